This design comes from an exercise in tuning for small area, a short achievable clock period and few clock cycles per item on the open sky130 flow, not from production work. Where RTL was checked, it was by simulation tests only, not by an equivalence proof against the original. The runs stand in the order in which they began. Some may have run side by side, so a run need not build on the results above it, and the first need not be the original design. The series may have gaps, and a smaller design here may also do less where the tests do not look. No functional check of the RTL was part of runs 5, 8 to 10 and 13.

==> flow/design.v <==
`default_nettype none
package idt_pkg;
	localparam int LEVEL_BITS = 12;
	localparam int IN_COL_BITS = 12;
	typedef enum logic [1:0] {
		KIND_INDENT = 2'd0,
		KIND_DEDENT = 2'd1,
		KIND_ERROR  = 2'd2
	} token_kind_t;
	typedef enum logic [1:0] {
		ERR_NONE     = 2'd0,
		ERR_DEPTH    = 2'd1,
		ERR_MISMATCH = 2'd2
	} error_code_t;
	typedef enum logic [1:0] {
		ST_IDLE,
		ST_POP_RD,
		ST_POP_WR,
		ST_ERR_OUT
	} state_t;
	typedef struct packed {
		logic                  last;
		logic [LEVEL_BITS-1:0] level;
		error_code_t           code;
		token_kind_t           kind;
	} result_t;
endpackage
`default_nettype wire
`default_nettype none
module idt_stack_ram #(
	parameter int DEPTH = 64,
	parameter int WIDTH = 12
) (
	input  wire logic                     clk,
	input  wire logic                     wr_en,
	input  wire logic [$clog2(DEPTH)-1:0] wr_addr,
	input  wire logic [WIDTH-1:0]         wr_data,
	input  wire logic                     rd_en,
	input  wire logic [$clog2(DEPTH)-1:0] rd_addr,
	output logic      [WIDTH-1:0]         rd_data
);
	logic [WIDTH-1:0] mem [DEPTH];
	always_ff @(posedge clk) begin
		if (wr_en) begin
			mem[wr_addr] <= wr_data;
		end
	end
	always_ff @(posedge clk) begin
		if (rd_en) begin
			rd_data <= mem[rd_addr];
		end
	end
endmodule
`default_nettype wire
`default_nettype none
module idt_ctrl #(
	parameter int STACK_DEPTH = 64,
	parameter int COLUMN_BITS = 12
) (
	input  wire logic                          clk,
	input  wire logic                          arst_n,
	input  wire logic                          in_valid,
	output logic                               in_ready,
	input  wire logic [idt_pkg::IN_COL_BITS-1:0] in_col,
	input  wire logic                          in_skip,
	output logic                               out_valid,
	input  wire logic                          out_ready,
	output idt_pkg::result_t                   out_res,
	output logic                               mem_wr_en,
	output logic [$clog2(STACK_DEPTH)-1:0]     mem_wr_addr,
	output logic [COLUMN_BITS-1:0]             mem_wr_data,
	output logic                               mem_rd_en,
	output logic [$clog2(STACK_DEPTH)-1:0]     mem_rd_addr,
	input  wire logic [COLUMN_BITS-1:0]        mem_rd_data
);
	localparam int AW = $clog2(STACK_DEPTH);
	localparam int CW = $clog2(STACK_DEPTH + 1);
	localparam int LB = idt_pkg::LEVEL_BITS;
	idt_pkg::state_t                 state_q, state_d;
	logic [CW-1:0]          count_q, count_d;
	logic [COLUMN_BITS-1:0] top_q, top_d;
	logic [COLUMN_BITS-1:0] col_q, col_d;
	logic                   failed_q, failed_d;
	logic                   out_valid_q, out_valid_d;
	idt_pkg::result_t                out_res_q, out_res_d;
	logic                   out_free;
	logic [COLUMN_BITS-1:0] col_in;
	logic [CW-1:0]          count_m2;
	logic [COLUMN_BITS-1:0] below_top;
	assign col_in   = COLUMN_BITS'(in_col);
	assign count_m2 = count_q - CW'(2);
	assign out_free = !out_valid_q || out_ready;
	assign below_top = (count_q == CW'(2)) ? '0 : mem_rd_data;
	assign mem_wr_addr = count_q[AW-1:0];
	assign mem_wr_data = col_in;
	assign mem_rd_addr = count_m2[AW-1:0];
	assign in_ready  = (state_q == idt_pkg::ST_IDLE) && out_free;
	assign out_valid = out_valid_q;
	assign out_res   = out_res_q;
	always_comb begin
		state_d     = state_q;
		count_d     = count_q;
		top_d       = top_q;
		col_d       = col_q;
		failed_d    = failed_q;
		out_valid_d = out_valid_q && !out_ready;
		out_res_d   = out_res_q;
		mem_wr_en   = 1'b0;
		mem_rd_en   = 1'b0;
		unique case (state_q)
			idt_pkg::ST_IDLE: begin
				if (in_valid && in_ready) begin
					if (failed_q) begin
						out_valid_d = 1'b1;
						out_res_d.last = 1'b1;
						out_res_d.level = LB'(top_q);
						out_res_d.code = idt_pkg::ERR_NONE;
						out_res_d.kind = idt_pkg::KIND_ERROR;
					end else if (!in_skip) begin
						if (col_in > top_q) begin
							out_valid_d = 1'b1;
							if (count_q == CW'(STACK_DEPTH)) begin
								failed_d  = 1'b1;
								out_res_d.last = 1'b1;
								out_res_d.level = LB'(top_q);
								out_res_d.code = idt_pkg::ERR_DEPTH;
								out_res_d.kind = idt_pkg::KIND_ERROR;
							end else begin
								mem_wr_en = 1'b1;
								count_d   = count_q + CW'(1);
								top_d     = col_in;
								out_res_d.last = 1'b1;
								out_res_d.level = LB'(col_in);
								out_res_d.code = idt_pkg::ERR_NONE;
								out_res_d.kind = idt_pkg::KIND_INDENT;
							end
						end else if (col_in < top_q) begin
							col_d   = col_in;
							state_d = idt_pkg::ST_POP_RD;
						end
					end
				end
			end
			idt_pkg::ST_POP_RD: begin
				mem_rd_en = 1'b1;
				state_d   = idt_pkg::ST_POP_WR;
			end
			idt_pkg::ST_POP_WR: begin
				if (out_free) begin
					count_d     = count_q - CW'(1);
					top_d       = below_top;
					out_valid_d = 1'b1;
					out_res_d.last = 1'b0;
					out_res_d.level = LB'(below_top);
					out_res_d.code = idt_pkg::ERR_NONE;
					out_res_d.kind = idt_pkg::KIND_DEDENT;
					if (below_top > col_q) begin
						state_d = idt_pkg::ST_POP_RD;
					end else if (below_top == col_q) begin
						out_res_d.last = 1'b1;
						state_d        = idt_pkg::ST_IDLE;
					end else begin
						state_d = idt_pkg::ST_ERR_OUT;
					end
				end
			end
			idt_pkg::ST_ERR_OUT: begin
				if (out_free) begin
					failed_d    = 1'b1;
					out_valid_d = 1'b1;
					out_res_d.last = 1'b1;
					out_res_d.level = LB'(top_q);
					out_res_d.code = idt_pkg::ERR_MISMATCH;
					out_res_d.kind = idt_pkg::KIND_ERROR;
					state_d     = idt_pkg::ST_IDLE;
				end
			end
			default: begin
				state_d = idt_pkg::ST_IDLE;
			end
		endcase
	end
	always_ff @(posedge clk or negedge arst_n) begin
		if (!arst_n) begin
			state_q     <= idt_pkg::ST_IDLE;
			count_q     <= CW'(1);
			top_q       <= '0;
			failed_q    <= 1'b0;
			out_valid_q <= 1'b0;
		end else begin
			state_q     <= state_d;
			count_q     <= count_d;
			top_q       <= top_d;
			failed_q    <= failed_d;
			out_valid_q <= out_valid_d;
		end
	end
	always_ff @(posedge clk) begin
		col_q     <= col_d;
		out_res_q <= out_res_d;
	end
endmodule
`default_nettype wire
`default_nettype none
module indent_dedent_tracker_core #(
	parameter int STACK_DEPTH = 64,
	parameter int COLUMN_BITS = 12
) (
	input  wire logic        clk,
	input  wire logic        arst_n,
	input  wire logic        s_tvalid,
	output logic             s_tready,
	input  wire logic [15:0] s_tdata,   
	input  wire logic [0:0]  s_tuser,   
	output logic             m_tvalid,
	input  wire logic        m_tready,
	output logic [15:0]      m_tdata,   
	output logic [1:0]       m_tuser,   
	output logic             m_tlast
);
	localparam int AW = $clog2(STACK_DEPTH);
	idt_pkg::result_t                res;
	logic                   wr_en;
	logic [AW-1:0]          wr_addr;
	logic [COLUMN_BITS-1:0] wr_data;
	logic                   rd_en;
	logic [AW-1:0]          rd_addr;
	logic [COLUMN_BITS-1:0] rd_data;
	idt_ctrl #(
		.STACK_DEPTH (STACK_DEPTH),
		.COLUMN_BITS (COLUMN_BITS)
	) u_ctrl (
		.clk         (clk),
		.arst_n      (arst_n),
		.in_valid    (s_tvalid),
		.in_ready    (s_tready),
		.in_col      (s_tdata[idt_pkg::IN_COL_BITS-1:0]),
		.in_skip     (s_tuser[0]),
		.out_valid   (m_tvalid),
		.out_ready   (m_tready),
		.out_res     (res),
		.mem_wr_en   (wr_en),
		.mem_wr_addr (wr_addr),
		.mem_wr_data (wr_data),
		.mem_rd_en   (rd_en),
		.mem_rd_addr (rd_addr),
		.mem_rd_data (rd_data)
	);
	idt_stack_ram #(
		.DEPTH (STACK_DEPTH),
		.WIDTH (COLUMN_BITS)
	) u_stack (
		.clk     (clk),
		.wr_en   (wr_en),
		.wr_addr (wr_addr),
		.wr_data (wr_data),
		.rd_en   (rd_en),
		.rd_addr (rd_addr),
		.rd_data (rd_data)
	);
	assign m_tdata = {2'b00, res.level, res.code};
	assign m_tuser = res.kind;
	assign m_tlast = res.last;
endmodule
`default_nettype wire
==> flow/run.sh <==
#!/bin/bash
# synth_recipe.tcl (not shown) runs the flow's synth.tcl, then flattens the netlist and writes it again
# the make line also repeats each setting of config.mk as NAME=value (left out here)
make -C /OpenROAD-flow-scripts/flow DESIGN_CONFIG=/design/flow/config.mk WORK_HOME=/design/flow/orfs CLKGATE_MAP_FILE= SYNTH_SCRIPT=/design/flow/synth_recipe.tcl finish
==> flow/config.mk <==
export PLATFORM = sky130hd
export DESIGN_NAME = indent_dedent_tracker_core
export DESIGN_NICKNAME = indent_dedent_tracker_core
export VERILOG_FILES = /design/flow/design.v
export SDC_FILE = /design/flow/constraint.sdc
export NUM_CORES = 4
export LEC_CHECK = 0
export CAP_MARGIN = 20
export CORE_MARGIN = 2
export CORE_UTILIZATION = 40
export PLACE_DENSITY = 0.6
export SLEW_MARGIN = 20
==> flow/constraint.sdc <==
create_clock -name core_clock -period 5.0 [get_ports {clk}]
set_input_delay 1.0000 -clock core_clock [delete_from_list [all_inputs] [get_ports {clk}]]
set_output_delay 1.0000 -clock core_clock [all_outputs]
set_load 0.01 [all_outputs]
==> results.cfg, run 1 <==
[outcome]
status = no timing/DRC/antenna violations

[drt]
wire_per_inst_um = 25.4
drtAntennaViolNets = 0
drtIter0Drc = 1665
dr.pass1.iters = 5
vias = 15962
remaining_drc_errors = 0
wirelength_um = 72900
drt-vias-per-instance = 5.56

[clock_tree]
cts_root_buf = clkbuf_16
cts_setup_buffers = 0
worst_skew_pair.late_latency_ns = 0.62
numCtsBuffers = 86
cts_htree_levels = 3
path_clk_slew_ns = 0.06
cts_hold_buf = 0
clock_path_buffers = 3
cts.repair.resized = 0
cts_tree = built
cts.sinks = 832

[timing]
fin_crit_ns = 3.92
tightest_slew_ns = 0.999
relSlewSlack_pct = 33.0
skew_ns = 0.0136
fin_crit_sh_pct = 78.4
tns_ns = 0
max_freq_mhz = 255
hold_viol_final = 0
fin_ws_ns = 1.08
finalMaxSlewViolations = 0
setup_viol = 0
rsz0062_at_grt = no

[logic_synthesis]
synthCells = 1590
synth_common_cells = 809 x edfxtp_1, 240 x mux4_2, 89 x nor2_1
synth_area_um2 = 33500
synth_top_area_share_pct = 72.5
synth_edf_count = 809
netlist-cell-type-count = 61
ys_seq_elements = 832
synth_area_leaders = edfxtp_1 73%, mux4_2 16%, dfrtp_1 1.6%
synth_top_cell_by_area = edfxtp_1
syn_avg_cell_area_um2 = 21.1
synth_top_flop_cell = edfxtp_1
synth.most_common_cell = edfxtp_1
yosysSeqAreaShare_pct = 74.3
synth_warnings = 2
async_flop_share_pct = 2.76

[die]
rows = 106
core-area_um2 = 83300
ios = 42
die-area_um2 = 86000
fp.dieH_um = 293
start_util_pct = 40.2
die_w_um = 293

[global_routing]
antenna_found_initial = 0
grt_remaining_overflow = 0
grt_pass1_vias = 16293
grt_max_degree = 105
grt_pass1_wl_um = 109000
grtUsageTotal_pct = 17.1

[worst_setup_path]
startpoint = u_ctrl.state_q[1]$_DFFE_PN0P_
worstPathArrival_ns = 2.92
crit_fanout = 22
required_ns = 4.00
crit_path_end_kind = primary output
critPathLaunchType = register
r2r_start = u_ctrl.state_q[1]$_DFFE_PN0P_
worstSetupPathType = reg -> out
ff2ff_path_depth = 7

[layout]
drive_above_1_share_pct = 26.9
n_antenna_cell = 0
nNetsFinal = 1788
utilization_pct = 45.8
fillCellCount = 6918
area_growth_pct = 14.0

[placement]
io_buffer_count = 35
gp_congestion = 0.797
dpl_worst_slack_ns = 1.05
hpwl_um = 45100

[job]
maxCapViolations = 0

[worst_hold_path]
hold_class = in -> async
metal layers:
layer | GRT usage, % | vias to the layer above | wire length [µm]
li1 | - | 6921 | -
met1 | 24.6 | 8538 | 32700
met2 | 27.5 | 428 | 35300
met3 | 2.56 | 75 | 3570
met4 | 4.67 | 0 | 1290
met5 | 0 | - | 0
cell type report:
class                   count  area [µm²]  area share (%)
clock buffers             108        2320            6.08
clock inverters            43         284           0.744
inverters                  37         139           0.364
multi-input cells         639        8140            21.3
flip-flops and latches    832       24900            65.2
well taps                1080        1350            3.54
repair buffers            131        1070            2.80
flip-flops by register name (all words and copies together) (netlist names):
name	count
u_stack.mem	768
u_ctrl.out_res_q	17
u_ctrl.state_q	2
u_ctrl.col_q	12
u_ctrl.out_valid_q	1
u_ctrl.top_q	12
u_stack.rd_data	12
u_ctrl.failed_q	1
u_ctrl.count_q	7
cells by family after synthesis:
family	synth area share [%]
flops	74.3
xor+xnor	0.183
simple gates	2.64
buf+inv	1.55
mux	16.9
fa+ha+maj	1.52
other cells	0.0112
compound gates	2.89
final timing paths:
path,endpoint,slack [ns]
max in group asynchronous,u_ctrl.count_q[1]$_DFFE_PN0P_,4.16
min reg2reg,u_ctrl.top_q[1]$_DFFE_PN0P_,0.52
max,s_tready,1.08
max reg2reg,u_stack.mem[61][11]$_DFFE_PP_,1.36
min,u_ctrl.state_q[0]$_DFFE_PN0P_,0.38
min in group core_clock,u_ctrl.top_q[1]$_DFFE_PN0P_,0.52
critical path, cell delays in order (launching register included):
cell,delay (ns)
dfrtp_1,0.43
inv_1,0.21
ha_1,0.73
inv_1,0.22
nor2_1,0.15
clkdlybuf4s50_1,0.55
metrics by stage:
stage	hold WS, ns	cell area [µm²]	instances
global placement	0.492	35600	2719
CTS	0.364	38200	2870
global route	0.391	38200	2870
floorplan	0.473	33500	1591
detailed placement	0.501	35600	2719
finish	0.382	38200	2870
cells in the final DEF (no fill, tap or decap), types with 21 or more instances in the layout:
cell / n
mux4_2: 240
a22o_1: 24
ha_1: 38
inv_1: 37
nor2_1: 89
nand2_1: 32
a22oi_1: 24
edfxtp_1: 809
clkinv_1: 22
clkbuf_16: 90
dfrtp_1: 21
buf_4: 91
clkdlybuf4s50_1: 22
Testbench counts, summed over its fixed seeds: cycles 7,817, lines 4,800.
Power of run 1 is not shown: the default activity estimate is doubtful for this run.
==> run 2, diff against run 1 <==
==> flow/design.v (replaced) <==
`default_nettype none
package idt_pkg;
	localparam int LEVEL_BITS = 12;
	localparam int IN_COL_BITS = 12;
	typedef enum logic [1:0] {
		KIND_INDENT = 2'd0,
		KIND_DEDENT = 2'd1,
		KIND_ERROR  = 2'd2
	} token_kind_t;
	typedef enum logic [1:0] {
		ERR_NONE     = 2'd0,
		ERR_DEPTH    = 2'd1,
		ERR_MISMATCH = 2'd2
	} error_code_t;
	typedef struct packed {
		logic                  last;
		logic [LEVEL_BITS-1:0] level;
		error_code_t           code;
		token_kind_t           kind;
	} result_t;
endpackage
`default_nettype wire
`default_nettype none
module idt_stack_ram #(
	parameter int DEPTH = 64,
	parameter int WIDTH = 12
) (
	input  wire logic             clk,
	input  wire logic             push,
	input  wire logic             pop,
	input  wire logic [WIDTH-1:0] wr_data,
	output logic      [WIDTH-1:0] top,
	output logic      [WIDTH-1:0] second
);
	localparam int N = DEPTH - 1;
	logic [WIDTH-1:0] mem [N];
	always_ff @(posedge clk) begin
		if (push) begin
			mem[0] <= wr_data;
			for (int i = 1; i < N; i++) mem[i] <= mem[i-1];
		end else if (pop) begin
			for (int i = 0; i < N - 1; i++) mem[i] <= mem[i+1];
		end
	end
	assign top    = mem[0];
	assign second = mem[1];
endmodule
`default_nettype wire
`default_nettype none
module idt_ctrl #(
	parameter int STACK_DEPTH = 64,
	parameter int COLUMN_BITS = 12
) (
	input  wire logic                   clk,
	input  wire logic                   arst_n,
	input  wire logic                   in_valid,
	output logic                        in_take,
	input  wire logic [COLUMN_BITS-1:0] in_col,
	input  wire logic                   in_skip,
	output logic                        out_valid,
	input  wire logic                   out_ready,
	output idt_pkg::result_t            out_res,
	output logic                        st_push,
	output logic                        st_pop,
	input  wire logic [COLUMN_BITS-1:0] st_top,
	input  wire logic [COLUMN_BITS-1:0] st_second
);
	localparam int DW = $clog2(STACK_DEPTH);
	localparam int LB = idt_pkg::LEVEL_BITS;
	logic [DW-1:0]          d_q, d_d;
	logic                   ge1_q, ge1_d;    
	logic                   ge2_q, ge2_d;    
	logic                   full_q, full_d;  
	logic                   halted_q, halted_d;
	logic                   busy_q, busy_d;  
	logic                   errp_q, errp_d;  
	logic [COLUMN_BITS-1:0] col_q, col_d;
	logic                   out_valid_q, out_valid_d;
	idt_pkg::result_t       out_res_q, out_res_d;
	logic                   out_free;
	logic [COLUMN_BITS-1:0] top, sec, col_e;
	logic                   in_gt, in_lt, sec_gt, sec_eq;
	assign out_free = !out_valid_q || out_ready;
	assign top      = ge1_q ? st_top : '0;
	assign sec      = ge2_q ? st_second : '0;
	assign col_e    = busy_q ? col_q : in_col;
	assign in_gt    = in_col > top;
	assign in_lt    = in_col < top;
	assign sec_gt   = sec > col_e;
	assign sec_eq   = sec == col_e;
	assign out_valid = out_valid_q;
	assign out_res   = out_res_q;
	always_comb begin
		d_d         = d_q;
		halted_d    = halted_q;
		busy_d      = busy_q;
		errp_d      = errp_q;
		col_d       = col_q;
		out_valid_d = out_valid_q && !out_ready;
		out_res_d   = out_res_q;
		in_take     = 1'b0;
		st_push     = 1'b0;
		st_pop      = 1'b0;
		if (errp_q) begin
			if (out_free) begin
				errp_d         = 1'b0;
				halted_d       = 1'b1;
				out_valid_d    = 1'b1;
				out_res_d.last  = 1'b1;
				out_res_d.level = LB'(top);
				out_res_d.code  = idt_pkg::ERR_MISMATCH;
				out_res_d.kind  = idt_pkg::KIND_ERROR;
			end
		end else if (busy_q) begin
			if (out_free) begin
				st_pop = 1'b1;
			end
		end else if (in_valid && out_free) begin
			in_take = 1'b1;
			col_d   = in_col;
			if (halted_q) begin
				out_valid_d    = 1'b1;
				out_res_d.last  = 1'b1;
				out_res_d.level = LB'(top);
				out_res_d.code  = idt_pkg::ERR_NONE;
				out_res_d.kind  = idt_pkg::KIND_ERROR;
			end else if (!in_skip) begin
				if (in_gt) begin
					out_valid_d = 1'b1;
					out_res_d.last = 1'b1;
					if (full_q) begin
						halted_d        = 1'b1;
						out_res_d.level = LB'(top);
						out_res_d.code  = idt_pkg::ERR_DEPTH;
						out_res_d.kind  = idt_pkg::KIND_ERROR;
					end else begin
						st_push         = 1'b1;
						out_res_d.level = LB'(in_col);
						out_res_d.code  = idt_pkg::ERR_NONE;
						out_res_d.kind  = idt_pkg::KIND_INDENT;
					end
				end else if (in_lt) begin
					st_pop = 1'b1;
				end
			end
		end
		if (st_pop) begin
			busy_d          = sec_gt;
			errp_d          = !sec_gt && !sec_eq;
			out_valid_d     = 1'b1;
			out_res_d.last  = sec_eq;
			out_res_d.level = LB'(sec);
			out_res_d.code  = idt_pkg::ERR_NONE;
			out_res_d.kind  = idt_pkg::KIND_DEDENT;
		end
		ge1_d  = ge1_q;
		ge2_d  = ge2_q;
		full_d = full_q;
		if (st_push) begin
			d_d    = d_q + DW'(1);
			ge1_d  = 1'b1;
			ge2_d  = ge1_q;
			full_d = d_q == DW'(STACK_DEPTH - 2);
		end else if (st_pop) begin
			d_d    = d_q - DW'(1);
			ge1_d  = ge2_q;
			ge2_d  = d_q >= DW'(3);
			full_d = 1'b0;
		end
	end
	always_ff @(posedge clk or negedge arst_n) begin
		if (!arst_n) begin
			d_q         <= '0;
			ge1_q       <= 1'b0;
			ge2_q       <= 1'b0;
			full_q      <= 1'b0;
			halted_q    <= 1'b0;
			busy_q      <= 1'b0;
			errp_q      <= 1'b0;
			out_valid_q <= 1'b0;
		end else begin
			d_q         <= d_d;
			ge1_q       <= ge1_d;
			ge2_q       <= ge2_d;
			full_q      <= full_d;
			halted_q    <= halted_d;
			busy_q      <= busy_d;
			errp_q      <= errp_d;
			out_valid_q <= out_valid_d;
		end
	end
	always_ff @(posedge clk) begin
		col_q     <= col_d;
		out_res_q <= out_res_d;
	end
endmodule
`default_nettype wire
`default_nettype none
module indent_dedent_tracker_core #(
	parameter int STACK_DEPTH = 64,
	parameter int COLUMN_BITS = 12
) (
	input  wire logic        clk,
	input  wire logic        arst_n,
	input  wire logic        s_tvalid,
	output logic             s_tready,
	input  wire logic [15:0] s_tdata,   
	input  wire logic [0:0]  s_tuser,   
	output logic             m_tvalid,
	input  wire logic        m_tready,
	output logic [15:0]      m_tdata,   
	output logic [1:0]       m_tuser,   
	output logic             m_tlast
);
	localparam int CB = idt_pkg::IN_COL_BITS;
	logic          head_v_q, rdy_q;
	logic [CB:0]   head_q, skid_q;    
	logic          acc, take;
	logic [CB:0]   in_item;
	assign s_tready = rdy_q;
	assign acc      = s_tvalid && rdy_q;
	assign in_item  = {s_tuser[0], s_tdata[CB-1:0]};
	always_ff @(posedge clk or negedge arst_n) begin
		if (!arst_n) begin
			head_v_q <= 1'b0;
			rdy_q    <= 1'b1;
		end else begin
			if (!head_v_q || take) begin
				head_v_q <= !rdy_q || acc;
				rdy_q    <= 1'b1;
			end else begin
				rdy_q    <= rdy_q && !acc;
			end
		end
	end
	always_ff @(posedge clk) begin
		if (!head_v_q || take) begin
			head_q <= rdy_q ? in_item : skid_q;
		end
		if (rdy_q) begin
			skid_q <= in_item;
		end
	end
	idt_pkg::result_t       res;
	logic                   push, pop;
	logic [COLUMN_BITS-1:0] st_top, st_second;
	idt_ctrl #(
		.STACK_DEPTH (STACK_DEPTH),
		.COLUMN_BITS (COLUMN_BITS)
	) u_ctrl (
		.clk       (clk),
		.arst_n    (arst_n),
		.in_valid  (head_v_q),
		.in_take   (take),
		.in_col    (head_q[CB-1:0]),
		.in_skip   (head_q[CB]),
		.out_valid (m_tvalid),
		.out_ready (m_tready),
		.out_res   (res),
		.st_push   (push),
		.st_pop    (pop),
		.st_top    (st_top),
		.st_second (st_second)
	);
	idt_stack_ram #(
		.DEPTH (STACK_DEPTH),
		.WIDTH (COLUMN_BITS)
	) u_stack (
		.clk     (clk),
		.push    (push),
		.pop     (pop),
		.wr_data (head_q[CB-1:0]),
		.top     (st_top),
		.second  (st_second)
	);
	assign m_tdata = {2'b00, res.level, res.code};
	assign m_tuser = res.kind;
	assign m_tlast = res.last;
endmodule
`default_nettype wire
==> results.cfg, run 2 <==
[clock_tree]
numCtsBuffers = 88
cts_root_buf = clkbuf_16
worst_skew_pair.late_latency_ns = 0.63
clock_path_buffers = 3
cts_setup_buffers = 0
cts_hold_buf = 0
cts_tree = built
cts.repair.resized = 0
path_clk_slew_ns = 0.06
cts_htree_levels = 3
cts.sinks = 826

[timing]
setup_viol = 0
fin_crit_ns = 4.23
relSlewSlack_pct = 40.1
tightest_slew_ns = 0.898
fin_crit_sh_pct = 84.7
fin_ws_ns = 0.766
rsz0062_at_grt = no
skew_ns = 0.0274
max_freq_mhz = 236
hold_viol_final = 0
finalMaxSlewViolations = 0

[worst_setup_path]
required_ns = 5.52
crit_fanout = 20
crit_path_cell_trace = nand2_1 -> ha_1 -> nand4_1 -> o41ai_2 -> or4_4 -> a31oi_4 -> inv_1 -> fa_1 -> a21o_1 -> a21oi_1 -> xnor2_1 -> mux2_2
worstPathArrival_ns = 4.75
rr_endpoint = u_ctrl.d_q[4]$_DFFE_PN0P_
r2r_start = u_ctrl.ge1_q$_DFFE_PN0P_
worstSetupPathType = reg -> reg
critPathLaunchType = register
slowest_delay_ns = 0.90
crit_path_end_kind = register
slowest_stage = dfrtp_1
r2r_slack_ns = 0.77
ff2ff_path_depth = 12

[global_routing]
antenna_found_initial = 0
grt_pass1_wl_um = 88500
grtUsageTotal_pct = 11.4
grt_remaining_overflow = 0
grt_max_degree = 114
grt_pass1_vias = 16892

[logic_synthesis]
synth_edf_count = 794
synth_common_cells = 794 x edfxtp_1, 600 x mux2_1, 161 x mux2_2
synthCells = 1922
syn_avg_cell_area_um2 = 18.7
yosysSeqAreaShare_pct = 68.4
synth_area_um2 = 35900
ys_seq_elements = 826
synth_top_area_share_pct = 66.4
synth.most_common_cell = edfxtp_1
async_flop_share_pct = 1.82
synth_top_flop_cell = edfxtp_1
synth_warnings = 4
netlist-cell-type-count = 56
synth_area_leaders = edfxtp_1 66%, mux2_1 19%, mux2_2 5.0%
synth_top_cell_by_area = edfxtp_1

[placement]
gp_congestion = 0.813
dpl_worst_slack_ns = 0.497
io_buffer_count = 35
hpwl_um = 33100

[layout]
drive_above_1_share_pct = 16.7
max_flop_register = u_stack.mem
reg_top3 = u_stack.mem: 756 flops, u_ctrl.out_res_q: 17 flops
area_growth_pct = 11.1
n_antenna_cell = 0
layout_common_cells = 794 x edfxtp_1, 600 x mux2_1, 161 x mux2_2
nNetsFinal = 2040
layout_commonest_cell = edfxtp_1
utilization_pct = 45.0
largest_reg_flops = 756

[die]
ios = 42
die-area_um2 = 92200
die_w_um = 304
rows = 109
fp.dieH_um = 304
start_util_pct = 40.5
core-area_um2 = 88600

[drt]
drtAntennaViolNets = 0
vias = 16116
wire_per_inst_um = 16.6
remaining_drc_errors = 0
drt-vias-per-instance = 5.01
dr.pass1.iters = 5
wirelength_um = 53500
drtIter0Drc = 922

[job]
maxCapViolations = 0

[outcome]
status = no timing/DRC/antenna violations

[worst_hold_path]
hold_path.startpoint = u_stack.mem[61][6]$_DFFE_PP_
hold_end = u_stack.mem[62][6]$_DFFE_PN_
hold_class = reg -> reg
min_path_cells = 0
[run 2: changes by cell type in the layout (fill, tap and decap cells not counted), moves of 24 or more]
cell     previous run  this run
inv_1              37        11
nor2_1             89        19
mux2_1              0       600
mux2_2             12       161
a22oi_1            24         0
mux4_2            240         0
buf_4              91        28
[run 2: layout make-up]
class | count | area [µm²]
well taps | 1165 | 1460
fillers | 7626 | 48800
multi-input cells | 984 | 10200
clock buffers | 103 | 2310
flip-flops and latches | 826 | 24600
clock inverters | 50 | 477
inverters | 12 | 48.8
repair buffers | 78 | 861
[run 2: metal layers]
| layer | routed length [µm] | track usage, % | vias up |
|---|---|---|---|
| met3 | 1680 | 2.43 | 79 |
| met1 | 25900 | 15.7 | 8189 |
| met5 | 0 | 0 | - |
| met2 | 24900 | 18.2 | 180 |
| met4 | 1080 | 3.58 | 0 |
| li1 | - | - | 7668 |
[run 2: how the worst max path moves through the flow]
stage / start / end / slack [ns] / cells after the start
final: u_ctrl.ge1_q$_DFFE_PN0P_ / u_ctrl.d_q[4]$_DFFE_PN0P_ / 0.77 / 12
after global routing: u_ctrl.ge1_q$_DFFE_PN0P_ / u_ctrl.d_q[4]$_DFFE_PN0P_ / 0.51 / 12
after CTS: u_ctrl.ge1_q$_DFFE_PN0P_ / u_ctrl.d_q[4]$_DFFE_PN0P_ / 0.78 / 12
after detailed placement: m_tready / u_ctrl.d_q[5]$_DFFE_PN0P_ / 0.50 / 12
after global placement: m_tready / u_ctrl.d_q[4]$_DFFE_PN0P_ / 0.55 / 11
after floorplan: u_ctrl.ge1_q$_DFFE_PN0P_ / u_stack.mem[0][0]$_DFFE_PP_ / -8.56 / 10
[run 2: through the flow]
stage,hold slack [ns],cell area [µm²],TNS [ns],instances
after CTS,0.450,39900,0,3218
final,0.444,39900,0,3218
after global routing,0.468,39900,0,3218
after detailed placement,0.436,37100,0,3065
after floorplan,0.419,36000,-6371.25,1923
after global placement,0.428,37100,0,3065
[run 2: cell families after synthesis]
family	Yosys count	synth area share, %
adder cells (fa/ha/maj)	29	1.03
buffers and inverters	113	3.50
AO/OA/AOI/OAI	68	1.26
AND/OR/NAND/NOR	106	1.49
XOR/XNOR	5	0.122
other	1	0.0104
flip-flops	826	68.4
multiplexers	774	24.2
[run 2: worst max-delay path: cells and delay by family (launching register included)]
kind                       cells  cell delay [ns]
buffers and inverters          1             0.27
xor gates and xnor gates       1             0.08
and+or+nand+nor                3             0.87
DFF                            1             0.90
AOI/OAI and AO/OA              4             0.86
adders and majority gates      2             0.86
muxes                          1             0.26
Testbench counts for the RTL of run 2, summed over its fixed seeds: cycles 5,306, lines 4,800.
Power of run 2 is not shown: the default activity estimate is doubtful for this run.
==> run 3, diff against run 2 <==
--- a/flow/design.v
+++ b/flow/design.v
@@ -27,4 +27,5 @@
 ) (
 	input  wire logic             clk,
+	input  wire logic             arst_n,
 	input  wire logic             push,
 	input  wire logic             pop,
@@ -35,11 +36,18 @@
 	localparam int N = DEPTH - 1;
 	logic [WIDTH-1:0] mem [N];
+	logic hold;
+	assign hold = !push && !pop;
+	always_ff @(posedge clk or negedge arst_n) begin
+		if (!arst_n) begin
+			mem[0] <= '0;
+		end else begin
+			mem[0] <= ({WIDTH{push}} & wr_data) | ({WIDTH{pop}} & mem[1]) | ({WIDTH{hold}} & mem[0]);
+		end
+	end
 	always_ff @(posedge clk) begin
-		if (push) begin
-			mem[0] <= wr_data;
-			for (int i = 1; i < N; i++) mem[i] <= mem[i-1];
-		end else if (pop) begin
-			for (int i = 0; i < N - 1; i++) mem[i] <= mem[i+1];
-		end
+		for (int i = 1; i < N - 1; i++) begin
+			mem[i] <= ({WIDTH{push}} & mem[i-1]) | ({WIDTH{pop}} & mem[i+1]) | ({WIDTH{hold}} & mem[i]);
+		end
+		mem[N-1] <= ({WIDTH{push}} & mem[N-2]) | ({WIDTH{hold}} & mem[N-1]);
 	end
 	assign top    = mem[0];
@@ -69,6 +77,4 @@
 	localparam int LB = idt_pkg::LEVEL_BITS;
 	logic [DW-1:0]          d_q, d_d;
-	logic                   ge1_q, ge1_d;    
-	logic                   ge2_q, ge2_d;    
 	logic                   full_q, full_d;  
 	logic                   halted_q, halted_d;
@@ -82,6 +88,6 @@
 	logic                   in_gt, in_lt, sec_gt, sec_eq;
 	assign out_free = !out_valid_q || out_ready;
-	assign top      = ge1_q ? st_top : '0;
-	assign sec      = ge2_q ? st_second : '0;
+	assign top      = st_top;
+	assign sec      = st_second;
 	assign col_e    = busy_q ? col_q : in_col;
 	assign in_gt    = in_col > top;
@@ -154,16 +160,10 @@
 			out_res_d.kind  = idt_pkg::KIND_DEDENT;
 		end
-		ge1_d  = ge1_q;
-		ge2_d  = ge2_q;
 		full_d = full_q;
 		if (st_push) begin
 			d_d    = d_q + DW'(1);
-			ge1_d  = 1'b1;
-			ge2_d  = ge1_q;
 			full_d = d_q == DW'(STACK_DEPTH - 2);
 		end else if (st_pop) begin
 			d_d    = d_q - DW'(1);
-			ge1_d  = ge2_q;
-			ge2_d  = d_q >= DW'(3);
 			full_d = 1'b0;
 		end
@@ -172,6 +172,4 @@
 		if (!arst_n) begin
 			d_q         <= '0;
-			ge1_q       <= 1'b0;
-			ge2_q       <= 1'b0;
 			full_q      <= 1'b0;
 			halted_q    <= 1'b0;
@@ -181,6 +179,4 @@
 		end else begin
 			d_q         <= d_d;
-			ge1_q       <= ge1_d;
-			ge2_q       <= ge2_d;
 			full_q      <= full_d;
 			halted_q    <= halted_d;
@@ -268,4 +264,5 @@
 	) u_stack (
 		.clk     (clk),
+		.arst_n  (arst_n),
 		.push    (push),
 		.pop     (pop),
==> results.cfg, run 3 <==
[outcome]
status = no timing/DRC/antenna violations

[logic_synthesis]
netlist-cell-type-count = 53
synth_top_cell_by_area = dfxtp_1
synth_area_leaders = dfxtp_1 48%, a221o_1 23%, and2_1 14%
synth_area_um2 = 32000
synthCells = 2786
yosysSeqAreaShare_pct = 53.1
syn_avg_cell_area_um2 = 11.5
synth_top_flop_cell = dfxtp_1
synth.most_common_cell = dfxtp_1
synth_common_cells = 761 x dfxtp_1, 745 x a221o_1, 708 x and2_1
async_flop_share_pct = 3.03
synth_warnings = 4
synth_top_area_share_pct = 47.6
synth_edf_count = 38
ys_seq_elements = 824

[timing]
max_freq_mhz = 245
rsz0062_at_grt = no
setup_viol = 0
skew_ns = 0.0225
fin_crit_sh_pct = 81.5
hold_viol_final = 0
tns_ns = 0
tightest_slew_ns = 0.844
fin_crit_ns = 4.08
relSlewSlack_pct = 43.1
finalMaxSlewViolations = 0

[layout]
largest_reg_flops = 756
utilization_pct = 45.5
fillCellCount = 7191
drive_above_1_share_pct = 7.36
layout_commonest_cell = dfxtp_1
final_area_um2 = 36000
layout_common_cells = 761 x dfxtp_1, 745 x a221o_1, 708 x and2_1
nNetsFinal = 2736
max_flop_register = u_stack.mem
reg_top3 = u_stack.mem: 756 flops, u_ctrl.out_res_q: 17 flops
area_growth_pct = 12.4
n_antenna_cell = 0

[die]
core-area_um2 = 79100
fp.dieH_um = 287
die-area_um2 = 82400
start_util_pct = 40.5
die_w_um = 287
ios = 42
rows = 103

[global_routing]
grt_remaining_overflow = 0
grtUsageTotal_pct = 14.3
grt_pass1_vias = 20654
grt_pass1_wl_um = 103000
grt_max_degree = 364
antenna_found_initial = 0

[drt]
vias = 21458
drt-vias-per-instance = 5.63
remaining_drc_errors = 0
dr.pass1.iters = 5
wirelength_um = 59300
drtAntennaViolNets = 0
drtIter0Drc = 1549
wire_per_inst_um = 15.6

[clock_tree]
numCtsBuffers = 87
path_clk_slew_ns = 0.06
worst_skew_pair.late_latency_ns = 0.63
cts_root_buf = clkbuf_16
cts_hold_buf = 0
cts_setup_buffers = 0
clock_path_buffers = 3
cts.sinks = 824
cts_tree = built
cts.repair.resized = 0
cts_htree_levels = 3

[placement]
io_buffer_count = 35
hpwl_um = 31800
placed_area_um2 = 32900
gp_congestion = 0.845

[worst_setup_path]
worstPathArrival_ns = 4.63
crit_fanout = 195
critPathLaunchType = register
r2r_slack_ns = 0.92
worstSetupPathType = reg -> reg
ff2ff_path_depth = 9
required_ns = 5.56
rr_endpoint = u_stack.mem[59][6]$_DFF_P_
crit_path_end_kind = register
r2r_start = head_q[11]$_DFFE_PP_

[worst_hold_path]
hold_class = reg -> reg
hold_end = u_ctrl.out_res_q[1]$_SDFFE_PN0P_
hold_path.startpoint = u_ctrl.out_res_q[1]$_SDFFE_PN0P_
min_path_cells = 2

[job]
maxCapViolations = 0
-- run 3: cell count changes after synthesis, moves of 13 or more --
| cell | before | now |
|---|---|---|
| a21oi_1 | 22 | 9 |
| a221o_1 | 0 | 745 |
| and2_1 | 12 | 708 |
| and3_1 | 1 | 26 |
| buf_2 | 5 | 140 |
| buf_8 | 54 | 0 |
| clkbuf_1 | 12 | 104 |
| dfxtp_1 | 17 | 761 |
| edfxtp_1 | 794 | 38 |
| mux2_1 | 600 | 0 |
| mux2_2 | 161 | 16 |
| nand2_1 | 28 | 14 |
| nand3_1 | 23 | 5 |
-- run 3: worst max path at each step --
stage / from / end / slack [ns] / cells past startpoint
final: head_q[11]$_DFFE_PP_ / u_stack.mem[59][6]$_DFF_P_ / 0.92 / 9
after global placement: m_tready / u_stack.mem[42][5]$_DFF_P_ / 0.84 / 9
after global routing: head_q[11]$_DFFE_PP_ / u_stack.mem[37][4]$_DFF_P_ / 0.57 / 10
after detailed placement: m_tready / u_stack.mem[27][3]$_DFF_P_ / 0.76 / 9
after CTS: head_q[1]$_DFFE_PP_ / u_stack.mem[41][4]$_DFF_P_ / 0.97 / 9
after floorplan: m_tready / u_ctrl.d_q[5]$_DFFE_PN0P_ / 1.31 / 14
-- run 3: stage by stage --
| step | instances | hold slack, ns | setup slack [ns] |
|---|---|---|---|
| after CTS | 3808 | 0.466 | 0.968 |
| after global placement | 3645 | 0.437 | 0.843 |
| after floorplan | 2787 | 0.434 | 1.31 |
| after global routing | 3810 | 0.487 | 0.567 |
| final | 3810 | 0.460 | 0.924 |
| after detailed placement | 3645 | 0.450 | 0.760 |
-- run 3: critical path: stages, from the launching register on --
cell      delay [ns]
edfxtp_1        0.51
ha_1            0.38
a21oi_1         0.14
o21ai_0         0.31
o31a_2          0.48
buf_12          0.24
a21oi_4         0.50
buf_12          0.40
buf_16          0.56
a221o_1         0.26
-- run 3: cells by family after synthesis --
family | Yosys count | synth area share, %
flip-flops | 824 | 53.1
AO/OA/AOI/OAI | 811 | 24.9
AND/OR/NAND/NOR | 793 | 15.2
buffers and inverters | 284 | 4.19
multiplexers | 40 | 1.31
adder cells (fa/ha/maj) | 29 | 1.16
XOR/XNOR | 4 | 0.109
other | 1 | 0.0117
-- run 3: layout make-up --
class                   instances  area, µm²  share of cell area, %
inverters                      24       91.3                  0.254
clock buffers                 137       2700                   7.50
clock inverters                26        373                   1.04
well taps                    1050       1310                   3.65
multi-input cells            1679      13700                   38.1
repair buffers                 70        828                   2.30
flip-flops and latches        824      17000                   47.2
-- run 3: routing by layer --
metal | share of wire [%] | routed length [µm] | global-route usage [%] | vias to the layer above
li1 | - | - | - | 10536
met1 | 49 | 29300 | 19.9 | 10602
met2 | 45 | 26700 | 22.6 | 226
met3 | 3.3 | 1980 | 2.72 | 94
met4 | 2.1 | 1250 | 4.41 | 0
met5 | 0 | 0 | 0 | -
Testbench counts for the RTL of run 3, summed over its fixed seeds: cycles 5,306, lines 4,800.
Power of run 3 is not shown: the default activity estimate is doubtful for this run.
==> run 4, diff against run 3 <==
--- a/flow/config.mk
+++ b/flow/config.mk
@@ -10,3 +10,4 @@
 export CORE_UTILIZATION = 40
 export PLACE_DENSITY = 0.6
+export SETUP_SLACK_MARGIN = 3.2
 export SLEW_MARGIN = 20
==> results.cfg, run 4 <==
[logic_synthesis]
yosysSeqAreaShare_pct = 53.1
async_flop_share_pct = 3.03
ys_seq_elements = 824
synth_top_flop_cell = dfxtp_1
syn_avg_cell_area_um2 = 11.5
synth.most_common_cell = dfxtp_1
synth_area_um2 = 32000
netlist-cell-type-count = 53
synth_edf_count = 38
synthCells = 2786
synth_top_cell_by_area = dfxtp_1
synth_top_area_share_pct = 47.6
synth_warnings = 4
synth_common_cells = 761 x dfxtp_1, 745 x a221o_1, 708 x and2_1
synth_area_leaders = dfxtp_1 48%, a221o_1 23%, and2_1 14%

[die]
die_w_um = 287
rows = 103
fp.dieH_um = 287
start_util_pct = 40.5
ios = 42
die-area_um2 = 82400
core-area_um2 = 79100

[layout]
reg_top3 = u_stack.mem: 756 flops, u_ctrl.out_res_q: 17 flops
nNetsFinal = 3028
drive_above_1_share_pct = 18.3
n_antenna_cell = 0
largest_reg_flops = 756
area_growth_pct = 33.5
layout_commonest_cell = dfxtp_1
layout_common_cells = 757 x dfxtp_1, 745 x a221o_1, 706 x and2_1
fillCellCount = 6493
max_flop_register = u_stack.mem

[global_routing]
grtUsageTotal_pct = 21.2
grt_pass1_wl_um = 141000
grt_remaining_overflow = 0
grt_pass1_vias = 24357
grt_max_degree = 102
antenna_found_initial = 0

[clock_tree]
numCtsBuffers = 87
clock_path_buffers = 3
worst_skew_pair.late_latency_ns = 0.65
cts.sinks = 824
cts_tree = built
cts_root_buf = clkbuf_16
cts_htree_levels = 3
path_clk_slew_ns = 0.06

[drt]
dr.pass1.iters = 6
drtIter0Drc = 2110
drt-vias-per-instance = 6.04
drtAntennaViolNets = 0
vias = 24748
wirelength_um = 92700
remaining_drc_errors = 0
wire_per_inst_um = 22.6

[timing]
tightest_slew_ns = 0.993
hold_viol_final = 0
max_freq_mhz = 325
tns_ns = 0
finalMaxSlewViolations = 0
fin_crit_sh_pct = 61.5
relSlewSlack_pct = 33.6
skew_ns = 0.0153
rsz0062_at_grt = yes
fin_crit_ns = 3.07
setup_viol = 0

[outcome]
status = no timing/DRC/antenna violations

[placement]
hpwl_um = 31700
gp_congestion = 0.792
io_buffer_count = 35

[worst_setup_path]
crit_fanout = 21
worstSetupPathType = reg -> reg
critPathLaunchType = register
r2r_start = head_q[1]$_DFFE_PP_
crit_path_end_kind = register
ff2ff_path_depth = 12
worstPathArrival_ns = 3.59
startpoint = head_q[1]$_DFFE_PP_
required_ns = 5.52

[worst_hold_path]
hold_class = reg -> reg
min_path_cells = 2
hold_path.startpoint = u_ctrl.out_res_q[1]$_SDFFE_PN0P_

[job]
maxCapViolations = 0
==> run 4: cell counts after synthesis <==
No cell type changed its count.
==> run 4: metal layers <==
layer	global-route usage, %	vias to the layer above	part of all wire, %
li1	-	11242	-
met1	28.8	12654	45
met2	34.5	673	47
met3	3.03	179	4.8
met4	7.37	0	3.0
met5	0	-	0
==> run 4: critical path, cell delays in order, from the launching register on <==
cell and delay [ns]:
edfxtp_1 0.45, ha_1 0.34, nor2b_4 0.13, o211ai_1 0.27
a211oi_4 0.13, buf_6 0.15, o41ai_4 0.32, a21oi_4 0.15
buf_12 0.19, buf_12 0.18, buf_12 0.13, buf_16 0.15
a221o_1 0.32
==> run 4: final timing paths <==
check / end / slack [ns]
setup / recovery: u_stack.mem[57][0]$_DFF_P_ / 1.93
hold / removal: u_ctrl.out_res_q[1]$_SDFFE_PN0P_ / 0.45
setup reg to reg: u_stack.mem[57][0]$_DFF_P_ / 1.93
hold reg to reg: u_ctrl.out_res_q[1]$_SDFFE_PN0P_ / 0.45
max in group asynchronous: u_ctrl.busy_q$_DFFE_PN0N_ / 3.93
min in group asynchronous: u_stack.mem[0][7]$_DFF_PN0_ / 0.75
==> run 4: area by class of cell <==
cell class / count / area [µm²] / area share (%)
flip-flops and latches: 824 / 17000 / 39.8
multi-input cells: 1680 / 14100 / 32.9
repair buffers: 361 / 7290 / 17.0
clock buffers: 125 / 2540 / 5.95
well taps: 1050 / 1310 / 3.07
clock inverters: 32 / 420 / 0.983
inverters: 24 / 103 / 0.240
==> run 4: cells by family (layout without fill, tap and decap cells) <==
logic type	Yosys count	in the layout	synth area share (%)
adders and majority gates	29	29	1.16
buffers and inverters	284	542	4.19
DFF	824	824	53.1
AOI/OAI and AO/OA	811	811	24.9
and+or+nand+nor	793	794	15.2
muxes	40	40	1.31
other	1	2	0.0117
xor gates and xnor gates	4	4	0.109
==> run 4: what timing repair did <==
item                                    4_1_cts  5_1_grt
endpoints found under the setup margin      842      841
gates cloned                                137       36
hold buffers                                  0        0
pin swaps                                    33       30
setup buffers                                93       33
hold endpoints to repair                      0        0
resized for setup                           326       55
==> run 4: stage by stage <==
| step | worst slack, ns | instance area (µm²) | hold WS (ns) | cells | util (%) |
|---|---|---|---|---|---|
| final | 1.93 | 42800 | 0.454 | 4096 | 54.0 |
| after global routing | 1.88 | 42800 | 0.484 | 4096 | 54.0 |
| after CTS | 2.00 | 41400 | 0.456 | 4027 | 52.4 |
| after detailed placement | 1.06 | 32900 | 0.445 | 3640 | 41.6 |
| after global placement | 1.14 | 32900 | 0.441 | 3640 | 41.6 |
| after floorplan | 1.78 | 32500 | 0.434 | 2787 | - |
Power of run 4 is not shown: the default activity estimate is doubtful for this run.
==> run 5, diff against run 4 <==
--- a/flow/design.v
+++ b/flow/design.v
@@ -66,4 +66,5 @@
 	input  wire logic [COLUMN_BITS-1:0] in_col,
 	input  wire logic                   in_skip,
+	input  wire logic [COLUMN_BITS-1:0] in_nxt_col,
 	output logic                        out_valid,
 	input  wire logic                   out_ready,
@@ -81,4 +82,6 @@
 	logic                   busy_q, busy_d;  
 	logic                   errp_q, errp_d;  
+	logic [DW-1:0]          owe_q, owe_d;    
+	logic                   owing;           
 	logic [COLUMN_BITS-1:0] col_q, col_d;
 	logic                   out_valid_q, out_valid_d;
@@ -87,10 +90,13 @@
 	logic [COLUMN_BITS-1:0] top, sec, col_e;
 	logic                   in_gt, in_lt, sec_gt, sec_eq;
+	logic                   gt_q, lt_q, gt_d, lt_d;
+	logic                   head_load;
 	assign out_free = !out_valid_q || out_ready;
+	assign owing    = owe_q != '0;
 	assign top      = st_top;
 	assign sec      = st_second;
 	assign col_e    = busy_q ? col_q : in_col;
-	assign in_gt    = in_col > top;
-	assign in_lt    = in_col < top;
+	assign in_gt    = gt_q;
+	assign in_lt    = lt_q;
 	assign sec_gt   = sec > col_e;
 	assign sec_eq   = sec == col_e;
@@ -102,4 +108,5 @@
 		busy_d      = busy_q;
 		errp_d      = errp_q;
+		owe_d       = owe_q;
 		col_d       = col_q;
 		out_valid_d = out_valid_q && !out_ready;
@@ -122,4 +129,17 @@
 				st_pop = 1'b1;
 			end
+			if (in_valid && (in_skip || in_col == col_q)) begin
+				in_take = 1'b1;
+				owe_d   = owe_q + DW'(1);
+			end
+		end else if (owing) begin
+			if (out_free) begin
+				owe_d          = owe_q - DW'(1);
+				out_valid_d    = 1'b1;
+				out_res_d.last  = 1'b1;
+				out_res_d.level = LB'(top);
+				out_res_d.code  = idt_pkg::ERR_NONE;
+				out_res_d.kind  = idt_pkg::KIND_ERROR;
+			end
 		end else if (in_valid && out_free) begin
 			in_take = 1'b1;
@@ -151,7 +171,31 @@
 			end
 		end
+		head_load = in_take || !in_valid;
+		if (head_load) begin
+			if (st_push) begin
+				gt_d = in_nxt_col > in_col;
+				lt_d = in_nxt_col < in_col;
+			end else if (st_pop) begin
+				gt_d = in_nxt_col > sec;
+				lt_d = in_nxt_col < sec;
+			end else begin
+				gt_d = in_nxt_col > top;
+				lt_d = in_nxt_col < top;
+			end
+		end else begin
+			if (st_pop) begin
+				gt_d = in_col > sec;
+				lt_d = in_col < sec;
+			end else begin
+				gt_d = in_col > top;
+				lt_d = in_col < top;
+			end
+		end
 		if (st_pop) begin
 			busy_d          = sec_gt;
 			errp_d          = !sec_gt && !sec_eq;
+			if (sec_eq) begin
+				owe_d = '0;
+			end
 			out_valid_d     = 1'b1;
 			out_res_d.last  = sec_eq;
@@ -176,4 +220,5 @@
 			busy_q      <= 1'b0;
 			errp_q      <= 1'b0;
+			owe_q       <= '0;
 			out_valid_q <= 1'b0;
 		end else begin
@@ -183,4 +228,5 @@
 			busy_q      <= busy_d;
 			errp_q      <= errp_d;
+			owe_q       <= owe_d;
 			out_valid_q <= out_valid_d;
 		end
@@ -188,4 +234,6 @@
 	always_ff @(posedge clk) begin
 		col_q     <= col_d;
+		gt_q      <= gt_d;
+		lt_q      <= lt_d;
 		out_res_q <= out_res_d;
 	end
@@ -251,4 +299,5 @@
 		.in_col    (head_q[CB-1:0]),
 		.in_skip   (head_q[CB]),
+		.in_nxt_col (rdy_q ? in_item[CB-1:0] : skid_q[CB-1:0]),
 		.out_valid (m_tvalid),
 		.out_ready (m_tready),
--- a/flow/config.mk
+++ b/flow/config.mk
@@ -10,4 +10,3 @@
 export CORE_UTILIZATION = 40
 export PLACE_DENSITY = 0.6
-export SETUP_SLACK_MARGIN = 3.2
 export SLEW_MARGIN = 20
==> results.cfg, run 5 <==
[die]
ios = 42
die-area_um2 = 84900
core-area_um2 = 82000
die_w_um = 291
fp.dieH_um = 291
start_util_pct = 40.3
rows = 105

[clock_tree]
cts.sinks = 832
worst_skew_pair.late_latency_ns = 0.65
cts.repair.resized = 0
cts_setup_buffers = 0
cts_htree_levels = 3
cts_hold_buf = 0
numCtsBuffers = 91
path_clk_slew_ns = 0.05
cts_root_buf = clkbuf_16
cts_tree = built
clock_path_buffers = 3

[global_routing]
grt_pass1_wl_um = 114000
antenna_found_initial = 4
grtUsageTotal_pct = 15.4
grt_pass1_vias = 23100
grt_max_degree = 202
grt_remaining_overflow = 0

[layout]
layout_common_cells = 1511 x nand2_1, 763 x dfxtp_1, 733 x a22oi_1
n_antenna_cell = 0
largest_reg_flops = 756
nNetsFinal = 3781
reg_top3 = u_stack.mem: 756 flops, u_ctrl.out_res_q: 17 flops
drive_above_1_share_pct = 5.46
final_area_um2 = 37100
area_growth_pct = 12.4
layout_commonest_cell = nand2_1
fillCellCount = 7869
max_flop_register = u_stack.mem

[logic_synthesis]
synth_compound_area_share_pct = 20.0
synth_top_area_share_pct = 46.2
syn_avg_cell_area_um2 = 8.72
synthAdderAreaFrac_pct = 3.02
synthCells = 3790
async_flop_share_pct = 3.73
synth_warnings = 4
synthSimpleGateAreaFrac_pct = 19.1
netlist-cell-type-count = 62
synth.most_common_cell = nand2_1
synth_area_um2 = 33000
synth_top_cell_by_area = dfxtp_1
synth_top_flop_cell = dfxtp_1
yosys-mux-area-fraction_pct = 0.939
synth_comb_area_leader = compound AO/OA/AOI/OAI gates
yosysSeqAreaShare_pct = 52.0
synth-xor-area-share_pct = 0.451
synth_area_leaders = dfxtp_1 46%, nand2_1 17%, a22oi_1 17%
ys_seq_elements = 832
synth_edf_count = 38
synth_common_cells = 1511 x nand2_1, 763 x dfxtp_1, 734 x a22oi_1

[timing]
setup_viol = 0
tightest_slew_ns = 1.04
tns_ns = 0
fin_crit_ns = 3.45
rsz0062_at_grt = no
finalMaxSlewViolations = 0
max_freq_mhz = 290
fin_crit_sh_pct = 69.0
fin_ws_ns = 1.55
hold_viol_final = 0
whs_ns = 0.443
skew_ns = 0.0309
relSlewSlack_pct = 30.4

[worst_setup_path]
r2r_start = u_ctrl.owe_q[1]$_DFF_PN0_
rr_endpoint = u_ctrl.d_q[5]$_DFFE_PN0P_
crit_path_end_kind = register
crit_path_cell_trace = clkdlybuf4s50_1 -> nor2b_1 -> nor3_1 -> and4_4 -> inv_1 -> ha_1 -> a21o_1 -> a21oi_1 -> o21ai_0 -> nor2_1 -> a21oi_1 -> xnor2_1
worstSetupPathType = in -> reg
slowest_delay_ns = 0.46
ff2ff_path_depth = 13
r2r_slack_ns = 1.56
cpMostUsedCell = a21oi_1
critPathLaunchType = primary input
worstPathArrival_ns = 3.96
crit_fanout = 12
required_ns = 5.50
slowest_stage = nor2b_1
cp.buffers_inverters = 2
cp_top_family = simple AND/OR/NAND/NOR gates

[drt]
wirelength_um = 67100
drt-vias-per-instance = 5.27
dr.pass1.iters = 5
drtIter0Drc = 2266
drtAntennaViolNets = 0
vias = 25401
remaining_drc_errors = 0
wire_per_inst_um = 13.9

[outcome]
status = no timing/DRC/antenna violations

[worst_hold_path]
hold_end = u_ctrl.out_res_q[0]$_SDFFE_PP1P_
hold_path.startpoint = u_ctrl.out_res_q[0]$_SDFFE_PP1P_
min_path_cells = 2
hold_class = reg -> reg

[placement]
placed_area_um2 = 33900
gp_congestion = 0.808
io_buffer_count = 35
dpl_worst_slack_ns = 0.934
hpwl_um = 39100

[job]
maxCapViolations = 0
-- run 5: per-layer routing --
layer / GRT usage [%] / up-vias / wire length [µm] / share of wire (%)
met5: 0 / - / 43 / 0.064
met4: 5.14 / 6 / 1750 / 2.6
met3: 2.89 / 119 / 2330 / 3.5
met2: 24.0 / 313 / 29800 / 44
met1: 21.4 / 11956 / 33200 / 49
li1: - / 13007 / - / -
-- run 5: per-stage QoR --
stage	cells	util, %
CTS	4822	45.3
global route	4822	45.3
global placement	4657	41.3
finish	4822	45.3
floorplan	3791	-
detailed placement	4658	41.3
-- run 5: worst min-delay path, cell delays in order (launching register included) --
cell and delay (ns):
dfxtp_1 0.31, nand2_1 0.05, nand2_1 0.04
-- run 5: final cells by class --
type / instances / area, µm² / area share [%]
inverter: 46 / 173 / 0.465
sequential: 832 / 17200 / 46.3
tap: 1070 / 1340 / 3.61
clock inverter: 36 / 514 / 1.39
timing repair buffer: 67 / 793 / 2.14
clock buffer: 128 / 2710 / 7.31
multi-input combinational: 2643 / 14400 / 38.8
-- run 5: how the worst max path moves through the flow --
| stage | from | end | slack [ns] | depth (start not counted) |
|---|---|---|---|---|
| 2_1_floorplan | m_tready | u_ctrl.d_q[5]$_DFFE_PN0P_ | 1.65 | 13 |
| 3_3_place_gp | m_tready | u_ctrl.d_q[5]$_DFFE_PN0P_ | 0.99 | 12 |
| 3_5_place_dp | m_tready | u_ctrl.d_q[5]$_DFFE_PN0P_ | 0.93 | 12 |
| 4_1_cts | u_ctrl.owe_q[1]$_DFF_PN0_ | u_ctrl.d_q[5]$_DFFE_PN0P_ | 1.58 | 13 |
| 5_1_grt | u_ctrl.owe_q[1]$_DFF_PN0_ | u_ctrl.d_q[5]$_DFFE_PN0P_ | 1.23 | 13 |
| 6_report | m_tready | u_ctrl.d_q[5]$_DFFE_PN0P_ | 1.55 | 12 |
-- run 5: cells by family (layout without fill, tap and decap cells) --
kind of cell               Yosys count  count (layout)
and+or+nand+nor                   1621            1621
DFF                                832             832
muxes                               29              29
buffers and inverters              316             277
AOI/OAI and AO/OA                  895             895
other                                1               2
xor gates and xnor gates            17              17
adders and majority gates           79              79
Power of run 5 is not shown: the default activity estimate is doubtful for this run.
==> run 6, diff against run 5 <==
--- a/flow/design.v
+++ b/flow/design.v
@@ -24,5 +24,6 @@
 module idt_stack_ram #(
 	parameter int DEPTH = 64,
-	parameter int WIDTH = 12
+	parameter int WIDTH = 12,
+	parameter int LOW   = 6
 ) (
 	input  wire logic             clk,
@@ -30,27 +31,69 @@
 	input  wire logic             push,
 	input  wire logic             pop,
+	input  wire logic             zin,
+	input  wire logic             zout,
 	input  wire logic [WIDTH-1:0] wr_data,
 	output logic      [WIDTH-1:0] top,
-	output logic      [WIDTH-1:0] second
+	output logic      [WIDTH-1:0] second,
+	output logic                  hs_eq_ht,   
+	output logic                  hs_is_0,    
+	output logic                  hs_is_1,    
+	output logic                  next_bit    
 );
-	localparam int N = DEPTH - 1;
-	logic [WIDTH-1:0] mem [N];
-	logic hold;
-	assign hold = !push && !pop;
+	localparam int N  = DEPTH - 1;
+	localparam int HW = WIDTH - LOW;
+	localparam int NB = N + (1 << HW) - 1;
+	logic [LOW-1:0] mem [N];
+	logic [HW-1:0]  ht_q, hs_q;
+	logic [NB-1:0]  bits;
+	logic hold, b_dn, b_up, b_hold, b_in;
+	assign hold   = !push && !pop;
+	assign b_dn   = push || zin;
+	assign b_up   = pop || zout;
+	assign b_hold = !b_dn && !b_up;
+	assign b_in   = push;
 	always_ff @(posedge clk or negedge arst_n) begin
 		if (!arst_n) begin
 			mem[0] <= '0;
 		end else begin
-			mem[0] <= ({WIDTH{push}} & wr_data) | ({WIDTH{pop}} & mem[1]) | ({WIDTH{hold}} & mem[0]);
+			mem[0] <= ({LOW{push}} & wr_data[LOW-1:0]) | ({LOW{pop}} & mem[1]) | ({LOW{hold}} & mem[0]);
 		end
 	end
 	always_ff @(posedge clk) begin
 		for (int i = 1; i < N - 1; i++) begin
-			mem[i] <= ({WIDTH{push}} & mem[i-1]) | ({WIDTH{pop}} & mem[i+1]) | ({WIDTH{hold}} & mem[i]);
+			mem[i] <= ({LOW{push}} & mem[i-1]) | ({LOW{pop}} & mem[i+1]) | ({LOW{hold}} & mem[i]);
 		end
-		mem[N-1] <= ({WIDTH{push}} & mem[N-2]) | ({WIDTH{hold}} & mem[N-1]);
+		mem[N-1] <= ({LOW{push}} & mem[N-2]) | ({LOW{hold}} & mem[N-1]);
 	end
-	assign top    = mem[0];
-	assign second = mem[1];
+	always_ff @(posedge clk) begin
+		bits[0] <= (b_dn & b_in) | (b_up & bits[1]) | (b_hold & bits[0]);
+		for (int i = 1; i < NB - 1; i++) begin
+			bits[i] <= (b_dn & bits[i-1]) | (b_up & bits[i+1]) | (b_hold & bits[i]);
+		end
+		bits[NB-1] <= (b_dn & bits[NB-2]) | (b_hold & bits[NB-1]);
+	end
+	always_ff @(posedge clk or negedge arst_n) begin
+		if (!arst_n) begin
+			ht_q <= '0;
+			hs_q <= '0;
+		end else begin
+			if (push) begin
+				ht_q <= wr_data[WIDTH-1:LOW];
+				hs_q <= ht_q;
+			end else if (pop) begin
+				ht_q <= hs_q;
+			end else if (zin) begin
+				hs_q <= hs_q + HW'(1);
+			end else if (zout) begin
+				hs_q <= hs_q - HW'(1);
+			end
+		end
+	end
+	assign top      = {ht_q, mem[0]};
+	assign second   = {hs_q, mem[1]};
+	assign hs_eq_ht = hs_q == ht_q;
+	assign hs_is_0  = hs_q == '0;
+	assign hs_is_1  = hs_q == HW'(1);
+	assign next_bit = bits[1];
 endmodule
 `default_nettype wire
@@ -72,4 +115,10 @@
 	output logic                        st_push,
 	output logic                        st_pop,
+	output logic                        st_zin,
+	output logic                        st_zout,
+	input  wire logic                   st_hs_eq_ht,
+	input  wire logic                   st_hs_is_0,
+	input  wire logic                   st_hs_is_1,
+	input  wire logic                   st_next_bit,
 	input  wire logic [COLUMN_BITS-1:0] st_top,
 	input  wire logic [COLUMN_BITS-1:0] st_second
@@ -84,4 +133,5 @@
 	logic [DW-1:0]          owe_q, owe_d;    
 	logic                   owing;           
+	logic                   fix_q, fix_d;    
 	logic [COLUMN_BITS-1:0] col_q, col_d;
 	logic                   out_valid_q, out_valid_d;
@@ -115,5 +165,11 @@
 		st_push     = 1'b0;
 		st_pop      = 1'b0;
-		if (errp_q) begin
+		st_zin      = 1'b0;
+		st_zout     = 1'b0;
+		fix_d       = fix_q;
+		if (fix_q) begin
+			st_zout = 1'b1;
+			fix_d   = !st_next_bit && !st_hs_is_1;
+		end else if (errp_q) begin
 			if (out_free) begin
 				errp_d         = 1'b0;
@@ -142,4 +198,6 @@
 				out_res_d.kind  = idt_pkg::KIND_ERROR;
 			end
+		end else if (in_valid && out_free && !(st_hs_eq_ht || halted_q || in_skip || !in_gt || full_q)) begin
+			st_zin = 1'b1;
 		end else if (in_valid && out_free) begin
 			in_take = 1'b1;
@@ -193,4 +251,5 @@
 		end
 		if (st_pop) begin
+			fix_d           = !st_next_bit && !st_hs_is_0;
 			busy_d          = sec_gt;
 			errp_d          = !sec_gt && !sec_eq;
@@ -221,4 +280,5 @@
 			errp_q      <= 1'b0;
 			owe_q       <= '0;
+			fix_q       <= 1'b0;
 			out_valid_q <= 1'b0;
 		end else begin
@@ -229,4 +289,5 @@
 			errp_q      <= errp_d;
 			owe_q       <= owe_d;
+			fix_q       <= fix_d;
 			out_valid_q <= out_valid_d;
 		end
@@ -287,5 +348,6 @@
 	end
 	idt_pkg::result_t       res;
-	logic                   push, pop;
+	logic                   push, pop, zin, zout;
+	logic                   hs_eq_ht, hs_is_0, hs_is_1, next_bit;
 	logic [COLUMN_BITS-1:0] st_top, st_second;
 	idt_ctrl #(
@@ -305,4 +367,10 @@
 		.st_push   (push),
 		.st_pop    (pop),
+		.st_zin    (zin),
+		.st_zout   (zout),
+		.st_hs_eq_ht (hs_eq_ht),
+		.st_hs_is_0  (hs_is_0),
+		.st_hs_is_1  (hs_is_1),
+		.st_next_bit (next_bit),
 		.st_top    (st_top),
 		.st_second (st_second)
@@ -316,7 +384,13 @@
 		.push    (push),
 		.pop     (pop),
+		.zin     (zin),
+		.zout    (zout),
 		.wr_data (head_q[CB-1:0]),
 		.top     (st_top),
-		.second  (st_second)
+		.second  (st_second),
+		.hs_eq_ht (hs_eq_ht),
+		.hs_is_0  (hs_is_0),
+		.hs_is_1  (hs_is_1),
+		.next_bit (next_bit)
 	);
 	assign m_tdata = {2'b00, res.level, res.code};
==> results.cfg, run 6 <==
[outcome]
status = no timing/DRC/antenna violations

[logic_synthesis]
netlist-cell-type-count = 71
synth_common_cells = 1019 x nand2_1, 517 x dfxtp_1, 481 x a22oi_1
synth.most_common_cell = nand2_1
syn_avg_cell_area_um2 = 8.83
synth_area_leaders = dfxtp_1 42%, nand2_1 15%, a22oi_1 15%
async_flop_share_pct = 6.41
synth_area_um2 = 24900
synth_top_flop_cell = dfxtp_1
synth_top_cell_by_area = dfxtp_1
yosysSeqAreaShare_pct = 50.1
synthCells = 2813
synth_top_area_share_pct = 41.6
synth_warnings = 4
ys_seq_elements = 593
synth_edf_count = 38

[placement]
placed_cells = 3513
hpwl_um = 31800
io_buffer_count = 35
gp_congestion = 0.924

[clock_tree]
cts.repair.resized = 0
cts_hold_buf = 0
cts_tree = built
cts_htree_levels = 3
worst_skew_pair.late_latency_ns = 0.60
cts_setup_buffers = 0
cts.sinks = 593
clock_path_buffers = 3
path_clk_slew_ns = 0.06
numCtsBuffers = 67
cts_root_buf = clkbuf_16

[timing]
setup_viol = 0
hold_viol_final = 0
finalMaxSlewViolations = 0
skew_ns = 0.0226
tightest_slew_ns = 0.986
max_freq_mhz = 313
fin_crit_sh_pct = 63.9
tns_ns = 0
rsz0062_at_grt = no
fin_crit_ns = 3.19
relSlewSlack_pct = 34.3

[die]
ios = 42
rows = 91
fp.dieH_um = 253
die_w_um = 253
die-area_um2 = 64100
core-area_um2 = 61600
start_util_pct = 40.3

[worst_setup_path]
worstSetupPathType = reg -> reg
worstPathArrival_ns = 3.73
crit_path_end_kind = register
required_ns = 5.53
rr_endpoint = u_stack.mem[35][5]$_DFF_P_
crit_fanout = 145
slowest_stage = a31oi_1
r2r_start = u_ctrl.owe_q[0]$_DFF_PN0_
slowest_delay_ns = 0.54
r2r_slack_ns = 1.81
critPathLaunchType = register
crit_path_cell_trace = inv_1 -> ha_1 -> and3b_1 -> a31oi_1 -> nor2_4 -> a21oi_4 -> buf_12 -> buf_12 -> nand2_1 -> nand2_1
startpoint = u_ctrl.owe_q[0]$_DFF_PN0_
ff2ff_path_depth = 10

[drt]
vias = 19573
drtAntennaViolNets = 0
wire_per_inst_um = 14.3
drt-vias-per-instance = 5.38
remaining_drc_errors = 0
wirelength_um = 52000
drtIter0Drc = 1585
dr.pass1.iters = 5

[layout]
stdcell_count = 3638
largest_reg_flops = 378
layout_commonest_cell = nand2_1
reg_top3 = u_stack.mem: 378 flops, u_stack.bits: 126 flops, u_ctrl.out_res_q: 17 flops
drive_above_1_share_pct = 5.82
max_flop_register = u_stack.mem
area_growth_pct = 11.6
fillCellCount = 5675
nNetsFinal = 2850
layout_common_cells = 1019 x nand2_1, 517 x dfxtp_1, 481 x a22oi_1

[global_routing]
grtUsageTotal_pct = 16.0
grt_pass1_vias = 17856
grt_pass1_wl_um = 87400
grt_max_degree = 199
grt_remaining_overflow = 0
antenna_found_initial = 1

[worst_hold_path]
hold_class = in -> async

[job]
maxCapViolations = 0
run 6: worst max path at each step:
stage,end,slack (ns)
floorplan,u_ctrl.d_q[5]$_DFFE_PN0P_,1.58
global placement,u_ctrl.d_q[5]$_DFFE_PN0P_,1.23
detailed placement,u_ctrl.d_q[5]$_DFFE_PN0P_,1.25
CTS,u_ctrl.d_q[5]$_DFFE_PN0P_,1.83
global route,u_ctrl.d_q[5]$_DFFE_PN0P_,1.54
finish,u_stack.mem[35][5]$_DFF_P_,1.81
run 6: metal layers:
metal	GRT usage (%)	up-vias	part of all wire [%]
met5	0	-	0
met4	5.75	0	2.4
met3	2.82	92	4.2
met2	26.3	327	47
met1	21.2	9392	46
li1	-	9762	-
run 6: cells by family (layout without fill, tap and decap cells):
kind of cell / after synthesis / after routing / share of synthesized area (%)
simple gates: 1183 / 1183 / 19.0
compound gates: 657 / 657 / 19.5
flops: 593 / 593 / 50.1
buf+inv: 243 / 229 / 5.14
fa+ha+maj: 83 / 83 / 4.21
mux: 29 / 29 / 1.23
xor+xnor: 24 / 24 / 0.846
other cells: 1 / 3 / 0.0151
run 6: cell type report:
class | count | area, µm² | share of cell area (%)
antenna | 1 | 2.50 | 0.00902
clock buffer | 97 | 1980 | 7.14
clock inverter | 26 | 289 | 1.04
inverter | 51 | 194 | 0.699
multi-input combinational | 1978 | 11200 | 40.3
sequential | 593 | 12400 | 44.9
tap | 837 | 1050 | 3.78
timing repair buffer | 55 | 606 | 2.18
run 6: critical path: cells and delay by family, from the launching register on:
family	cells	cell delay, ns
buf+inv	3	0.84
fa+ha+maj	1	0.29
compound gates	2	0.82
flops	1	0.44
simple gates	4	0.58
run 6: stage by stage:
| step | util (%) | setup WS [ns] | hold slack, ns | area [µm²] |
|---|---|---|---|---|
| floorplan | - | 1.58 | 0.429 | 24900 |
| global placement | 41.3 | 1.23 | 0.437 | 25400 |
| detailed placement | 41.3 | 1.25 | 0.447 | 25400 |
| CTS | 45.0 | 1.83 | 0.456 | 27700 |
| global route | 45.0 | 1.54 | 0.436 | 27700 |
| finish | 45.0 | 1.81 | 0.414 | 27700 |
Testbench counts for the RTL of run 6, summed over its fixed seeds: cycles 5,133, lines 4,800.
Power of run 6 is not shown: the default activity estimate is doubtful for this run.
==> run 7, diff against run 6 <==
--- a/flow/config.mk
+++ b/flow/config.mk
@@ -10,3 +10,4 @@
 export CORE_UTILIZATION = 40
 export PLACE_DENSITY = 0.6
+export SETUP_SLACK_MARGIN = 2.8
 export SLEW_MARGIN = 20
==> results.cfg, run 7 <==
[drt]
drtAntennaViolNets = 0
dr.pass1.iters = 6
wirelength_um = 94000
vias = 23877
remaining_drc_errors = 0
wire_per_inst_um = 23.5
drt-vias-per-instance = 5.97
drtIter0Drc = 2169

[layout]
area_growth_pct = 51.5
largest_reg_flops = 378
utilization_pct = 61.1
reg_top3 = u_stack.mem: 378 flops, u_stack.bits: 126 flops, u_ctrl.out_res_q: 17 flops
layout_commonest_cell = nand2_1
drive_above_1_share_pct = 39.7
n_antenna_cell = 0
stdcell_count = 3998
fillCellCount = 4476
nNetsFinal = 3218
max_flop_register = u_stack.mem
layout_common_cells = 765 x nand2_1, 513 x dfxtp_1, 328 x a22oi_2

[clock_tree]
cts_hold_buf = 0
cts_tree = built
cts.sinks = 593
cts_htree_levels = 3
worst_skew_pair.late_latency_ns = 0.62
cts_root_buf = clkbuf_16
clock_path_buffers = 3
numCtsBuffers = 66
path_clk_slew_ns = 0.06

[logic_synthesis]
synth_area_leaders = dfxtp_1 42%, nand2_1 15%, a22oi_1 15%
synth_warnings = 4
synth-xor-area-share_pct = 0.846
synth_comb_area_leader = compound AO/OA/AOI/OAI gates
synthSimpleGateAreaFrac_pct = 19.0
synth_edf_count = 38
synth_top_flop_cell = dfxtp_1
netlist-cell-type-count = 71
synth.most_common_cell = nand2_1
yosys-mux-area-fraction_pct = 1.23
synthAdderAreaFrac_pct = 4.21
synth_top_area_share_pct = 41.6
async_flop_share_pct = 6.41
synth_area_um2 = 24900
ys_seq_elements = 593
synth_top_cell_by_area = dfxtp_1
syn_avg_cell_area_um2 = 8.83
synth_common_cells = 1019 x nand2_1, 517 x dfxtp_1, 481 x a22oi_1
yosysSeqAreaShare_pct = 50.1
synthCells = 2813
synth_compound_area_share_pct = 19.5

[worst_setup_path]
critPathLaunchType = register
cp_top_family = compound AO/OA/AOI/OAI gates
crit_fanout = 10
slowest_delay_ns = 0.64
worstSetupPathType = reg -> reg
crit_path_end_kind = register
slowest_stage = dfstp_4
crit_path_cell_trace = buf_12 -> buf_4 -> mux2_4 -> ha_4 -> a21o_1 -> nand3_1 -> a21oi_1 -> a2111o_1 -> a22oi_2 -> a32oi_2
worstPathArrival_ns = 3.20
required_ns = 5.46
cp.buffers_inverters = 2

[die]
die_w_um = 253
fp.dieH_um = 253
start_util_pct = 40.3
die-area_um2 = 64100
rows = 91
core-area_um2 = 61600
ios = 42

[global_routing]
grt_remaining_overflow = 0
grt_pass1_wl_um = 110000
grt_pass1_vias = 20549
antenna_found_initial = 0
grt_busiest_layer = met2
grt_max_degree = 126
grtUsageTotal_pct = 21.1
met2_usage_pct = 35.3
met3_usage_pct = 3.33
groute.layer.met1.usage_pct = 27.8

[timing]
finalMaxSlewViolations = 0
setup_viol = 0
tightest_slew_ns = 0.620
skew_ns = 0.0234
hold_viol_final = 0
fin_crit_sh_pct = 54.8
tns_ns = 0
rsz0062_at_grt = yes
max_freq_mhz = 365
fin_crit_ns = 2.74
relSlewSlack_pct = 58.7

[worst_hold_path]
hold_class = in -> async

[outcome]
status = no timing/DRC/antenna violations

[placement]
gp_congestion = 0.881
hpwl_um = 32000
io_buffer_count = 35
placed_cells = 3511

[job]
maxCapViolations = 0
[run 7: cell type report]
class                      instances  area (µm²)  share of cell area (%)
timing repair inverter             3        33.8                  0.0897
clock inverter                    15         146                   0.389
sequential                       593       12500                    33.1
tap                              837        1050                    2.78
clock buffer                     100        1980                    5.26
multi-input combinational       1981       14800                    39.4
timing repair buffer             418        6950                    18.5
inverter                          51         208                   0.552
[run 7: layer usage]
layer | routed length (µm) | share of wire (%) | up-vias
met1 | 37400 | 40 | 11800
met3 | 7640 | 8.1 | 326
met4 | 4480 | 4.8 | 0
li1 | - | - | 10597
met2 | 44500 | 47 | 1154
met5 | 0 | 0 | -
[run 7: worst paths after layout]
path,startpoint,end,slack [ns],cells past startpoint
max in group asynchronous,arst_n,u_ctrl.busy_q$_DFFE_PN0P_,4.14,1
min in group core_clock,u_stack.mem[44][0]$_DFF_P_,u_stack.mem[44][0]$_DFF_P_,0.46,2
hold / removal,arst_n,head_v_q$_DFFE_PN0N_,0.41,1
setup / recovery,rdy_q$_DFF_PN1_,u_ctrl.gt_q$_DFF_P_,2.26,10
setup reg to reg,rdy_q$_DFF_PN1_,u_ctrl.gt_q$_DFF_P_,2.26,10
hold reg to reg,u_stack.mem[44][0]$_DFF_P_,u_stack.mem[44][0]$_DFF_P_,0.46,2
[run 7: kinds of logic (layout without fill, tap and decap cells)]
| group | after synthesis | after routing |
|---|---|---|
| other | 1 | 2 |
| multiplexers | 29 | 29 |
| adder cells (fa/ha/maj) | 83 | 83 |
| buffers and inverters | 243 | 587 |
| XOR/XNOR | 24 | 24 |
| AND/OR/NAND/NOR | 1183 | 1186 |
| AO/OA/AOI/OAI | 657 | 657 |
| flip-flops | 593 | 593 |
[run 7: per-stage QoR]
step	area, µm²	hold slack (ns)	worst slack [ns]
floorplan	25200	0.429	2.06
global route	37700	0.429	2.22
detailed placement	25700	0.446	1.05
finish	37700	0.408	2.26
global placement	25700	0.440	1.00
CTS	30900	0.459	2.31
[run 7: worst reg2reg max path, delay by kind of cell, from the launching register on]
kind / cells / cell delay [ns]
mux: 1 / 0.35
compound gates: 5 / 1.00
flops: 1 / 0.64
buf+inv: 2 / 0.30
simple gates: 1 / 0.08
fa+ha+maj: 1 / 0.23
[run 7: timing repair]
action	CTS	global route
pin swaps	74	726
gates cloned	53	119
setup endpoints to repair	610	589
resized for setup	277	883
setup buffers	97	103
Power of run 7 is not shown: the default activity estimate is doubtful for this run.
==> run 8, diff against run 7 <==
--- a/flow/design.v
+++ b/flow/design.v
@@ -132,5 +132,6 @@
 	logic                   errp_q, errp_d;  
 	logic [DW-1:0]          owe_q, owe_d;    
-	logic                   owing;           
+	logic                   owing_q, owing_d;  
+	logic [DW-1:0]          d_inc, d_dec;
 	logic                   fix_q, fix_d;    
 	logic [COLUMN_BITS-1:0] col_q, col_d;
@@ -143,5 +144,6 @@
 	logic                   head_load;
 	assign out_free = !out_valid_q || out_ready;
-	assign owing    = owe_q != '0;
+	assign d_inc    = d_q + DW'(1);
+	assign d_dec    = d_q - DW'(1);
 	assign top      = st_top;
 	assign sec      = st_second;
@@ -189,5 +191,5 @@
 				owe_d   = owe_q + DW'(1);
 			end
-		end else if (owing) begin
+		end else if (owing_q) begin
 			if (out_free) begin
 				owe_d          = owe_q - DW'(1);
@@ -265,13 +267,15 @@
 		full_d = full_q;
 		if (st_push) begin
-			d_d    = d_q + DW'(1);
+			d_d    = d_inc;
 			full_d = d_q == DW'(STACK_DEPTH - 2);
 		end else if (st_pop) begin
-			d_d    = d_q - DW'(1);
+			d_d    = d_dec;
 			full_d = 1'b0;
 		end
 	end
+	assign owing_d = owe_d != '0;
 	always_ff @(posedge clk or negedge arst_n) begin
 		if (!arst_n) begin
+			owing_q     <= 1'b0;
 			d_q         <= '0;
 			full_q      <= 1'b0;
@@ -283,4 +287,5 @@
 			out_valid_q <= 1'b0;
 		end else begin
+			owing_q     <= owing_d;
 			d_q         <= d_d;
 			full_q      <= full_d;
==> results.cfg, run 8 <==
[layout]
layout_common_cells = 515 x dfxtp_1, 467 x nand2_1, 365 x nand2_2
largest_reg_flops = 378
layout_commonest_cell = dfxtp_1
max_flop_register = u_stack.mem
drive_above_1_share_pct = 42.9
reg_top3 = u_stack.mem: 378 flops, u_stack.bits: 126 flops, u_ctrl.out_res_q: 17 flops
area_growth_pct = 58.0
nNetsFinal = 3248

[timing]
hold_viol_final = 0
rsz0062_at_grt = yes
relSlewSlack_pct = 38.5
finalMaxSlewViolations = 0
fin_crit_sh_pct = 60.0
setup_viol = 0
tns_ns = 0
fin_crit_ns = 3.00
tightest_slew_ns = 0.915
skew_ns = 0.0295
max_freq_mhz = 333

[logic_synthesis]
ys_seq_elements = 594
synth.most_common_cell = nand2_1
synthCells = 2794
netlist-cell-type-count = 72
synth_area_leaders = dfxtp_1 42%, nand2_1 15%, a22oi_1 15%
synth_common_cells = 1007 x nand2_1, 517 x dfxtp_1, 481 x a22oi_1
synth_warnings = 4
synth_top_flop_cell = dfxtp_1
synth_area_um2 = 24700
synth_top_cell_by_area = dfxtp_1
async_flop_share_pct = 6.57
synth_top_area_share_pct = 41.9
yosysSeqAreaShare_pct = 50.5
synth_edf_count = 38
syn_avg_cell_area_um2 = 8.84

[drt]
wirelength_um = 98900
dr.pass1.iters = 9
vias = 24468
drtAntennaViolNets = 0
drtIter0Drc = 2469
drt-vias-per-instance = 6.15
wire_per_inst_um = 24.9
remaining_drc_errors = 0

[clock_tree]
worst_skew_pair.late_latency_ns = 0.62
cts.sinks = 594
cts_hold_buf = 0
cts_root_buf = clkbuf_16
cts_htree_levels = 3
cts_tree = built
clock_path_buffers = 3
path_clk_slew_ns = 0.07
numCtsBuffers = 66

[global_routing]
antenna_found_initial = 4
grt_pass1_vias = 21964
grt_remaining_overflow = 0
grt_max_degree = 67
grtUsageTotal_pct = 24.9
grt_pass1_wl_um = 125000

[worst_hold_path]
hold_class = in -> async

[die]
rows = 91
start_util_pct = 40.2
ios = 42
fp.dieH_um = 252
die-area_um2 = 63700
die_w_um = 252
core-area_um2 = 61400

[worst_setup_path]
critPathLaunchType = register
ff2ff_path_depth = 10
worstPathArrival_ns = 3.48
worstSetupPathType = reg -> reg
crit_path_end_kind = register
required_ns = 5.48
crit_fanout = 7

[placement]
hpwl_um = 33000
gp_congestion = 0.835
io_buffer_count = 35

[outcome]
status = no timing/DRC/antenna violations

[job]
maxCapViolations = 0
==> run 8: cell types whose count changed in the layout (fill, tap and decap cells not counted), sizes merged, moves of 9 or more <==
| cell | previous run | this run |
|---|---|---|
| buf | 326 | 393 |
| clkbuf | 174 | 142 |
| nand2 | 1020 | 1008 |
| nand4 | 28 | 16 |
| o21ai | 17 | 29 |
| a22o | 2 | 13 |
| o221ai | 19 | 8 |
| a21o | 11 | 20 |
| o31ai | 13 | 4 |
==> run 8: cell families after synthesis <==
kind of cell / Yosys count / share of synthesized area [%]
buf+inv: 245 / 4.21
simple gates: 1133 / 18.5
fa+ha+maj: 83 / 4.24
compound gates: 685 / 20.5
flops: 594 / 50.5
mux: 27 / 1.17
other cells: 1 / 0.0152
xor+xnor: 26 / 0.922
==> run 8: path summary, 6_finish.rpt <==
kind / startpoint / to / slack, ns
setup reg to reg: u_ctrl.busy_q$_DFFE_PN0P_ / u_ctrl.owing_q$_DFF_PN0_ / 2.00
hold reg to reg: u_ctrl.out_res_q[0]$_SDFFE_PP1P_ / u_ctrl.out_res_q[0]$_SDFFE_PP1P_ / 0.44
hold / removal: arst_n / u_stack.mem[0][4]$_DFF_PN0_ / 0.41
max in group asynchronous: arst_n / u_stack.ht_q[5]$_DFFE_PN0P_ / 4.08
setup / recovery: u_ctrl.busy_q$_DFFE_PN0P_ / u_ctrl.owing_q$_DFF_PN0_ / 2.00
min in group core_clock: u_ctrl.out_res_q[0]$_SDFFE_PP1P_ / u_ctrl.out_res_q[0]$_SDFFE_PP1P_ / 0.44
==> run 8: metal layers <==
| layer | GRT usage, % | part of all wire (%) |
|---|---|---|
| met1 | 30.4 | 37 |
| met2 | 41.9 | 48 |
| met3 | 5.08 | 8.1 |
| met4 | 12.2 | 6.6 |
| met5 | 0 | 0.025 |
==> run 8: repair_timing <==
item                                    in CTS  in global routing
pin swaps                                  169                347
resized for setup                          505                739
endpoints found under the setup margin     612                606
setup buffers                              151                 80
cloned                                     117                 67
==> run 8: through the flow <==
stage / setup slack, ns / instances / hold slack, ns / area [µm²] / utilization, %
2_1_floorplan: 1.96 / 2795 / 0.432 / 26100 / -
3_3_place_gp: 1.01 / 3451 / 0.434 / 26100 / 42.6
3_5_place_dp: 0.933 / 3451 / 0.436 / 26100 / 42.6
4_1_cts: 2.13 / 3833 / 0.445 / 34000 / 55.4
5_1_grt: 1.94 / 3980 / 0.434 / 39000 / 63.6
6_report: 2.00 / 3981 / 0.407 / 39000 / 63.6
==> run 8: area by class of cell <==
| class | instances | area [µm²] |
|---|---|---|
| multi-input cells | 1964 | 15000 |
| inverters | 54 | 210 |
| fillers | 4229 | 22400 |
| repair buffers | 463 | 8210 |
| diodes | 1 | 2.50 |
| repair inverters | 1 | 6.26 |
| flip-flops and latches | 594 | 12500 |
| clock inverters | 23 | 255 |
| well taps | 790 | 988 |
| clock buffers | 91 | 1840 |
==> run 8: critical path, cell delays in order (launching register included) <==
cell and delay [ns]:
dfrtp_4 0.51, buf_8 0.16, mux2i_1 0.13, ha_1 0.32, nand4_1 0.20, nor4_4 0.27, nor3b_4 0.30, a2111o_1 0.20
o311ai_4 0.11, a211o_1 0.25, or4_4 0.41
Power of run 8 is not shown: the default activity estimate is doubtful for this run.
==> run 9, diff against run 8 <==
--- a/flow/design.v
+++ b/flow/design.v
@@ -41,10 +41,18 @@
 	output logic                  next_bit    
 );
-	localparam int N  = DEPTH - 1;
-	localparam int HW = WIDTH - LOW;
-	localparam int NB = N + (1 << HW) - 1;
+	localparam int N    = DEPTH - 1;
+	localparam int HW   = WIDTH - LOW;
+	localparam int NB   = N + (1 << HW) - 1;
+	localparam int FAST = 3;
 	logic [LOW-1:0] mem [N];
-	logic [HW-1:0]  ht_q, hs_q;
 	logic [NB-1:0]  bits;
+	logic [HW-1:0]  ht_q, hs_q, ht_d, hs_d;
+	logic           heq_q;
+	logic           push_q, pop_q, hold_q;
+	logic           bdn_q, bup_q, bhold_q;
+	logic [LOW-1:0] spill_q;
+	logic           bspill_q;
+	logic [LOW-1:0] below;    
+	logic           bbelow;   
 	logic hold, b_dn, b_up, b_hold, b_in;
 	assign hold   = !push && !pop;
@@ -53,4 +61,6 @@
 	assign b_hold = !b_dn && !b_up;
 	assign b_in   = push;
+	assign below  = ({LOW{push_q}} & spill_q) | ({LOW{pop_q}} & mem[FAST+1]) | ({LOW{hold_q}} & mem[FAST]);
+	assign bbelow = (bdn_q & bspill_q) | (bup_q & bits[FAST+1]) | (bhold_q & bits[FAST]);
 	always_ff @(posedge clk or negedge arst_n) begin
 		if (!arst_n) begin
@@ -61,36 +71,60 @@
 	end
 	always_ff @(posedge clk) begin
-		for (int i = 1; i < N - 1; i++) begin
+		push_q   <= push;
+		pop_q    <= pop;
+		hold_q   <= hold;
+		bdn_q    <= b_dn;
+		bup_q    <= b_up;
+		bhold_q  <= b_hold;
+		spill_q  <= mem[FAST-1];
+		bspill_q <= bits[FAST-1];
+		for (int i = 1; i < FAST - 1; i++) begin
 			mem[i] <= ({LOW{push}} & mem[i-1]) | ({LOW{pop}} & mem[i+1]) | ({LOW{hold}} & mem[i]);
 		end
-		mem[N-1] <= ({LOW{push}} & mem[N-2]) | ({LOW{hold}} & mem[N-1]);
-	end
-	always_ff @(posedge clk) begin
+		mem[FAST-1] <= ({LOW{push}} & mem[FAST-2]) | ({LOW{pop}} & below) | ({LOW{hold}} & mem[FAST-1]);
 		bits[0] <= (b_dn & b_in) | (b_up & bits[1]) | (b_hold & bits[0]);
-		for (int i = 1; i < NB - 1; i++) begin
+		for (int i = 1; i < FAST - 1; i++) begin
 			bits[i] <= (b_dn & bits[i-1]) | (b_up & bits[i+1]) | (b_hold & bits[i]);
 		end
-		bits[NB-1] <= (b_dn & bits[NB-2]) | (b_hold & bits[NB-1]);
+		bits[FAST-1] <= (b_dn & bits[FAST-2]) | (b_up & bbelow) | (b_hold & bits[FAST-1]);
+		mem[FAST] <= ({LOW{push_q}} & spill_q) | ({LOW{pop_q}} & mem[FAST+1]) | ({LOW{hold_q}} & mem[FAST]);
+		for (int i = FAST + 1; i < N - 1; i++) begin
+			mem[i] <= ({LOW{push_q}} & mem[i-1]) | ({LOW{pop_q}} & mem[i+1]) | ({LOW{hold_q}} & mem[i]);
+		end
+		mem[N-1] <= ({LOW{push_q}} & mem[N-2]) | ({LOW{hold_q}} & mem[N-1]);
+		bits[FAST] <= (bdn_q & bspill_q) | (bup_q & bits[FAST+1]) | (bhold_q & bits[FAST]);
+		for (int i = FAST + 1; i < NB - 1; i++) begin
+			bits[i] <= (bdn_q & bits[i-1]) | (bup_q & bits[i+1]) | (bhold_q & bits[i]);
+		end
+		bits[NB-1] <= (bdn_q & bits[NB-2]) | (bhold_q & bits[NB-1]);
+	end
+	always_comb begin
+		ht_d = ht_q;
+		hs_d = hs_q;
+		if (push) begin
+			ht_d = wr_data[WIDTH-1:LOW];
+			hs_d = ht_q;
+		end else if (pop) begin
+			ht_d = hs_q;
+		end else if (zin) begin
+			hs_d = hs_q + HW'(1);
+		end else if (zout) begin
+			hs_d = hs_q - HW'(1);
+		end
 	end
 	always_ff @(posedge clk or negedge arst_n) begin
 		if (!arst_n) begin
-			ht_q <= '0;
-			hs_q <= '0;
+			ht_q  <= '0;
+			hs_q  <= '0;
+			heq_q <= 1'b1;
 		end else begin
-			if (push) begin
-				ht_q <= wr_data[WIDTH-1:LOW];
-				hs_q <= ht_q;
-			end else if (pop) begin
-				ht_q <= hs_q;
-			end else if (zin) begin
-				hs_q <= hs_q + HW'(1);
-			end else if (zout) begin
-				hs_q <= hs_q - HW'(1);
-			end
+			ht_q  <= ht_d;
+			hs_q  <= hs_d;
+			heq_q <= hs_d == ht_d;
 		end
 	end
 	assign top      = {ht_q, mem[0]};
 	assign second   = {hs_q, mem[1]};
-	assign hs_eq_ht = hs_q == ht_q;
+	assign hs_eq_ht = heq_q;
 	assign hs_is_0  = hs_q == '0;
 	assign hs_is_1  = hs_q == HW'(1);
@@ -109,5 +143,7 @@
 	input  wire logic [COLUMN_BITS-1:0] in_col,
 	input  wire logic                   in_skip,
-	input  wire logic [COLUMN_BITS-1:0] in_nxt_col,
+	input  wire logic [COLUMN_BITS-1:0] in_skid_col,   
+	input  wire logic [COLUMN_BITS-1:0] in_port_col,   
+	input  wire logic                   in_from_port,
 	output logic                        out_valid,
 	input  wire logic                   out_ready,
@@ -234,12 +270,12 @@
 		if (head_load) begin
 			if (st_push) begin
-				gt_d = in_nxt_col > in_col;
-				lt_d = in_nxt_col < in_col;
+				gt_d = in_from_port ? (in_port_col > in_col) : (in_skid_col > in_col);
+				lt_d = in_from_port ? (in_port_col < in_col) : (in_skid_col < in_col);
 			end else if (st_pop) begin
-				gt_d = in_nxt_col > sec;
-				lt_d = in_nxt_col < sec;
+				gt_d = in_from_port ? (in_port_col > sec) : (in_skid_col > sec);
+				lt_d = in_from_port ? (in_port_col < sec) : (in_skid_col < sec);
 			end else begin
-				gt_d = in_nxt_col > top;
-				lt_d = in_nxt_col < top;
+				gt_d = in_from_port ? (in_port_col > top) : (in_skid_col > top);
+				lt_d = in_from_port ? (in_port_col < top) : (in_skid_col < top);
 			end
 		end else begin
@@ -324,5 +360,5 @@
 );
 	localparam int CB = idt_pkg::IN_COL_BITS;
-	logic          head_v_q, rdy_q;
+	logic          head_v_q, rdy_q, skid_v_q;
 	logic [CB:0]   head_q, skid_q;    
 	logic          acc, take;
@@ -335,10 +371,13 @@
 			head_v_q <= 1'b0;
 			rdy_q    <= 1'b1;
+			skid_v_q <= 1'b0;
 		end else begin
 			if (!head_v_q || take) begin
-				head_v_q <= !rdy_q || acc;
+				head_v_q <= skid_v_q || acc;
 				rdy_q    <= 1'b1;
+				skid_v_q <= 1'b0;
 			end else begin
-				rdy_q    <= rdy_q && !acc;
+				rdy_q    <= !skid_v_q && !acc;
+				skid_v_q <= skid_v_q || acc;
 			end
 		end
@@ -346,7 +385,7 @@
 	always_ff @(posedge clk) begin
 		if (!head_v_q || take) begin
-			head_q <= rdy_q ? in_item : skid_q;
+			head_q <= skid_v_q ? skid_q : in_item;
 		end
-		if (rdy_q) begin
+		if (!skid_v_q) begin
 			skid_q <= in_item;
 		end
@@ -366,5 +405,7 @@
 		.in_col    (head_q[CB-1:0]),
 		.in_skip   (head_q[CB]),
-		.in_nxt_col (rdy_q ? in_item[CB-1:0] : skid_q[CB-1:0]),
+		.in_skid_col  (skid_q[CB-1:0]),
+		.in_port_col  (in_item[CB-1:0]),
+		.in_from_port (!skid_v_q),
 		.out_valid (m_tvalid),
 		.out_ready (m_tready),
==> results.cfg, run 9 <==
[clock_tree]
path_clk_slew_ns = 0.06
numCtsBuffers = 66
worst_skew_pair.late_latency_ns = 0.61
cts_tree = built
clock_path_buffers = 3
cts_htree_levels = 3
cts.sinks = 609
cts_root_buf = clkbuf_16
cts_hold_buf = 0

[logic_synthesis]
synth_area_leaders = dfxtp_1 42%, a222oi_1 19%, inv_1 7.9%
yosysSeqAreaShare_pct = 50.9
synth_top_flop_cell = dfxtp_1
async_flop_share_pct = 6.73
synth_warnings = 4
synth.most_common_cell = dfxtp_1
netlist-cell-type-count = 75
syn_avg_cell_area_um2 = 10.2
synth_top_cell_by_area = dfxtp_1
synth_area_um2 = 25100
synth_common_cells = 530 x dfxtp_1, 525 x inv_1, 476 x a222oi_1
synth_top_area_share_pct = 42.3
ys_seq_elements = 609
synthCells = 2459
synth_edf_count = 38

[drt]
drt-vias-per-instance = 5.92
drtAntennaViolNets = 0
vias = 20080
remaining_drc_errors = 0
wire_per_inst_um = 17.4
drtIter0Drc = 3587
dr.pass1.iters = 17
wirelength_um = 59000

[worst_setup_path]
r2r_start = u_ctrl.busy_q$_DFFE_PN0P_
worstPathArrival_ns = 3.28
required_ns = 5.46
crit_fanout = 14
startpoint = u_ctrl.busy_q$_DFFE_PN0P_
r2r_slack_ns = 2.17
worstSetupPathType = reg -> reg
ff2ff_path_depth = 10
rr_endpoint = u_ctrl.owing_q$_DFF_PN0_
critPathLaunchType = register
crit_path_end_kind = register
crit_end = u_ctrl.owing_q$_DFF_PN0_

[timing]
skew_ns = 0.0260
tightest_slew_ns = 0.789
max_freq_mhz = 354
fin_crit_sh_pct = 56.5
tns_ns = 0
whs_ns = 0.376
setup_viol = 0
rsz0062_at_grt = yes
finalMaxSlewViolations = 0
relSlewSlack_pct = 47.4
fin_crit_ns = 2.83
hold_viol_final = 0

[die]
rows = 91
die-area_um2 = 64700
die_w_um = 254
ios = 42
core-area_um2 = 61800
start_util_pct = 40.6
fp.dieH_um = 254

[placement]
io_buffer_count = 35
hpwl_um = 33300
gp_congestion = 0.887

[global_routing]
grt_pass1_wl_um = 90400
grt_remaining_overflow = 0
grt_pass1_vias = 17692
grtUsageTotal_pct = 16.9
groute.layer.met1.usage_pct = 22.7
antenna_found_initial = 0
met2_usage_pct = 27.1
met3_usage_pct = 3.35
grt_busiest_layer = met2
grt_max_degree = 198

[outcome]
status = no timing/DRC/antenna violations

[layout]
largest_reg_flops = 378
nNetsFinal = 2652
max_flop_register = u_stack.mem
n_antenna_cell = 0
layout_common_cells = 522 x dfxtp_1, 517 x inv_1, 476 x a222oi_1
reg_top3 = u_stack.mem: 378 flops, u_stack.bits: 126 flops, u_ctrl.out_res_q: 17 flops
area_growth_pct = 19.1
drive_above_1_share_pct = 15.4
layout_commonest_cell = dfxtp_1

[worst_hold_path]
hold_class = reg -> reg

[job]
maxCapViolations = 0
## run 9: repair_timing
action,in CTS,in global routing
pin swaps,22,43
setup buffers,61,54
resized for setup,136,91
endpoints found under the setup margin,134,319
gates cloned,2,5
hold endpoints to repair,0,0
## run 9: per-stage QoR
step | setup slack, ns | instance area, µm² | util [%] | std cells
3_5_place_dp | 1.13 | 26100 | 42.2 | 3155
6_report | 2.17 | 29900 | 48.3 | 3394
2_1_floorplan | 2.11 | 25400 | - | 2460
4_1_cts | 2.22 | 28900 | 46.8 | 3332
5_1_grt | 2.09 | 29900 | 48.3 | 3394
3_3_place_gp | 1.12 | 26100 | 42.2 | 3155
## run 9: area by class of cell
type | count | area, µm²
fillers | 5532 | 31900
flip-flops and latches | 609 | 12800
multi-input cells | 1132 | 10200
inverters | 526 | 1990
clock buffers | 97 | 1980
repair buffers | 176 | 1650
well taps | 837 | 1050
clock inverters | 17 | 211
## run 9: cell families after synthesis
group	after synthesis	synth area share, %
AOI/OAI and AO/OA	706	24.9
xor gates and xnor gates	28	0.978
adders and majority gates	120	6.02
buffers and inverters	722	10.9
DFF	609	50.9
muxes	26	1.10
other	1	0.0149
and+or+nand+nor	247	5.14
## run 9: how the worst min path moves through the flow
| stage | start | endpoint | cells past startpoint | slack, ns |
|---|---|---|---|---|
| floorplan | u_stack.bits[2]$_DFF_P_ | u_stack.bspill_q$_DFF_P_ | 0 | 0.35 |
| global placement | u_stack.mem[2][2]$_DFF_P_ | u_stack.spill_q[2]$_DFF_P_ | 0 | 0.37 |
| detailed placement | u_stack.mem[2][2]$_DFF_P_ | u_stack.spill_q[2]$_DFF_P_ | 0 | 0.37 |
| CTS | u_stack.mem[2][2]$_DFF_P_ | u_stack.spill_q[2]$_DFF_P_ | 0 | 0.37 |
| global route | u_stack.mem[2][2]$_DFF_P_ | u_stack.spill_q[2]$_DFF_P_ | 0 | 0.38 |
| finish | u_stack.mem[2][2]$_DFF_P_ | u_stack.spill_q[2]$_DFF_P_ | 0 | 0.38 |
## run 9: critical path, stage by stage, from the launching register on
cell and delay [ns]:
dfrtp_2 0.43, buf_12 0.16, mux2i_1 0.12, ha_1 0.32, nand4_1 0.18, nor3_4 0.26, nor2b_4 0.24, or3_1 0.14
a21oi_2 0.05, or3_1 0.37, or4_1 0.41
## run 9: per-layer routing
layer  part of all wire, %  wire length, µm
met5                     0                0
met4                   2.8             1640
met3                   6.2             3660
met2                    46            27100
met1                    45            26600
Power of run 9 is not shown: the default activity estimate is doubtful for this run.
==> run 10, diff against run 9 <==
--- a/flow/design.v
+++ b/flow/design.v
@@ -370,5 +370,5 @@
 		if (!arst_n) begin
 			head_v_q <= 1'b0;
-			rdy_q    <= 1'b1;
+			rdy_q    <= 1'b0;
 			skid_v_q <= 1'b0;
 		end else begin
--- a/flow/config.mk
+++ b/flow/config.mk
@@ -10,4 +10,3 @@
 export CORE_UTILIZATION = 40
 export PLACE_DENSITY = 0.6
-export SETUP_SLACK_MARGIN = 2.8
 export SLEW_MARGIN = 20
==> results.cfg, run 10 <==
[outcome]
status = no timing/DRC/antenna violations

[global_routing]
grt_pass1_vias = 17506
grt_busiest_layer = met2
antenna_found_initial = 0
met3_usage_pct = 2.45
grt_remaining_overflow = 0
grt_pass1_wl_um = 86900
grtUsageTotal_pct = 16.0
groute.layer.met1.usage_pct = 21.5
grt_max_degree = 125
met2_usage_pct = 26.0

[clock_tree]
worst_skew_pair.late_latency_ns = 0.64
cts_hold_buf = 0
cts_root_buf = clkbuf_16
cts_htree_levels = 2
cts.sinks = 609
cts_setup_buffers = 0
clock_path_buffers = 3
numCtsBuffers = 60
cts_tree = built
cts.repair.resized = 0
path_clk_slew_ns = 0.06

[logic_synthesis]
synthCells = 2459
synth.most_common_cell = dfxtp_1
ys_seq_elements = 609
synth_top_area_share_pct = 42.3
synth_common_cells = 530 x dfxtp_1, 525 x inv_1, 476 x a222oi_1
synth_top_flop_cell = dfxtp_1
async_flop_share_pct = 6.73
yosysSeqAreaShare_pct = 50.9
netlist-cell-type-count = 75
synth_area_um2 = 25100
synth_top_cell_by_area = dfxtp_1
synth_area_leaders = dfxtp_1 42%, a222oi_1 19%, inv_1 7.9%
synth_warnings = 4
syn_avg_cell_area_um2 = 10.2
synth_edf_count = 38

[timing]
tightest_slew_ns = 1.01
setup_viol = 0
tns_ns = 0
hold_viol_final = 0
max_freq_mhz = 263
relSlewSlack_pct = 32.3
skew_ns = 0.0566
fin_crit_ns = 3.81
finalMaxSlewViolations = 0
fin_crit_sh_pct = 76.1
rsz0062_at_grt = no

[layout]
nNetsFinal = 2530
reg_top3 = u_stack.mem: 378 flops, u_stack.bits: 126 flops, u_ctrl.out_res_q: 17 flops
area_growth_pct = 12.3
drive_above_1_share_pct = 6.96
layout_commonest_cell = inv_1
layout_common_cells = 525 x inv_1, 524 x dfxtp_1, 476 x a222oi_1
max_flop_register = u_stack.mem
largest_reg_flops = 378
n_antenna_cell = 0

[placement]
hpwl_um = 32900
gp_congestion = 0.886
io_buffer_count = 35

[worst_hold_path]
hold_class = reg -> reg
min_path_cells = 0

[worst_setup_path]
critPathLaunchType = register
worstPathArrival_ns = 4.26
crit_fanout = 23
ff2ff_path_depth = 10
crit_path_end_kind = register
worstSetupPathType = reg -> reg
required_ns = 5.46

[die]
start_util_pct = 40.6
die-area_um2 = 64700
die_w_um = 254
rows = 91
core-area_um2 = 61800
ios = 42
fp.dieH_um = 254

[drt]
wire_per_inst_um = 16.3
dr.pass1.iters = 14
drtIter0Drc = 3526
remaining_drc_errors = 0
drtAntennaViolNets = 0
drt-vias-per-instance = 5.88
vias = 19287
wirelength_um = 53500

[job]
maxCapViolations = 0
## run 10: layer usage
layer  wire length [µm]  share of wire (%)
met1              24700                 46
met2              24600                 46
met3               2860                5.3
met4               1330                2.5
met5                  0                  0
## run 10: final timing paths
| kind | end | slack [ns] | from |
|---|---|---|---|
| setup / recovery | u_ctrl.owing_q$_DFF_PN0_ | 1.19 | u_ctrl.busy_q$_DFFE_PN0P_ |
| hold / removal | u_stack.spill_q[1]$_DFF_P_ | 0.32 | u_stack.mem[2][1]$_DFF_P_ |
| setup reg to reg | u_ctrl.owing_q$_DFF_PN0_ | 1.19 | u_ctrl.busy_q$_DFFE_PN0P_ |
| hold reg to reg | u_stack.spill_q[1]$_DFF_P_ | 0.32 | u_stack.mem[2][1]$_DFF_P_ |
| max in group asynchronous | u_stack.mem[0][0]$_DFF_PN0_ | 4.17 | arst_n |
| min in group asynchronous | skid_v_q$_DFF_PN0_ | 0.38 | arst_n |
## run 10: area by class of cell
| cell class | instances | area, µm² |
|---|---|---|
| clock buffers | 90 | 1830 |
| clock inverters | 24 | 273 |
| fillers | 5640 | 33600 |
| inverters | 526 | 1970 |
| multi-input cells | 1129 | 9590 |
| flip-flops and latches | 609 | 12800 |
| well taps | 837 | 1050 |
| repair buffers | 63 | 663 |
## run 10: per-stage QoR
step / cell area (µm²) / hold slack, ns / util (%) / std cells / setup slack [ns]
final: 28200 / 0.322 / 45.6 / 3278 / 1.19
after global routing: 28200 / 0.322 / 45.6 / 3278 / 0.980
after CTS: 28000 / 0.320 / 45.4 / 3273 / 1.28
after detailed placement: 25900 / 0.370 / 42.0 / 3159 / 1.04
after global placement: 25900 / 0.367 / 42.0 / 3159 / 1.05
after floorplan: 25100 / 0.351 / - / 2460 / 1.46
## run 10: critical path: stages, from the launching register on
cell and delay, ns:
dfrtp_1 0.83, buf_4 0.37, mux2i_1 0.12, ha_1 0.34, nand4_1 0.13, nor3_1 0.56, nor2b_4 0.33, or3_1 0.13
a21oi_1 0.05, or3_1 0.40, or4_1 0.42
## run 10: cells by family after synthesis
group	Yosys count	share of synthesized area, %
fa+ha+maj	120	6.02
compound gates	706	24.9
xor+xnor	28	0.978
buf+inv	722	10.9
mux	26	1.10
simple gates	247	5.14
other cells	1	0.0149
flops	609	50.9
Power of run 10 is not shown: the default activity estimate is doubtful for this run.
==> run 11, diff against run 10 <==
--- a/flow/design.v
+++ b/flow/design.v
@@ -163,4 +163,6 @@
 	localparam int LB = idt_pkg::LEVEL_BITS;
 	logic [DW-1:0]          d_q, d_d;
+	logic                   push_q, pop_q;
+	logic                   at_full_m1;      
 	logic                   full_q, full_d;  
 	logic                   halted_q, halted_d;
@@ -175,5 +177,5 @@
 	idt_pkg::result_t       out_res_q, out_res_d;
 	logic                   out_free;
-	logic [COLUMN_BITS-1:0] top, sec, col_e;
+	logic [COLUMN_BITS-1:0] top, sec;
 	logic                   in_gt, in_lt, sec_gt, sec_eq;
 	logic                   gt_q, lt_q, gt_d, lt_d;
@@ -182,19 +184,22 @@
 	assign d_inc    = d_q + DW'(1);
 	assign d_dec    = d_q - DW'(1);
+	assign d_d      = push_q ? d_inc : pop_q ? d_dec : d_q;
+	assign at_full_m1 = (push_q && d_q == DW'(STACK_DEPTH - 3))
+		|| (!push_q && !pop_q && d_q == DW'(STACK_DEPTH - 2))
+		|| (pop_q && d_q == DW'(STACK_DEPTH - 1));
 	assign top      = st_top;
 	assign sec      = st_second;
-	assign col_e    = busy_q ? col_q : in_col;
 	assign in_gt    = gt_q;
 	assign in_lt    = lt_q;
-	assign sec_gt   = sec > col_e;
-	assign sec_eq   = sec == col_e;
+	assign sec_gt   = busy_q ? (sec > col_q) : (sec > in_col);
+	assign sec_eq   = busy_q ? (sec == col_q) : (sec == in_col);
 	assign out_valid = out_valid_q;
 	assign out_res   = out_res_q;
 	always_comb begin
-		d_d         = d_q;
 		halted_d    = halted_q;
 		busy_d      = busy_q;
 		errp_d      = errp_q;
 		owe_d       = owe_q;
+		owing_d     = owing_q;
 		col_d       = col_q;
 		out_valid_d = out_valid_q && !out_ready;
@@ -226,8 +231,10 @@
 				in_take = 1'b1;
 				owe_d   = owe_q + DW'(1);
+				owing_d = 1'b1;
 			end
 		end else if (owing_q) begin
 			if (out_free) begin
 				owe_d          = owe_q - DW'(1);
+				owing_d        = owe_q != DW'(1);
 				out_valid_d    = 1'b1;
 				out_res_d.last  = 1'b1;
@@ -293,5 +300,6 @@
 			errp_d          = !sec_gt && !sec_eq;
 			if (sec_eq) begin
-				owe_d = '0;
+				owe_d   = '0;
+				owing_d = 1'b0;
 			end
 			out_valid_d     = 1'b1;
@@ -303,16 +311,15 @@
 		full_d = full_q;
 		if (st_push) begin
-			d_d    = d_inc;
-			full_d = d_q == DW'(STACK_DEPTH - 2);
+			full_d = at_full_m1;
 		end else if (st_pop) begin
-			d_d    = d_dec;
 			full_d = 1'b0;
 		end
 	end
-	assign owing_d = owe_d != '0;
 	always_ff @(posedge clk or negedge arst_n) begin
 		if (!arst_n) begin
 			owing_q     <= 1'b0;
 			d_q         <= '0;
+			push_q      <= 1'b0;
+			pop_q       <= 1'b0;
 			full_q      <= 1'b0;
 			halted_q    <= 1'b0;
@@ -325,4 +332,6 @@
 			owing_q     <= owing_d;
 			d_q         <= d_d;
+			push_q      <= st_push;
+			pop_q       <= st_pop;
 			full_q      <= full_d;
 			halted_q    <= halted_d;
--- a/flow/config.mk
+++ b/flow/config.mk
@@ -9,4 +9,5 @@
 export CORE_MARGIN = 2
 export CORE_UTILIZATION = 40
-export PLACE_DENSITY = 0.6
+export PLACE_DENSITY = 0.45
+export SETUP_SLACK_MARGIN = 2.8
 export SLEW_MARGIN = 20
==> results.cfg, run 11 <==
[outcome]
status = no timing/DRC/antenna violations

[worst_setup_path]
critPathLaunchType = primary input
worstSetupPathType = in -> reg
worstPathArrival_ns = 2.88
required_ns = 5.47
crit_path_end_kind = register
r2r_slack_ns = 2.61
crit_fanout = 4

[logic_synthesis]
synth_area_um2 = 25200
synth_area_leaders = dfxtp_1 42%, a222oi_1 19%, inv_1 8.0%
async_flop_share_pct = 7.04
synth_top_flop_cell = dfxtp_1
yosysSeqAreaShare_pct = 50.9
synth_common_cells = 536 x inv_1, 530 x dfxtp_1, 476 x a222oi_1
ys_seq_elements = 611
synth_top_cell_by_area = dfxtp_1
synth.most_common_cell = inv_1
syn_avg_cell_area_um2 = 10.2
synth_top_area_share_pct = 42.1
synth_edf_count = 38
netlist-cell-type-count = 81
synth_warnings = 4
synthCells = 2466

[layout]
layout_common_cells = 522 x inv_1, 519 x dfxtp_1, 476 x a222oi_1
largest_reg_flops = 378
n_antenna_cell = 0
reg_top3 = u_stack.mem: 378 flops, u_stack.bits: 126 flops, u_ctrl.out_res_q: 17 flops
fillCellCount = 5787
nNetsFinal = 2622
layout_commonest_cell = inv_1
drive_above_1_share_pct = 14.3
area_growth_pct = 17.3
max_flop_register = u_stack.mem

[clock_tree]
cts_hold_buf = 0
clock_path_buffers = 3
cts_root_buf = clkbuf_16
cts.sinks = 611
numCtsBuffers = 68
worst_skew_pair.late_latency_ns = 0.60
cts_htree_levels = 3
cts_tree = built
path_clk_slew_ns = 0.06

[die]
ios = 42
die_w_um = 255
die-area_um2 = 65000
rows = 91
fp.dieH_um = 255
start_util_pct = 40.7
core-area_um2 = 61900

[worst_hold_path]
hold_class = reg -> reg

[timing]
finalMaxSlewViolations = 0
rsz0062_at_grt = yes
setup_viol = 0
relSlewSlack_pct = 39.7
skew_ns = 0.0170
tightest_slew_ns = 0.904
max_freq_mhz = 416
tns_ns = 0
whs_ns = 0.376
fin_crit_ns = 2.40
fin_crit_sh_pct = 48.0
hold_viol_final = 0

[global_routing]
grt_pass1_vias = 17903
grt_pass1_wl_um = 93300
antenna_found_initial = 0
grt_max_degree = 124
grtUsageTotal_pct = 17.4
grt_remaining_overflow = 0

[drt]
drt-vias-per-instance = 5.82
wire_per_inst_um = 17.4
dr.pass1.iters = 13
drtIter0Drc = 3419
drtAntennaViolNets = 0
wirelength_um = 58700
vias = 19629
remaining_drc_errors = 0
wl_met3_um = 2690
highest_layer = met4
met1_length_um = 27000
wl_met2_um = 27300

[placement]
gp_congestion = 0.801
hpwl_um = 34100
io_buffer_count = 35

[job]
maxCapViolations = 0
[run 11: path summary, 6_finish.rpt]
check | startpoint | end | depth (start not counted)
min | u_stack.mem[2][1]$_DFF_P_ | u_stack.spill_q[1]$_DFF_P_ | 0
min reg2reg | u_stack.mem[2][1]$_DFF_P_ | u_stack.spill_q[1]$_DFF_P_ | 0
min in group asynchronous | arst_n | u_ctrl.d_q[4]$_DFFE_PN0N_ | 2
max in group asynchronous | arst_n | u_ctrl.busy_q$_DFFE_PN0P_ | 2
max | s_tdata[11] | u_ctrl.lt_q$_DFF_P_ | 10
max reg2reg | u_stack.ht_q[3]$_DFF_PN0_ | u_ctrl.lt_q$_DFF_P_ | 10
[run 11: what timing repair did]
action                     4_1_cts  5_1_grt
resized for setup              188       37
gates cloned                     1        0
setup buffers                   65       15
setup endpoints to repair      106      185
pin swaps                       40       13
[run 11: stage by stage]
step	cell area, µm²	instances	util, %	setup WS [ns]
2_1_floorplan	25300	2467	-	2.50
3_3_place_gp	26200	3166	42.3	1.34
3_5_place_dp	26200	3166	42.3	1.32
4_1_cts	29200	3354	47.2	2.59
5_1_grt	29500	3370	47.7	2.50
6_report	29500	3370	47.7	2.60
[run 11: logic make-up after synthesis]
kind of cell	share of synthesized area, %
multiplexers	0.820
flip-flops	50.9
AND/OR/NAND/NOR	4.99
buffers and inverters	11.0
XOR/XNOR	1.15
AO/OA/AOI/OAI	25.1
adder cells (fa/ha/maj)	5.99
other	0.0149
[run 11: cell type report]
type / count / area (µm²) / share of cell area [%]
clock buffer: 107 / 2110 / 7.15
sequential: 611 / 12900 / 43.6
timing repair buffer: 138 / 1240 / 4.19
clock inverter: 15 / 195 / 0.661
multi-input combinational: 1125 / 10000 / 34.0
tap: 837 / 1050 / 3.54
inverter: 537 / 2040 / 6.89
[run 11: layer usage]
layer,global-route usage [%],vias up
met5,0,-
met4,5.60,0
met3,2.92,99
met2,28.8,498
met1,23.1,9596
li1,-,9436
[run 11: critical path, cell delays in order]
cell and delay (ns):
clkdlybuf4s15_2 0.24, ha_1 0.31, and4_4 0.23, nand4_1 0.14
a21oi_2 0.23, a2111oi_4 0.08, inv_1 0.06, mux2i_1 0.07
a22o_1 0.26, a211o_1 0.26
Testbench counts for the RTL of run 11, summed over its fixed seeds: cycles 5,133, lines 4,800.
Power of run 11 is not shown: the default activity estimate is doubtful for this run.
==> run 12, diff against run 11 <==
--- a/flow/design.v
+++ b/flow/design.v
@@ -48,5 +48,5 @@
 	logic [NB-1:0]  bits;
 	logic [HW-1:0]  ht_q, hs_q, ht_d, hs_d;
-	logic           heq_q;
+	logic           hne_q, hne_d;   
 	logic           push_q, pop_q, hold_q;
 	logic           bdn_q, bup_q, bhold_q;
@@ -100,15 +100,20 @@
 	end
 	always_comb begin
-		ht_d = ht_q;
-		hs_d = hs_q;
+		ht_d  = ht_q;
+		hs_d  = hs_q;
+		hne_d = hne_q;
 		if (push) begin
-			ht_d = wr_data[WIDTH-1:LOW];
-			hs_d = ht_q;
+			ht_d  = wr_data[WIDTH-1:LOW];
+			hs_d  = ht_q;
+			hne_d = wr_data[WIDTH-1:LOW] != ht_q;
 		end else if (pop) begin
-			ht_d = hs_q;
+			ht_d  = hs_q;
+			hne_d = 1'b0;
 		end else if (zin) begin
-			hs_d = hs_q + HW'(1);
+			hs_d  = hs_q + HW'(1);
+			hne_d = hs_q + HW'(1) != ht_q;
 		end else if (zout) begin
-			hs_d = hs_q - HW'(1);
+			hs_d  = hs_q - HW'(1);
+			hne_d = 1'b1;
 		end
 	end
@@ -117,14 +122,14 @@
 			ht_q  <= '0;
 			hs_q  <= '0;
-			heq_q <= 1'b1;
+			hne_q <= 1'b0;
 		end else begin
 			ht_q  <= ht_d;
 			hs_q  <= hs_d;
-			heq_q <= hs_d == ht_d;
+			hne_q <= hne_d;
 		end
 	end
 	assign top      = {ht_q, mem[0]};
 	assign second   = {hs_q, mem[1]};
-	assign hs_eq_ht = heq_q;
+	assign hs_eq_ht = !hne_q;
 	assign hs_is_0  = hs_q == '0;
 	assign hs_is_1  = hs_q == HW'(1);
@@ -369,33 +374,44 @@
 );
 	localparam int CB = idt_pkg::IN_COL_BITS;
-	logic          head_v_q, rdy_q, skid_v_q;
-	logic [CB:0]   head_q, skid_q;    
-	logic          acc, take;
-	logic [CB:0]   in_item;
-	assign s_tready = rdy_q;
-	assign acc      = s_tvalid && rdy_q;
-	assign in_item  = {s_tuser[0], s_tdata[CB-1:0]};
+	logic          in_v_q, s_rdy_q, head_v_q, skid_v_q;
+	logic          in_v_d, s_rdy_d, head_v_d, skid_v_d;
+	logic [CB:0]   in_q, head_q, skid_q;    
+	logic          acc, fwd, take;
+	assign s_tready = s_rdy_q;
+	assign acc      = s_tvalid && s_rdy_q;
+	assign fwd      = in_v_q && !skid_v_q;
+	always_comb begin
+		if (!head_v_q || take) begin
+			head_v_d = skid_v_q || fwd;
+			skid_v_d = 1'b0;
+		end else begin
+			head_v_d = 1'b1;
+			skid_v_d = skid_v_q || fwd;
+		end
+		in_v_d  = acc || (in_v_q && skid_v_q);
+		s_rdy_d = !in_v_d || !skid_v_d;
+	end
 	always_ff @(posedge clk or negedge arst_n) begin
 		if (!arst_n) begin
+			in_v_q   <= 1'b0;
+			s_rdy_q  <= 1'b0;
 			head_v_q <= 1'b0;
-			rdy_q    <= 1'b0;
 			skid_v_q <= 1'b0;
 		end else begin
-			if (!head_v_q || take) begin
-				head_v_q <= skid_v_q || acc;
-				rdy_q    <= 1'b1;
-				skid_v_q <= 1'b0;
-			end else begin
-				rdy_q    <= !skid_v_q && !acc;
-				skid_v_q <= skid_v_q || acc;
-			end
+			in_v_q   <= in_v_d;
+			s_rdy_q  <= s_rdy_d;
+			head_v_q <= head_v_d;
+			skid_v_q <= skid_v_d;
 		end
 	end
 	always_ff @(posedge clk) begin
+		if (s_rdy_q) begin
+			in_q <= {s_tuser[0], s_tdata[CB-1:0]};
+		end
 		if (!head_v_q || take) begin
-			head_q <= skid_v_q ? skid_q : in_item;
+			head_q <= skid_v_q ? skid_q : in_q;
 		end
 		if (!skid_v_q) begin
-			skid_q <= in_item;
+			skid_q <= in_q;
 		end
 	end
@@ -415,5 +431,5 @@
 		.in_skip   (head_q[CB]),
 		.in_skid_col  (skid_q[CB-1:0]),
-		.in_port_col  (in_item[CB-1:0]),
+		.in_port_col  (in_q[CB-1:0]),
 		.in_from_port (!skid_v_q),
 		.out_valid (m_tvalid),
==> results.cfg, run 12 <==
[worst_setup_path]
r2r_slack_ns = 2.64
critPathLaunchType = register
required_ns = 5.48
worstSetupPathType = reg -> reg
worstPathArrival_ns = 2.84
crit_path_end_kind = register
ff2ff_path_depth = 8
crit_fanout = 7

[logic_synthesis]
synth_warnings = 4
synth_edf_count = 51
synth_common_cells = 538 x inv_1, 530 x dfxtp_1, 477 x a222oi_1
synth.most_common_cell = inv_1
synth_top_cell_by_area = dfxtp_1
netlist-cell-type-count = 71
syn_avg_cell_area_um2 = 10.3
synth_area_leaders = dfxtp_1 41%, a222oi_1 19%, inv_1 7.9%
synth_area_um2 = 25600
yosysSeqAreaShare_pct = 51.8
synth_top_area_share_pct = 41.5
ys_seq_elements = 625
async_flop_share_pct = 7.04
synthCells = 2486
synth_top_flop_cell = dfxtp_1

[drt]
remaining_drc_errors = 0
wirelength_um = 60800
dr.pass1.iters = 11
wire_per_inst_um = 17.6
drtAntennaViolNets = 0
vias = 20137
drt-vias-per-instance = 5.84
drtIter0Drc = 3041

[clock_tree]
cts_tree = built
cts_htree_levels = 3
numCtsBuffers = 71
clock_path_buffers = 3
cts_root_buf = clkbuf_16
path_clk_slew_ns = 0.06
cts.sinks = 625
worst_skew_pair.late_latency_ns = 0.60

[placement]
io_buffer_count = 35
gp_congestion = 0.880
hpwl_um = 34300
placed_area_um2 = 26500

[layout]
layout_common_cells = 528 x inv_1, 519 x dfxtp_1, 477 x a222oi_1
fillCellCount = 5772
drive_above_1_share_pct = 15.7
nNetsFinal = 2690
largest_reg_flops = 378
n_antenna_cell = 0
reg_top3 = u_stack.mem: 378 flops, u_stack.bits: 126 flops, u_ctrl.out_res_q: 17 flops
final_area_um2 = 30600
layout_commonest_cell = inv_1
area_growth_pct = 19.5
max_flop_register = u_stack.mem

[timing]
tns_ns = 0
finalMaxSlewViolations = 0
setup_viol = 0
skew_ns = 0.0201
fin_crit_sh_pct = 47.2
tightest_slew_ns = 1.15
fin_crit_ns = 2.36
rsz0062_at_grt = yes
hold_viol_final = 0
relSlewSlack_pct = 23.1
max_freq_mhz = 423
whs_ns = 0.373

[die]
start_util_pct = 40.5
ios = 42
core-area_um2 = 63200
die-area_um2 = 66000
rows = 92
die_w_um = 257
fp.dieH_um = 257

[global_routing]
grt_max_degree = 239
grt_pass1_vias = 18433
antenna_found_initial = 0
grt_pass1_wl_um = 96600
grt_remaining_overflow = 0
grtUsageTotal_pct = 17.5

[worst_hold_path]
min_path_cells = 0
hold_class = reg -> reg

[job]
maxCapViolations = 0

[outcome]
status = no timing/DRC/antenna violations
run 12: cell types whose count changed in the layout (fill, tap and decap cells not counted), sizes merged, moves of 6 or more:
cell           change
a22oi             +17
and3               -6
buf               +33
clkdlybuf4s50     +12
edfxtp            +13
nand2             -16
nand3              +6
nand4              +9
o21ai             +12
o221ai            -15
run 12: timing repair:
| item | in CTS | in global routing |
|---|---|---|
| setup buffers | 77 | 41 |
| hold buffers | 0 | 0 |
| setup endpoints to repair | 246 | 284 |
| pin swaps | 17 | 56 |
| gates resized for setup | 158 | 87 |
| cloned | 6 | 1 |
run 12: through the flow:
stage,util [%],std cells,setup WS (ns)
final,48.4,3448,2.64
after global routing,48.4,3448,2.60
after CTS,47.2,3405,2.65
after detailed placement,42.0,3196,1.51
after global placement,41.9,3194,1.52
after floorplan,-,2487,2.65
run 12: cells by family (layout without fill, tap and decap cells):
kind of cell | after synthesis | count (layout) | share of synthesized area [%]
buffers and inverters | 733 | 846 | 10.9
AO/OA/AOI/OAI | 727 | 727 | 25.1
flip-flops | 625 | 625 | 51.8
AND/OR/NAND/NOR | 236 | 238 | 4.64
adder cells (fa/ha/maj) | 120 | 120 | 5.90
XOR/XNOR | 28 | 28 | 0.959
multiplexers | 16 | 16 | 0.685
other | 1 | 2 | 0.0147
run 12: area by class of cell:
class | count | area (µm²) | share of cell area, %
Sequential cell | 625 | 13300 | 43.5
Multi-Input combinational cell | 1131 | 10200 | 33.3
Clock buffer | 112 | 2180 | 7.15
Inverter | 542 | 2070 | 6.76
Timing Repair Buffer | 175 | 1650 | 5.39
Tap cell | 846 | 1060 | 3.46
Clock inverter | 14 | 123 | 0.401
Timing Repair inverter | 3 | 23.8 | 0.0778
run 12: routing by layer:
| layer | up-vias | share of wire, % | global-route usage (%) | routed length, µm |
|---|---|---|---|---|
| met5 | - | 0 | 0 | 0 |
| met4 | 0 | 2.3 | 6.06 | 1420 |
| met3 | 87 | 5.4 | 2.97 | 3300 |
| met2 | 479 | 47 | 28.8 | 28400 |
| met1 | 9912 | 46 | 23.1 | 27700 |
| li1 | 9659 | - | - | - |
run 12: final timing paths:
| check | startpoint | end |
|---|---|---|
| setup / recovery | u_ctrl.busy_q$_DFFE_PN0P_ | u_ctrl.lt_q$_DFF_P_ |
| hold / removal | u_stack.mem[2][2]$_DFF_P_ | u_stack.spill_q[2]$_DFF_P_ |
| setup reg to reg | u_ctrl.busy_q$_DFFE_PN0P_ | u_ctrl.lt_q$_DFF_P_ |
| hold reg to reg | u_stack.mem[2][2]$_DFF_P_ | u_stack.spill_q[2]$_DFF_P_ |
| max in group asynchronous | arst_n | u_ctrl.errp_q$_DFFE_PN0P_ |
| min in group asynchronous | arst_n | s_rdy_q$_DFF_PN0_ |
run 12: critical path: stages (launching register included):
cell and delay, ns:
dfrtp_2 0.44, or4b_4 0.52, o41a_1 0.42, nand2b_4 0.30, nand2_8 0.18, a21oi_4 0.05, buf_6 0.12, nor4_4 0.13
a211oi_2 0.08
Testbench counts for the RTL of run 12, summed over its fixed seeds: cycles 5,141, lines 4,800.
Power of run 12 is not shown: the default activity estimate is doubtful for this run.
==> run 13, diff against run 12 <==
--- a/flow/design.v
+++ b/flow/design.v
@@ -36,5 +36,5 @@
 	output logic      [WIDTH-1:0] top,
 	output logic      [WIDTH-1:0] second,
-	output logic                  hs_eq_ht,   
+	output logic                  hs_eq_ht_nxt,   
 	output logic                  hs_is_0,    
 	output logic                  hs_is_1,    
@@ -131,5 +131,5 @@
 	assign top      = {ht_q, mem[0]};
 	assign second   = {hs_q, mem[1]};
-	assign hs_eq_ht = !hne_q;
+	assign hs_eq_ht_nxt = !hne_d;
 	assign hs_is_0  = hs_q == '0;
 	assign hs_is_1  = hs_q == HW'(1);
@@ -151,4 +151,6 @@
 	input  wire logic [COLUMN_BITS-1:0] in_port_col,   
 	input  wire logic                   in_from_port,
+	input  wire logic                   in_valid_nxt,  
+	input  wire logic                   in_skip_nxt,   
 	output logic                        out_valid,
 	input  wire logic                   out_ready,
@@ -158,5 +160,5 @@
 	output logic                        st_zin,
 	output logic                        st_zout,
-	input  wire logic                   st_hs_eq_ht,
+	input  wire logic                   st_hs_eq_ht_nxt,
 	input  wire logic                   st_hs_is_0,
 	input  wire logic                   st_hs_is_1,
@@ -181,9 +183,18 @@
 	logic                   out_valid_q, out_valid_d;
 	idt_pkg::result_t       out_res_q, out_res_d;
-	logic                   out_free;
+	logic                   want_push_q, want_push_d;
+	logic                   want_zin_q, want_zin_d;
+	logic                   want_pop_q, want_pop_d;
+	logic                   want_take_q, want_take_d;    
+	logic                   want_err_q, want_err_d;      
+	logic                   want_owe_q, want_owe_d;      
+	logic                   want_abs_q, want_abs_d;      
+	idt_pkg::error_code_t   ecode_q, ecode_d;
+	logic                   out_free, take, absorb, err;
 	logic [COLUMN_BITS-1:0] top, sec;
-	logic                   in_gt, in_lt, sec_gt, sec_eq;
+	logic                   sec_gt, sec_eq;
 	logic                   gt_q, lt_q, gt_d, lt_d;
 	logic                   head_load;
+	logic                   idle_d, line_d;
 	assign out_free = !out_valid_q || out_ready;
 	assign d_inc    = d_q + DW'(1);
@@ -195,8 +206,14 @@
 	assign top      = st_top;
 	assign sec      = st_second;
-	assign in_gt    = gt_q;
-	assign in_lt    = lt_q;
 	assign sec_gt   = busy_q ? (sec > col_q) : (sec > in_col);
 	assign sec_eq   = busy_q ? (sec == col_q) : (sec == in_col);
+	assign st_push  = want_push_q && out_free;
+	assign st_pop   = want_pop_q && out_free;
+	assign st_zin   = want_zin_q && out_free;
+	assign st_zout  = fix_q;
+	assign take     = want_take_q && out_free;
+	assign err      = want_err_q && out_free;
+	assign absorb   = want_abs_q && in_valid && (in_skip || in_col == col_q);
+	assign in_take  = take || absorb;
 	assign out_valid = out_valid_q;
 	assign out_res   = out_res_q;
@@ -207,75 +224,45 @@
 		owe_d       = owe_q;
 		owing_d     = owing_q;
-		col_d       = col_q;
-		out_valid_d = out_valid_q && !out_ready;
+		fix_d       = 1'b0;
+		col_d       = take ? in_col : col_q;
+		out_valid_d = (out_valid_q && !out_ready) || st_push || st_pop || err;
 		out_res_d   = out_res_q;
-		in_take     = 1'b0;
-		st_push     = 1'b0;
-		st_pop      = 1'b0;
-		st_zin      = 1'b0;
-		st_zout     = 1'b0;
-		fix_d       = fix_q;
 		if (fix_q) begin
-			st_zout = 1'b1;
-			fix_d   = !st_next_bit && !st_hs_is_1;
-		end else if (errp_q) begin
-			if (out_free) begin
-				errp_d         = 1'b0;
-				halted_d       = 1'b1;
-				out_valid_d    = 1'b1;
-				out_res_d.last  = 1'b1;
-				out_res_d.level = LB'(top);
-				out_res_d.code  = idt_pkg::ERR_MISMATCH;
-				out_res_d.kind  = idt_pkg::KIND_ERROR;
-			end
-		end else if (busy_q) begin
-			if (out_free) begin
-				st_pop = 1'b1;
-			end
-			if (in_valid && (in_skip || in_col == col_q)) begin
-				in_take = 1'b1;
-				owe_d   = owe_q + DW'(1);
-				owing_d = 1'b1;
+			fix_d = !st_next_bit && !st_hs_is_1;
+		end
+		if (absorb) begin
+			owe_d   = owe_q + DW'(1);
+			owing_d = 1'b1;
+		end
+		if (st_push) begin
+			out_res_d.last  = 1'b1;
+			out_res_d.level = LB'(in_col);
+			out_res_d.code  = idt_pkg::ERR_NONE;
+			out_res_d.kind  = idt_pkg::KIND_INDENT;
+		end else if (st_pop) begin
+			fix_d           = !st_next_bit && !st_hs_is_0;
+			busy_d          = sec_gt;
+			errp_d          = !sec_gt && !sec_eq;
+			if (sec_eq) begin
+				owe_d   = '0;
+				owing_d = 1'b0;
 			end
-		end else if (owing_q) begin
-			if (out_free) begin
-				owe_d          = owe_q - DW'(1);
-				owing_d        = owe_q != DW'(1);
-				out_valid_d    = 1'b1;
-				out_res_d.last  = 1'b1;
-				out_res_d.level = LB'(top);
-				out_res_d.code  = idt_pkg::ERR_NONE;
-				out_res_d.kind  = idt_pkg::KIND_ERROR;
+			out_res_d.last  = sec_eq;
+			out_res_d.level = LB'(sec);
+			out_res_d.code  = idt_pkg::ERR_NONE;
+			out_res_d.kind  = idt_pkg::KIND_DEDENT;
+		end else if (err) begin
+			if (ecode_q != idt_pkg::ERR_NONE) begin
+				halted_d = 1'b1;
 			end
-		end else if (in_valid && out_free && !(st_hs_eq_ht || halted_q || in_skip || !in_gt || full_q)) begin
-			st_zin = 1'b1;
-		end else if (in_valid && out_free) begin
-			in_take = 1'b1;
-			col_d   = in_col;
-			if (halted_q) begin
-				out_valid_d    = 1'b1;
-				out_res_d.last  = 1'b1;
-				out_res_d.level = LB'(top);
-				out_res_d.code  = idt_pkg::ERR_NONE;
-				out_res_d.kind  = idt_pkg::KIND_ERROR;
-			end else if (!in_skip) begin
-				if (in_gt) begin
-					out_valid_d = 1'b1;
-					out_res_d.last = 1'b1;
-					if (full_q) begin
-						halted_d        = 1'b1;
-						out_res_d.level = LB'(top);
-						out_res_d.code  = idt_pkg::ERR_DEPTH;
-						out_res_d.kind  = idt_pkg::KIND_ERROR;
-					end else begin
-						st_push         = 1'b1;
-						out_res_d.level = LB'(in_col);
-						out_res_d.code  = idt_pkg::ERR_NONE;
-						out_res_d.kind  = idt_pkg::KIND_INDENT;
-					end
-				end else if (in_lt) begin
-					st_pop = 1'b1;
-				end
+			errp_d = 1'b0;
+			if (want_owe_q) begin
+				owe_d   = owe_q - DW'(1);
+				owing_d = owe_q != DW'(1);
 			end
+			out_res_d.last  = 1'b1;
+			out_res_d.level = LB'(top);
+			out_res_d.code  = ecode_q;
+			out_res_d.kind  = idt_pkg::KIND_ERROR;
 		end
 		head_load = in_take || !in_valid;
@@ -300,18 +287,4 @@
 			end
 		end
-		if (st_pop) begin
-			fix_d           = !st_next_bit && !st_hs_is_0;
-			busy_d          = sec_gt;
-			errp_d          = !sec_gt && !sec_eq;
-			if (sec_eq) begin
-				owe_d   = '0;
-				owing_d = 1'b0;
-			end
-			out_valid_d     = 1'b1;
-			out_res_d.last  = sec_eq;
-			out_res_d.level = LB'(sec);
-			out_res_d.code  = idt_pkg::ERR_NONE;
-			out_res_d.kind  = idt_pkg::KIND_DEDENT;
-		end
 		full_d = full_q;
 		if (st_push) begin
@@ -320,8 +293,25 @@
 			full_d = 1'b0;
 		end
+		idle_d      = !fix_d && !errp_d && !busy_d && !owing_d;
+		line_d      = idle_d && in_valid_nxt;
+		want_zin_d  = line_d && !halted_d && !in_skip_nxt && gt_d && !full_d && !st_hs_eq_ht_nxt;
+		want_push_d = line_d && !halted_d && !in_skip_nxt && gt_d && !full_d && st_hs_eq_ht_nxt;
+		want_pop_d  = !fix_d && !errp_d && (busy_d
+			|| (idle_d && in_valid_nxt && !halted_d && !in_skip_nxt && lt_d));
+		want_take_d = line_d && !want_zin_d;
+		want_abs_d  = !fix_d && !errp_d && busy_d;
+		want_owe_d  = !fix_d && !errp_d && !busy_d && owing_d;
+		want_err_d  = !fix_d && (errp_d || want_owe_d
+			|| (line_d && (halted_d || (!in_skip_nxt && gt_d && full_d))));
+		if (errp_d) begin
+			ecode_d = idt_pkg::ERR_MISMATCH;
+		end else if (want_owe_d || halted_d) begin
+			ecode_d = idt_pkg::ERR_NONE;
+		end else begin
+			ecode_d = idt_pkg::ERR_DEPTH;
+		end
 	end
 	always_ff @(posedge clk or negedge arst_n) begin
 		if (!arst_n) begin
-			owing_q     <= 1'b0;
 			d_q         <= '0;
 			push_q      <= 1'b0;
@@ -332,8 +322,15 @@
 			errp_q      <= 1'b0;
 			owe_q       <= '0;
+			owing_q     <= 1'b0;
 			fix_q       <= 1'b0;
 			out_valid_q <= 1'b0;
+			want_push_q <= 1'b0;
+			want_zin_q  <= 1'b0;
+			want_pop_q  <= 1'b0;
+			want_take_q <= 1'b0;
+			want_err_q  <= 1'b0;
+			want_owe_q  <= 1'b0;
+			want_abs_q  <= 1'b0;
 		end else begin
-			owing_q     <= owing_d;
 			d_q         <= d_d;
 			push_q      <= st_push;
@@ -344,13 +341,22 @@
 			errp_q      <= errp_d;
 			owe_q       <= owe_d;
+			owing_q     <= owing_d;
 			fix_q       <= fix_d;
 			out_valid_q <= out_valid_d;
+			want_push_q <= want_push_d;
+			want_zin_q  <= want_zin_d;
+			want_pop_q  <= want_pop_d;
+			want_take_q <= want_take_d;
+			want_err_q  <= want_err_d;
+			want_owe_q  <= want_owe_d;
+			want_abs_q  <= want_abs_d;
 		end
 	end
 	always_ff @(posedge clk) begin
 		col_q     <= col_d;
+		out_res_q <= out_res_d;
 		gt_q      <= gt_d;
 		lt_q      <= lt_d;
-		out_res_q <= out_res_d;
+		ecode_q   <= ecode_d;
 	end
 endmodule
@@ -433,4 +439,6 @@
 		.in_port_col  (in_q[CB-1:0]),
 		.in_from_port (!skid_v_q),
+		.in_valid_nxt (head_v_d),
+		.in_skip_nxt  ((!head_v_q || take) ? (skid_v_q ? skid_q[CB] : in_q[CB]) : head_q[CB]),
 		.out_valid (m_tvalid),
 		.out_ready (m_tready),
@@ -440,5 +448,5 @@
 		.st_zin    (zin),
 		.st_zout   (zout),
-		.st_hs_eq_ht (hs_eq_ht),
+		.st_hs_eq_ht_nxt (hs_eq_ht),
 		.st_hs_is_0  (hs_is_0),
 		.st_hs_is_1  (hs_is_1),
@@ -460,5 +468,5 @@
 		.top     (st_top),
 		.second  (st_second),
-		.hs_eq_ht (hs_eq_ht),
+		.hs_eq_ht_nxt (hs_eq_ht),
 		.hs_is_0  (hs_is_0),
 		.hs_is_1  (hs_is_1),
==> results.cfg, run 13 <==
[clock_tree]
clock_path_buffers = 3
cts_tree = built
cts_hold_buf = 0
numCtsBuffers = 72
path_clk_slew_ns = 0.06
cts_htree_levels = 3
worst_skew_pair.late_latency_ns = 0.61
cts_root_buf = clkbuf_16
cts.sinks = 632

[worst_setup_path]
slowest_stage = or4_4
crit_path_cell_trace = inv_4 -> ha_4 -> nor2b_4 -> o211ai_1 -> a211oi_2 -> or4_4 -> o311ai_4 -> a31oi_2 -> a31oi_2 -> buf_6 -> nor4_2
r2r_slack_ns = 2.41
required_ns = 5.45
slowest_delay_ns = 0.59
worstPathArrival_ns = 3.04
crit_fanout = 4
critPathLaunchType = register
crit_path_end_kind = register
cpMostUsedCell = a31oi_2
worstSetupPathType = reg -> reg

[layout]
largest_reg_flops = 378
drive_above_1_share_pct = 14.2
reg_top3 = u_stack.mem: 378 flops, u_stack.bits: 126 flops, u_ctrl.out_res_q: 17 flops
nNetsFinal = 2608
n_antenna_cell = 0
area_growth_pct = 17.2
layout_commonest_cell = inv_1
layout_common_cells = 522 x inv_1, 515 x dfxtp_1, 476 x a222oi_1
max_flop_register = u_stack.mem

[logic_synthesis]
yosysSeqAreaShare_pct = 52.3
synth_top_cell_by_area = dfxtp_1
synth_top_area_share_pct = 41.5
syn_avg_cell_area_um2 = 10.4
netlist-cell-type-count = 75
ys_seq_elements = 632
synth_warnings = 4
synth_area_leaders = dfxtp_1 42%, a222oi_1 19%, inv_1 7.9%
synth_top_flop_cell = dfxtp_1
synthCells = 2455
synth_edf_count = 50
async_flop_share_pct = 8.07
synth_common_cells = 542 x inv_1, 531 x dfxtp_1, 476 x a222oi_1
synth.most_common_cell = inv_1
synth_area_um2 = 25600

[drt]
drt-vias-per-instance = 5.86
vias = 19717
wire_per_inst_um = 17.7
wirelength_um = 59400
remaining_drc_errors = 0
drtIter0Drc = 3437
dr.pass1.iters = 15
drtAntennaViolNets = 0

[timing]
tns_ns = 0
rsz0062_at_grt = yes
finalMaxSlewViolations = 0
relSlewSlack_pct = 34.7
skew_ns = 0.0239
fin_crit_sh_pct = 51.8
tightest_slew_ns = 0.980
hold_viol_final = 0
max_freq_mhz = 386
setup_viol = 0
fin_crit_ns = 2.59

[die]
fp.dieH_um = 257
rows = 92
core-area_um2 = 63200
die_w_um = 257
start_util_pct = 40.5
ios = 42
die-area_um2 = 66100

[placement]
io_buffer_count = 35
gp_congestion = 0.880
hpwl_um = 34600

[global_routing]
antenna_found_initial = 0
grt_pass1_wl_um = 95000
grt_remaining_overflow = 0
grt_pass1_vias = 17809
grt_max_degree = 174
grtUsageTotal_pct = 17.3

[worst_hold_path]
hold_class = reg -> reg

[outcome]
status = no timing/DRC/antenna violations

[job]
maxCapViolations = 0
run 13: cell count changes after synthesis, sizes merged, moves of 13 or more:
cell and delta:
nor2 -38, a22oi +14, xor2 -13, xnor2 +17, nand2 +18, nor3 -13
run 13: routing by layer:
| layer | part of all wire, % | vias up | GRT usage [%] |
|---|---|---|---|
| li1 | - | 9416 | - |
| met1 | 47 | 9673 | 24.1 |
| met2 | 45 | 518 | 26.8 |
| met3 | 5.0 | 110 | 3.34 |
| met4 | 2.8 | 0 | 6.10 |
| met5 | 0 | - | 0 |
run 13: cell families after synthesis:
family,Yosys count,synth area share [%]
buffers and inverters,730,10.8
AO/OA/AOI/OAI,728,25.1
flip-flops,632,52.3
AND/OR/NAND/NOR,195,4.04
adder cells (fa/ha/maj),120,5.89
XOR/XNOR,32,1.09
multiplexers,17,0.728
other,1,0.0146
run 13: area by class of cell:
class                   instances  area, µm²
clock buffers                 107       2080
well taps                     846       1060
inverters                     545       2080
clock inverters                20        206
repair buffers                120       1100
fillers                      5856      33200
multi-input cells            1096      10000
flip-flops and latches        632      13500
run 13: critical path, delay by kind of cell (launching register included):
| family | cells | cell delay [ns] |
|---|---|---|
| simple gates | 3 | 0.76 |
| buf+inv | 2 | 0.21 |
| flops | 1 | 0.37 |
| compound gates | 5 | 0.91 |
| fa+ha+maj | 1 | 0.21 |
run 13: stage by stage:
step	utilization (%)	hold slack (ns)	cell area (µm²)	setup WS [ns]	cells
global route	47.5	0.374	30000	2.35	3366
finish	47.5	0.371	30000	2.41	3366
detailed placement	42.0	0.362	26600	1.21	3167
floorplan	-	0.345	25700	2.38	2456
global placement	42.0	0.366	26500	1.23	3166
CTS	46.9	0.368	29600	2.44	3352
run 13: worst paths after layout:
path / cells past startpoint / to / startpoint
worst max-delay path: 11 / u_ctrl.want_push_q$_DFF_PN0_ / u_stack.mem[1][1]$_DFF_P_
worst min register to register: 0 / u_stack.bspill_q$_DFF_P_ / u_stack.bits[2]$_DFF_P_
min in group asynchronous: 2 / skid_v_q$_DFF_PN0_ / arst_n
worst min-delay path: 0 / u_stack.bspill_q$_DFF_P_ / u_stack.bits[2]$_DFF_P_
worst max register to register: 11 / u_ctrl.want_push_q$_DFF_PN0_ / u_stack.mem[1][1]$_DFF_P_
max in group asynchronous: 2 / u_ctrl.out_valid_q$_DFF_PN0_ / arst_n
run 13: repair_timing:
action / CTS / global route
hold endpoints to repair: 0 / 0
endpoints found under the setup margin: 122 / 128
gates cloned: 1 / 1
pin swaps: 39 / 30
resized for setup: 178 / 61
setup buffers: 57 / 12
Power of run 13 is not shown: the default activity estimate is doubtful for this run.
==> run 14, diff against run 13 <==
==> flow/design.v: back to that of run 12 <==
--- a/flow/config.mk
+++ b/flow/config.mk
@@ -9,5 +9,7 @@
 export CORE_MARGIN = 2
 export CORE_UTILIZATION = 40
+export CTS_CLUSTER_DIAMETER = 100
+export CTS_CLUSTER_SIZE = 30
 export PLACE_DENSITY = 0.45
-export SETUP_SLACK_MARGIN = 2.8
+export SETUP_SLACK_MARGIN = 3.1
 export SLEW_MARGIN = 20
==> results.cfg, run 14 <==
[layout]
stdcell_count = 3383
drive_above_1_share_pct = 15.3
max_flop_register = u_stack.mem
nNetsFinal = 2660
largest_reg_flops = 378
n_antenna_cell = 0
area_growth_pct = 16.1
utilization_pct = 47.0
layout_commonest_cell = inv_1
layout_common_cells = 529 x inv_1, 518 x dfxtp_1, 477 x a222oi_1
reg_top3 = u_stack.mem: 378 flops, u_stack.bits: 126 flops, u_ctrl.out_res_q: 17 flops

[worst_setup_path]
worstPathArrival_ns = 2.98
crit_fanout = 4
crit_path_end_kind = register
startpoint = u_ctrl.busy_q$_DFFE_PN0P_
slowest_stage = dfrtp_4
crit_end = u_ctrl.gt_q$_DFF_P_
required_ns = 5.53
ff2ff_path_depth = 7
rr_endpoint = u_ctrl.gt_q$_DFF_P_
critPathLaunchType = register
crit_path_cell_trace = or4b_4 -> o41a_1 -> nand2b_4 -> buf_12 -> nand2_8 -> o22ai_2 -> a211o_1
slowest_delay_ns = 0.50
worstSetupPathType = reg -> reg
r2r_start = u_ctrl.busy_q$_DFFE_PN0P_
r2r_slack_ns = 2.55

[global_routing]
grt_pass1_vias = 18032
grt_remaining_overflow = 0
grtUsageTotal_pct = 17.3
grt_max_degree = 241
antenna_found_initial = 0
grt_pass1_wl_um = 95800

[logic_synthesis]
synth_area_leaders = dfxtp_1 41%, a222oi_1 19%, inv_1 7.9%
synth_top_area_share_pct = 41.5
netlist-cell-type-count = 71
async_flop_share_pct = 7.04
synth_warnings = 4
synth_top_cell_by_area = dfxtp_1
synth.most_common_cell = inv_1
synth_area_um2 = 25600
ys_seq_elements = 625
synthCells = 2486
synth_top_flop_cell = dfxtp_1
syn_avg_cell_area_um2 = 10.3
yosysSeqAreaShare_pct = 51.8
synth_edf_count = 51
synth_common_cells = 538 x inv_1, 530 x dfxtp_1, 477 x a222oi_1

[timing]
max_freq_mhz = 408
whs_ns = 0.378
fin_crit_ns = 2.45
tns_ns = 0
fin_crit_sh_pct = 49.0
setup_viol = 0
tightest_slew_ns = 0.698
skew_ns = 0.0301
hold_viol_final = 0
rsz0062_at_grt = yes
finalMaxSlewViolations = 0
relSlewSlack_pct = 53.5

[job]
maxCapViolations = 0

[clock_tree]
worst_skew_pair.late_latency_ns = 0.63
numCtsBuffers = 29
cts_tree = built
cts_htree_levels = 1
cts_hold_buf = 0
path_clk_slew_ns = 0.12
cts.sinks = 625
clock_path_buffers = 3
cts_root_buf = clkbuf_16

[worst_hold_path]
hold_class = reg -> reg

[drt]
drtAntennaViolNets = 0
wirelength_um = 61500
drtIter0Drc = 3272
vias = 19967
remaining_drc_errors = 0
dr.pass1.iters = 14
wire_per_inst_um = 18.2
drt-vias-per-instance = 5.90

[placement]
gp_congestion = 0.837
placed_cells = 3191
hpwl_um = 33700
io_buffer_count = 35

[die]
rows = 92
fp.dieH_um = 257
die-area_um2 = 66000
core-area_um2 = 63200
ios = 42
start_util_pct = 40.5
die_w_um = 257

[outcome]
status = no timing/DRC/antenna violations
## run 14: cell count changes in the layout (fill, tap and decap cells not counted), moves of 20 or more
cell | previous run | this run
a22oi_1 | 32 | 11
buf_4 | 59 | 96
clkbuf_1 | 23 | 3
clkbuf_16 | 74 | 32
nor2_1 | 28 | 64
o21ai_0 | 45 | 17
## run 14: worst min-delay path by stage
stage / from / to / slack [ns] / cells after the start
2_1_floorplan: u_stack.bits[2]$_DFF_P_ / u_stack.bspill_q$_DFF_P_ / 0.35 / 0
3_3_place_gp: u_stack.bits[2]$_DFF_P_ / u_stack.bspill_q$_DFF_P_ / 0.37 / 0
3_5_place_dp: u_stack.mem[2][1]$_DFF_P_ / u_stack.spill_q[1]$_DFF_P_ / 0.36 / 0
4_1_cts: u_stack.mem[2][1]$_DFF_P_ / u_stack.spill_q[1]$_DFF_P_ / 0.37 / 0
5_1_grt: u_stack.mem[2][1]$_DFF_P_ / u_stack.spill_q[1]$_DFF_P_ / 0.38 / 0
6_report: u_stack.mem[2][1]$_DFF_P_ / u_stack.spill_q[1]$_DFF_P_ / 0.38 / 0
## run 14: cell families after synthesis
kind of cell	after synthesis	share of synthesized area, %
simple gates	236	4.64
xor+xnor	28	0.959
flops	625	51.8
other cells	1	0.0147
mux	16	0.685
fa+ha+maj	120	5.90
compound gates	727	25.1
buf+inv	733	10.9
## run 14: per-layer routing
| metal | up-vias | track usage [%] | part of all wire [%] |
|---|---|---|---|
| met4 | 0 | 4.36 | 2.2 |
| met3 | 72 | 2.21 | 5.2 |
| met5 | - | 0 | 0 |
| met2 | 501 | 28.7 | 47 |
| li1 | 9526 | - | - |
| met1 | 9868 | 23.8 | 46 |
## run 14: what timing repair did
action	in CTS	in global routing
endpoints found under the setup margin	436	419
resized for setup	228	82
pin swaps	33	35
gates cloned	11	4
setup buffers	97	30
## run 14: final cells by class
cell class / instances / area, µm²
clock buffers: 33 / 751
clock inverters: 16 / 201
fillers: 5858 / 33500
inverters: 542 / 2080
multi-input cells: 1133 / 10300
flip-flops and latches: 625 / 13300
well taps: 846 / 1060
repair buffers: 185 / 1960
repair inverters: 3 / 57.6
## run 14: worst max-delay path, delay by kind of cell (launching register included)
family | cells | cell delay (ns)
compound gates | 3 | 0.86
simple gates | 3 | 0.81
flops | 1 | 0.50
buf+inv | 1 | 0.18
## run 14: through the flow
step	instance area, µm²	setup WS, ns
2_1_floorplan	25800	2.66
3_3_place_gp	26500	1.62
3_5_place_dp	26600	1.60
4_1_cts	29000	2.60
5_1_grt	29700	2.51
6_report	29700	2.55
Testbench counts for the RTL of run 14, summed over its fixed seeds: cycles 5,141, lines 4,800.
Power of run 14 is not shown: the default activity estimate is doubtful for this run.
==> run 15, diff against run 14 <==
--- a/flow/config.mk
+++ b/flow/config.mk
@@ -12,4 +12,4 @@
 export CTS_CLUSTER_SIZE = 30
 export PLACE_DENSITY = 0.45
-export SETUP_SLACK_MARGIN = 3.1
+export SETUP_SLACK_MARGIN = 2.8
 export SLEW_MARGIN = 20
==> results.cfg, run 15 <==
[logic_synthesis]
synthAdderAreaFrac_pct = 5.90
synth_warnings = 4
synth_compound_area_share_pct = 25.1
yosys-mux-area-fraction_pct = 0.685
synth_top_flop_cell = dfxtp_1
synthCells = 2486
netlist-cell-type-count = 71
synth_top_cell_by_area = dfxtp_1
synth_common_cells = 538 x inv_1, 530 x dfxtp_1, 477 x a222oi_1
synthSimpleGateAreaFrac_pct = 4.64
async_flop_share_pct = 7.04
synth_area_leaders = dfxtp_1 41%, a222oi_1 19%, inv_1 7.9%
synth_edf_count = 51
synth_area_um2 = 25600
synth_comb_area_leader = compound AO/OA/AOI/OAI gates
synth_top_area_share_pct = 41.5
synth.most_common_cell = inv_1
syn_avg_cell_area_um2 = 10.3
yosysSeqAreaShare_pct = 51.8
synth-xor-area-share_pct = 0.959
ys_seq_elements = 625

[timing]
tns_ns = 0
finalMaxSlewViolations = 0
relSlewSlack_pct = 23.0
hold_viol_final = 0
setup_viol = 0
fin_crit_sh_pct = 47.1
tightest_slew_ns = 1.15
skew_ns = 0.0309
max_freq_mhz = 425
fin_crit_ns = 2.36
rsz0062_at_grt = yes

[die]
ios = 42
core-area_um2 = 63200
die_w_um = 257
fp.dieH_um = 257
die-area_um2 = 66000
start_util_pct = 40.5
rows = 92

[drt]
drtIter0Drc = 3094
wire_per_inst_um = 17.7
dr.pass1.iters = 15
remaining_drc_errors = 0
drt-vias-per-instance = 5.84
drtAntennaViolNets = 0
vias = 19712
wirelength_um = 59800

[layout]
layout_common_cells = 529 x inv_1, 515 x dfxtp_1, 477 x a222oi_1
nNetsFinal = 2651
area_growth_pct = 14.5
final_area_um2 = 29300
max_flop_register = u_stack.mem
largest_reg_flops = 378
layout_commonest_cell = inv_1
stdcell_count = 3374
reg_top3 = u_stack.mem: 378 flops, u_stack.bits: 126 flops, u_ctrl.out_res_q: 17 flops
drive_above_1_share_pct = 14.0

[global_routing]
grtUsageTotal_pct = 17.0
grt_max_degree = 239
grt_pass1_vias = 17854
antenna_found_initial = 1
grt_remaining_overflow = 0
grt_pass1_wl_um = 94700

[placement]
placed_area_um2 = 26500
hpwl_um = 34300
gp_congestion = 0.880
placed_cells = 3196
io_buffer_count = 35

[clock_tree]
clock_path_buffers = 3
numCtsBuffers = 29
cts.sinks = 625
cts_root_buf = clkbuf_16
cts_hold_buf = 0
cts_tree = built
worst_skew_pair.late_latency_ns = 0.63
path_clk_slew_ns = 0.12
cts_htree_levels = 1

[job]
maxCapViolations = 0

[worst_hold_path]
hold_class = reg -> reg

[worst_setup_path]
crit_path_end_kind = register
crit_fanout = 5
crit_path_cell_trace = inv_4 -> ha_1 -> a21o_1 -> a21o_1 -> a21oi_2 -> o211ai_1 -> a32oi_1 -> o22ai_1 -> a211o_1
worstPathArrival_ns = 2.85
worstSetupPathType = reg -> reg
cpMostUsedCell = a21o_1
critPathLaunchType = register
slowest_stage = dfrtp_2
slowest_delay_ns = 0.45
required_ns = 5.49

[outcome]
status = no timing/DRC/antenna violations
[run 15: cell counts after synthesis]
Identical to the previous run, type by type.
[run 15: logic make-up (layout without fill, tap and decap cells)]
kind of cell    Yosys count  in the layout
mux                      16             16
simple gates            236            238
other cells               1              3
flops                   625            625
compound gates          727            727
fa+ha+maj               120            120
buf+inv                 733            771
xor+xnor                 28             28
[run 15: through the flow]
step / hold WS (ns) / utilization (%) / worst slack, ns
after floorplan: 0.350 / - / 2.65
after global placement: 0.369 / 41.9 / 1.52
after detailed placement: 0.366 / 42.0 / 1.51
after CTS: 0.381 / 44.9 / 2.62
after global routing: 0.392 / 46.3 / 2.59
final: 0.377 / 46.4 / 2.64
[run 15: final timing paths]
path                       cells after the start                           to                         from  slack (ns)
min                                            0   u_stack.spill_q[0]$_DFF_P_    u_stack.mem[2][0]$_DFF_P_        0.38
max in group asynchronous                      2  u_ctrl.halted_q$_DFFE_PN0P_                       arst_n        3.97
min reg2reg                                    0   u_stack.spill_q[0]$_DFF_P_    u_stack.mem[2][0]$_DFF_P_        0.38
min in group asynchronous                      2             in_v_q$_DFF_PN0_                       arst_n        0.47
max                                            9          u_ctrl.gt_q$_DFF_P_  u_stack.hs_q[3]$_DFFE_PN0P_        2.64
max reg2reg                                    9          u_ctrl.gt_q$_DFF_P_  u_stack.hs_q[3]$_DFFE_PN0P_        2.64
[run 15: area by class of cell]
cell class	instances	area, µm²
Antenna cell	1	2.50
Timing Repair Buffer	178	1690
Timing Repair inverter	3	32.5
Fill cell	5893	33900
Sequential cell	625	13300
Tap cell	846	1060
Clock inverter	16	245
Multi-Input combinational cell	1131	10200
Clock buffer	32	747
Inverter	542	2060
[run 15: what timing repair did]
action | CTS | global route
resized for setup | 158 | 96
setup endpoints to repair | 246 | 303
cloned | 5 | 3
pin swaps | 17 | 46
setup buffers | 74 | 46
[run 15: layer usage]
metal,share of wire (%),track usage [%]
met1,47,23.3
met4,1.9,3.84
met3,4.1,1.94
met2,47,28.7
met5,0,0
[run 15: worst max-delay path: cells and delay by family (launching register included)]
family	cells	cell delay (ns)
AO/OA/AOI/OAI	7	1.41
adder cells (fa/ha/maj)	1	0.25
buffers and inverters	1	0.10
flip-flops	1	0.45
Power of run 15 is not shown: the default activity estimate is doubtful for this run.
==> run 16, diff against run 15 <==
--- a/flow/config.mk
+++ b/flow/config.mk
@@ -11,5 +11,5 @@
 export CTS_CLUSTER_DIAMETER = 100
 export CTS_CLUSTER_SIZE = 30
-export PLACE_DENSITY = 0.45
+export PLACE_DENSITY = 0.55
 export SETUP_SLACK_MARGIN = 2.8
 export SLEW_MARGIN = 20
==> results.cfg, run 16 <==
[clock_tree]
clock_path_buffers = 3
cts_tree = built
cts_root_buf = clkbuf_16
numCtsBuffers = 27
cts_htree_levels = 1
worst_skew_pair.late_latency_ns = 0.62
path_clk_slew_ns = 0.11
cts.sinks = 625
cts_hold_buf = 0

[worst_setup_path]
critPathLaunchType = register
startpoint = u_ctrl.halted_q$_DFFE_PN0P_
crit_fanout = 8
worstPathArrival_ns = 2.72
required_ns = 5.35
r2r_start = u_ctrl.halted_q$_DFFE_PN0P_
worstSetupPathType = reg -> reg
crit_path_end_kind = register

[layout]
drive_above_1_share_pct = 13.9
max_flop_register = u_stack.mem
fillCellCount = 5865
area_growth_pct = 13.8
largest_reg_flops = 378
nNetsFinal = 2651
layout_commonest_cell = inv_1
reg_top3 = u_stack.mem: 378 flops, u_stack.bits: 126 flops, u_ctrl.out_res_q: 17 flops
n_antenna_cell = 0
regArea_um2 = 13300
layout_common_cells = 527 x inv_1, 518 x dfxtp_1, 477 x a222oi_1
multiInputGateArea_um2 = 10100

[placement]
gp_congestion = 0.848
io_buffer_count = 35
hpwl_um = 35000

[timing]
hold_viol_final = 0
max_freq_mhz = 423
setup_viol = 0
relSlewSlack_pct = 30.9
finalMaxSlewViolations = 0
skew_ns = 0.0197
tightest_slew_ns = 1.04
rsz0062_at_grt = yes
fin_crit_ns = 2.36
fin_crit_sh_pct = 47.2
tns_ns = 0

[job]
maxCapViolations = 0

[logic_synthesis]
netlist-cell-type-count = 71
synth.most_common_cell = inv_1
synth_area_leaders = dfxtp_1 41%, a222oi_1 19%, inv_1 7.9%
syn_avg_cell_area_um2 = 10.3
synth_common_cells = 538 x inv_1, 530 x dfxtp_1, 477 x a222oi_1
synth_warnings = 4
ys_seq_elements = 625
async_flop_share_pct = 7.04
synthCells = 2486
synth_area_um2 = 25600
synth_top_flop_cell = dfxtp_1
synth_top_area_share_pct = 41.5
synth_top_cell_by_area = dfxtp_1
synth_edf_count = 51
yosysSeqAreaShare_pct = 51.8

[die]
die_w_um = 257
ios = 42
die-area_um2 = 66000
core-area_um2 = 63200
fp.dieH_um = 257
rows = 92
start_util_pct = 40.5

[drt]
vias = 20047
drtAntennaViolNets = 0
drt-vias-per-instance = 5.95
remaining_drc_errors = 0
drtIter0Drc = 3612
wirelength_um = 57900
wire_per_inst_um = 17.2
dr.pass1.iters = 15

[global_routing]
grt_max_degree = 124
grtUsageTotal_pct = 16.5
grt_remaining_overflow = 0
grt_pass1_vias = 17889
antenna_found_initial = 0
grt_pass1_wl_um = 92200

[worst_hold_path]
hold_path.startpoint = u_stack.bits[2]$_DFF_P_
hold_class = reg -> reg

[outcome]
status = no timing/DRC/antenna violations
[run 16: cell counts after synthesis]
No cell type changed its count.
[run 16: repair_timing]
action,in CTS,in global routing
pin swaps,26,54
setup endpoints to repair,124,91
cloned,5,4
setup buffers,76,44
gates resized for setup,190,75
[run 16: worst max-delay path, stage by stage (launching register included)]
cell and delay (ns):
dfrtp_1 0.44, or4b_4 0.54, o41a_1 0.36, buf_4 0.16, nor2_4 0.19, buf_12 0.19, nor2_4 0.05, o21ai_1 0.08
o21ai_1 0.09
[run 16: area by class of cell]
class,count,area share [%]
flip-flops and latches,625,45.7
multi-input cells,1130,34.6
inverters,542,7.11
repair buffers,183,5.88
well taps,846,3.64
clock buffers,32,2.43
clock inverters,10,0.636
repair inverters,1,0.0301
[run 16: cells by family after synthesis]
| family | synth area share, % |
|---|---|
| buf+inv | 10.9 |
| other cells | 0.0147 |
| compound gates | 25.1 |
| xor+xnor | 0.959 |
| simple gates | 4.64 |
| mux | 0.685 |
| fa+ha+maj | 5.90 |
| flops | 51.8 |
[run 16: worst paths after layout]
path                                                  end  depth (start not counted)  slack [ns]
min reg2reg                      u_stack.bspill_q$_DFF_P_                          0        0.38
max                        u_ctrl.out_res_q[16]$_DFFE_PP_                          8        2.64
min in group asynchronous     u_stack.hs_q[4]$_DFFE_PN0P_                          2        0.49
max reg2reg                u_ctrl.out_res_q[16]$_DFFE_PP_                          8        2.64
max in group asynchronous       u_ctrl.errp_q$_DFFE_PN0P_                          2        4.00
min                              u_stack.bspill_q$_DFF_P_                          0        0.38
[run 16: routing by layer]
layer / GRT usage, % / vias up / wire length, µm
met5: 0 / - / 0
met4: 3.97 / 0 / 1190
met3: 2.25 / 67 / 2820
met2: 26.5 / 543 / 26500
met1: 23.3 / 9947 / 27400
li1: - / 9490 / -
[run 16: through the flow]
stage | setup slack, ns | instances | instance area [µm²] | util (%) | hold WS [ns]
after CTS | 2.67 | 3321 | 28400 | 45.0 | 0.385
final | 2.64 | 3369 | 29100 | 46.1 | 0.382
after global placement | 1.69 | 3198 | 26500 | 41.9 | 0.372
after global routing | 2.60 | 3369 | 29100 | 46.1 | 0.378
after detailed placement | 1.68 | 3198 | 26500 | 41.9 | 0.370
after floorplan | 2.65 | 2487 | 25700 | - | 0.350
Power of run 16 is not shown: the default activity estimate is doubtful for this run.
==> run 17, diff against run 16 <==
--- a/flow/config.mk
+++ b/flow/config.mk
@@ -11,5 +11,5 @@
 export CTS_CLUSTER_DIAMETER = 100
 export CTS_CLUSTER_SIZE = 30
-export PLACE_DENSITY = 0.55
-export SETUP_SLACK_MARGIN = 2.8
+export PLACE_DENSITY = 0.45
+export SETUP_SLACK_MARGIN = 2.6
 export SLEW_MARGIN = 20
==> results.cfg, run 17 <==
[drt]
drtIter0Drc = 3265
wire_per_inst_um = 17.7
drt-vias-per-instance = 5.85
dr.pass1.iters = 14
vias = 19474
wirelength_um = 58900
remaining_drc_errors = 0
drtAntennaViolNets = 0

[global_routing]
grt_pass1_vias = 17744
grt_remaining_overflow = 0
grtUsageTotal_pct = 16.7
met2_usage_pct = 28.3
grt_pass1_wl_um = 92800
grt_max_degree = 212
groute.layer.met1.usage_pct = 22.2
grt_busiest_layer = met2
antenna_found_initial = 1
met3_usage_pct = 2.14

[logic_synthesis]
synth_area_leaders = dfxtp_1 41%, a222oi_1 19%, inv_1 7.9%
ys_seq_elements = 625
synth_top_cell_by_area = dfxtp_1
syn_avg_cell_area_um2 = 10.3
async_flop_share_pct = 7.04
synth_area_um2 = 25600
synth_warnings = 4
synth.most_common_cell = inv_1
synth_common_cells = 538 x inv_1, 530 x dfxtp_1, 477 x a222oi_1
synthCells = 2486
synthSimpleGateAreaFrac_pct = 4.64
synth_compound_area_share_pct = 25.1
synth_edf_count = 51
synth_comb_area_leader = compound AO/OA/AOI/OAI gates
synth-xor-area-share_pct = 0.959
yosys-mux-area-fraction_pct = 0.685
yosysSeqAreaShare_pct = 51.8
synth_top_area_share_pct = 41.5
netlist-cell-type-count = 71
synth_top_flop_cell = dfxtp_1
synthAdderAreaFrac_pct = 5.90

[worst_setup_path]
required_ns = 4.00
r2r_slack_ns = 2.65
slowest_delay_ns = 0.49
crit_path_cell_trace = clkdlybuf4s15_2
critPathLaunchType = register
r2r_start = in_q[9]$_DFFE_PP_
crit_fanout = 2
worstPathArrival_ns = 1.36
cp_top_family = flip-flops
slowest_stage = edfxtp_1
worstSetupPathType = reg -> out
ff2ff_path_depth = 9
crit_path_end_kind = primary output
cp.buffers_inverters = 1
rr_endpoint = u_ctrl.gt_q$_DFF_P_

[die]
rows = 92
die_w_um = 257
fp.dieH_um = 257
core-area_um2 = 63200
ios = 42
start_util_pct = 40.5
die-area_um2 = 66000

[layout]
regArea_um2 = 13300
n_antenna_cell = 0
fillCellCount = 5973
multiInputGateArea_um2 = 9820
max_flop_register = u_stack.mem
drive_above_1_share_pct = 9.75
largest_reg_flops = 378
area_growth_pct = 11.1
nNetsFinal = 2607
reg_top3 = u_stack.mem: 378 flops, u_stack.bits: 126 flops, u_ctrl.out_res_q: 17 flops
layout_common_cells = 532 x inv_1, 521 x dfxtp_1, 477 x a222oi_1
layout_commonest_cell = inv_1

[placement]
gp_congestion = 0.848
hpwl_um = 34300
dpl_worst_slack_ns = 1.53
io_buffer_count = 35

[clock_tree]
numCtsBuffers = 27
cts.sinks = 625
clock_path_buffers = 3
path_clk_slew_ns = 0.12
cts_tree = built
worst_skew_pair.late_latency_ns = 0.63
cts_root_buf = clkbuf_16
cts_htree_levels = 1

[timing]
fin_crit_ns = 2.36
finalMaxSlewViolations = 0
setup_viol = 0
fin_ws_ns = 2.64
tightest_slew_ns = 0.896
tns_ns = 0
max_freq_mhz = 423
fin_crit_sh_pct = 47.3
skew_ns = 0.0212
hold_viol_final = 0
relSlewSlack_pct = 40.3
rsz0062_at_grt = yes

[job]
maxCapViolations = 0

[worst_hold_path]
hold_end = u_stack.spill_q[1]$_DFF_P_
min_path_cells = 0
hold_path.startpoint = u_stack.mem[2][1]$_DFF_P_
hold_class = reg -> reg

[outcome]
status = no timing/DRC/antenna violations
[run 17: timing repair]
action	4_1_cts	5_1_grt
gates cloned	1	2
setup buffers	60	25
hold buffers	0	0
resized for setup	80	45
pin swaps	9	26
setup endpoints to repair	156	127
[run 17: routing by layer]
layer  wire [µm]  share of wire, %  vias up
met1       27000                46     9565
met2       27800                47      416
met3        2460               4.2       75
li1            -                 -     9418
met4        1560               2.6        0
met5           0                 0        -
[run 17: cell families (layout without fill, tap and decap cells)]
kind of cell | count (synthesis) | in the layout
buffers and inverters | 733 | 727
AOI/OAI and AO/OA | 727 | 727
DFF | 625 | 625
and+or+nand+nor | 236 | 237
adders and majority gates | 120 | 120
xor gates and xnor gates | 28 | 28
muxes | 16 | 16
other | 1 | 2
[run 17: worst max-delay path by stage]
| stage | start | end | slack, ns | depth (start not counted) |
|---|---|---|---|---|
| 4_1_cts | m_tready | u_stack.hs_q[5]$_DFFE_PN0P_ | 2.52 | 9 |
| 2_1_floorplan | m_tready | u_ctrl.out_res_q[10]$_DFFE_PP_ | 2.65 | 3 |
| 5_1_grt | head_q[11]$_DFFE_PN_ | u_ctrl.lt_q$_DFF_P_ | 2.51 | 8 |
| 3_3_place_gp | m_tready | u_stack.hs_q[2]$_DFFE_PN0P_ | 1.58 | 10 |
| 3_5_place_dp | m_tready | u_stack.hs_q[2]$_DFFE_PN0P_ | 1.53 | 10 |
| 6_report | u_ctrl.out_res_q[8]$_DFFE_PP_ | m_tdata[6] | 2.64 | 1 |
[run 17: area by class of cell]
cell class	instances	area share, %
tap	846	3.72
clock inverter	13	0.555
timing repair buffer	140	4.63
sequential	625	46.8
clock buffer	32	2.55
multi-input combinational	1130	34.5
inverter	542	7.24
[run 17: metrics by stage]
stage          hold slack, ns  std cells  area, µm²  util [%]
3_5_place_dp            0.364       3194      26500      41.9
6_report                0.386       3328      28400      45.0
2_1_floorplan           0.350       2487      25600         -
4_1_cts                 0.382       3300      28000      44.2
5_1_grt                 0.394       3328      28400      45.0
3_3_place_gp            0.368       3193      26400      41.8
Power of run 17 is not shown: the default activity estimate is doubtful for this run.

## re-timing with driven ports
No port has a modelled driver above. Below, the same layouts with a new extraction and two added sets of constraints.
Step 1 (the two cells are an assumption about what drives the block):
set clk [get_ports {clk}]
set_driving_cell -lib_cell sky130_fd_sc_hd__clkbuf_16 $clk
set_driving_cell -lib_cell sky130_fd_sc_hd__buf_2 [delete_from_list [all_inputs] $clk]
Step 2 times the ports against the registers' clock, not the clock port: input delays grow and output delays shrink by t, the midpoint of the rising clock arrivals with the driver on.
Slacks: no drivers / after step 1 / after step 2; pairs: no drivers / after step 1.
run	shift t [ns]	setup WS [ns]	clock arrival spread, ns	slew at the worst register clock pin (ns)
run 1	0.677	1.082 / 1.021 / 1.036	0.015 / 0.015	0.06 / 0.06
run 2	0.682	0.766 / 0.766 / 0.548	0.027 / 0.028	0.06 / 0.06
run 3	0.678	0.924 / 0.924 / 0.551	0.025 / 0.025	0.06 / 0.06
run 4	0.698	1.926 / 1.926 / 1.371	0.020 / 0.020	0.07 / 0.07
run 5	0.697	1.548 / 1.557 / 0.873	0.031 / 0.031	0.07 / 0.07
run 6	0.647	1.806 / 1.806 / 1.233	0.025 / 0.025	0.06 / 0.06
run 7	0.669	2.259 / 2.259 / 1.659	0.037 / 0.038	0.07 / 0.07
run 8	0.665	1.998 / 1.998 / 1.634	0.033 / 0.033	0.07 / 0.07
run 9	0.653	2.174 / 2.174 / 1.685	0.027 / 0.028	0.06 / 0.06
run 10	0.676	1.194 / 1.194 / 1.002	0.061 / 0.060	0.07 / 0.07
run 11	0.653	2.599 / 2.609 / 1.984	0.018 / 0.018	0.06 / 0.06
run 12	0.649	2.638 / 2.638 / 2.178	0.021 / 0.021	0.06 / 0.06
run 13	0.655	2.412 / 2.412 / 2.016	0.027 / 0.027	0.06 / 0.06
run 14	0.680	2.551 / 2.551 / 2.197	0.031 / 0.030	0.12 / 0.12
run 15	0.677	2.644 / 2.616 / 2.207	0.031 / 0.031	0.12 / 0.12
run 16	0.668	2.638 / 2.638 / 2.121	0.024 / 0.024	0.12 / 0.12
run 17	0.680	2.637 / 2.575 / 2.418	0.021 / 0.021	0.12 / 0.12
After both steps every run listed still meets setup and hold. The setup slack of run 5, which loses most, moves by +0.009 ns with the drivers and by -0.675 ns with both steps.
